This design comes from an exercise in tuning for small area and a short achievable clock period on the open sky130 flow, not from production work. Where RTL was checked, it was by simulation tests only, not by an equivalence proof against the original. Runs are listed by start time; runs that overlapped did not see each other's results, and the first one shown may already differ from the original design. The series may have gaps, and a smaller design here may also do less where the tests do not look. For runs 4, 5 and 8 to 10, only the layout was checked, not whether the RTL still works.

==> flow/config.mk <==
export PLATFORM = sky130hd
export DESIGN_NAME = fft_frame_buffer
export DESIGN_NICKNAME = fft_frame_buffer
export VERILOG_FILES = /design/flow/design.v
export SDC_FILE = /design/flow/constraint.sdc
export NUM_CORES = 4
export LEC_CHECK = 0
export CAP_MARGIN = 20
export CORE_MARGIN = 2
export CORE_UTILIZATION = 40
export PLACE_DENSITY = 0.6
export SLEW_MARGIN = 20
==> flow/constraint.sdc <==
create_clock -name core_clock -period 4.5 [get_ports {clk}]
set_input_delay 0.9000 -clock core_clock [delete_from_list [all_inputs] [get_ports {clk}]]
set_output_delay 0.9000 -clock core_clock [all_outputs]
set_load 0.01 [all_outputs]
==> flow/design.v <==
module fft_frame_buffer #(
  parameter int unsigned DATA_W = 16,
  parameter int unsigned N_LOG2 = 6
) (
  input  logic              clk,
  input  logic              rst,
  input  logic [DATA_W-1:0] sample_in,
  input  logic              sample_valid,
  input  logic              frame_ready,
  output logic [DATA_W-1:0] dataOut,
  output logic              FFT_en,
  output logic              frame_start,
  output logic              overflow
);
  localparam int unsigned N      = 1 << N_LOG2;
  localparam int unsigned ADDR_W = N_LOG2 + 1;
  typedef enum logic {
    IDLE   = 1'b0,
    STREAM = 1'b1
  } state_t;
  state_t              state_q, state_d;
  logic [DATA_W-1:0]   mem [2*N];
  logic [1:0]          full_q, full_d;
  logic                wr_bank_q, rd_bank_q;
  logic [N_LOG2-1:0]   wr_idx_q, rd_idx_q;
  logic                start_c, issue_c, last_c;
  logic                bank_free_c, accept_c, drop_c, wr_last_c;
  logic [ADDR_W-1:0]   wr_addr_c, rd_addr_c;
  function automatic logic [N_LOG2-1:0] bitrev(input logic [N_LOG2-1:0] a);
    bitrev = '0;
    for (int i = 0; i < N_LOG2; i++) begin
      bitrev[i] = a[N_LOG2 - 1 - i];
    end
  endfunction
  always_comb begin
    state_d = state_q;
    start_c = 1'b0;
    issue_c = 1'b0;
    last_c  = 1'b0;
    case (state_q)
      IDLE: begin
        if (full_q[rd_bank_q] && frame_ready) begin
          state_d = STREAM;
          start_c = 1'b1;
        end
      end
      STREAM: begin
        issue_c = 1'b1;
        if (rd_idx_q == N_LOG2'(N - 1)) begin
          last_c  = 1'b1;
          state_d = IDLE;
        end
      end
      default: state_d = IDLE;
    endcase
  end
  always_comb begin
    bank_free_c = !full_q[wr_bank_q] || (last_c && (rd_bank_q == wr_bank_q));
    accept_c    = sample_valid && bank_free_c;
    drop_c      = sample_valid && !bank_free_c;
    wr_last_c   = accept_c && (wr_idx_q == N_LOG2'(N - 1));
    wr_addr_c   = {wr_bank_q, wr_idx_q};
    rd_addr_c   = {rd_bank_q, bitrev(rd_idx_q)};
  end
  always_comb begin
    full_d = full_q;
    for (int b = 0; b < 2; b++) begin
      if (last_c && (rd_bank_q == 1'(b))) begin
        full_d[b] = 1'b0;
      end
      if (wr_last_c && (wr_bank_q == 1'(b))) begin
        full_d[b] = 1'b1;
      end
    end
  end
  always_ff @(posedge clk) begin
    if (rst) begin
      state_q <= IDLE;
    end else begin
      state_q <= state_d;
    end
  end
  always_ff @(posedge clk) begin
    if (rst) begin
      full_q    <= '0;
      wr_bank_q <= 1'b0;
      wr_idx_q  <= '0;
      rd_bank_q <= 1'b0;
      rd_idx_q  <= '0;
      overflow  <= 1'b0;
    end else begin
      full_q <= full_d;
      if (accept_c) begin
        if (wr_last_c) begin
          wr_idx_q  <= '0;
          wr_bank_q <= ~wr_bank_q;
        end else begin
          wr_idx_q <= wr_idx_q + N_LOG2'(1);
        end
      end
      if (drop_c) begin
        overflow <= 1'b1;
        wr_idx_q <= '0;
      end
      if (start_c) begin
        rd_idx_q <= '0;
      end else if (issue_c) begin
        rd_idx_q <= rd_idx_q + N_LOG2'(1);
      end
      if (last_c) begin
        rd_bank_q <= ~rd_bank_q;
      end
    end
  end
  always_ff @(posedge clk) begin
    if (accept_c) begin
      mem[wr_addr_c] <= sample_in;
    end
  end
  always_ff @(posedge clk) begin
    if (rst) begin
      dataOut     <= '0;
      FFT_en      <= 1'b0;
      frame_start <= 1'b0;
    end else begin
      FFT_en      <= issue_c;
      frame_start <= issue_c && (rd_idx_q == '0);
      if (issue_c) begin
        dataOut <= mem[rd_addr_c];
      end
    end
  end
endmodule
==> flow/run.sh <==
#!/bin/bash
# synth_recipe.tcl (not shown) runs the flow's synth.tcl, then flattens the netlist and writes it again
# the make line also repeats each setting of config.mk as NAME=value (left out here)
make -C /OpenROAD-flow-scripts/flow DESIGN_CONFIG=/design/flow/config.mk WORK_HOME=/design/flow/orfs CLKGATE_MAP_FILE= SYNTH_SCRIPT=/design/flow/synth_recipe.tcl finish
==> results of run 1 <==
-- flip-flops by register name, summed over array words and instances, names as in the netlist --
signal       count
dataOut         16
state_q          1
wr_idx_q         6
wr_bank_q        1
FFT_en           1
rd_idx_q         6
mem           2048
full_q           2
rd_bank_q        1
overflow         1
frame_start      1
-- per-stage QoR --
step / setup slack (ps) / hold WS, ps / cell area, um2 / instances / utilization
global route: 809 / 517 / 92100 / 6861 / 0.460
global placement: 624 / 460 / 85300 / 6476 / 0.426
floorplan: 1270 / 445 / 80700 / 3744 / -
CTS: 962 / 487 / 92100 / 6860 / 0.460
finish: 860 / 490 / 92100 / 6868 / 0.460
detailed placement: 754 / 476 / 85300 / 6476 / 0.426
-- tightest hold or removal path, stage by stage, from the launching register on --
cell and delay, ps:
dfxtp_1 340, a21oi_1 40, nor2_1 70
-- cell usage in the layout, fill, tap and decap left out, types with 13 or more instances in the layout --
master,count
dfxtp_1,30
clkbuf_1,26
buf_12,21
a211oi_1,16
edfxtp_1,2048
nand3_1,20
nand2_1,56
bufinv_16,19
mux2_2,13
a21oi_1,51
buf_4,249
clkbuf_16,207
clkinv_1,50
a22oi_1,17
mux2i_1,287
o21ai_0,56
nor2_2,49
a31oi_1,15
mux4_2,441
clkbuf_8,13
nor2_1,146
o221ai_1,38
clkinv_2,44
nor3_1,15
clkdlybuf4s50_1,22
o22ai_1,42
-- final timing paths --
kind,depth (start not counted),start,endpoint
worst max register to register,7,rd_idx_q[5]$_SDFFE_PP0P_,dataOut[9]$_SDFFE_PP0P_
worst max-delay path,7,rd_idx_q[5]$_SDFFE_PP0P_,dataOut[9]$_SDFFE_PP0P_
worst min register to register,2,overflow$_SDFFE_PP0P_,overflow$_SDFFE_PP0P_
worst min-delay path,2,overflow$_SDFFE_PP0P_,overflow$_SDFFE_PP0P_
-- cell families (layout without fill, tap and decap cells) --
group | count (synthesis) | after routing | synth area share
AOI/OAI and AO/OA | 336 | 336 | 0.0291
xor gates and xnor gates | 8 | 8 | 0.000868
adders and majority gates | 3 | 3 | 0.000465
buffers and inverters | 227 | 687 | 0.0182
DFF | 2084 | 2084 | 0.771
muxes | 745 | 745 | 0.162
other | 0 | 8 | 0
and+or+nand+nor | 341 | 341 | 0.0184
-- layer usage --
layer  routed length [um]  GRT usage  vias to the layer above
li1                     -          -                    16300
met1                87800      0.292                    21400
met2               101000      0.325                     1693
met3                16100     0.0364                      300
met4                 6930     0.0682                        2
met5                   13          0                        -
-- cell type report --
type | count | area share
Clock buffer | 246 | 0.0592
Multi-Input combinational cell | 1433 | 0.186
Timing Repair Buffer | 293 | 0.0274
Inverter | 10 | 0.000407
Clock inverter | 138 | 0.0150
Antenna cell | 8 | 0.000217
Tap cell | 2656 | 0.0361
Sequential cell | 2084 | 0.676
==> flow_summary.json, run 1 <==
{
  "worstPathMaxFanout": 80,
  "critical_path_arrival_ps": 4340,
  "ctsHoldBuffers": 0,
  "sequential_cell_area_um2": 62200,
  "final_nets": 4051,
  "finalSetupTns_ps": 0,
  "synth_area_um2": 80700,
  "dr.pass1.iters": 6,
  "die_w_um": 453,
  "detail_route.vias_per_cell": 5.77,
  "grt_usage": 0.206,
  "yosys.cell_count.top_type": "edfxtp_1",
  "r2r_setup_slack_ps": 860,
  "initial_core_util": 0.403,
  "clk_pin_slew_ps": 70,
  "gp_congestion": 0.897,
  "cts_resized": 0,
  "synth_fp_nets": 3767,
  "vias": 39700,
  "period_minus_slack_ps": 3640,
  "max_freq_ghz": 0.275,
  "synth_flop_cell": "edfxtp_1",
  "crit_path_max_incr_delay_ps": 650,
  "status": "no timing/DRC/antenna violations",
  "crit_chain": "buf_12 > mux4_2 > mux2i_1 > nor2_1 > o221a_2 > a31oi_1 > a22oi_1",
  "dieHeight_um": 453,
  "maxCapViolCount": 0,
  "yosysSeqAreaShare": 0.771,
  "hpwl_um": 125000,
  "die-area_um2": 205000,
  "pin_count": 39,
  "wl_um": 212000,
  "slew_headroom": 0.242,
  "cts_setup_buffers": 0,
  "drc_errors": 0,
  "hold_path_class": "flip-flop to flip-flop",
  "hold_violations": 0,
  "wire_per_inst_um": 30.8,
  "max_slew.worst_pin.slew_ps": 1130,
  "grt_pass1_wl_um": 302000,
  "cp_num_buf_inv": 1,
  "final_antenna_net_count": 0,
  "synth.top_cell.area_share": 0.762,
  "syn_to_final_growth_pct": 14.2,
  "clk_latency_ps": 870,
  "placement.io_buffers": 38,
  "grt_max_degree": 108,
  "yosysWarnings": 1,
  "clockRootBuffer": "clkbuf_16",
  "cts_buffer_depth": 3,
  "cts_sinks": 2084,
  "drv_slew": 0,
  "grt_setup_unrepaired": "no",
  "postSynthCellCount": 3744,
  "end_kind": "flip-flop",
  "drive_gt1_frac": 0.261,
  "setup_viol": 0,
  "synthDistinctLibCells": 70,
  "syn_area_per_cell_um2": 21.5,
  "synth_area_leaders": "edfxtp_1, mux4_2, mux2i_1, nor2_1, dfxtp_1",
  "drt_iter0_drc": 5133,
  "antenna_found_initial": 8,
  "synthTopCellsByCount": "edfxtp_1, mux4_2, mux2i_1, nor2_1, clkbuf_1",
  "synth-async-reset-ratio": 0,
  "crit_family": "multiplexers",
  "crit_type": "flip-flop to flip-flop",
  "cts_buffers": 206,
  "synth_enable_flop_cells": 2048,
  "core_um2": 200000,
  "cts_tree": "done",
  "slowest_stage": "dfxtp_4",
  "fin_worst_skew_ps": 59.1,
  "std_cell_rows": 164,
  "synth_area_leader_cell": "edfxtp_1",
  "multiInputGateArea_um2": 17100,
  "fin_crit_sh": 0.809,
  "required_ps": 5200,
  "cts-htree-levels": 4,
  "grt_pass1_vias": 39400,
  "ys_ff_latch": 2084,
  "overflow": 0,
  "fillCellCount": 16600,
  "startpoint_type": "flip-flop"
}
Power of run 1 is not shown: the default activity estimate is doubtful for this run.
==> run 2: changes to the inputs <==
==> flow/design.v (replaced) <==
module fft_frame_buffer #(
  parameter int unsigned DATA_W = 16,
  parameter int unsigned N_LOG2 = 6
) (
  input  logic              clk,
  input  logic              rst,
  input  logic [DATA_W-1:0] sample_in,
  input  logic              sample_valid,
  input  logic              frame_ready,
  output logic [DATA_W-1:0] dataOut,
  output logic              FFT_en,
  output logic              frame_start,
  output logic              overflow
);
  localparam int unsigned N = 1 << N_LOG2;
  logic                state_q;
  logic [1:0]          full_q, full_d;
  logic                wr_bank_q, rd_bank_q;
  logic [N_LOG2-1:0]   wr_idx_q, rd_idx_q;
  logic                start_c, issue_c, last_c;
  logic                bank_free_c, accept_c, drop_c, wr_last_c;
  logic [DATA_W-1:0]   w_mem [N];
  logic [DATA_W-1:0]   r_mem [N];
  logic [DATA_W-1:0]   sin_q;
  logic                we_q, wl_q;
  logic                wfull_q, rbusy_q;
  logic                load_c;
  logic [N-1:0]        rsel_c;
  logic [DATA_W-1:0]   rdata_c;
  function automatic logic [N_LOG2-1:0] bitrev(input logic [N_LOG2-1:0] a);
    bitrev = '0;
    for (int i = 0; i < N_LOG2; i++) begin
      bitrev[i] = a[N_LOG2 - 1 - i];
    end
  endfunction
  always_comb begin
    issue_c     = state_q;
    last_c      = state_q && (rd_idx_q == N_LOG2'(N - 1));
    start_c     = !state_q && full_q[rd_bank_q] && frame_ready;
    bank_free_c = !full_q[wr_bank_q] || (last_c && (rd_bank_q == wr_bank_q));
    accept_c    = sample_valid && bank_free_c;
    drop_c      = sample_valid && !bank_free_c;
    wr_last_c   = accept_c && (wr_idx_q == N_LOG2'(N - 1));
  end
  always_comb begin
    full_d = full_q;
    for (int b = 0; b < 2; b++) begin
      if (last_c && (rd_bank_q == 1'(b))) begin
        full_d[b] = 1'b0;
      end
      if (wr_last_c && (wr_bank_q == 1'(b))) begin
        full_d[b] = 1'b1;
      end
    end
  end
  always_ff @(posedge clk) begin
    if (rst) begin
      state_q   <= 1'b0;
      full_q    <= '0;
      wr_bank_q <= 1'b0;
      wr_idx_q  <= '0;
      rd_bank_q <= 1'b0;
      rd_idx_q  <= '0;
      overflow  <= 1'b0;
    end else begin
      full_q <= full_d;
      if (start_c) begin
        state_q <= 1'b1;
      end else if (last_c) begin
        state_q <= 1'b0;
      end
      if (accept_c) begin
        wr_idx_q <= wr_idx_q + N_LOG2'(1);
        if (wr_last_c) begin
          wr_bank_q <= ~wr_bank_q;
        end
      end
      if (drop_c) begin
        overflow <= 1'b1;
      end
      if (start_c) begin
        rd_idx_q <= '0;
      end else if (issue_c) begin
        rd_idx_q <= rd_idx_q + N_LOG2'(1);
      end
      if (last_c) begin
        rd_bank_q <= ~rd_bank_q;
      end
    end
  end
  always_ff @(posedge clk) begin
    sin_q <= sample_in;
    if (rst) begin
      we_q <= 1'b0;
      wl_q <= 1'b0;
    end else begin
      we_q <= accept_c;
      wl_q <= wr_last_c;
    end
  end
  always_ff @(posedge clk) begin
    if (we_q) begin
      for (int j = 0; j < N - 1; j++) begin
        w_mem[j] <= w_mem[j + 1];
      end
      w_mem[N-1] <= sin_q;
    end
  end
  assign load_c = wfull_q && (!rbusy_q || last_c);
  always_ff @(posedge clk) begin
    if (rst) begin
      wfull_q <= 1'b0;
      rbusy_q <= 1'b0;
    end else begin
      if (load_c) begin
        wfull_q <= 1'b0;
      end else if (wl_q) begin
        wfull_q <= 1'b1;
      end
      if (load_c) begin
        rbusy_q <= 1'b1;
      end else if (last_c) begin
        rbusy_q <= 1'b0;
      end
    end
  end
  always_ff @(posedge clk) begin
    if (load_c) begin
      for (int j = 0; j < N; j++) begin
        r_mem[j] <= w_mem[j];
      end
    end
  end
  always_comb begin
    rdata_c = '0;
    for (int j = 0; j < N; j++) begin
      rsel_c[j] = (rd_idx_q == bitrev(N_LOG2'(j)));
      rdata_c   = rdata_c | (r_mem[j] & {DATA_W{rsel_c[j]}});
    end
  end
  always_ff @(posedge clk) begin
    dataOut <= rbusy_q ? rdata_c : w_mem[0];
    if (rst) begin
      FFT_en      <= 1'b0;
      frame_start <= 1'b0;
    end else begin
      FFT_en      <= issue_c;
      frame_start <= issue_c && (rd_idx_q == '0);
    end
  end
endmodule
==> flow_summary.json, run 2 <==
{
  "status": "no timing/DRC/antenna violations",
  "slew_headroom": 0.154,
  "placement.io_buffers": 38,
  "final_antenna_net_count": 0,
  "final_cell_mix": "edfxtp_1, a22oi_1, clkbuf_16",
  "dp_slack_ps": 951,
  "synth_area_um2": 70100,
  "synth_mux_area_frac": 0.00557,
  "cts_tree": "done",
  "pin_count": 39,
  "cts-htree-levels": 4,
  "top_regs": "r_mem (1024), w_mem (1024)",
  "grt_max_degree": 152,
  "startpoint_type": "flip-flop",
  "crit_type": "flip-flop to flip-flop",
  "synth-simple-area-share": 0.0331,
  "die_w_um": 423,
  "use_met1": 0.309,
  "clockRootBuffer": "clkbuf_16",
  "synth-async-reset-ratio": 0,
  "cts_buffers": 198,
  "drc_errors": 0,
  "fin_ws_ps": 767,
  "cts_resized": 0,
  "clk_latency_ps": 870,
  "hold_violations": 0,
  "core_um2": 174000,
  "crit_chain": "inv_1 > ha_2 > nand3b_1 > nor2_2 > buf_4 > a22oi_1 > nand4_1 > nor4_1 > a31oi_1",
  "syn_area_per_cell_um2": 21.4,
  "gp_congestion": 0.984,
  "synth_fp_nets": 3294,
  "drive_gt1_frac": 0.145,
  "fillCellCount": 14200,
  "drt_iter0_drc": 6954,
  "cts_buffer_depth": 3,
  "finalNonFillerCells": 6053,
  "critical_path_arrival_ps": 4470,
  "synth_area_leader_cell": "edfxtp_1",
  "synth_area_leaders": "edfxtp_1, a22oi_1, dfxtp_1, nand4_1, nor2_1",
  "overflow": 0,
  "ys_ff_latch": 2104,
  "synth.top_cell.area_share": 0.877,
  "setup_viol": 0,
  "detail_route.vias_per_cell": 5.96,
  "synth_flop_cell": "edfxtp_1",
  "yosysSeqAreaShare": 0.893,
  "syn_to_final_growth_pct": 15.8,
  "std_cell_rows": 153,
  "drv_slew": 0,
  "dr.pass1.iters": 6,
  "grt_usage": 0.228,
  "final_nets": 3570,
  "fin_crit_sh": 0.830,
  "postSynthCellCount": 3269,
  "vias": 36100,
  "cts_setup_buffers": 0,
  "wire_per_inst_um": 34.4,
  "grt_setup_unrepaired": "no",
  "crit_family": "simple AND/OR/NAND/NOR gates",
  "hpwl_um": 134000,
  "initial_core_util": 0.403,
  "grt.busiest_layer": "met2",
  "yosys.area_share.adder": 0.000893,
  "use_met2": 0.325,
  "cp_num_buf_inv": 2,
  "mostFrequentLayoutCell": "edfxtp_1",
  "maxCapViolCount": 0,
  "slowest_stage": "nor2_2",
  "grt_pass1_vias": 34100,
  "synthDistinctLibCells": 65,
  "r2r_setup_slack_ps": 770,
  "die-area_um2": 179000,
  "worstPathMaxFanout": 26,
  "dp.cells": 5670,
  "required_ps": 5240,
  "synthTopCellsByCount": "edfxtp_1, a22oi_1, nor2_1, clkbuf_1, nand2_1",
  "synth_comb_area_leader": "compound AO/OA/AOI/OAI gates",
  "wl_um": 208000,
  "crit_path_max_incr_delay_ps": 840,
  "dieHeight_um": 423,
  "clk_pin_slew_ps": 70,
  "fin_worst_skew_ps": 87.9,
  "hold_path_class": "flip-flop to flip-flop",
  "dpl_cell_area_um2": 74600,
  "ctsHoldBuffers": 0,
  "max_freq_ghz": 0.268,
  "yosys.cell_count.top_type": "edfxtp_1",
  "met3_usage": 0.0785,
  "yosysWarnings": 3,
  "fin_area_um2": 81200,
  "period_minus_slack_ps": 3730,
  "grt_pass1_wl_um": 280000,
  "cts_sinks": 2104,
  "synth_xor_area_frac": 0.00137,
  "synth_enable_flop_cells": 2048,
  "end_kind": "flip-flop",
  "synth-compound-area-share": 0.0589,
  "finalSetupTns_ps": 0,
  "antenna_found_initial": 12,
  "max_slew.worst_pin.slew_ps": 1270
}
[run 2: layout make-up]
| class | instances | area [um2] | area share |
|---|---|---|---|
| flip-flops and latches | 2104 | 62600 | 0.772 |
| multi-input cells | 1044 | 7270 | 0.0896 |
| clock buffers | 258 | 5280 | 0.0651 |
| well taps | 2325 | 2910 | 0.0358 |
| repair buffers | 189 | 1780 | 0.0219 |
| clock inverters | 116 | 1240 | 0.0153 |
| inverters | 8 | 30.0 | 0.000370 |
| diodes | 9 | 22.5 | 0.000277 |
[run 2: worst paths after layout]
kind | from | endpoint | cells past startpoint
worst max-delay path | rd_idx_q[0]$_SDFFE_PP0P_ | dataOut[12]$_DFF_P_ | 9
worst min-delay path | w_mem[39][0]$_DFFE_PP_ | w_mem[38][0]$_DFFE_PP_ | 0
worst min register to register | w_mem[39][0]$_DFFE_PP_ | w_mem[38][0]$_DFFE_PP_ | 0
worst max register to register | rd_idx_q[0]$_SDFFE_PP0P_ | dataOut[12]$_DFF_P_ | 9
[run 2: worst reg2reg max path, stage by stage (launching register included)]
cell      delay [ps]
dfxtp_1          360
inv_1            120
ha_2             780
nand3b_1         450
nor2_2           840
buf_4            470
a22oi_1          210
nand4_1          190
nor4_1            70
a31oi_1          160
[run 2: logic make-up after synthesis]
kind of cell,after synthesis
XOR/XNOR,11
flip-flops,2104
multiplexers,38
AO/OA/AOI/OAI,543
adder cells (fa/ha/maj),5
buffers and inverters,121
AND/OR/NAND/NOR,447
[run 2: routing by layer]
metal	share of wire	up-vias
met1	0.38	18500
met3	0.14	558
li1	-	14100
met5	0.00027	-
met2	0.43	2926
met4	0.054	10
[run 2: metrics by stage]
step | utilization | hold slack [ps]
after global routing | 0.466 | 404
final | 0.466 | 391
after floorplan | - | 386
after detailed placement | 0.429 | 389
after global placement | 0.429 | 390
after CTS | 0.466 | 391
Power of run 2 is not shown: the default activity estimate is doubtful for this run.
==> run 3: changes to the inputs <==
--- a/flow/design.v
+++ b/flow/design.v
@@ -14,4 +14,5 @@
 );
   localparam int unsigned N = 1 << N_LOG2;
+  localparam int unsigned R = 8;    
   logic                state_q;
   logic [1:0]          full_q, full_d;
@@ -20,17 +21,18 @@
   logic                start_c, issue_c, last_c;
   logic                bank_free_c, accept_c, drop_c, wr_last_c;
-  logic [DATA_W-1:0]   w_mem [N];
-  logic [DATA_W-1:0]   r_mem [N];
-  logic [DATA_W-1:0]   sin_q;
-  logic                we_q, wl_q;
-  logic                wfull_q, rbusy_q;
-  logic                load_c;
-  logic [N-1:0]        rsel_c;
-  logic [DATA_W-1:0]   rdata_c;
-  function automatic logic [N_LOG2-1:0] bitrev(input logic [N_LOG2-1:0] a);
-    bitrev = '0;
-    for (int i = 0; i < N_LOG2; i++) begin
-      bitrev[i] = a[N_LOG2 - 1 - i];
-    end
+  logic [DATA_W-1:0]   ring_q [2][R][R];    
+  logic [DATA_W-1:0]   stg_q [R];           
+  logic [2:0]          t_q;                 
+  logic [2:0]          u_c;                 
+  logic                eq0_c, eq1_c;
+  logic                ins_c [2][R];
+  logic                odd_q;               
+  logic [1:0]          tpos_q;              
+  logic [1:0]          tp_c;
+  logic [N_LOG2-1:0]   ti_c;
+  logic [2:0]          tring_c;
+  logic [DATA_W-1:0]   tap_c, dly_q;
+  function automatic logic [2:0] rev3(input logic [2:0] a);
+    rev3 = {a[0], a[1], a[2]};
   endfunction
   always_comb begin
@@ -90,55 +92,61 @@
   end
   always_ff @(posedge clk) begin
-    sin_q <= sample_in;
-    if (rst) begin
-      we_q <= 1'b0;
-      wl_q <= 1'b0;
-    end else begin
-      we_q <= accept_c;
-      wl_q <= wr_last_c;
-    end
-  end
-  always_ff @(posedge clk) begin
-    if (we_q) begin
-      for (int j = 0; j < N - 1; j++) begin
-        w_mem[j] <= w_mem[j + 1];
-      end
-      w_mem[N-1] <= sin_q;
-    end
-  end
-  assign load_c = wfull_q && (!rbusy_q || last_c);
-  always_ff @(posedge clk) begin
-    if (rst) begin
-      wfull_q <= 1'b0;
-      rbusy_q <= 1'b0;
-    end else begin
-      if (load_c) begin
-        wfull_q <= 1'b0;
-      end else if (wl_q) begin
-        wfull_q <= 1'b1;
-      end
-      if (load_c) begin
-        rbusy_q <= 1'b1;
-      end else if (last_c) begin
-        rbusy_q <= 1'b0;
+    for (int r = 0; r < R; r++) begin
+      if (accept_c && (wr_idx_q[2:0] == 3'(r))) begin
+        stg_q[r] <= sample_in;
       end
     end
   end
   always_ff @(posedge clk) begin
-    if (load_c) begin
-      for (int j = 0; j < N; j++) begin
-        r_mem[j] <= w_mem[j];
+    t_q <= t_q + 3'd1;
+  end
+  always_comb begin
+    u_c   = rev3(t_q + 3'd1);
+    eq0_c = (wr_idx_q[5:3] == u_c);
+    eq1_c = (wr_idx_q[5:3] == u_c + 3'd1);
+    for (int r = 0; r < R; r++) begin
+      logic older, dbank;
+      older = (3'(r) >= wr_idx_q[2:0]);
+      dbank = wr_bank_q ^ (older && (wr_idx_q[5:3] == 3'd0));
+      for (int b = 0; b < 2; b++) begin
+        ins_c[b][r] = (dbank == 1'(b)) && (older ? eq1_c : eq0_c);
       end
     end
   end
-  always_comb begin
-    rdata_c = '0;
-    for (int j = 0; j < N; j++) begin
-      rsel_c[j] = (rd_idx_q == bitrev(N_LOG2'(j)));
-      rdata_c   = rdata_c | (r_mem[j] & {DATA_W{rsel_c[j]}});
+  always_ff @(posedge clk) begin
+    for (int b = 0; b < 2; b++) begin
+      for (int r = 0; r < R; r++) begin
+        for (int p = 1; p < R; p++) begin
+          ring_q[b][r][p] <= ring_q[b][r][p-1];
+        end
+        ring_q[b][r][0] <= ins_c[b][r] ? stg_q[r] : ring_q[b][r][R-1];
+      end
     end
   end
   always_ff @(posedge clk) begin
-    dataOut <= rbusy_q ? rdata_c : w_mem[0];
+    if (start_c) begin
+      odd_q  <= ~t_q[0];
+      tpos_q <= t_q[2:1] + 2'(t_q[0]);
+    end
+  end
+  always_comb begin
+    tp_c    = state_q ? tpos_q : t_q[2:1];
+    ti_c    = !state_q ? '0 : (odd_q ? rd_idx_q + N_LOG2'(1) : rd_idx_q);
+    tring_c = rev3(ti_c[5:3]);
+    tap_c   = '0;
+    for (int b = 0; b < 2; b++) begin
+      for (int r = 0; r < R; r++) begin
+        logic [DATA_W-1:0] x;
+        x = '0;
+        for (int p = 0; p < R / 2; p++) begin
+          x = x | (ring_q[b][r][2*p] & {DATA_W{tp_c == 2'(p)}});
+        end
+        tap_c = tap_c | (x & {DATA_W{rd_bank_q == 1'(b) && tring_c == 3'(r)}});
+      end
+    end
+  end
+  always_ff @(posedge clk) begin
+    dly_q   <= tap_c;
+    dataOut <= (state_q && !odd_q) ? tap_c : dly_q;
     if (rst) begin
       FFT_en      <= 1'b0;
==> flow_summary.json, run 3 <==
{
  "startpoint_type": "flip-flop",
  "finalSetupTns_ps": 0,
  "vias": 26900,
  "final_cell_mix": "dfxtp_1, mux2_2, mux4_2",
  "cts_sinks": 2234,
  "worstPathMaxFanout": 19,
  "std_cell_rows": 140,
  "cts_buffer_depth": 3,
  "cts_resized": 0,
  "synth.top_cell.area_share": 0.718,
  "synth_mux_area_frac": 0.157,
  "clk_latency_ps": 820,
  "die_w_um": 387,
  "synthTopCellsByCount": "dfxtp_1, mux2_2, mux4_2, edfxtp_1, buf_2",
  "mostFrequentLayoutCell": "dfxtp_1",
  "synth_fp_nets": 3392,
  "drive_gt1_frac": 0.257,
  "ys_ff_latch": 2234,
  "ctsHoldBuffers": 0,
  "dpl_cell_area_um2": 61700,
  "wire_per_inst_um": 22.9,
  "dr.pass1.iters": 6,
  "synth_area_leader_cell": "dfxtp_1",
  "required_ps": 5190,
  "status": "no timing/DRC/antenna violations",
  "clockRootBuffer": "clkbuf_16",
  "maxCapViolCount": 0,
  "final_antenna_net_count": 0,
  "hold_violations": 0,
  "yosys.area_share.adder": 0.00149,
  "fin_util": 0.471,
  "synthDistinctLibCells": 72,
  "clk_pin_slew_ps": 60,
  "grt_setup_unrepaired": "no",
  "final_nets": 3588,
  "synth-simple-area-share": 0.0198,
  "synth-async-reset-ratio": 0,
  "hold_path_class": "flip-flop to flip-flop",
  "cts_tree": "done",
  "slew_headroom": 0.219,
  "max_freq_ghz": 0.266,
  "gp_congestion": 0.819,
  "cts_buffers": 204,
  "crit_type": "flip-flop to flip-flop",
  "synth_xor_area_frac": 0.00254,
  "synth_flop_cell": "dfxtp_1",
  "core_um2": 146000,
  "grt_max_degree": 56,
  "grt_pass1_vias": 27500,
  "antenna_cells": 0,
  "synth_area_um2": 58600,
  "top_register": "ring_q",
  "dieHeight_um": 387,
  "postSynthCellCount": 3365,
  "placement.io_buffers": 38,
  "fillCellCount": 12400,
  "synth_enable_flop_cells": 131,
  "grt_pass1_wl_um": 188000,
  "cts_setup_buffers": 0,
  "syn_area_per_cell_um2": 17.4,
  "drt_iter0_drc": 1985,
  "syn_to_final_growth_pct": 17.1,
  "drv_slew": 0,
  "max_slew.worst_pin.slew_ps": 1170,
  "grt_usage": 0.172,
  "largest_reg_flops": 2048,
  "fin_worst_skew_ps": 37.7,
  "yosysWarnings": 4,
  "detail_route.vias_per_cell": 4.75,
  "overflow": 0,
  "synth_area_leaders": "dfxtp_1, mux4_2, edfxtp_1, mux2_2, mux2i_1",
  "hpwl_um": 80100,
  "pin_count": 39,
  "fin_area_um2": 68600,
  "top_regs": "ring_q (2048), stg_q (128)",
  "yosys.cell_count.top_type": "dfxtp_1",
  "synth-compound-area-share": 0.0226,
  "cts-htree-levels": 4,
  "die-area_um2": 150000,
  "end_kind": "flip-flop",
  "antenna_found_initial": 3,
  "initial_core_util": 0.403,
  "fin_crit_sh": 0.835,
  "yosysSeqAreaShare": 0.785,
  "wl_um": 129000,
  "drc_errors": 0,
  "synth_comb_area_leader": "multiplexers",
  "setup_viol": 0,
  "critical_path_arrival_ps": 4450,
  "period_minus_slack_ps": 3760
}
==> run 3: cell types whose count changed after synthesis, sizes merged, moves of 55 or more <==
cell	delta
nand4	-55
a22oi	-331
nor2	-64
edfxtp	-1917
dfxtp	+2047
mux2	+269
mux4	+253
buf	+61
==> run 3: critical path, cell delays in order (launching register included) <==
cell	delay (ps)
dfxtp_1	590
nand4_1	320
or3_1	670
nand2_2	740
nor2_1	430
a221oi_1	390
nand4_1	180
mux2_2	300
==> run 3: final timing paths <==
check / from / endpoint / slack (ps) / depth (start not counted)
min: ring_q[3][3]$_DFF_P_ / ring_q[4][3]$_DFF_P_ / 310 / 0
max reg2reg: rd_idx_q[4]$_SDFFE_PP0P_ / dataOut[3]$_DFF_P_ / 740 / 7
max: rd_idx_q[4]$_SDFFE_PP0P_ / dataOut[3]$_DFF_P_ / 740 / 7
min reg2reg: ring_q[3][3]$_DFF_P_ / ring_q[4][3]$_DFF_P_ / 310 / 0
==> run 3: routing by layer <==
metal | share of wire | up-vias | global-route usage
met1 | 0.48 | 13700 | 0.243
met3 | 0.039 | 212 | 0.0316
met5 | 0 | - | 0
li1 | - | 12300 | -
met4 | 0.026 | 0 | 0.0541
met2 | 0.46 | 578 | 0.268
==> run 3: logic make-up after synthesis <==
group | after synthesis
compound gates | 180
xor+xnor | 17
fa+ha+maj | 7
buf+inv | 141
flops | 2234
mux | 567
simple gates | 219
==> run 3: cell type report <==
class	count	area (um2)	share of cell area
tap	1917	2400	0.0350
clock inverter	65	683	0.00995
timing repair buffer	116	1150	0.0168
inverter	15	56.3	0.000820
clock buffer	321	6250	0.0911
multi-input combinational	990	12000	0.176
sequential	2234	46000	0.671
==> run 3: through the flow <==
step	hold slack, ps	instances	setup WS (ps)
after CTS	307	5658	825
after floorplan	310	3365	1210
final	309	5658	744
after detailed placement	312	5272	851
after global routing	311	5658	610
after global placement	310	5272	969
Power of run 3 is not shown: the default activity estimate is doubtful for this run.
==> run 4: changes to the inputs <==
--- a/flow/design.v
+++ b/flow/design.v
@@ -28,8 +28,8 @@
   logic                ins_c [2][R];
   logic                odd_q;               
-  logic [1:0]          tpos_q;              
-  logic [1:0]          tp_c;
+  logic [R/2-1:0]      tp_q;                
+  logic [2*R-1:0]      sel_q;               
   logic [N_LOG2-1:0]   ti_c;
-  logic [2:0]          tring_c;
+  logic                tb_c;
   logic [DATA_W-1:0]   tap_c, dly_q;
   function automatic logic [2:0] rev3(input logic [2:0] a);
@@ -126,22 +126,38 @@
   always_ff @(posedge clk) begin
     if (start_c) begin
-      odd_q  <= ~t_q[0];
-      tpos_q <= t_q[2:1] + 2'(t_q[0]);
+      odd_q <= ~t_q[0];
     end
   end
   always_comb begin
-    tp_c    = state_q ? tpos_q : t_q[2:1];
-    ti_c    = !state_q ? '0 : (odd_q ? rd_idx_q + N_LOG2'(1) : rd_idx_q);
-    tring_c = rev3(ti_c[5:3]);
-    tap_c   = '0;
+    if (state_q && !last_c) begin
+      ti_c = rd_idx_q + (odd_q ? N_LOG2'(2) : N_LOG2'(1));
+    end else begin
+      ti_c = '0;
+    end
+    tb_c = rd_bank_q ^ last_c;
+  end
+  always_ff @(posedge clk) begin
+    for (int p = 0; p < R / 2; p++) begin
+      if (!(state_q && !last_c)) begin
+        tp_q[p] <= (t_q[2:1] + 2'(t_q[0]) == 2'(p));
+      end
+    end
     for (int b = 0; b < 2; b++) begin
       for (int r = 0; r < R; r++) begin
-        logic [DATA_W-1:0] x;
-        x = '0;
-        for (int p = 0; p < R / 2; p++) begin
-          x = x | (ring_q[b][r][2*p] & {DATA_W{tp_c == 2'(p)}});
+        sel_q[b*R + r] <= (tb_c == 1'(b)) && (rev3(ti_c[5:3]) == 3'(r));
+      end
+    end
+  end
+  always_comb begin
+    tap_c = '0;
+    for (int p = 0; p < R / 2; p++) begin
+      logic [DATA_W-1:0] x;
+      x = '0;
+      for (int b = 0; b < 2; b++) begin
+        for (int r = 0; r < R; r++) begin
+          x = x | (ring_q[b][r][2*p] & {DATA_W{sel_q[b*R + r]}});
         end
-        tap_c = tap_c | (x & {DATA_W{rd_bank_q == 1'(b) && tring_c == 3'(r)}});
       end
+      tap_c = tap_c | (x & {DATA_W{tp_q[p]}});
     end
   end
==> flow_summary.json, run 4 <==
{
  "cts_tree": "done",
  "max_slew.worst_pin.slew_ps": 1210,
  "synth_enable_flop_cells": 133,
  "finalSetupTns_ps": 0,
  "finalNonFillerCells": 5755,
  "ys_ff_latch": 2252,
  "yosysSeqAreaShare": 0.815,
  "overflow": 0,
  "drive_gt1_frac": 0.172,
  "die_w_um": 381,
  "postSynthCellCount": 3569,
  "synthDistinctLibCells": 56,
  "synth_flop_cell": "dfxtp_1",
  "synth_area_um2": 57000,
  "fin_area_um2": 66400,
  "slew_headroom": 0.193,
  "grt_setup_unrepaired": "no",
  "placement.io_buffers": 38,
  "syn_area_per_cell_um2": 16.0,
  "grt_pass1_vias": 29000,
  "wl_um": 144000,
  "cts_setup_buffers": 0,
  "antenna_found_initial": 9,
  "setup_viol": 0,
  "core_um2": 141000,
  "crit_type": "flip-flop to flip-flop",
  "syn_to_final_growth_pct": 16.5,
  "dr.pass1.iters": 5,
  "cts_sinks": 2252,
  "mostFrequentLayoutCell": "dfxtp_1",
  "slowest_stage": "o21ai_4",
  "cts_resized": 0,
  "hold_path_class": "flip-flop to flip-flop",
  "pin_count": 39,
  "dpl_cell_area_um2": 59500,
  "dp.cells": 5383,
  "std_cell_rows": 138,
  "maxCapViolCount": 0,
  "cts_buffers": 199,
  "synth-async-reset-ratio": 0,
  "top_register": "ring_q",
  "synth_area_leader_cell": "dfxtp_1",
  "required_ps": 5190,
  "end_kind": "flip-flop",
  "synthTopCellsByCount": "dfxtp_1, mux2_2, a221oi_1, a22o_1, a22oi_1",
  "synth_fp_nets": 3603,
  "fin_worst_skew_ps": 23.3,
  "synth_area_leaders": "dfxtp_1, edfxtp_1, mux2_2, a221oi_1, a22o_1",
  "final_cell_mix": "dfxtp_1, clkbuf_16, mux2_2",
  "crit_path_max_incr_delay_ps": 610,
  "detail_route.vias_per_cell": 5.00,
  "worstPathMaxFanout": 10,
  "top_regs": "ring_q (2048), stg_q (128)",
  "cts-htree-levels": 4,
  "fin_crit_sh": 0.783,
  "initial_core_util": 0.403,
  "drt_iter0_drc": 2712,
  "largest_reg_flops": 2048,
  "yosys.cell_count.top_type": "dfxtp_1",
  "final_nets": 3728,
  "status": "no timing/DRC/antenna violations",
  "period_minus_slack_ps": 3520,
  "grt_usage": 0.196,
  "hpwl_um": 87300,
  "crit_chain": "ha_1 > xor2_1 > ha_1 > xnor2_1 > nand3_2 > buf_4 > o21ai_4 > buf_4 > mux2_2",
  "hold_violations": 0,
  "wire_per_inst_um": 25.1,
  "drc_errors": 0,
  "clk_pin_slew_ps": 70,
  "drv_slew": 0,
  "synth.top_cell.area_share": 0.745,
  "fin_util": 0.469,
  "die-area_um2": 145000,
  "final_antenna_net_count": 0,
  "grt_pass1_wl_um": 205000,
  "vias": 28800,
  "critical_path_arrival_ps": 4220,
  "clk_latency_ps": 810,
  "max_freq_ghz": 0.284,
  "dieHeight_um": 381,
  "startpoint_type": "flip-flop",
  "clockRootBuffer": "clkbuf_16",
  "cts_buffer_depth": 3,
  "grt_max_degree": 56,
  "yosysWarnings": 4,
  "gp_congestion": 0.814,
  "ctsHoldBuffers": 0
}
==> run 4: changes by cell type after synthesis, sizes merged, moves of 23 or more <==
cell    delta
a21oi     -31
o21ai     +23
clkbuf    +50
nand4     +27
nand3     +38
a22oi    +103
mux2i     -34
a221oi   +180
a22o     +177
mux4     -252
==> run 4: cell families after synthesis <==
group,after synthesis,synth area share
and+or+nand+nor,247,0.0225
buffers and inverters,171,0.0135
AOI/OAI and AO/OA,597,0.0867
DFF,2252,0.815
xor gates and xnor gates,21,0.00362
muxes,267,0.0560
adders and majority gates,14,0.00307
==> run 4: area by class of cell <==
type                       count  area (um2)
antenna                        5        12.5
clock buffer                 307        6090
clock inverter                60         787
fill                       12000       75000
inverter                      13        48.8
multi-input combinational   1146        9840
sequential                  2252       46500
tap                         1890        2360
timing repair buffer          82         748
==> run 4: worst max-delay path, delay by kind of cell (launching register included) <==
| family | cells | cell delay [ps] |
|---|---|---|
| adders and majority gates | 2 | 660 |
| xor gates and xnor gates | 2 | 610 |
| AOI/OAI and AO/OA | 1 | 610 |
| buffers and inverters | 2 | 590 |
| DFF | 1 | 430 |
| muxes | 1 | 360 |
| and+or+nand+nor | 1 | 120 |
==> run 4: path summary, 6_finish.rpt <==
| path | to | cells past startpoint | from | slack (ps) |
|---|---|---|---|---|
| max | ring_q[104][10]$_DFF_P_ | 9 | t_q[0]$_DFF_P_ | 980 |
| min | ring_q[124][8]$_DFF_P_ | 0 | ring_q[123][8]$_DFF_P_ | 310 |
| max reg2reg | ring_q[104][10]$_DFF_P_ | 9 | t_q[0]$_DFF_P_ | 980 |
| min reg2reg | ring_q[124][8]$_DFF_P_ | 0 | ring_q[123][8]$_DFF_P_ | 310 |
==> run 4: metal layers <==
metal | share of wire | vias to the layer above | global-route usage
li1 | - | 13100 | -
met1 | 0.47 | 14400 | 0.281
met2 | 0.44 | 1055 | 0.297
met3 | 0.066 | 226 | 0.0365
met4 | 0.025 | 0 | 0.0618
met5 | 0 | - | 0
==> run 4: per-stage QoR <==
step                      setup slack [ps]  hold WS (ps)
after floorplan                       1330           310
after global placement                1060           310
after detailed placement              1010           312
after CTS                              993           303
after global routing                   814           314
final                                  978           308
Power of run 4 is not shown: the default activity estimate is doubtful for this run.
==> run 5: changes to the inputs <==
--- a/flow/config.mk
+++ b/flow/config.mk
@@ -10,3 +10,4 @@
 export CORE_UTILIZATION = 40
 export PLACE_DENSITY = 0.6
+export SETUP_SLACK_MARGIN = 2.0
 export SLEW_MARGIN = 20
==> flow_summary.json, run 5 <==
{
  "std_cell_rows": 138,
  "critical_path_arrival_ps": 3360,
  "hold_path_class": "flip-flop to flip-flop",
  "sequential_cell_area_um2": 46500,
  "synthTopCellsByCount": "dfxtp_1, mux2_2, a221oi_1, a22o_1, a22oi_1",
  "top_register": "ring_q",
  "r2r_cells": 9,
  "cts-htree-levels": 4,
  "core_um2": 141000,
  "period_minus_slack_ps": 2660,
  "hold_violations": 0,
  "hp-start": "ring_q[59][3]$_DFF_P_",
  "r2r-start": "t_q[1]$_DFF_P_",
  "largest_reg_flops": 2048,
  "grt_setup_unrepaired": "yes",
  "yosysSeqAreaShare": 0.815,
  "drc_errors": 0,
  "ys_ff_latch": 2252,
  "hold_path_depth": 0,
  "grt_usage": 0.207,
  "fin_worst_skew_ps": 29.8,
  "whs_endpoint": "ring_q[60][3]$_DFF_P_",
  "top_regs": "ring_q (2048), stg_q (128)",
  "syn_area_per_cell_um2": 16.0,
  "clk_pin_slew_ps": 70,
  "grt_pass1_vias": 29800,
  "dp_slack_ps": 1150,
  "crit_type": "flip-flop to flip-flop",
  "final_antenna_net_count": 0,
  "synth_area_um2": 57000,
  "slew_headroom": 0.459,
  "synth.top_cell.area_share": 0.745,
  "drv_slew": 0,
  "synthDistinctLibCells": 56,
  "startpoint_type": "flip-flop",
  "dr.pass1.iters": 7,
  "grt_max_degree": 46,
  "overflow": 0,
  "fillCellCount": 11800,
  "final_nets": 3809,
  "pin_count": 39,
  "antenna_found_initial": 17,
  "final_cell_mix": "dfxtp_1, clkbuf_16, a22o_1",
  "wl_um": 154000,
  "placement.io_buffers": 38,
  "ctsHoldBuffers": 0,
  "max_freq_ghz": 0.375,
  "synth_flop_cell": "dfxtp_1",
  "cts_buffers": 201,
  "dieHeight_um": 381,
  "setup_viol": 0,
  "required_ps": 5190,
  "synth-async-reset-ratio": 0,
  "clockRootBuffer": "clkbuf_16",
  "fin_area_um2": 68300,
  "fin_util": 0.483,
  "finalSetupTns_ps": 0,
  "worstReg2RegEnd": "ring_q[112][2]$_DFF_P_",
  "die-area_um2": 145000,
  "gp_congestion": 0.803,
  "yosys.cell_count.top_type": "dfxtp_1",
  "end_kind": "flip-flop",
  "cts_tree": "done",
  "worstPathMaxFanout": 8,
  "synth_enable_flop_cells": 133,
  "max_slew.worst_pin.slew_ps": 811,
  "die_w_um": 381,
  "vias": 29700,
  "wire_per_inst_um": 26.4,
  "clk_latency_ps": 820,
  "synth_fp_nets": 3603,
  "syn_to_final_growth_pct": 19.8,
  "r2r_setup_slack_ps": 1840,
  "detail_route.vias_per_cell": 5.08,
  "postSynthCellCount": 3569,
  "maxCapViolCount": 0,
  "status": "no timing/DRC/antenna violations",
  "hpwl_um": 89400,
  "mostFrequentLayoutCell": "dfxtp_1",
  "grt_pass1_wl_um": 214000,
  "fin_crit_sh": 0.592,
  "fin_ws_ps": 1840,
  "drive_gt1_frac": 0.197,
  "drt_iter0_drc": 2999,
  "cts_buffer_depth": 3,
  "dpl_cell_area_um2": 59500,
  "synth_area_leaders": "dfxtp_1, edfxtp_1, mux2_2, a221oi_1, a22o_1",
  "synth_area_leader_cell": "dfxtp_1",
  "multiInputGateArea_um2": 10400,
  "cts_sinks": 2252,
  "yosysWarnings": 4,
  "initial_core_util": 0.403
}
[run 5: cells by family (layout without fill, tap and decap cells)]
logic type                 Yosys count  in the layout  synth area share
buffers and inverters              171            548            0.0135
DFF                               2252           2252             0.815
adders and majority gates           14             14           0.00307
xor gates and xnor gates            21             21           0.00362
muxes                              267            268            0.0560
AOI/OAI and AO/OA                  597            597            0.0867
other                                0              2                 0
and+or+nand+nor                    247            247            0.0225
[run 5: per-layer routing]
metal,share of wire,GRT usage,vias to the layer above
li1,-,-,13200
met1,0.46,0.299,15000
met2,0.44,0.310,1228
met3,0.070,0.0377,277
met4,0.030,0.0709,4
met5,0.00016,0,-
[run 5: area by class of cell]
type	count	share of cell area
sequential	2252	0.681
antenna	2	0.0000733
clock buffer	298	0.0870
multi-input combinational	1147	0.152
tap	1890	0.0346
inverter	13	0.000715
clock inverter	77	0.0145
timing repair buffer	160	0.0301
[run 5: critical path, stage by stage, from the launching register on]
cell,delay [ps]
dfxtp_4,350
ha_4,180
xor2_4,190
ha_4,240
or4_4,440
a221oi_4,260
nor2_2,90
a31oi_4,240
buf_12,230
mux2_4,310
[run 5: metrics by stage]
step	cells	hold WS, ps
2_1_floorplan	3569	310
4_1_cts	5824	311
5_1_grt	5838	320
3_3_place_gp	5382	310
6_report	5839	318
3_5_place_dp	5382	312
[run 5: how the worst max path moves through the flow]
stage                         from                      end  slack (ps)  cells past startpoint
floorplan           t_q[0]$_DFF_P_  ring_q[112][10]$_DFF_P_        1810                     10
global placement      sample_valid   stg_q[3][10]$_DFFE_PP_        1240                      4
detailed placement    sample_valid   stg_q[3][10]$_DFFE_PP_        1150                      4
CTS                 t_q[1]$_DFF_P_   ring_q[112][2]$_DFF_P_        1870                      9
global route        t_q[0]$_DFF_P_    ring_q[72][4]$_DFF_P_        1780                     10
finish              t_q[1]$_DFF_P_   ring_q[112][2]$_DFF_P_        1840                      9
[run 5: repair_timing]
action / in CTS / in global routing
resized for setup: 113 / 44
cloned: 3 / 3
setup endpoints to repair: 413 / 368
pin swaps: 20 / 8
setup buffers: 64 / 10
Power of run 5 is not shown: the default activity estimate is doubtful for this run.
==> run 6: changes to the inputs <==
--- a/flow/design.v
+++ b/flow/design.v
@@ -24,5 +24,5 @@
   logic [DATA_W-1:0]   stg_q [R];           
   logic [2:0]          t_q;                 
-  logic [2:0]          u_c;                 
+  logic [2:0]          u_q, u1_q;
   logic                eq0_c, eq1_c;
   logic                ins_c [2][R];
@@ -99,10 +99,11 @@
   end
   always_ff @(posedge clk) begin
-    t_q <= t_q + 3'd1;
+    t_q  <= t_q + 3'd1;
+    u_q  <= rev3(t_q + 3'd2);
+    u1_q <= rev3(t_q + 3'd2) + 3'd1;
   end
   always_comb begin
-    u_c   = rev3(t_q + 3'd1);
-    eq0_c = (wr_idx_q[5:3] == u_c);
-    eq1_c = (wr_idx_q[5:3] == u_c + 3'd1);
+    eq0_c = (wr_idx_q[5:3] == u_q);
+    eq1_c = (wr_idx_q[5:3] == u1_q);
     for (int r = 0; r < R; r++) begin
       logic older, dbank;
--- a/flow/config.mk
+++ b/flow/config.mk
@@ -10,4 +10,4 @@
 export CORE_UTILIZATION = 40
 export PLACE_DENSITY = 0.6
-export SETUP_SLACK_MARGIN = 2.0
+export SETUP_SLACK_MARGIN = 2.5
 export SLEW_MARGIN = 20
==> flow_summary.json, run 6 <==
{
  "max_slew.worst_pin.slew_ps": 745,
  "hold_path_class": "flip-flop to flip-flop",
  "top_regs": "ring_q (2048), stg_q (128)",
  "finalSetupTns_ps": 0,
  "synth_area_leaders": "dfxtp_1, edfxtp_1, mux2_2, a221oi_1, a22o_1",
  "mostFrequentLayoutCell": "dfxtp_1",
  "final_nets": 3983,
  "synth_flop_cell": "dfxtp_1",
  "cts-htree-levels": 4,
  "wl_met3_um": 14300,
  "setup_viol": 0,
  "grt_setup_unrepaired": "yes",
  "synth_area_um2": 57500,
  "cp_num_buf_inv": 5,
  "synth_enable_flop_cells": 133,
  "die-area_um2": 147000,
  "crit_path_max_incr_delay_ps": 390,
  "initial_core_util": 0.402,
  "dr.pass1.iters": 6,
  "drt_iter0_drc": 3301,
  "ys_ff_latch": 2258,
  "synth-async-reset-ratio": 0,
  "slew_headroom": 0.501,
  "crit_type": "flip-flop to flip-flop",
  "wl_met1_um": 75400,
  "cts_buffer_depth": 3,
  "multiInputGateArea_um2": 11600,
  "yosysWarnings": 4,
  "fin_worst_skew_ps": 32.7,
  "overflow": 0,
  "detail_route.vias_per_cell": 5.20,
  "cts_buffers": 205,
  "maxCapViolCount": 0,
  "synth_area_leader_cell": "dfxtp_1",
  "fillCellCount": 11600,
  "grt_pass1_wl_um": 232000,
  "hold_violations": 0,
  "drc_errors": 0,
  "grt_pass1_vias": 31200,
  "drive_gt1_frac": 0.270,
  "dr_wl_met2_um": 74800,
  "fin_crit_sh": 0.504,
  "max_freq_ghz": 0.441,
  "syn_to_final_growth_pct": 25.5,
  "worstPathMaxFanout": 6,
  "placement.io_buffers": 38,
  "hpwl_um": 89900,
  "synth_fp_nets": 3613,
  "end_kind": "flip-flop",
  "clk_latency_ps": 830,
  "std_cell_rows": 139,
  "period_minus_slack_ps": 2270,
  "yosys.cell_count.top_type": "dfxtp_1",
  "required_ps": 5190,
  "synthDistinctLibCells": 66,
  "sequential_cell_area_um2": 46700,
  "critical_path_arrival_ps": 2960,
  "crit_family": "buffers and inverters",
  "grt_max_degree": 29,
  "final_antenna_net_count": 0,
  "wl_um": 172000,
  "antenna_found_initial": 9,
  "clockRootBuffer": "clkbuf_16",
  "status": "no timing/DRC/antenna violations",
  "ctsHoldBuffers": 0,
  "top_register": "ring_q",
  "gp_congestion": 0.817,
  "die_w_um": 383,
  "drv_slew": 0,
  "top_layer": "met4",
  "startpoint_type": "flip-flop",
  "wire_per_inst_um": 28.4,
  "syn_area_per_cell_um2": 16.1,
  "core_um2": 143000,
  "synth.top_cell.area_share": 0.739,
  "slowest_stage": "dfxtp_4",
  "postSynthCellCount": 3582,
  "synthTopCellsByCount": "dfxtp_1, a221oi_1, a22o_1, mux2_2, a22oi_1",
  "clk_pin_slew_ps": 60,
  "yosysSeqAreaShare": 0.809,
  "dieHeight_um": 383,
  "grt_usage": 0.225,
  "pin_count": 39,
  "final_cell_mix": "dfxtp_1, clkbuf_16, mux2_4",
  "cts_tree": "done",
  "crit_chain": "or2_4 > a21oi_4 > buf_12 > buf_6 > o41ai_4 > buf_4 > a22oi_4 > buf_6 > buf_12 > mux2_4",
  "largest_reg_flops": 2048,
  "vias": 31400,
  "cts_sinks": 2258
}
-- run 6: changes by cell type in the layout (fill, tap and decap cells not counted), sizes merged, moves of 5 or more --
cell | previous run | this run
buf | 120 | 292
mux2 | 264 | 256
dlygate4sd2 | 19 | 0
dfxtp | 2119 | 2125
clkbuf | 300 | 312
o21ai | 35 | 43
nor2 | 54 | 49
-- run 6: layer usage --
layer	GRT usage	up-vias
li1	-	13600
met1	0.315	15900
met2	0.335	1455
met3	0.0508	383
met4	0.0921	0
met5	0	-
-- run 6: logic make-up (layout without fill, tap and decap cells) --
family                   after synthesis  count (layout)  synth area share
multiplexers                         261             261            0.0575
XOR/XNOR                              20              20           0.00331
flip-flops                          2258            2258             0.809
adder cells (fa/ha/maj)               11              11           0.00239
AND/OR/NAND/NOR                      245             246            0.0225
AO/OA/AOI/OAI                        618             618            0.0915
other                                  0               3                 0
buffers and inverters                169             714            0.0139
-- run 6: what timing repair did --
action                                  in CTS  in global routing
endpoints found under the setup margin     454                435
cloned                                       8                  5
pin swaps                                   41                 56
resized for setup                          424                170
endpoints found under the hold margin        0                  0
setup buffers                              179                 32
-- run 6: worst paths after layout --
path	cells after the start	slack (ps)	from	endpoint
worst min-delay path	0	310	ring_q[25][0]$_DFF_P_	ring_q[26][0]$_DFF_P_
worst min register to register	0	310	ring_q[25][0]$_DFF_P_	ring_q[26][0]$_DFF_P_
worst max-delay path	10	2230	wr_idx_q[3]$_SDFFE_PP0P_	ring_q[72][1]$_DFF_P_
worst max register to register	10	2230	wr_idx_q[3]$_SDFFE_PP0P_	ring_q[72][1]$_DFF_P_
-- run 6: layout make-up --
cell class	instances	share of cell area
Sequential cell	2258	0.647
Multi-Input combinational cell	1156	0.161
Clock buffer	307	0.0864
Timing Repair Buffer	316	0.0589
Tap cell	1903	0.0330
Clock inverter	76	0.0128
Inverter	15	0.000936
Antenna cell	3	0.000104
-- run 6: metrics by stage --
stage / hold slack [ps] / setup slack [ps] / utilization / cell area (um2) / std cells
floorplan: 310 / 2270 / - / 57700 / 3582
global placement: 310 / 1280 / 0.421 / 60200 / 5420
detailed placement: 312 / 1360 / 0.421 / 60300 / 5424
CTS: 311 / 2250 / 0.497 / 71100 / 5994
global route: 312 / 2220 / 0.504 / 72200 / 6031
finish: 309 / 2230 / 0.504 / 72200 / 6034
-- run 6: worst register-to-register path, stage by stage, from the launching register on --
cell and delay (ps):
dfxtp_4 390, or2_4 270, a21oi_4 150, buf_12 140, buf_6 100, o41ai_4 60
buf_4 190, a22oi_4 240, buf_6 170, buf_12 140, mux2_4 310
Power of run 6 is not shown: the default activity estimate is doubtful for this run.
==> run 7: changes to the inputs <==
--- a/flow/config.mk
+++ b/flow/config.mk
@@ -10,4 +10,4 @@
 export CORE_UTILIZATION = 40
 export PLACE_DENSITY = 0.6
-export SETUP_SLACK_MARGIN = 2.5
+export SETUP_SLACK_MARGIN = 2.2
 export SLEW_MARGIN = 20
==> flow_summary.json, run 7 <==
{
  "placement.io_buffers": 38,
  "max_slew.worst_pin.slew_ps": 836,
  "cts_buffer_depth": 3,
  "maxCapViolCount": 0,
  "final_antenna_net_count": 0,
  "cts_buffers": 199,
  "overflow": 0,
  "mostFrequentLayoutCell": "dfxtp_1",
  "status": "no timing/DRC/antenna violations",
  "grt.busiest_layer": "met2",
  "worstPathMaxFanout": 11,
  "die_w_um": 383,
  "initial_core_util": 0.402,
  "std_cell_rows": 139,
  "dieHeight_um": 383,
  "hold_path_depth": 0,
  "fin_ws_ps": 2140,
  "clk_latency_ps": 830,
  "hold_violations": 0,
  "crit_path_max_incr_delay_ps": 890,
  "detail_route.vias_per_cell": 5.10,
  "critical_path_arrival_ps": 3030,
  "core_um2": 143000,
  "largest_reg_flops": 2048,
  "gp_congestion": 0.816,
  "cp_num_buf_inv": 1,
  "top_register": "ring_q",
  "required_ps": 5170,
  "hold_path_class": "flip-flop to flip-flop",
  "drc_errors": 0,
  "synth-async-reset-ratio": 0,
  "postSynthCellCount": 3582,
  "yosysWarnings": 4,
  "dp_slack_ps": 1300,
  "syn_to_final_growth_pct": 19.2,
  "synth_area_leader_cell": "dfxtp_1",
  "grt_pass1_wl_um": 216000,
  "final_cell_mix": "dfxtp_1, clkbuf_16, a22o_1",
  "hp-start": "ring_q[89][9]$_DFF_P_",
  "fin_area_um2": 68600,
  "clockRootBuffer": "clkbuf_16",
  "die-area_um2": 147000,
  "grt_usage": 0.208,
  "end_kind": "flip-flop",
  "synth.top_cell.area_share": 0.739,
  "crit_chain": "buf_4 > o21ai_0 > a41oi_1",
  "synthDistinctLibCells": 66,
  "worstReg2RegEnd": "dataOut[10]$_DFF_P_",
  "r2r_cells": 3,
  "hpwl_um": 90100,
  "period_minus_slack_ps": 2360,
  "finalSetupTns_ps": 0,
  "fin_worst_skew_ps": 30.4,
  "syn_area_per_cell_um2": 16.1,
  "startpoint": "tp_q[0]$_DFFE_PN_",
  "cts_tree": "done",
  "yosys.cell_count.top_type": "dfxtp_1",
  "whs_endpoint": "ring_q[90][9]$_DFF_P_",
  "top_regs": "ring_q (2048), stg_q (128)",
  "crit_family": "flip-flops",
  "ys_ff_latch": 2258,
  "met3_usage": 0.0356,
  "synth_area_leaders": "dfxtp_1, edfxtp_1, mux2_2, a221oi_1, a22o_1",
  "startpoint_type": "flip-flop",
  "antenna_found_initial": 9,
  "fin_crit_sh": 0.524,
  "grt_pass1_vias": 29800,
  "slowest_stage": "edfxtp_1",
  "cts_sinks": 2258,
  "drv_slew": 0,
  "r2r-start": "tp_q[0]$_DFFE_PN_",
  "synth_enable_flop_cells": 133,
  "use_met2": 0.313,
  "grt_max_degree": 33,
  "cts-htree-levels": 4,
  "dpl_cell_area_um2": 60300,
  "setup_viol": 0,
  "clk_pin_slew_ps": 60,
  "drt_iter0_drc": 3187,
  "drive_gt1_frac": 0.208,
  "grt_setup_unrepaired": "yes",
  "use_met1": 0.303,
  "synth_fp_nets": 3613,
  "synthTopCellsByCount": "dfxtp_1, a221oi_1, a22o_1, mux2_2, a22oi_1",
  "crit_type": "flip-flop to flip-flop",
  "slew_headroom": 0.443,
  "pin_count": 39,
  "r2r_setup_slack_ps": 2140,
  "wire_per_inst_um": 26.9,
  "wl_um": 158000,
  "synth_flop_cell": "dfxtp_1",
  "final_nets": 3836,
  "max_freq_ghz": 0.424,
  "vias": 30000,
  "ctsHoldBuffers": 0,
  "yosysSeqAreaShare": 0.809,
  "dr.pass1.iters": 5,
  "synth_area_um2": 57500
}
[run 7: cell counts after synthesis]
Identical to the previous run, type by type.
[run 7: kinds of logic after synthesis]
logic type,after synthesis,synth area share
flops,2258,0.809
compound gates,618,0.0915
mux,261,0.0575
simple gates,245,0.0225
buf+inv,169,0.0139
xor+xnor,20,0.00331
fa+ha+maj,11,0.00239
[run 7: how the worst max path moves through the flow]
stage                                   to  slack, ps  cells past startpoint
global placement     ring_q[32][6]$_DFF_P_       1340                      7
finish                 dataOut[10]$_DFF_P_       2140                      3
floorplan            stg_q[1][0]$_DFFE_PP_       2210                      5
global route        ring_q[96][12]$_DFF_P_       2150                      9
CTS                 ring_q[96][11]$_DFF_P_       2080                      9
detailed placement   ring_q[32][9]$_DFF_P_       1300                      7
[run 7: what timing repair did]
action                     4_1_cts  5_1_grt
setup endpoints to repair      379      263
gates cloned                     2        0
pin swaps                       19        1
setup buffers                   67       12
gates resized for setup        119       35
[run 7: through the flow]
stage	cells	hold WS, ps	utilization
finish	5885	315	0.479
CTS	5869	317	0.477
global placement	5419	310	0.420
detailed placement	5426	312	0.421
floorplan	3582	310	-
global route	5881	323	0.479
[run 7: final cells by class]
type / count / area, um2
inverters: 15 / 62.6
multi-input cells: 1155 / 10500
well taps: 1903 / 2380
flip-flops and latches: 2258 / 46600
clock inverters: 83 / 938
diodes: 4 / 10.0
fillers: 12000 / 74500
repair buffers: 176 / 2190
clock buffers: 291 / 5920
[run 7: worst reg2reg max path, delay by kind of cell (launching register included)]
kind,cells,cell delay [ps]
AOI/OAI and AO/OA,2,820
buffers and inverters,1,490
DFF,1,890
[run 7: metal layers]
metal,up-vias,part of all wire
met1,15200,0.47
met4,2,0.028
met3,272,0.070
met2,1231,0.44
met5,-,0.000063
li1,13300,-
Power of run 7 is not shown: the default activity estimate is doubtful for this run.
==> run 8: changes to the inputs <==
--- a/flow/design.v
+++ b/flow/design.v
@@ -27,5 +27,6 @@
   logic                eq0_c, eq1_c;
   logic                ins_c [2][R];
-  logic                odd_q;               
+  logic                odd_c;               
+  logic                direct_q;            
   logic [R/2-1:0]      tp_q;                
   logic [2*R-1:0]      sel_q;               
@@ -125,12 +126,8 @@
     end
   end
-  always_ff @(posedge clk) begin
-    if (start_c) begin
-      odd_q <= ~t_q[0];
-    end
-  end
   always_comb begin
+    odd_c = t_q[0] ^ rd_idx_q[0];
     if (state_q && !last_c) begin
-      ti_c = rd_idx_q + (odd_q ? N_LOG2'(2) : N_LOG2'(1));
+      ti_c = rd_idx_q + (odd_c ? N_LOG2'(2) : N_LOG2'(1));
     end else begin
       ti_c = '0;
@@ -139,9 +136,12 @@
   end
   always_ff @(posedge clk) begin
+    logic [2:0] pn;
+    logic       burst_next;
+    pn         = (state_q && !last_c) ? t_q - rd_idx_q[2:0] : t_q + 3'd1;
+    burst_next = start_c || (state_q && !last_c);
     for (int p = 0; p < R / 2; p++) begin
-      if (!(state_q && !last_c)) begin
-        tp_q[p] <= (t_q[2:1] + 2'(t_q[0]) == 2'(p));
-      end
+      tp_q[p] <= (pn[2:1] == 2'(p));
     end
+    direct_q <= burst_next && !pn[0];
     for (int b = 0; b < 2; b++) begin
       for (int r = 0; r < R; r++) begin
@@ -165,5 +165,5 @@
   always_ff @(posedge clk) begin
     dly_q   <= tap_c;
-    dataOut <= (state_q && !odd_q) ? tap_c : dly_q;
+    dataOut <= direct_q ? tap_c : dly_q;
     if (rst) begin
       FFT_en      <= 1'b0;
--- a/flow/config.mk
+++ b/flow/config.mk
@@ -9,4 +9,6 @@
 export CORE_MARGIN = 2
 export CORE_UTILIZATION = 40
+export CTS_CLUSTER_DIAMETER = 80
+export CTS_CLUSTER_SIZE = 30
 export PLACE_DENSITY = 0.6
 export SETUP_SLACK_MARGIN = 2.2
==> flow_summary.json, run 8 <==
{
  "status": "no timing/DRC/antenna violations",
  "pin_count": 39,
  "placement.io_buffers": 38,
  "final_nets": 3725,
  "yosysWarnings": 4,
  "finalNonFillerCells": 5630,
  "hold_path_class": "flip-flop to flip-flop",
  "max_freq_ghz": 0.436,
  "wire_per_inst_um": 27.6,
  "dr.pass1.iters": 5,
  "vias": 29000,
  "cts_buffers": 91,
  "synth_flop_cell": "dfxtp_1",
  "slowest_stage": "dfxtp_4",
  "dp.cells": 5409,
  "synthDistinctLibCells": 69,
  "clk_latency_ps": 750,
  "synthTopCellsByCount": "dfxtp_1, mux2_2, a221oi_1, a22o_1, a22oi_1",
  "synth_area_leaders": "dfxtp_1, edfxtp_1, mux2_2, a221oi_1, a22o_1",
  "timing.hold.ws_ps": 310,
  "ys_ff_latch": 2258,
  "crit_family": "compound AO/OA/AOI/OAI gates",
  "largest_reg_flops": 2048,
  "max_slew.worst_pin.slew_ps": 1170,
  "final_cell_mix": "dfxtp_1, mux2_2, a22o_1",
  "syn_area_per_cell_um2": 15.9,
  "clk_pin_slew_ps": 110,
  "dieHeight_um": 382,
  "period_minus_slack_ps": 2300,
  "hpwl_um": 88800,
  "yosys.cell_count.top_type": "dfxtp_1",
  "maxCapViolCount": 0,
  "end_kind": "flip-flop",
  "final_antenna_net_count": 0,
  "cts-htree-levels": 3,
  "wl_um": 155000,
  "worstPathMaxFanout": 5,
  "drive_gt1_frac": 0.158,
  "grt_setup_unrepaired": "yes",
  "overflow": 0,
  "antenna_found_initial": 10,
  "hold_violations": 0,
  "slew_headroom": 0.222,
  "cts_buffer_depth": 3,
  "dpl_cell_area_um2": 59800,
  "synth.top_cell.area_share": 0.746,
  "startpoint_type": "flip-flop",
  "grt_pass1_wl_um": 212000,
  "finalSetupTns_ps": 0,
  "cp_num_buf_inv": 3,
  "synth-async-reset-ratio": 0,
  "core_um2": 142000,
  "syn_to_final_growth_pct": 12.1,
  "top_regs": "ring_q (2048), stg_q (128)",
  "cts_sinks": 2258,
  "detail_route.vias_per_cell": 5.15,
  "synth_area_leader_cell": "dfxtp_1",
  "critical_path_arrival_ps": 2950,
  "yosysSeqAreaShare": 0.813,
  "grt_usage": 0.205,
  "clockRootBuffer": "clkbuf_16",
  "mostFrequentLayoutCell": "dfxtp_1",
  "crit_type": "flip-flop to flip-flop",
  "die-area_um2": 146000,
  "crit_chain": "clkinvlp_4 > ha_1 > o21ba_4 > nand2_1 > and2_4 > o22ai_4 > buf_12 > buf_16 > mux2_2",
  "synth_fp_nets": 3622,
  "top_register": "ring_q",
  "fin_worst_skew_ps": 38.2,
  "required_ps": 5150,
  "postSynthCellCount": 3588,
  "fin_crit_sh": 0.510,
  "synth_area_um2": 57200,
  "fin_area_um2": 64100,
  "grt_pass1_vias": 28500,
  "cts_tree": "done",
  "grt_max_degree": 32,
  "drt_iter0_drc": 2950,
  "initial_core_util": 0.403,
  "gp_congestion": 0.813,
  "crit_path_max_incr_delay_ps": 400,
  "setup_viol": 0,
  "drc_errors": 0,
  "std_cell_rows": 138,
  "die_w_um": 382,
  "synth_enable_flop_cells": 128,
  "drv_slew": 0
}
==> run 8: through the flow <==
stage                util  worst slack [ps]
floorplan               -              2120
global placement    0.422              1420
detailed placement  0.422              1290
CTS                 0.449              2190
global route        0.452              2120
finish              0.452              2200
==> run 8: final timing paths <==
path                       startpoint                      to  slack (ps)  cells past startpoint
min            ring_q[107][0]$_DFF_P_  ring_q[108][0]$_DFF_P_         310                      0
min reg2reg    ring_q[107][0]$_DFF_P_  ring_q[108][0]$_DFF_P_         310                      0
max          wr_idx_q[1]$_SDFFE_PP0P_  ring_q[32][12]$_DFF_P_        2200                      9
max reg2reg  wr_idx_q[1]$_SDFFE_PP0P_  ring_q[32][12]$_DFF_P_        2200                      9
==> run 8: area by class of cell <==
cell class,instances,area (um2)
Antenna cell,4,10.0
Clock buffer,118,2400
Fill cell,12300,77600
Timing Repair Buffer,162,2010
Sequential cell,2258,46600
Inverter,17,72.6
Multi-Input combinational cell,1161,10300
Clock inverter,20,425
Tap cell,1890,2360
==> run 8: per-layer routing <==
metal,part of all wire,global-route usage
met1,0.46,0.297
met2,0.46,0.323
met3,0.058,0.0244
met4,0.025,0.0536
met5,0.00028,0
==> run 8: kinds of logic (layout without fill, tap and decap cells) <==
kind of cell,Yosys count,in the layout,synth area share
flops,2258,2258,0.813
compound gates,624,624,0.0911
mux,265,265,0.0549
simple gates,240,240,0.0220
buf+inv,169,317,0.0133
xor+xnor,18,18,0.00276
fa+ha+maj,14,14,0.00319
other cells,0,4,0
==> run 8: what timing repair did <==
action,CTS,global route
endpoints found under the setup margin,438,270
setup buffers,58,19
gates resized for setup,78,43
pin swaps,16,12
hold buffers,0,0
cloned,1,1
Power of run 8 is not shown: the default activity estimate is doubtful for this run.
==> run 9: changes to the inputs <==
--- a/flow/config.mk
+++ b/flow/config.mk
@@ -9,6 +9,6 @@
 export CORE_MARGIN = 2
 export CORE_UTILIZATION = 40
-export CTS_CLUSTER_DIAMETER = 80
-export CTS_CLUSTER_SIZE = 30
+export CTS_CLUSTER_DIAMETER = 70
+export CTS_CLUSTER_SIZE = 24
 export PLACE_DENSITY = 0.6
 export SETUP_SLACK_MARGIN = 2.2
==> flow_summary.json, run 9 <==
{
  "maxCapViolCount": 0,
  "cts_sinks": 2258,
  "drv_slew": 0,
  "cts-htree-levels": 3,
  "synth_flop_cell": "dfxtp_1",
  "grt_pass1_wl_um": 212000,
  "fin_area_um2": 64500,
  "grt_usage": 0.204,
  "gp_congestion": 0.813,
  "synth_fp_nets": 3622,
  "std_cell_rows": 138,
  "vias": 29000,
  "end_kind": "flip-flop",
  "hpwl_um": 88800,
  "wire_per_inst_um": 27.5,
  "cts_buffers": 109,
  "timing.hold.ws_ps": 309,
  "clk_pin_slew_ps": 100,
  "status": "no timing/DRC/antenna violations",
  "cts_buffer_depth": 3,
  "synthTopCellsByCount": "dfxtp_1, mux2_2, a221oi_1, a22o_1, a22oi_1",
  "max_slew.worst_pin.slew_ps": 1180,
  "die_w_um": 382,
  "pin_count": 39,
  "fillCellCount": 12200,
  "crit_type": "flip-flop to flip-flop",
  "syn_to_final_growth_pct": 12.7,
  "overflow": 0,
  "drt_iter0_drc": 3122,
  "synth-async-reset-ratio": 0,
  "top_register": "ring_q",
  "top_regs": "ring_q (2048), stg_q (128)",
  "fin_crit_sh": 0.509,
  "drc_errors": 0,
  "synth_enable_flop_cells": 128,
  "critical_path_arrival_ps": 2940,
  "finalSetupTns_ps": 0,
  "yosysWarnings": 4,
  "dieHeight_um": 382,
  "fin_worst_skew_ps": 39.2,
  "setup_viol": 0,
  "synthDistinctLibCells": 69,
  "postSynthCellCount": 3588,
  "final_cell_mix": "dfxtp_1, mux2_2, a22o_1",
  "core_um2": 142000,
  "die-area_um2": 146000,
  "yosysSeqAreaShare": 0.813,
  "synth_area_um2": 57200,
  "dpl_cell_area_um2": 59800,
  "finalNonFillerCells": 5648,
  "synth_area_leader_cell": "dfxtp_1",
  "grt_setup_unrepaired": "no",
  "max_freq_ghz": 0.437,
  "period_minus_slack_ps": 2290,
  "wl_um": 155000,
  "detail_route.vias_per_cell": 5.14,
  "dr.pass1.iters": 6,
  "required_ps": 5150,
  "syn_area_per_cell_um2": 15.9,
  "clk_latency_ps": 770,
  "grt_pass1_vias": 28600,
  "synth.top_cell.area_share": 0.746,
  "largest_reg_flops": 2048,
  "final_nets": 3736,
  "antenna_found_initial": 12,
  "hold_path_class": "flip-flop to flip-flop",
  "worstPathMaxFanout": 7,
  "placement.io_buffers": 38,
  "startpoint_type": "flip-flop",
  "initial_core_util": 0.403,
  "slew_headroom": 0.212,
  "yosys.cell_count.top_type": "dfxtp_1",
  "synth_area_leaders": "dfxtp_1, edfxtp_1, mux2_2, a221oi_1, a22o_1",
  "mostFrequentLayoutCell": "dfxtp_1",
  "grt_max_degree": 38,
  "clockRootBuffer": "clkbuf_16",
  "cts_tree": "done",
  "hold_violations": 0,
  "final_antenna_net_count": 0,
  "drive_gt1_frac": 0.163,
  "dp.cells": 5409,
  "ys_ff_latch": 2258
}
==> run 9: cell counts after synthesis <==
No cell type changed its count.
==> run 9: cell families (layout without fill, tap and decap cells) <==
group                    Yosys count  after routing  synth area share
flip-flops                      2258           2258             0.813
AO/OA/AOI/OAI                    624            624            0.0911
multiplexers                     265            265            0.0549
AND/OR/NAND/NOR                  240            240            0.0220
buffers and inverters            169            336            0.0133
XOR/XNOR                          18             18           0.00276
adder cells (fa/ha/maj)           14             14           0.00319
other                              0              3                 0
==> run 9: critical path, stage by stage, from the launching register on <==
cell,delay (ps)
dfxtp_1,400
or3_4,440
nor2b_2,260
nand3_1,240
a2bb2oi_4,250
buf_4,240
mux2_1,330
==> run 9: area by class of cell <==
| type | instances | area (um2) | area share |
|---|---|---|---|
| timing repair buffer | 155 | 1940 | 0.0302 |
| sequential | 2258 | 46600 | 0.723 |
| clock buffer | 143 | 2920 | 0.0452 |
| antenna | 3 | 7.51 | 0.000116 |
| clock inverter | 21 | 325 | 0.00505 |
| inverter | 17 | 72.6 | 0.00113 |
| multi-input combinational | 1161 | 10300 | 0.159 |
| tap | 1890 | 2360 | 0.0367 |
==> run 9: stage by stage <==
stage	util	setup slack, ps
floorplan	-	2120
global placement	0.422	1420
detailed placement	0.422	1290
CTS	0.452	2180
global route	0.455	2170
finish	0.455	2210
==> run 9: final timing paths <==
path	from	end	slack, ps	depth (start not counted)
max reg2reg	wr_idx_q[5]$_SDFFE_PP0P_	ring_q[8][8]$_DFF_P_	2210	6
min	ring_q[107][0]$_DFF_P_	ring_q[108][0]$_DFF_P_	310	0
max	wr_idx_q[5]$_SDFFE_PP0P_	ring_q[8][8]$_DFF_P_	2210	6
min reg2reg	ring_q[107][0]$_DFF_P_	ring_q[108][0]$_DFF_P_	310	0
==> run 9: metal layers <==
| layer | vias up | GRT usage | part of all wire |
|---|---|---|---|
| met5 | - | 0 | 0.00016 |
| met4 | 4 | 0.0615 | 0.029 |
| met3 | 232 | 0.0286 | 0.065 |
| met2 | 1098 | 0.317 | 0.45 |
| met1 | 14700 | 0.296 | 0.46 |
| li1 | 13000 | - | - |
==> run 9: what timing repair did <==
item	CTS	global route
hold buffers	0	0
gates resized for setup	88	36
endpoints found under the setup margin	437	255
gates cloned	1	1
pin swaps	16	8
setup buffers	56	14
Power of run 9 is not shown: the default activity estimate is doubtful for this run.
==> run 10: changes to the inputs <==
--- a/flow/config.mk
+++ b/flow/config.mk
@@ -8,8 +8,8 @@
 export CAP_MARGIN = 20
 export CORE_MARGIN = 2
-export CORE_UTILIZATION = 40
-export CTS_CLUSTER_DIAMETER = 70
-export CTS_CLUSTER_SIZE = 24
-export PLACE_DENSITY = 0.6
+export CORE_UTILIZATION = 55
+export CTS_CLUSTER_DIAMETER = 80
+export CTS_CLUSTER_SIZE = 30
+export PLACE_DENSITY = 0.7
 export SETUP_SLACK_MARGIN = 2.2
 export SLEW_MARGIN = 20
==> flow_summary.json, run 10 <==
{
  "status": "no timing/DRC/antenna violations",
  "synth_flop_cell": "dfxtp_1",
  "synth.top_cell.area_share": 0.746,
  "initial_core_util": 0.553,
  "syn_area_per_cell_um2": 15.9,
  "synth_area_um2": 57200,
  "final_antenna_net_count": 0,
  "max_freq_ghz": 0.415,
  "postSynthCellCount": 3588,
  "yosysSeqAreaShare": 0.813,
  "hold_violations": 0,
  "cts_sinks": 2258,
  "met3_usage": 0.0494,
  "final_cell_mix": "dfxtp_1, mux2_2, a22o_1",
  "max_slew.worst_pin.slew_ps": 1240,
  "worstPathMaxFanout": 16,
  "die_w_um": 326,
  "top_regs": "ring_q (2048), stg_q (128)",
  "drc_errors": 0,
  "crit_type": "flip-flop to flip-flop",
  "maxCapViolCount": 0,
  "drt_iter0_drc": 3727,
  "core_um2": 103000,
  "die-area_um2": 107000,
  "synth_enable_flop_cells": 128,
  "dr.pass1.iters": 6,
  "drive_gt1_frac": 0.154,
  "yosysWarnings": 4,
  "r2r_setup_slack_ps": 2090,
  "yosys.cell_count.top_type": "dfxtp_1",
  "setup_viol": 0,
  "synth_fp_nets": 3622,
  "synthDistinctLibCells": 69,
  "grt_max_degree": 32,
  "grt_pass1_wl_um": 205000,
  "placement.io_buffers": 38,
  "crit_path_max_incr_delay_ps": 440,
  "slew_headroom": 0.176,
  "ys_ff_latch": 2258,
  "hold_path_class": "flip-flop to flip-flop",
  "vias": 29700,
  "std_cell_rows": 118,
  "detail_route.vias_per_cell": 5.82,
  "finalSetupTns_ps": 0,
  "clk_pin_slew_ps": 110,
  "antenna_found_initial": 7,
  "use_met1": 0.393,
  "mostFrequentLayoutCell": "dfxtp_1",
  "grt_setup_unrepaired": "yes",
  "final_nets": 3719,
  "synthTopCellsByCount": "dfxtp_1, mux2_2, a221oi_1, a22o_1, a22oi_1",
  "hpwl_um": 81800,
  "grt_usage": 0.272,
  "syn_to_final_growth_pct": 10.6,
  "top_register": "ring_q",
  "critical_path_arrival_ps": 2980,
  "overflow": 0,
  "dieHeight_um": 326,
  "startpoint_type": "flip-flop",
  "drv_slew": 0,
  "cts_tree": "done",
  "pin_count": 39,
  "synth_area_leader_cell": "dfxtp_1",
  "wl_um": 151000,
  "synth_area_leaders": "dfxtp_1, edfxtp_1, mux2_2, a221oi_1, a22o_1",
  "largest_reg_flops": 2048,
  "required_ps": 5080,
  "fin_worst_skew_ps": 27.4,
  "clk_latency_ps": 710,
  "wire_per_inst_um": 29.5,
  "ctsHoldBuffers": 0,
  "grt.busiest_layer": "met2",
  "cts_buffer_depth": 3,
  "gp_congestion": 0.828,
  "use_met2": 0.413,
  "fin_crit_sh": 0.535,
  "cts-htree-levels": 3,
  "crit_chain": "or3_4 > nor2b_2 > nand2_1 > mux2i_4 > buf_12 > mux2_2",
  "clockRootBuffer": "clkbuf_16",
  "slowest_stage": "or3_4",
  "grt_pass1_vias": 28400,
  "cts_buffers": 87,
  "end_kind": "flip-flop",
  "period_minus_slack_ps": 2410,
  "synth-async-reset-ratio": 0
}
-- run 10: metal layers --
layer  share of wire  vias up
met2            0.44     1558
met4           0.033        8
li1                -    13000
met1            0.43    14900
met3           0.099      265
met5         0.00041        -
-- run 10: worst paths after layout --
kind,end,start,cells past startpoint
max,ring_q[40][0]$_DFF_P_,wr_idx_q[5]$_SDFFE_PP0P_,6
min,ring_q[44][0]$_DFF_P_,ring_q[43][0]$_DFF_P_,0
max reg2reg,ring_q[40][0]$_DFF_P_,wr_idx_q[5]$_SDFFE_PP0P_,6
min reg2reg,ring_q[44][0]$_DFF_P_,ring_q[43][0]$_DFF_P_,0
-- run 10: area by class of cell --
type / instances / area (um2)
diodes: 4 / 10.0
clock buffers: 120 / 2350
clock inverters: 8 / 129
fillers: 7521 / 40100
inverters: 17 / 77.6
multi-input cells: 1162 / 10300
flip-flops and latches: 2258 / 46600
well taps: 1380 / 1730
repair buffers: 159 / 2090
-- run 10: logic make-up (layout without fill, tap and decap cells) --
family	count (synthesis)	in the layout	synth area share
buffers and inverters	169	304	0.0133
other	0	4	0
muxes	265	265	0.0549
DFF	2258	2258	0.813
adders and majority gates	14	14	0.00319
and+or+nand+nor	240	241	0.0220
xor gates and xnor gates	18	18	0.00276
AOI/OAI and AO/OA	624	624	0.0911
-- run 10: critical path, delay by kind of cell, from the launching register on --
family / cells / cell delay [ps]
flops: 1 / 420
simple gates: 3 / 960
mux: 2 / 620
buf+inv: 1 / 280
-- run 10: timing repair --
action,4_1_cts,5_1_grt
endpoints found under the setup margin,433,385
resized for setup,66,52
cloned,0,3
pin swaps,16,9
setup buffers,63,23
-- run 10: through the flow --
step | utilization | hold slack [ps] | instance area, um2 | cells | worst slack, ps
finish | 0.612 | 310 | 63300 | 5108 | 2090
global route | 0.612 | 309 | 63300 | 5104 | 2090
CTS | 0.608 | 315 | 62800 | 5078 | 2130
detailed placement | 0.572 | 312 | 59100 | 4887 | 1360
global placement | 0.571 | 310 | 59000 | 4885 | 1380
floorplan | - | 310 | 57300 | 3588 | 2120
Power of run 10 is not shown: the default activity estimate is doubtful for this run.
==> run 11: changes to the inputs <==
--- a/flow/design.v
+++ b/flow/design.v
@@ -24,7 +24,10 @@
   logic [DATA_W-1:0]   stg_q [R];           
   logic [2:0]          t_q;                 
-  logic [2:0]          u_q, u1_q;
+  logic [2:0]          un_q, un1_q;
   logic                eq0_c, eq1_c;
-  logic                ins_c [2][R];
+  logic [DATA_W-1:0]   sin_q;               
+  logic                we_q;
+  logic [2:0]          wq_q;                
+  logic [2*R-1:0]      ins_q;               
   logic                odd_c;               
   logic                direct_q;            
@@ -93,18 +96,23 @@
   end
   always_ff @(posedge clk) begin
+    sin_q <= sample_in;
+    we_q  <= accept_c && !rst;
+    wq_q  <= wr_idx_q[2:0];
     for (int r = 0; r < R; r++) begin
-      if (accept_c && (wr_idx_q[2:0] == 3'(r))) begin
-        stg_q[r] <= sample_in;
+      if (we_q && (wq_q == 3'(r))) begin
+        stg_q[r] <= sin_q;
       end
     end
   end
   always_ff @(posedge clk) begin
-    t_q  <= t_q + 3'd1;
-    u_q  <= rev3(t_q + 3'd2);
-    u1_q <= rev3(t_q + 3'd2) + 3'd1;
+    t_q   <= t_q + 3'd1;
+    un_q  <= rev3(t_q + 3'd3);
+    un1_q <= rev3(t_q + 3'd3) + 3'd1;
   end
   always_comb begin
-    eq0_c = (wr_idx_q[5:3] == u_q);
-    eq1_c = (wr_idx_q[5:3] == u1_q);
+    eq0_c = (wr_idx_q[5:3] == un_q);
+    eq1_c = (wr_idx_q[5:3] == un1_q);
+  end
+  always_ff @(posedge clk) begin
     for (int r = 0; r < R; r++) begin
       logic older, dbank;
@@ -112,5 +120,5 @@
       dbank = wr_bank_q ^ (older && (wr_idx_q[5:3] == 3'd0));
       for (int b = 0; b < 2; b++) begin
-        ins_c[b][r] = (dbank == 1'(b)) && (older ? eq1_c : eq0_c);
+        ins_q[b*R + r] <= (dbank == 1'(b)) && (older ? eq1_c : eq0_c);
       end
     end
@@ -122,5 +130,5 @@
           ring_q[b][r][p] <= ring_q[b][r][p-1];
         end
-        ring_q[b][r][0] <= ins_c[b][r] ? stg_q[r] : ring_q[b][r][R-1];
+        ring_q[b][r][0] <= ins_q[b*R + r] ? stg_q[r] : ring_q[b][r][R-1];
       end
     end
--- a/flow/config.mk
+++ b/flow/config.mk
@@ -12,4 +12,4 @@
 export CTS_CLUSTER_SIZE = 30
 export PLACE_DENSITY = 0.7
-export SETUP_SLACK_MARGIN = 2.2
+export SETUP_SLACK_MARGIN = 2.3
 export SLEW_MARGIN = 20
==> flow_summary.json, run 11 <==
{
  "clockRootBuffer": "clkbuf_16",
  "max_slew.worst_pin.slew_ps": 1190,
  "pin_count": 39,
  "grt_setup_unrepaired": "yes",
  "std_cell_rows": 118,
  "synth_area_leader_cell": "dfxtp_1",
  "drt_iter0_drc": 3046,
  "worstPathMaxFanout": 15,
  "fillCellCount": 7742,
  "synth_xor_area_frac": 0.00335,
  "cts_buffers": 87,
  "antenna_found_initial": 3,
  "fin_crit_sh": 0.486,
  "initial_core_util": 0.555,
  "slowest_stage": "dfxtp_4",
  "detail_route.vias_per_cell": 5.69,
  "fin_worst_skew_ps": 29.2,
  "crit_path_max_incr_delay_ps": 500,
  "drv_slew": 0,
  "synthTopCellsByCount": "dfxtp_1, mux2_2, a221oi_1, a22o_1, a22oi_1",
  "yosys.cell_count.top_type": "dfxtp_1",
  "postSynthCellCount": 3652,
  "status": "no timing/DRC/antenna violations",
  "final_cell_mix": "dfxtp_1, mux2_2, a22o_1",
  "crit_family": "compound AO/OA/AOI/OAI gates",
  "synth_area_um2": 57500,
  "yosysWarnings": 3,
  "required_ps": 5030,
  "dieHeight_um": 327,
  "die_w_um": 327,
  "use_met1": 0.356,
  "slew_headroom": 0.210,
  "mostFrequentLayoutCell": "dfxtp_1",
  "overflow": 0,
  "placement.io_buffers": 38,
  "setup_viol": 0,
  "worstReg2RegEnd": "dataOut[15]$_DFF_P_",
  "startpoint_type": "flip-flop",
  "synth-async-reset-ratio": 0,
  "max_freq_ghz": 0.457,
  "syn_area_per_cell_um2": 15.8,
  "final_nets": 3717,
  "cts_tree": "done",
  "cts_buffer_depth": 3,
  "hold_violations": 0,
  "synth_mux_area_frac": 0.0517,
  "grt_pass1_wl_um": 198000,
  "synth_comb_area_leader": "compound AO/OA/AOI/OAI gates",
  "clk_pin_slew_ps": 110,
  "critical_path_arrival_ps": 2720,
  "wl_um": 149000,
  "use_met2": 0.434,
  "r2r_setup_slack_ps": 2310,
  "end_kind": "flip-flop",
  "met3_usage": 0.0398,
  "hold_path_depth": 0,
  "synthDistinctLibCells": 55,
  "drive_gt1_frac": 0.140,
  "synth_enable_flop_cells": 128,
  "crit_type": "flip-flop to flip-flop",
  "vias": 29200,
  "final_antenna_net_count": 0,
  "hp-start": "ring_q[99][11]$_DFF_P_",
  "cp_num_buf_inv": 1,
  "dr.pass1.iters": 5,
  "top_register": "ring_q",
  "cts-htree-levels": 3,
  "drc_errors": 0,
  "yosys.area_share.adder": 0.00296,
  "dpl_cell_area_um2": 59300,
  "synth-compound-area-share": 0.0865,
  "largest_reg_flops": 2048,
  "wire_per_inst_um": 29.1,
  "synth.top_cell.area_share": 0.753,
  "grt.busiest_layer": "met2",
  "top_regs": "ring_q (2048), stg_q (128)",
  "yosysSeqAreaShare": 0.820,
  "ys_ff_latch": 2293,
  "synth_flop_cell": "dfxtp_1",
  "gp_congestion": 0.795,
  "maxCapViolCount": 0,
  "period_minus_slack_ps": 2190,
  "syn_to_final_growth_pct": 8.88,
  "clk_latency_ps": 700,
  "grt_usage": 0.261,
  "synth-simple-area-share": 0.0228,
  "grt_pass1_vias": 28200,
  "grt_max_degree": 36,
  "cts_sinks": 2293,
  "hold_path_class": "flip-flop to flip-flop",
  "finalSetupTns_ps": 0,
  "die-area_um2": 107000,
  "hpwl_um": 77400,
  "ctsHoldBuffers": 0,
  "crit_chain": "buf_4 > a22o_1 > a221oi_1 > nand4_1 > a22oi_1 > a41oi_1",
  "whs_endpoint": "ring_q[100][11]$_DFF_P_",
  "core_um2": 104000,
  "r2r-start": "sel_q[10]$_DFF_P_",
  "fin_area_um2": 62600,
  "synth_area_leaders": "dfxtp_1, edfxtp_1, mux2_2, a221oi_1, a22o_1",
  "synth_fp_nets": 3685,
  "r2r_cells": 6
}
[run 11: worst register-to-register path, stage by stage, from the launching register on]
cell	delay (ps)
dfxtp_4	500
buf_4	370
a22o_1	220
a221oi_1	370
nand4_1	140
a22oi_1	270
a41oi_1	160
[run 11: final cells by class]
class	instances	area (um2)	area share
Clock buffer	148	2450	0.0391
Timing Repair Buffer	111	1270	0.0203
Inverter	19	75.1	0.00120
Antenna cell	2	5.00	0.0000799
Clock inverter	4	57.6	0.000919
Multi-Input combinational cell	1172	9740	0.155
Sequential cell	2293	47300	0.755
Tap cell	1380	1730	0.0276
[run 11: kinds of logic after synthesis]
logic type | count (synthesis)
DFF | 2293
adders and majority gates | 13
xor gates and xnor gates | 22
buffers and inverters | 187
and+or+nand+nor | 260
AOI/OAI and AO/OA | 612
muxes | 265
[run 11: repair_timing]
action                                  in CTS  in global routing
cloned                                       0                  0
resized for setup                           91                 31
pin swaps                                    0                  1
endpoints found under the setup margin      55                 43
hold endpoints to repair                     0                  0
setup buffers                               17                 30
[run 11: how the worst max path moves through the flow]
stage | startpoint | endpoint | slack [ps] | cells after the start
4_1_cts | dataOut[1]$_DFF_P_ | dataOut[1] | 2180 | 1
6_report | sel_q[10]$_DFF_P_ | dataOut[15]$_DFF_P_ | 2310 | 6
3_3_place_gp | sample_valid | wr_idx_q[5]$_SDFFE_PP0P_ | 1890 | 4
2_1_floorplan | rd_idx_q[1]$_SDFFE_PP0P_ | wr_idx_q[5]$_SDFFE_PP0P_ | 2310 | 7
3_5_place_dp | sample_valid | wr_idx_q[5]$_SDFFE_PP0P_ | 1880 | 4
5_1_grt | sel_q[15]$_DFF_P_ | dataOut[12]$_DFF_P_ | 2280 | 6
[run 11: per-stage QoR]
stage                     worst slack [ps]   util  hold slack [ps]  instances
after floorplan                       2310      -              310       3652
after global placement                1890  0.572              310       4928
after detailed placement              1880  0.572              312       4928
after CTS                             2180  0.600              321       5097
after global routing                  2280  0.604              331       5127
final                                 2310  0.604              326       5129
[run 11: per-layer routing]
metal  vias up  routed length [um]
met5         -                   0
met4         0                5000
met3       264               10800
met2      1155               69900
met1     14800               63300
li1      13000                   -
Power of run 11 is not shown: the default activity estimate is doubtful for this run.
==> run 12: changes to the inputs <==
--- a/flow/config.mk
+++ b/flow/config.mk
@@ -12,4 +12,4 @@
 export CTS_CLUSTER_SIZE = 30
 export PLACE_DENSITY = 0.7
-export SETUP_SLACK_MARGIN = 2.3
+export SETUP_SLACK_MARGIN = 2.4
 export SLEW_MARGIN = 20
==> flow_summary.json, run 12 <==
{
  "final_antenna_net_count": 0,
  "dieHeight_um": 327,
  "yosysWarnings": 3,
  "critical_path_arrival_ps": 1230,
  "fin_crit_sh": 0.473,
  "worstReg2RegEnd": "dataOut[4]$_DFF_P_",
  "crit_type": "flip-flop to output port",
  "fin_worst_skew_ps": 28.6,
  "crit_family": "flip-flops",
  "yosys.cell_count.top_type": "dfxtp_1",
  "pin_count": 39,
  "mostFrequentLayoutCell": "dfxtp_1",
  "synth_fp_nets": 3685,
  "slew_headroom": 0.120,
  "grt_setup_unrepaired": "yes",
  "worstPathMaxFanout": 1,
  "max_freq_ghz": 0.469,
  "hold_path_class": "flip-flop to flip-flop",
  "synth_flop_cell": "dfxtp_1",
  "die_w_um": 327,
  "wire_per_inst_um": 28.7,
  "syn_area_per_cell_um2": 15.8,
  "period_minus_slack_ps": 2130,
  "hpwl_um": 77500,
  "dr.pass1.iters": 6,
  "cts_buffers": 86,
  "gp_congestion": 0.824,
  "vias": 29200,
  "crit_chain": "buf_6",
  "whs_endpoint": "ring_q[38][1]$_DFF_P_",
  "setup_viol": 0,
  "detail_route.vias_per_cell": 5.70,
  "status": "no timing/DRC/antenna violations",
  "cp_num_buf_inv": 1,
  "clk_latency_ps": 710,
  "synth_enable_flop_cells": 128,
  "r2r_cells": 7,
  "syn_to_final_growth_pct": 9.32,
  "synthTopCellsByCount": "dfxtp_1, mux2_2, a221oi_1, a22o_1, a22oi_1",
  "synth_area_leader_cell": "dfxtp_1",
  "drv_slew": 0,
  "cts-htree-levels": 3,
  "drc_errors": 0,
  "grt_max_degree": 37,
  "cts_tree": "done",
  "core_um2": 104000,
  "std_cell_rows": 118,
  "hp-start": "ring_q[37][1]$_DFF_P_",
  "synth.top_cell.area_share": 0.753,
  "final_cell_mix": "dfxtp_1, mux2_2, a22o_1",
  "startpoint_type": "flip-flop",
  "r2r-start": "sel_q[1]$_DFF_P_",
  "synth_area_leaders": "dfxtp_1, edfxtp_1, mux2_2, a221oi_1, a22o_1",
  "slowest_stage": "dfxtp_4",
  "final_nets": 3719,
  "overflow": 0,
  "top_register": "ring_q",
  "synth_area_um2": 57500,
  "placement.io_buffers": 38,
  "hold_path_depth": 0,
  "antenna_found_initial": 3,
  "r2r_setup_slack_ps": 2400,
  "initial_core_util": 0.555,
  "end_kind": "output port",
  "clockRootBuffer": "clkbuf_16",
  "grt_pass1_vias": 28300,
  "max_slew.worst_pin.slew_ps": 1320,
  "cts_buffer_depth": 3,
  "hold_violations": 0,
  "drt_iter0_drc": 3276,
  "finalSetupTns_ps": 0,
  "required_ps": 3600,
  "ys_ff_latch": 2293,
  "die-area_um2": 107000,
  "drive_gt1_frac": 0.146,
  "clk_pin_slew_ps": 110,
  "largest_reg_flops": 2048,
  "grt_pass1_wl_um": 199000,
  "grt_usage": 0.263,
  "crit_path_max_incr_delay_ps": 400,
  "maxCapViolCount": 0,
  "postSynthCellCount": 3652,
  "fillCellCount": 7725,
  "wl_um": 147000,
  "top_regs": "ring_q (2048), stg_q (128)",
  "synth-async-reset-ratio": 0,
  "cts_sinks": 2293,
  "synthDistinctLibCells": 55,
  "yosysSeqAreaShare": 0.820
}
run 12: cell counts after synthesis:
Identical to the previous run, type by type.
run 12: cell type report:
| cell class | count | area [um2] | area share |
|---|---|---|---|
| Inverter | 19 | 72.6 | 0.00115 |
| Tap cell | 1380 | 1730 | 0.0275 |
| Antenna cell | 3 | 7.51 | 0.000119 |
| Timing Repair Buffer | 114 | 1410 | 0.0224 |
| Sequential cell | 2293 | 47300 | 0.753 |
| Multi-Input combinational cell | 1172 | 9830 | 0.156 |
| Clock inverter | 5 | 55.1 | 0.000875 |
| Clock buffer | 145 | 2470 | 0.0393 |
run 12: worst max-delay path by stage:
stage                                   startpoint                       end  slack, ps  cells after the start
final                           dataOut[1]$_DFF_P_                dataOut[1]       2370                      1
after global routing            dataOut[1]$_DFF_P_                dataOut[1]       2330                      1
after CTS                       dataOut[1]$_DFF_P_                dataOut[1]       2320                      1
after detailed placement              sample_valid  wr_idx_q[5]$_SDFFE_PP0P_       1850                      4
after global placement                sample_valid  wr_idx_q[5]$_SDFFE_PP0P_       1840                      4
after floorplan           rd_idx_q[0]$_SDFFE_PP0P_  wr_idx_q[5]$_SDFFE_PP0P_       2410                      7
run 12: cell families after synthesis:
kind of cell,synth area share
AND/OR/NAND/NOR,0.0228
XOR/XNOR,0.00335
AO/OA/AOI/OAI,0.0865
flip-flops,0.820
buffers and inverters,0.0126
adder cells (fa/ha/maj),0.00296
multiplexers,0.0517
run 12: per-layer routing:
layer / vias up / GRT usage / wire (um)
met3: 304 / 0.0414 / 11600
met4: 2 / 0.0908 / 6160
met2: 1219 / 0.422 / 67400
li1: 13000 / - / -
met5: - / 0 / 13
met1: 14700 / 0.365 / 62000
run 12: repair_timing:
item | in CTS | in global routing
resized for setup | 131 | 35
endpoints found under the setup margin | 69 | 60
pin swaps | 2 | 5
hold buffers | 0 | 0
gates cloned | 0 | 0
setup buffers | 27 | 20
run 12: through the flow:
| stage | worst slack (ps) | hold slack [ps] | instances | cell area (um2) | utilization |
|---|---|---|---|---|---|
| floorplan | 2410 | 310 | 3652 | 57600 | - |
| global placement | 1840 | 309 | 4931 | 59400 | 0.573 |
| detailed placement | 1850 | 312 | 4931 | 59400 | 0.573 |
| CTS | 2320 | 320 | 5108 | 62500 | 0.603 |
| global route | 2330 | 321 | 5128 | 62900 | 0.607 |
| finish | 2370 | 317 | 5131 | 62900 | 0.607 |
Power of run 12 is not shown: the default activity estimate is doubtful for this run.
==> run 13: changes to the inputs <==
--- a/flow/design.v
+++ b/flow/design.v
@@ -30,11 +30,8 @@
   logic [2:0]          wq_q;                
   logic [2*R-1:0]      ins_q;               
-  logic                odd_c;               
-  logic                direct_q;            
+  logic                podd_c;              
   logic [R/2-1:0]      tp_q;                
   logic [2*R-1:0]      sel_q;               
-  logic [N_LOG2-1:0]   ti_c;
-  logic                tb_c;
-  logic [DATA_W-1:0]   tap_c, dly_q;
+  logic [DATA_W-1:0]   tap_c, dly1_q, dly2_q;
   function automatic logic [2:0] rev3(input logic [2:0] a);
     rev3 = {a[0], a[1], a[2]};
@@ -134,25 +131,34 @@
     end
   end
-  always_comb begin
-    odd_c = t_q[0] ^ rd_idx_q[0];
-    if (state_q && !last_c) begin
-      ti_c = rd_idx_q + (odd_c ? N_LOG2'(2) : N_LOG2'(1));
+  assign podd_c = t_q[0] ^ rd_idx_q[0];
+  always_ff @(posedge clk) begin
+    logic       cont;
+    logic [2:0] p, q;
+    logic [N_LOG2:0] w;
+    logic       tb;
+    logic [2:0] tr, pn;
+    cont = state_q && !last_c;
+    p    = t_q - rd_idx_q[2:0];
+    q    = p - 3'd1;
+    w    = {1'b0, rd_idx_q} + (podd_c ? 7'd2 : 7'd3);
+    if (cont && !w[N_LOG2]) begin
+      tb = rd_bank_q;
+      tr = rev3(w[5:3]);
+      pn = q;
+    end else if (cont) begin
+      tb = !rd_bank_q;
+      tr = 3'd0;
+      pn = t_q + 3'd1;
     end else begin
-      ti_c = '0;
+      tb = rd_bank_q ^ last_c;
+      tr = 3'd0;
+      pn = start_c ? t_q : t_q + 3'd1;
     end
-    tb_c = rd_bank_q ^ last_c;
-  end
-  always_ff @(posedge clk) begin
-    logic [2:0] pn;
-    logic       burst_next;
-    pn         = (state_q && !last_c) ? t_q - rd_idx_q[2:0] : t_q + 3'd1;
-    burst_next = start_c || (state_q && !last_c);
-    for (int p = 0; p < R / 2; p++) begin
-      tp_q[p] <= (pn[2:1] == 2'(p));
+    for (int i = 0; i < R / 2; i++) begin
+      tp_q[i] <= (pn[2:1] == 2'(i));
     end
-    direct_q <= burst_next && !pn[0];
     for (int b = 0; b < 2; b++) begin
       for (int r = 0; r < R; r++) begin
-        sel_q[b*R + r] <= (tb_c == 1'(b)) && (rev3(ti_c[5:3]) == 3'(r));
+        sel_q[b*R + r] <= (tb == 1'(b)) && (tr == 3'(r));
       end
     end
@@ -172,6 +178,7 @@
   end
   always_ff @(posedge clk) begin
-    dly_q   <= tap_c;
-    dataOut <= direct_q ? tap_c : dly_q;
+    dly1_q  <= tap_c;
+    dly2_q  <= dly1_q;
+    dataOut <= podd_c ? dly1_q : dly2_q;
     if (rst) begin
       FFT_en      <= 1'b0;
==> flow_summary.json, run 13 <==
{
  "max_slew.worst_pin.slew_ps": 1220,
  "core_um2": 104000,
  "synth-compound-area-share": 0.0826,
  "cts_buffer_depth": 3,
  "synth-simple-area-share": 0.0200,
  "yosys.cell_count.top_type": "dfxtp_1",
  "worstPathMaxFanout": 40,
  "ctsHoldBuffers": 0,
  "cts_buffers": 87,
  "clockRootBuffer": "clkbuf_16",
  "slowest_stage": "dfxtp_4",
  "synth_comb_area_leader": "compound AO/OA/AOI/OAI gates",
  "synth_mux_area_frac": 0.0569,
  "drt_iter0_drc": 3254,
  "hpwl_um": 77600,
  "drive_gt1_frac": 0.134,
  "synth_area_leaders": "dfxtp_1, edfxtp_1, mux2_2, a221oi_1, a22o_1",
  "wl_um": 140000,
  "synth_area_leader_cell": "dfxtp_1",
  "yosys.area_share.adder": 0.00230,
  "setup_viol": 0,
  "top_regs": "ring_q (2048), stg_q (128)",
  "maxCapViolCount": 0,
  "syn_area_per_cell_um2": 15.9,
  "wire_per_inst_um": 27.7,
  "syn_to_final_growth_pct": 8.02,
  "end_kind": "flip-flop",
  "required_ps": 5080,
  "synth_fp_nets": 3659,
  "grt_pass1_wl_um": 192000,
  "critical_path_arrival_ps": 2690,
  "startpoint_type": "flip-flop",
  "synth_area_um2": 57700,
  "synth-async-reset-ratio": 0,
  "top_register": "ring_q",
  "clk_latency_ps": 700,
  "pin_count": 39,
  "crit_path_max_incr_delay_ps": 500,
  "synth_xor_area_frac": 0.00319,
  "crit_type": "flip-flop to flip-flop",
  "die_w_um": 328,
  "largest_reg_flops": 2048,
  "crit_chain": "buf_8 > a22o_1 > a221oi_1 > nand4_1 > a22oi_1 > nand3_1",
  "crit_family": "compound AO/OA/AOI/OAI gates",
  "grt_pass1_vias": 27800,
  "drc_errors": 0,
  "antenna_found_initial": 4,
  "detail_route.vias_per_cell": 5.65,
  "hold_violations": 0,
  "std_cell_rows": 118,
  "ys_ff_latch": 2308,
  "hold_path_class": "flip-flop to flip-flop",
  "synth.top_cell.area_share": 0.756,
  "initial_core_util": 0.556,
  "slew_headroom": 0.186,
  "final_nets": 3659,
  "dieHeight_um": 328,
  "cts_tree": "done",
  "max_freq_ghz": 0.475,
  "synth_enable_flop_cells": 128,
  "synthDistinctLibCells": 41,
  "grt_setup_unrepaired": "yes",
  "synth_flop_cell": "dfxtp_1",
  "placement.io_buffers": 38,
  "cts-htree-levels": 3,
  "fin_worst_skew_ps": 23.0,
  "finalSetupTns_ps": 0,
  "yosysWarnings": 3,
  "overflow": 0,
  "fin_crit_sh": 0.468,
  "die-area_um2": 108000,
  "final_antenna_net_count": 0,
  "yosysSeqAreaShare": 0.822,
  "drv_slew": 0,
  "dr.pass1.iters": 5,
  "final_cell_mix": "dfxtp_1, mux2_2, a22o_1, a22oi_1, a221oi_1",
  "mostFrequentLayoutCell": "dfxtp_1",
  "grt_max_degree": 54,
  "gp_congestion": 0.817,
  "clk_pin_slew_ps": 110,
  "synthTopCellsByCount": "dfxtp_1, mux2_2, a221oi_1, a22o_1, a22oi_1",
  "period_minus_slack_ps": 2100,
  "grt_usage": 0.249,
  "status": "no timing/DRC/antenna violations",
  "vias": 28700,
  "fillCellCount": 7677,
  "postSynthCellCount": 3629,
  "cp_num_buf_inv": 1,
  "cts_sinks": 2308
}
## run 13: stage by stage
step | std cells | cell area (um2) | utilization | setup WS, ps | hold WS (ps)
2_1_floorplan | 3629 | 57700 | - | 2490 | 310
3_3_place_gp | 4904 | 59500 | 0.573 | 2150 | 309
3_5_place_dp | 4904 | 59500 | 0.573 | 2100 | 312
4_1_cts | 5056 | 62100 | 0.598 | 2260 | 325
5_1_grt | 5066 | 62400 | 0.601 | 2370 | 326
6_report | 5072 | 62400 | 0.601 | 2400 | 321
## run 13: worst paths after layout
| kind | startpoint | end | slack [ps] | cells past startpoint |
|---|---|---|---|---|
| hold reg to reg | ring_q[1][5]$_DFF_P_ | ring_q[2][5]$_DFF_P_ | 320 | 0 |
| setup reg to reg | sel_q[7]$_DFF_P_ | dly1_q[3]$_DFF_P_ | 2400 | 6 |
| setup / recovery | sel_q[7]$_DFF_P_ | dly1_q[3]$_DFF_P_ | 2400 | 6 |
| hold / removal | ring_q[1][5]$_DFF_P_ | ring_q[2][5]$_DFF_P_ | 320 | 0 |
## run 13: kinds of logic after synthesis
family | Yosys count
DFF | 2308
and+or+nand+nor | 221
muxes | 294
xor gates and xnor gates | 21
buffers and inverters | 182
AOI/OAI and AO/OA | 593
adders and majority gates | 10
## run 13: repair_timing
item / in CTS / in global routing
pin swaps: 0 / 1
setup buffers: 6 / 9
endpoints found under the setup margin: 55 / 28
resized for setup: 96 / 28
## run 13: area by class of cell
type	instances	area, um2	share of cell area
Antenna cell	6	15.0	0.000241
Clock buffer	139	2400	0.0385
Clock inverter	7	83.8	0.00134
Inverter	16	60.1	0.000963
Multi-Input combinational cell	1139	9610	0.154
Sequential cell	2308	47600	0.763
Tap cell	1380	1730	0.0277
Timing Repair Buffer	77	880	0.0141
## run 13: per-layer routing
metal / vias to the layer above / track usage / routed length [um]
li1: 12900 / - / -
met1: 14400 / 0.363 / 62100
met2: 1138 / 0.390 / 63000
met3: 263 / 0.0339 / 10400
met4: 0 / 0.0722 / 5010
met5: - / 0 / 0
## run 13: worst reg2reg max path, cell delays in order (launching register included)
cell and delay, ps:
dfxtp_4 500, buf_8 320, a22o_1 280, a221oi_1 430, nand4_1 150, a22oi_1 200
nand3_1 110
Power of run 13 is not shown: the default activity estimate is doubtful for this run.
==> run 14: changes to the inputs <==
--- a/flow/config.mk
+++ b/flow/config.mk
@@ -12,4 +12,4 @@
 export CTS_CLUSTER_SIZE = 30
 export PLACE_DENSITY = 0.7
-export SETUP_SLACK_MARGIN = 2.4
+export SETUP_SLACK_MARGIN = 2.6
 export SLEW_MARGIN = 20
==> flow_summary.json, run 14 <==
{
  "status": "no timing/DRC/antenna violations",
  "drt_iter0_drc": 3058,
  "setup_viol": 0,
  "cts_buffer_depth": 3,
  "crit_type": "flip-flop to output port",
  "r2r_setup_slack_ps": 2620,
  "fin_crit_sh": 0.463,
  "cts-htree-levels": 3,
  "cts_sinks": 2308,
  "slew_headroom": 0.201,
  "synthDistinctLibCells": 41,
  "synth-async-reset-ratio": 0,
  "r2r-start": "sel_q[12]$_DFF_P_",
  "clockRootBuffer": "clkbuf_16",
  "critical_path_arrival_ps": 1180,
  "ctsHoldBuffers": 0,
  "gp_congestion": 0.821,
  "clk_pin_slew_ps": 110,
  "vias": 29100,
  "grt_pass1_wl_um": 201000,
  "clk_latency_ps": 710,
  "multiInputGateArea_um2": 9760,
  "die_w_um": 328,
  "syn_to_final_growth_pct": 9.90,
  "drv_slew": 0,
  "crit_chain": "buf_6",
  "r2r_cells": 6,
  "grt_max_degree": 37,
  "hold_path_depth": 0,
  "dieHeight_um": 328,
  "initial_core_util": 0.556,
  "finalSetupTns_ps": 0,
  "synth.top_cell.area_share": 0.756,
  "synthTopCellsByCount": "dfxtp_1, mux2_2, a221oi_1, a22o_1, a22oi_1",
  "syn_area_per_cell_um2": 15.9,
  "grt_setup_unrepaired": "yes",
  "cp_num_buf_inv": 1,
  "pin_count": 39,
  "std_cell_rows": 118,
  "hpwl_um": 77700,
  "worstReg2RegEnd": "dly1_q[8]$_DFF_P_",
  "max_freq_ghz": 0.480,
  "cts_tree": "done",
  "sequential_cell_area_um2": 47600,
  "ys_ff_latch": 2308,
  "overflow": 0,
  "hold_path_class": "flip-flop to flip-flop",
  "synth_area_leaders": "dfxtp_1, edfxtp_1, mux2_2, a221oi_1, a22o_1",
  "detail_route.vias_per_cell": 5.65,
  "die-area_um2": 108000,
  "top_register": "ring_q",
  "crit_family": "flip-flops",
  "max_slew.worst_pin.slew_ps": 1200,
  "largest_reg_flops": 2048,
  "postSynthCellCount": 3629,
  "startpoint_type": "flip-flop",
  "dr.pass1.iters": 6,
  "mostFrequentLayoutCell": "dfxtp_1",
  "fillCellCount": 7613,
  "yosysWarnings": 3,
  "slowest_stage": "dfxtp_4",
  "wire_per_inst_um": 28.0,
  "hold_violations": 0,
  "drc_errors": 0,
  "final_antenna_net_count": 0,
  "grt_pass1_vias": 28700,
  "synth_enable_flop_cells": 128,
  "grt_usage": 0.263,
  "synth_fp_nets": 3659,
  "cts_buffers": 87,
  "final_cell_mix": "dfxtp_1, mux2_2, a22o_1, a22oi_1, a221oi_1",
  "synth_area_um2": 57700,
  "yosysSeqAreaShare": 0.822,
  "yosys.cell_count.top_type": "dfxtp_1",
  "wl_um": 144000,
  "crit_path_max_incr_delay_ps": 370,
  "required_ps": 3600,
  "fin_worst_skew_ps": 37.5,
  "top_regs": "ring_q (2048), stg_q (128)",
  "hp-start": "ring_q[115][4]$_DFF_P_",
  "synth_area_leader_cell": "dfxtp_1",
  "drive_gt1_frac": 0.159,
  "placement.io_buffers": 38,
  "maxCapViolCount": 0,
  "final_nets": 3732,
  "worstPathMaxFanout": 1,
  "antenna_found_initial": 3,
  "period_minus_slack_ps": 2080,
  "end_kind": "output port",
  "core_um2": 104000,
  "whs_endpoint": "ring_q[116][4]$_DFF_P_",
  "synth_flop_cell": "dfxtp_1"
}
[run 14: cell count changes in the layout (fill, tap and decap cells not counted), sizes merged]
| cell | delta |
|---|---|
| buf | +73 |
| diode | -5 |
| inv | -2 |
| clkbuf | +14 |
| clkinv | -1 |
[run 14: what timing repair did]
action	in CTS	in global routing
setup buffers	31	51
setup endpoints to repair	97	70
pin swaps	5	6
resized for setup	131	49
[run 14: final cells by class]
class / instances / area share
Inverter: 16 / 0.000946
Antenna cell: 1 / 0.0000394
Tap cell: 1380 / 0.0272
Timing Repair Buffer: 150 / 0.0271
Sequential cell: 2308 / 0.750
Clock inverter: 4 / 0.00103
Clock buffer: 153 / 0.0395
Multi-Input combinational cell: 1139 / 0.154
[run 14: metrics by stage]
stage	cell area, um2	utilization	hold WS [ps]	instances	setup slack, ps
3_5_place_dp	59600	0.574	312	4911	2100
6_report	63500	0.611	315	5151	2420
5_1_grt	63500	0.611	330	5150	2380
3_3_place_gp	59600	0.574	310	4911	2120
2_1_floorplan	57800	-	310	3629	2690
4_1_cts	62800	0.605	317	5099	2350
[run 14: layer usage]
layer	share of wire	global-route usage	vias to the layer above	wire [um]
met5	0	0	-	0
met4	0.030	0.0811	0	4370
met3	0.066	0.0374	228	9540
met2	0.45	0.414	1102	65600
met1	0.45	0.380	14800	64800
li1	-	-	13000	-
[run 14: worst max path at each step]
stage | startpoint | endpoint | depth (start not counted)
4_1_cts | dataOut[8]$_DFF_P_ | dataOut[8] | 1
5_1_grt | dataOut[8]$_DFF_P_ | dataOut[8] | 1
2_1_floorplan | rd_idx_q[1]$_SDFFE_PP0P_ | wr_idx_q[3]$_SDFFE_PP0P_ | 7
3_5_place_dp | frame_ready | tp_q[3]$_DFF_P_ | 6
3_3_place_gp | frame_ready | tp_q[3]$_DFF_P_ | 6
6_report | dataOut[8]$_DFF_P_ | dataOut[8] | 1
[run 14: worst register-to-register path, cell delays in order (launching register included)]
cell      delay [ps]
dfxtp_4          460
buf_12           210
a22o_1           200
a221oi_1         470
nand4_1          150
a22oi_1          190
nand3_1          110
[run 14: cells by family after synthesis]
logic type	count (synthesis)	synth area share
mux	294	0.0569
xor+xnor	21	0.00319
flops	2308	0.822
buf+inv	182	0.0127
compound gates	593	0.0826
simple gates	221	0.0200
fa+ha+maj	10	0.00230
Power of run 14 is not shown: the default activity estimate is doubtful for this run.
==> run 15: changes to the inputs <==
--- a/flow/config.mk
+++ b/flow/config.mk
@@ -12,4 +12,4 @@
 export CTS_CLUSTER_SIZE = 30
 export PLACE_DENSITY = 0.7
-export SETUP_SLACK_MARGIN = 2.6
+export SETUP_SLACK_MARGIN = 2.8
 export SLEW_MARGIN = 20
==> flow_summary.json, run 15 <==
{
  "status": "no timing/DRC/antenna violations",
  "std_cell_rows": 118,
  "grt_pass1_vias": 29000,
  "final_nets": 3802,
  "syn_area_per_cell_um2": 15.9,
  "dr.pass1.iters": 7,
  "cts_buffer_depth": 3,
  "drive_gt1_frac": 0.215,
  "placement.io_buffers": 38,
  "fin_worst_skew_ps": 36.3,
  "cp_num_buf_inv": 1,
  "vias": 30200,
  "synth_area_leaders": "dfxtp_1, edfxtp_1, mux2_2, a221oi_1, a22o_1",
  "wire_per_inst_um": 30.3,
  "cts_sinks": 2308,
  "finalSetupTns_ps": 0,
  "final_antenna_net_count": 0,
  "antenna_found_initial": 5,
  "drv_slew": 0,
  "setup_viol": 0,
  "die_w_um": 328,
  "ctsHoldBuffers": 0,
  "synth_enable_flop_cells": 128,
  "top_regs": "ring_q (2048), stg_q (128)",
  "hold_path_class": "flip-flop to flip-flop",
  "grt_pass1_wl_um": 213000,
  "yosysWarnings": 3,
  "yosys.cell_count.top_type": "dfxtp_1",
  "clockRootBuffer": "clkbuf_16",
  "crit_path_max_incr_delay_ps": 380,
  "synth.top_cell.area_share": 0.756,
  "postSynthCellCount": 3629,
  "startpoint_type": "flip-flop",
  "syn_to_final_growth_pct": 13.6,
  "wl_um": 158000,
  "crit_type": "flip-flop to output port",
  "gp_congestion": 0.836,
  "period_minus_slack_ps": 2100,
  "synthDistinctLibCells": 41,
  "drc_errors": 0,
  "grt_setup_unrepaired": "yes",
  "crit_chain": "buf_6",
  "required_ps": 3600,
  "worstPathMaxFanout": 1,
  "core_um2": 104000,
  "overflow": 0,
  "clk_pin_slew_ps": 110,
  "hold_violations": 0,
  "grt_max_degree": 32,
  "max_freq_ghz": 0.476,
  "slew_headroom": 0.123,
  "synth_flop_cell": "dfxtp_1",
  "pin_count": 39,
  "hpwl_um": 78700,
  "synthTopCellsByCount": "dfxtp_1, mux2_2, a221oi_1, a22o_1, a22oi_1",
  "maxCapViolCount": 0,
  "grt_usage": 0.282,
  "slowest_stage": "dfxtp_4",
  "end_kind": "output port",
  "mostFrequentLayoutCell": "dfxtp_1",
  "synth_fp_nets": 3659,
  "dieHeight_um": 328,
  "final_cell_mix": "dfxtp_1, mux2_2, a22o_1",
  "crit_family": "flip-flops",
  "synth_area_um2": 57700,
  "cts-htree-levels": 3,
  "detail_route.vias_per_cell": 5.78,
  "synth_area_leader_cell": "dfxtp_1",
  "cts_tree": "done",
  "max_slew.worst_pin.slew_ps": 1310,
  "fin_crit_sh": 0.467,
  "drt_iter0_drc": 3736,
  "critical_path_arrival_ps": 1200,
  "ys_ff_latch": 2308,
  "largest_reg_flops": 2048,
  "synth-async-reset-ratio": 0,
  "clk_latency_ps": 700,
  "top_register": "ring_q",
  "die-area_um2": 108000,
  "yosysSeqAreaShare": 0.822,
  "initial_core_util": 0.556,
  "cts_buffers": 87
}
-- run 15: cell count changes in the layout (fill, tap and decap cells not counted), sizes merged --
cell,change
clkdlybuf4s50,-2
o211ai,+1
buf,+61
dlymetal6s2s,+2
clkbuf,+6
-- run 15: final timing paths --
path,slack (ps),endpoint,cells past startpoint,startpoint
min,310,ring_q[58][14]$_DFF_P_,0,ring_q[57][14]$_DFF_P_
min reg2reg,310,ring_q[58][14]$_DFF_P_,0,ring_q[57][14]$_DFF_P_
max reg2reg,2670,dly1_q[7]$_DFF_P_,7,sel_q[9]$_DFF_P_
max,2400,dataOut[9],1,dataOut[9]$_DFF_P_
-- run 15: final cells by class --
class / instances / area (um2)
clock buffer: 151 / 2520
tap: 1380 / 1730
clock inverter: 4 / 63.8
timing repair buffer: 219 / 2800
antenna: 1 / 2.50
multi-input combinational: 1140 / 10800
inverter: 16 / 62.6
fill: 7277 / 38200
sequential: 2308 / 47600
-- run 15: repair_timing --
action	4_1_cts	5_1_grt
setup endpoints to repair	169	92
resized for setup	228	200
pin swaps	21	91
gates cloned	2	11
setup buffers	92	47
-- run 15: metrics by stage --
stage	setup WS, ps	utilization	hold WS [ps]	std cells	cell area, um2
after detailed placement	2160	0.574	312	4911	59600
after floorplan	2790	-	310	3629	57800
final	2400	0.632	309	5219	65600
after CTS	2320	0.616	308	5160	64000
after global placement	2200	0.574	310	4911	59600
after global routing	2340	0.632	320	5218	65600
-- run 15: cells by family after synthesis --
kind of cell	after synthesis	share of synthesized area
DFF	2308	0.822
AOI/OAI and AO/OA	593	0.0826
muxes	294	0.0569
and+or+nand+nor	221	0.0200
buffers and inverters	182	0.0127
xor gates and xnor gates	21	0.00319
adders and majority gates	10	0.00230
-- run 15: per-layer routing --
layer  up-vias  share of wire  GRT usage  routed length [um]
li1      13100              -          -                   -
met2      1464           0.44      0.428               69400
met4         2          0.048      0.118                7650
met1     15200           0.42      0.399               66700
met3       345          0.091     0.0508               14400
met5         -       0.000089          0                  14
Power of run 15 is not shown: the default activity estimate is doubtful for this run.
==> run 16: changes to the inputs <==
--- a/flow/config.mk
+++ b/flow/config.mk
@@ -8,8 +8,8 @@
 export CAP_MARGIN = 20
 export CORE_MARGIN = 2
-export CORE_UTILIZATION = 55
+export CORE_UTILIZATION = 50
 export CTS_CLUSTER_DIAMETER = 80
 export CTS_CLUSTER_SIZE = 30
-export PLACE_DENSITY = 0.7
-export SETUP_SLACK_MARGIN = 2.8
+export PLACE_DENSITY = 0.65
+export SETUP_SLACK_MARGIN = 2.6
 export SLEW_MARGIN = 20
==> flow_summary.json, run 16 <==
{
  "status": "no timing/DRC/antenna violations",
  "fin_util": 0.555,
  "grt_usage": 0.247,
  "synth_enable_flop_cells": 128,
  "final_nets": 3719,
  "dr.pass1.iters": 5,
  "synth_xor_area_frac": 0.00319,
  "largest_reg_flops": 2048,
  "worstPathMaxFanout": 1,
  "wl_um": 148000,
  "yosysWarnings": 3,
  "yosysSeqAreaShare": 0.822,
  "synth_comb_area_leader": "compound AO/OA/AOI/OAI gates",
  "placement.io_buffers": 38,
  "die-area_um2": 118000,
  "period_minus_slack_ps": 2110,
  "synth_area_leaders": "dfxtp_1, edfxtp_1, mux2_2, a221oi_1, a22o_1",
  "synth-compound-area-share": 0.0826,
  "grt_pass1_vias": 28300,
  "slew_headroom": 0.129,
  "syn_to_final_growth_pct": 10.1,
  "fin_crit_sh": 0.469,
  "grt_setup_unrepaired": "yes",
  "pin_count": 39,
  "synth_mux_area_frac": 0.0569,
  "dp.cells": 5044,
  "gp_congestion": 0.811,
  "startpoint_type": "flip-flop",
  "antenna_found_initial": 4,
  "dieHeight_um": 344,
  "drt_iter0_drc": 3052,
  "synth-async-reset-ratio": 0,
  "overflow": 0,
  "drc_errors": 0,
  "timing.hold.ws_ps": 326,
  "fillCellCount": 9157,
  "critical_path_arrival_ps": 1210,
  "slowest_stage": "dfxtp_4",
  "yosys.area_share.adder": 0.00230,
  "detail_route.vias_per_cell": 5.49,
  "final_cell_mix": "dfxtp_1, mux2_2, a22o_1, a22oi_1, a221oi_1",
  "yosys.cell_count.top_type": "dfxtp_1",
  "hold_path_class": "flip-flop to flip-flop",
  "wire_per_inst_um": 28.1,
  "end_kind": "output port",
  "max_freq_ghz": 0.474,
  "hold_violations": 0,
  "synth.top_cell.area_share": 0.756,
  "synth_flop_cell": "dfxtp_1",
  "postSynthCellCount": 3629,
  "cts_sinks": 2308,
  "crit_family": "flip-flops",
  "vias": 28900,
  "cts-htree-levels": 3,
  "finalNonFillerCells": 5275,
  "fin_worst_skew_ps": 35.2,
  "crit_path_max_incr_delay_ps": 380,
  "grt_max_degree": 38,
  "synth-simple-area-share": 0.0200,
  "cp_num_buf_inv": 1,
  "top_regs": "ring_q (2048), stg_q (128)",
  "hpwl_um": 79400,
  "std_cell_rows": 124,
  "core_um2": 115000,
  "top_register": "ring_q",
  "synth_area_um2": 57700,
  "synth_fp_nets": 3659,
  "drive_gt1_frac": 0.158,
  "cts_buffer_depth": 3,
  "die_w_um": 344,
  "final_antenna_net_count": 0,
  "grt_pass1_wl_um": 205000,
  "finalSetupTns_ps": 0,
  "ys_ff_latch": 2308,
  "initial_core_util": 0.504,
  "maxCapViolCount": 0,
  "drv_slew": 0,
  "max_slew.worst_pin.slew_ps": 1310,
  "crit_chain": "buf_6",
  "mostFrequentLayoutCell": "dfxtp_1",
  "setup_viol": 0,
  "syn_area_per_cell_um2": 15.9,
  "synthTopCellsByCount": "dfxtp_1, mux2_2, a221oi_1, a22o_1, a22oi_1",
  "required_ps": 3600,
  "cts_buffers": 87,
  "cts_tree": "done",
  "crit_type": "flip-flop to output port",
  "synth_area_leader_cell": "dfxtp_1",
  "clk_pin_slew_ps": 110,
  "clockRootBuffer": "clkbuf_16",
  "synthDistinctLibCells": 41,
  "ctsHoldBuffers": 0,
  "clk_latency_ps": 710
}
[run 16: worst paths after layout]
| kind | startpoint | to | slack (ps) | cells past startpoint |
|---|---|---|---|---|
| setup / recovery | dataOut[8]$_DFF_P_ | dataOut[8] | 2390 | 1 |
| hold / removal | ring_q[67][2]$_DFF_P_ | ring_q[68][2]$_DFF_P_ | 330 | 0 |
| setup reg to reg | sel_q[13]$_DFF_P_ | dly1_q[9]$_DFF_P_ | 2630 | 6 |
| hold reg to reg | ring_q[67][2]$_DFF_P_ | ring_q[68][2]$_DFF_P_ | 330 | 0 |
[run 16: logic make-up (layout without fill, tap and decap cells)]
logic type,Yosys count,count (layout)
flip-flops,2308,2308
AO/OA/AOI/OAI,593,593
multiplexers,294,294
AND/OR/NAND/NOR,221,221
buffers and inverters,182,315
XOR/XNOR,21,21
adder cells (fa/ha/maj),10,10
other,0,1
[run 16: layout make-up]
type / instances / area, um2 / share of cell area
Antenna cell: 1 / 2.50 / 0.0000394
Clock inverter: 5 / 63.8 / 0.00100
Inverter: 16 / 60.1 / 0.000945
Timing Repair Buffer: 137 / 1570 / 0.0247
Sequential cell: 2308 / 47600 / 0.749
Multi-Input combinational cell: 1139 / 9810 / 0.154
Clock buffer: 157 / 2550 / 0.0401
Tap cell: 1512 / 1890 / 0.0298
[run 16: repair_timing]
action	4_1_cts	5_1_grt
setup endpoints to repair	123	63
hold endpoints to repair	0	0
resized for setup	132	50
setup buffers	54	14
pin swaps	6	4
[run 16: routing by layer]
layer	track usage	vias up	part of all wire
li1	-	13000	-
met1	0.355	14700	0.45
met2	0.389	1036	0.45
met3	0.0364	242	0.067
met4	0.0717	2	0.032
met5	0	-	0.000088
[run 16: through the flow]
step / instance area, um2 / setup WS, ps
after detailed placement: 59700 / 2060
after global placement: 59700 / 2090
after floorplan: 57800 / 2690
final: 63600 / 2390
after global routing: 63600 / 2350
after CTS: 63200 / 2350
Power of run 16 is not shown: the default activity estimate is doubtful for this run.
==> run 17: changes to the inputs <==
--- a/flow/config.mk
+++ b/flow/config.mk
@@ -8,8 +8,8 @@
 export CAP_MARGIN = 20
 export CORE_MARGIN = 2
-export CORE_UTILIZATION = 50
+export CORE_UTILIZATION = 62
 export CTS_CLUSTER_DIAMETER = 80
 export CTS_CLUSTER_SIZE = 30
-export PLACE_DENSITY = 0.65
+export PLACE_DENSITY = 0.77
 export SETUP_SLACK_MARGIN = 2.6
 export SLEW_MARGIN = 20
==> flow_summary.json, run 17 <==
{
  "status": "no timing/DRC/antenna violations",
  "r2r_cells": 6,
  "cts_sinks": 2308,
  "synth_area_leader_cell": "dfxtp_1",
  "mostFrequentLayoutCell": "dfxtp_1",
  "period_minus_slack_ps": 2100,
  "initial_core_util": 0.628,
  "wl_um": 149000,
  "cts_buffer_depth": 3,
  "finalSetupTns_ps": 0,
  "cts-htree-levels": 3,
  "synth-async-reset-ratio": 0,
  "die_w_um": 309,
  "worstReg2RegEnd": "dly1_q[0]$_DFF_P_",
  "crit_type": "flip-flop to output port",
  "wire_per_inst_um": 29.7,
  "max_freq_ghz": 0.477,
  "dieHeight_um": 309,
  "synth.top_cell.area_share": 0.756,
  "hold_path_depth": 0,
  "drive_gt1_frac": 0.153,
  "hold_path_class": "flip-flop to flip-flop",
  "drv_slew": 0,
  "max_slew.worst_pin.slew_ps": 1220,
  "synthTopCellsByCount": "dfxtp_1, mux2_2, a221oi_1, a22o_1, a22oi_1",
  "clk_pin_slew_ps": 110,
  "synth_area_leaders": "dfxtp_1, edfxtp_1, mux2_2, a221oi_1, a22o_1",
  "startpoint": "dataOut[8]$_DFF_P_",
  "cts_tree": "done",
  "overflow": 0,
  "top_regs": "ring_q (2048), stg_q (128)",
  "grt_pass1_wl_um": 202000,
  "fin_util": 0.688,
  "worstPathMaxFanout": 1,
  "synth_area_um2": 57700,
  "synth_fp_nets": 3659,
  "grt_setup_unrepaired": "yes",
  "startpoint_type": "flip-flop",
  "grt_pass1_vias": 28800,
  "required_ps": 3600,
  "grt_usage": 0.302,
  "std_cell_rows": 111,
  "crit_path_max_incr_delay_ps": 390,
  "syn_to_final_growth_pct": 9.48,
  "grt_max_degree": 38,
  "crit_family": "flip-flops",
  "detail_route.vias_per_cell": 5.96,
  "critical_path_arrival_ps": 1200,
  "endpoint": "dataOut[8]",
  "final_nets": 3721,
  "vias": 29800,
  "setup_viol": 0,
  "clk_latency_ps": 690,
  "hold_violations": 0,
  "end_kind": "output port",
  "cts_buffers": 87,
  "slew_headroom": 0.187,
  "yosysSeqAreaShare": 0.822,
  "clockRootBuffer": "clkbuf_16",
  "core_um2": 91900,
  "gp_congestion": 0.838,
  "final_antenna_net_count": 0,
  "largest_reg_flops": 2048,
  "synthDistinctLibCells": 41,
  "final_cell_mix": "dfxtp_1, mux2_2, a22o_1, a22oi_1, a221oi_1",
  "cp_num_cells": 1,
  "dr.pass1.iters": 8,
  "hpwl_um": 77000,
  "fin_crit_sh": 0.466,
  "pin_count": 39,
  "drt_iter0_drc": 3891,
  "r2r_setup_slack_ps": 2610,
  "syn_area_per_cell_um2": 15.9,
  "slowest_stage": "dfxtp_4",
  "synth_enable_flop_cells": 128,
  "dpl_cell_area_um2": 59300,
  "crit_chain": "buf_6",
  "synth_flop_cell": "dfxtp_1",
  "antenna_found_initial": 7,
  "maxCapViolCount": 0,
  "ys_ff_latch": 2308,
  "fin_area_um2": 63200,
  "yosysWarnings": 3,
  "fin_worst_skew_ps": 43.5,
  "cp_num_buf_inv": 1,
  "drc_errors": 0,
  "placement.io_buffers": 38,
  "yosys.cell_count.top_type": "dfxtp_1",
  "postSynthCellCount": 3629,
  "top_register": "ring_q",
  "r2r-start": "sel_q[7]$_DFF_P_",
  "die-area_um2": 95600
}
[run 17: cell counts after synthesis]
Identical to the previous run, type by type.
[run 17: kinds of logic (layout without fill, tap and decap cells)]
kind of cell,after synthesis,after routing,synth area share
mux,294,294,0.0569
xor+xnor,21,21,0.00319
compound gates,593,594,0.0826
buf+inv,182,310,0.0127
fa+ha+maj,10,10,0.00230
simple gates,221,221,0.0200
other cells,0,6,0
flops,2308,2308,0.822
[run 17: repair_timing]
action	4_1_cts	5_1_grt
endpoints found under the setup margin	100	106
setup buffers	38	38
hold buffers	0	0
endpoints found under the hold margin	0	0
resized for setup	123	32
gates cloned	0	1
pin swaps	4	7
[run 17: per-stage QoR]
step / worst slack (ps) / cells / hold WS [ps]
2_1_floorplan: 2690 / 3629 / 310
3_3_place_gp: 2140 / 4768 / 309
3_5_place_dp: 2090 / 4768 / 312
4_1_cts: 2360 / 4962 / 314
5_1_grt: 2380 / 5001 / 328
6_report: 2400 / 5007 / 323
[run 17: routing by layer]
layer,vias up,part of all wire,wire [um],track usage
met4,8,0.048,7160,0.129
li1,13000,-,-,-
met2,1622,0.45,66500,0.465
met5,-,0.00036,54,0
met3,369,0.096,14300,0.0734
met1,14900,0.41,60900,0.410
[run 17: how the worst min path moves through the flow]
stage                      startpoint                      to  slack [ps]
2_1_floorplan   ring_q[99][0]$_DFF_P_  ring_q[100][0]$_DFF_P_         310
3_3_place_gp   ring_q[13][12]$_DFF_P_  ring_q[14][12]$_DFF_P_         310
3_5_place_dp    ring_q[61][7]$_DFF_P_   ring_q[62][7]$_DFF_P_         310
4_1_cts         ring_q[85][8]$_DFF_P_   ring_q[86][8]$_DFF_P_         310
5_1_grt         ring_q[49][6]$_DFF_P_   ring_q[50][6]$_DFF_P_         330
6_report       ring_q[53][14]$_DFF_P_  ring_q[54][14]$_DFF_P_         320
[run 17: worst reg2reg max path: stages (launching register included)]
cell and delay, ps:
dfxtp_4 460, buf_12 190, a22o_1 230, a221oi_1 350, nand4_1 160, a22oi_1 230
nand3_1 140
[run 17: area by class of cell]
cell class	count	area, um2
Multi-Input combinational cell	1140	9730
Fill cell	5978	28700
Timing Repair Buffer	138	1690
Clock buffer	151	2500
Inverter	16	60.1
Clock inverter	5	62.6
Antenna cell	6	15.0
Tap cell	1243	1560
Sequential cell	2308	47600
Power of run 17 is not shown: the default activity estimate is doubtful for this run.
==> run 18: changes to the inputs <==
--- a/flow/design.v
+++ b/flow/design.v
@@ -103,5 +103,5 @@
   end
   always_ff @(posedge clk) begin
-    t_q   <= t_q + 3'd1;
+    t_q   <= rst ? 3'd0 : t_q + 3'd1;
     un_q  <= rev3(t_q + 3'd3);
     un1_q <= rev3(t_q + 3'd3) + 3'd1;
--- a/flow/config.mk
+++ b/flow/config.mk
@@ -8,8 +8,8 @@
 export CAP_MARGIN = 20
 export CORE_MARGIN = 2
-export CORE_UTILIZATION = 62
+export CORE_UTILIZATION = 55
 export CTS_CLUSTER_DIAMETER = 80
 export CTS_CLUSTER_SIZE = 30
-export PLACE_DENSITY = 0.77
+export PLACE_DENSITY = 0.7
 export SETUP_SLACK_MARGIN = 2.6
 export SLEW_MARGIN = 20
==> flow_summary.json, run 18 <==
{
  "std_cell_rows": 118,
  "cp_num_buf_inv": 1,
  "synth-async-reset-ratio": 0,
  "wl_met3_um": 12400,
  "grt_pass1_wl_um": 205000,
  "largest_reg_flops": 2048,
  "final_antenna_net_count": 0,
  "top_regs": "ring_q (2048), stg_q (128)",
  "detail_route.vias_per_cell": 5.74,
  "mostFrequentLayoutCell": "dfxtp_1",
  "critical_path_arrival_ps": 1200,
  "yosysSeqAreaShare": 0.822,
  "startpoint": "dataOut[14]$_DFF_P_",
  "overflow": 0,
  "fin_worst_skew_ps": 28.3,
  "synth_flop_cell": "dfxtp_1",
  "ctsHoldBuffers": 0,
  "synth.top_cell.area_share": 0.756,
  "clk_latency_ps": 710,
  "drc_errors": 0,
  "startpoint_type": "flip-flop",
  "drive_gt1_frac": 0.158,
  "synth_fp_nets": 3669,
  "worstPathMaxFanout": 1,
  "synth_area_leader_cell": "dfxtp_1",
  "initial_core_util": 0.556,
  "status": "no timing/DRC/antenna violations",
  "grt_usage": 0.271,
  "crit_path_max_incr_delay_ps": 380,
  "drv_slew": 0,
  "vias": 29500,
  "synthDistinctLibCells": 47,
  "placement.io_buffers": 38,
  "ys_ff_latch": 2309,
  "synthTopCellsByCount": "dfxtp_1, mux2_2, a221oi_1, a22o_1, a22oi_1",
  "yosys.cell_count.top_type": "dfxtp_1",
  "dieHeight_um": 328,
  "max_slew.worst_pin.slew_ps": 1200,
  "synth_area_leaders": "dfxtp_1, edfxtp_1, mux2_2, a221oi_1, a22o_1",
  "top_layer": "met4",
  "syn_to_final_growth_pct": 9.66,
  "syn_area_per_cell_um2": 15.9,
  "die-area_um2": 108000,
  "required_ps": 3600,
  "hpwl_um": 77400,
  "max_freq_ghz": 0.477,
  "synth_enable_flop_cells": 128,
  "crit_type": "flip-flop to output port",
  "crit_family": "flip-flops",
  "slowest_stage": "dfxtp_4",
  "wl_met1_um": 63900,
  "end_kind": "output port",
  "grt_max_degree": 37,
  "finalSetupTns_ps": 0,
  "fin_crit_sh": 0.466,
  "drt_iter0_drc": 3548,
  "wl_um": 149000,
  "die_w_um": 328,
  "dr_wl_met2_um": 68300,
  "final_nets": 3736,
  "period_minus_slack_ps": 2100,
  "clk_pin_slew_ps": 110,
  "hold_path_class": "flip-flop to flip-flop",
  "yosysWarnings": 3,
  "core_um2": 104000,
  "final_cell_mix": "dfxtp_1, mux2_2, a22o_1, a22oi_1, a221oi_1",
  "antenna_cells": 0,
  "wire_per_inst_um": 29.0,
  "pin_count": 39,
  "r2r-start": "wq_q[0]$_DFF_P_",
  "cts_tree": "done",
  "antenna_found_initial": 4,
  "cts_buffers": 87,
  "grt_pass1_vias": 28700,
  "synth_area_um2": 57800,
  "hp-start": "ring_q[9][1]$_DFF_P_",
  "timing.hold.ws_ps": 319,
  "cts-htree-levels": 3,
  "setup_viol": 0,
  "slew_headroom": 0.201,
  "postSynthCellCount": 3639,
  "top_register": "ring_q",
  "hold_violations": 0,
  "gp_congestion": 0.835,
  "dr.pass1.iters": 5,
  "clockRootBuffer": "clkbuf_16",
  "maxCapViolCount": 0,
  "cts_sinks": 2309,
  "grt_setup_unrepaired": "yes",
  "crit_chain": "buf_6",
  "cts_buffer_depth": 3,
  "r2r_setup_slack_ps": 2610
}
[run 18: worst paths after layout]
kind / to / depth (start not counted)
worst max-delay path: dataOut[14] / 1
worst min-delay path: ring_q[10][1]$_DFF_P_ / 0
worst max register to register: stg_q[1][8]$_DFFE_PP_ / 3
worst min register to register: ring_q[10][1]$_DFF_P_ / 0
[run 18: layer usage]
layer / GRT usage / vias to the layer above
li1: - / 13000
met1: 0.386 / 14900
met2: 0.423 / 1350
met3: 0.0425 / 256
met4: 0.0936 / 0
met5: 0 / -
[run 18: logic make-up after synthesis]
group | share of synthesized area
AND/OR/NAND/NOR | 0.0202
multiplexers | 0.0564
XOR/XNOR | 0.00333
adder cells (fa/ha/maj) | 0.00230
flip-flops | 0.822
AO/OA/AOI/OAI | 0.0833
buffers and inverters | 0.0124
[run 18: layout make-up]
class | count | area (um2)
Sequential cell | 2309 | 47600
Fill cell | 7701 | 40600
Multi-Input combinational cell | 1149 | 9790
Clock buffer | 142 | 2450
Tap cell | 1380 | 1730
Timing Repair Buffer | 144 | 1650
Clock inverter | 7 | 68.8
Inverter | 15 | 56.3
[run 18: repair_timing]
| action | 4_1_cts | 5_1_grt |
|---|---|---|
| resized for setup | 122 | 39 |
| setup buffers | 48 | 31 |
| endpoints found under the setup margin | 106 | 72 |
| gates cloned | 0 | 0 |
| pin swaps | 5 | 6 |
[run 18: stage by stage]
step | area (um2) | worst slack [ps] | std cells | util
floorplan | 57800 | 2680 | 3639 | -
global placement | 59600 | 2070 | 4918 | 0.573
detailed placement | 59600 | 2070 | 4918 | 0.573
CTS | 62900 | 2360 | 5115 | 0.606
global route | 63400 | 2380 | 5146 | 0.610
finish | 63400 | 2400 | 5146 | 0.610
[run 18: worst register-to-register path, stage by stage, from the launching register on]
cell	delay, ps
dfxtp_1	530
nand2b_1	260
nor2_4	390
buf_6	350
Power of run 18 is not shown: the default activity estimate is doubtful for this run.
==> run 19: changes to the inputs <==
--- a/flow/config.mk
+++ b/flow/config.mk
@@ -11,5 +11,5 @@
 export CTS_CLUSTER_DIAMETER = 80
 export CTS_CLUSTER_SIZE = 30
-export PLACE_DENSITY = 0.7
+export PLACE_DENSITY = 0.65
 export SETUP_SLACK_MARGIN = 2.6
 export SLEW_MARGIN = 20
==> flow_summary.json, run 19 <==
{
  "drt_iter0_drc": 3319,
  "synth_area_um2": 57800,
  "ctsHoldBuffers": 0,
  "required_ps": 3600,
  "synth-async-reset-ratio": 0,
  "std_cell_rows": 118,
  "die_w_um": 328,
  "core_um2": 104000,
  "whs_endpoint": "ring_q[62][11]$_DFF_P_",
  "synthTopCellsByCount": "dfxtp_1, mux2_2, a221oi_1, a22o_1, a22oi_1",
  "finalSetupTns_ps": 0,
  "initial_core_util": 0.556,
  "critical_path_arrival_ps": 1210,
  "hold_path_class": "flip-flop to flip-flop",
  "grt_pass1_vias": 28500,
  "wire_per_inst_um": 29.5,
  "cp_num_cells": 1,
  "crit_type": "flip-flop to output port",
  "top_register": "ring_q",
  "synth_flop_cell": "dfxtp_1",
  "worstPathMaxFanout": 1,
  "status": "no timing/DRC/antenna violations",
  "maxCapViolCount": 0,
  "yosys.cell_count.top_type": "dfxtp_1",
  "fin_crit_sh": 0.468,
  "hpwl_um": 78000,
  "grt_setup_unrepaired": "yes",
  "r2r_cells": 4,
  "grt_pass1_wl_um": 209000,
  "cts_tree": "done",
  "wl_um": 152000,
  "drv_slew": 0,
  "startpoint_type": "flip-flop",
  "yosysWarnings": 3,
  "hold_violations": 0,
  "fin_worst_skew_ps": 20.5,
  "top_regs": "ring_q (2048), stg_q (128)",
  "mostFrequentLayoutCell": "dfxtp_1",
  "slowest_stage": "dfxtp_4",
  "placement.io_buffers": 38,
  "r2r_setup_slack_ps": 2660,
  "end_kind": "output port",
  "period_minus_slack_ps": 2110,
  "clockRootBuffer": "clkbuf_16",
  "pin_count": 39,
  "max_freq_ghz": 0.475,
  "vias": 29300,
  "drive_gt1_frac": 0.162,
  "synth_enable_flop_cells": 128,
  "dieHeight_um": 328,
  "cts-htree-levels": 3,
  "hold_path_depth": 0,
  "synth.top_cell.area_share": 0.756,
  "crit_path_max_incr_delay_ps": 380,
  "overflow": 0,
  "largest_reg_flops": 2048,
  "cts_buffers": 87,
  "finalNonFillerCells": 5158,
  "cts_sinks": 2309,
  "hp-start": "ring_q[61][11]$_DFF_P_",
  "synth_area_leader_cell": "dfxtp_1",
  "grt_max_degree": 39,
  "clk_pin_slew_ps": 110,
  "syn_area_per_cell_um2": 15.9,
  "drc_errors": 0,
  "dp.cells": 4922,
  "antenna_found_initial": 8,
  "synth_area_leaders": "dfxtp_1, edfxtp_1, mux2_2, a221oi_1, a22o_1",
  "die-area_um2": 108000,
  "detail_route.vias_per_cell": 5.68,
  "syn_to_final_growth_pct": 10.1,
  "cp_num_buf_inv": 1,
  "setup_viol": 0,
  "yosysSeqAreaShare": 0.822,
  "postSynthCellCount": 3639,
  "final_cell_mix": "dfxtp_1, mux2_2, a22o_1, a22oi_1, a221oi_1",
  "grt_usage": 0.278,
  "dr.pass1.iters": 8,
  "slew_headroom": 0.150,
  "fillCellCount": 7848,
  "fin_util": 0.612,
  "cts_buffer_depth": 3,
  "ys_ff_latch": 2309,
  "max_slew.worst_pin.slew_ps": 1270,
  "gp_congestion": 0.813,
  "synth_fp_nets": 3669,
  "crit_chain": "buf_6",
  "r2r-start": "rd_idx_q[0]$_SDFFE_PP0P_",
  "worstReg2RegEnd": "dataOut[10]$_DFF_P_",
  "synthDistinctLibCells": 47,
  "clk_latency_ps": 700,
  "final_nets": 3746,
  "crit_family": "flip-flops",
  "final_antenna_net_count": 0
}
run 19: changes by cell type in the layout (fill, tap and decap cells not counted), moves of 2 or more:
cell and change:
o21ai_1 -2, clkbuf_16 +2, dfxtp_4 +3, buf_2 +2
buf_16 +4, inv_6 -3, buf_8 +2, dfxtp_1 +4
buf_4 +7, a221oi_1 -2, dfxtp_2 -7, buf_6 -4
run 19: worst max-delay path by stage:
stage                                   startpoint                        to
after detailed placement                       rst    wr_bank_q$_SDFFE_PP0P_
after global routing           dataOut[14]$_DFF_P_               dataOut[14]
after global placement                         rst  wr_idx_q[4]$_SDFFE_PP0P_
after CTS                      dataOut[15]$_DFF_P_               dataOut[15]
final                          dataOut[15]$_DFF_P_               dataOut[15]
after floorplan           rd_idx_q[1]$_SDFFE_PP0P_  wr_idx_q[5]$_SDFFE_PP0P_
run 19: repair_timing:
action                     in CTS  in global routing
gates resized for setup       132                 33
setup buffers                  39                 46
setup endpoints to repair     101                 65
pin swaps                       4                  4
run 19: stage by stage:
| step | hold WS, ps | cell area, um2 | worst slack, ps |
|---|---|---|---|
| floorplan | 310 | 57800 | 2680 |
| global placement | 310 | 59600 | 1960 |
| detailed placement | 312 | 59600 | 1970 |
| CTS | 326 | 63000 | 2370 |
| global route | 330 | 63600 | 2370 |
| finish | 322 | 63600 | 2390 |
run 19: layout make-up:
class	count	area [um2]	share of cell area
sequential	2309	47600	0.749
tap	1380	1730	0.0272
clock buffer	145	2510	0.0395
timing repair buffer	154	1790	0.0281
antenna	1	2.50	0.0000393
inverter	15	56.3	0.000885
multi-input combinational	1149	9810	0.154
clock inverter	5	58.8	0.000925
run 19: per-layer routing:
metal,track usage,vias to the layer above,part of all wire
met1,0.390,14800,0.44
met3,0.0434,259,0.070
li1,-,13000,-
met2,0.446,1154,0.46
met5,0,-,0.00018
met4,0.0867,4,0.034
run 19: cells by family after synthesis:
family	share of synthesized area
buf+inv	0.0124
fa+ha+maj	0.00230
simple gates	0.0202
mux	0.0564
compound gates	0.0833
flops	0.822
xor+xnor	0.00333
Power of run 19 is not shown: the default activity estimate is doubtful for this run.
==> run 20: changes to the inputs <==
--- a/flow/config.mk
+++ b/flow/config.mk
@@ -11,5 +11,5 @@
 export CTS_CLUSTER_DIAMETER = 80
 export CTS_CLUSTER_SIZE = 30
-export PLACE_DENSITY = 0.65
-export SETUP_SLACK_MARGIN = 2.6
+export PLACE_DENSITY = 0.7
+export SETUP_SLACK_MARGIN = 2.7
 export SLEW_MARGIN = 20
==> flow_summary.json, run 20 <==
{
  "status": "no timing/DRC/antenna violations",
  "synth_mux_area_frac": 0.0564,
  "synth-async-reset-ratio": 0,
  "die_w_um": 328,
  "cts_buffers": 87,
  "finalSetupTns_ps": 0,
  "top_regs": "ring_q (2048), stg_q (128)",
  "clk_pin_slew_ps": 110,
  "drive_gt1_frac": 0.186,
  "slew_headroom": 0.176,
  "top_register": "ring_q",
  "drt_iter0_drc": 3517,
  "setup_viol": 0,
  "syn_area_per_cell_um2": 15.9,
  "vias": 29700,
  "crit_chain": "buf_6",
  "end_kind": "output port",
  "crit_type": "flip-flop to output port",
  "yosys.area_share.adder": 0.00230,
  "clk_latency_ps": 720,
  "synth_enable_flop_cells": 128,
  "yosysWarnings": 3,
  "synth-simple-area-share": 0.0202,
  "fin_ws_ps": 2400,
  "synth_fp_nets": 3669,
  "syn_to_final_growth_pct": 11.4,
  "maxCapViolCount": 0,
  "dp_slack_ps": 2060,
  "cts_sinks": 2309,
  "slowest_stage": "dfxtp_4",
  "synthDistinctLibCells": 47,
  "crit_family": "flip-flops",
  "dieHeight_um": 328,
  "final_cell_mix": "dfxtp_1, mux2_2, a22o_1",
  "dr.pass1.iters": 6,
  "max_freq_ghz": 0.476,
  "grt_pass1_vias": 29200,
  "drc_errors": 0,
  "hold_violations": 0,
  "period_minus_slack_ps": 2100,
  "cp_num_buf_inv": 1,
  "synth.top_cell.area_share": 0.756,
  "synth_area_um2": 57800,
  "initial_core_util": 0.556,
  "fin_util": 0.620,
  "worstPathMaxFanout": 1,
  "postSynthCellCount": 3639,
  "fillCellCount": 7623,
  "yosys.cell_count.top_type": "dfxtp_1",
  "ctsHoldBuffers": 0,
  "final_antenna_net_count": 0,
  "antenna_found_initial": 2,
  "fin_worst_skew_ps": 45.0,
  "grt_pass1_wl_um": 207000,
  "core_um2": 104000,
  "hpwl_um": 77900,
  "die-area_um2": 108000,
  "mostFrequentLayoutCell": "dfxtp_1",
  "cts_tree": "done",
  "final_nets": 3770,
  "wl_um": 151000,
  "drv_slew": 0,
  "startpoint_type": "flip-flop",
  "largest_reg_flops": 2048,
  "ys_ff_latch": 2309,
  "clockRootBuffer": "clkbuf_16",
  "cts-htree-levels": 3,
  "crit_path_max_incr_delay_ps": 380,
  "cts_buffer_depth": 3,
  "required_ps": 3600,
  "grt_setup_unrepaired": "yes",
  "detail_route.vias_per_cell": 5.73,
  "synthTopCellsByCount": "dfxtp_1, mux2_2, a221oi_1, a22o_1, a22oi_1",
  "synth_xor_area_frac": 0.00333,
  "grt_usage": 0.273,
  "synth-compound-area-share": 0.0833,
  "overflow": 0,
  "fin_crit_sh": 0.467,
  "max_slew.worst_pin.slew_ps": 1240,
  "grt_max_degree": 35,
  "synth_area_leader_cell": "dfxtp_1",
  "synth_area_leaders": "dfxtp_1, edfxtp_1, mux2_2, a221oi_1, a22o_1",
  "critical_path_arrival_ps": 1200,
  "yosysSeqAreaShare": 0.822,
  "gp_congestion": 0.829,
  "placement.io_buffers": 38,
  "hold_path_class": "flip-flop to flip-flop",
  "wire_per_inst_um": 29.1,
  "std_cell_rows": 118,
  "synth_flop_cell": "dfxtp_1",
  "synth_comb_area_leader": "compound AO/OA/AOI/OAI gates",
  "pin_count": 39
}
==> run 20: final cells by class <==
cell class	instances	area [um2]	share of cell area
well taps	1380	1730	0.0268
diodes	3	7.51	0.000117
multi-input cells	1149	10200	0.159
clock buffers	146	2500	0.0389
flip-flops and latches	2309	47600	0.740
clock inverters	6	88.8	0.00138
repair buffers	178	2130	0.0330
inverters	15	58.8	0.000913
==> run 20: path summary, 6_finish.rpt <==
path | from | to | slack (ps) | cells past startpoint
setup reg to reg | rd_idx_q[0]$_SDFFE_PP0P_ | sel_q[4]$_DFF_P_ | 2610 | 7
hold reg to reg | ring_q[27][4]$_DFF_P_ | ring_q[28][4]$_DFF_P_ | 320 | 0
hold / removal | ring_q[27][4]$_DFF_P_ | ring_q[28][4]$_DFF_P_ | 320 | 0
setup / recovery | dataOut[14]$_DFF_P_ | dataOut[14] | 2400 | 1
==> run 20: stage by stage <==
step	area [um2]	hold WS (ps)	instances
after global placement	59600	310	4918
final	64400	321	5186
after detailed placement	59600	312	4918
after CTS	63400	308	5144
after floorplan	57800	310	3639
after global routing	64400	323	5183
==> run 20: logic make-up (layout without fill, tap and decap cells) <==
logic type	Yosys count	after routing
xor+xnor	22	22
simple gates	229	229
flops	2309	2309
other cells	0	3
fa+ha+maj	10	10
mux	291	291
buf+inv	181	345
compound gates	597	597
==> run 20: repair_timing <==
item                       in CTS  in global routing
cloned                          0                  1
pin swaps                       8                 27
setup endpoints to repair     167                 76
gates resized for setup       146                122
setup buffers                  74                 38
==> run 20: metal layers <==
metal | global-route usage | wire length, um
met3 | 0.0511 | 11800
met4 | 0.115 | 6700
met1 | 0.386 | 65700
met2 | 0.416 | 66500
met5 | 0 | 0
Power of run 20 is not shown: the default activity estimate is doubtful for this run.
==> run 21: changes to the inputs <==
--- a/flow/config.mk
+++ b/flow/config.mk
@@ -12,4 +12,4 @@
 export CTS_CLUSTER_SIZE = 30
 export PLACE_DENSITY = 0.7
-export SETUP_SLACK_MARGIN = 2.7
+export SETUP_SLACK_MARGIN = 2.5
 export SLEW_MARGIN = 20
==> flow_summary.json, run 21 <==
{
  "synth_area_leader_cell": "dfxtp_1",
  "dieHeight_um": 328,
  "startpoint_type": "flip-flop",
  "std_cell_rows": 118,
  "initial_core_util": 0.556,
  "required_ps": 3600,
  "synth-async-reset-ratio": 0,
  "finalNonFillerCells": 5129,
  "synth_enable_flop_cells": 128,
  "synth_area_um2": 57800,
  "synthTopCellsByCount": "dfxtp_1, mux2_2, a221oi_1, a22o_1, a22oi_1",
  "setup_viol": 0,
  "cts_buffers": 87,
  "hold_path_class": "flip-flop to flip-flop",
  "critical_path_arrival_ps": 1190,
  "postSynthCellCount": 3639,
  "cts-htree-levels": 3,
  "maxCapViolCount": 0,
  "worstPathMaxFanout": 1,
  "grt_max_degree": 41,
  "max_freq_ghz": 0.479,
  "clk_latency_ps": 700,
  "die-area_um2": 108000,
  "yosys.cell_count.top_type": "dfxtp_1",
  "wire_per_inst_um": 28.7,
  "drv_slew": 0,
  "synth-simple-area-share": 0.0202,
  "ys_ff_latch": 2309,
  "drc_errors": 0,
  "synth_fp_nets": 3669,
  "dr.pass1.iters": 5,
  "crit_path_max_incr_delay_ps": 380,
  "synth.top_cell.area_share": 0.756,
  "largest_reg_flops": 2048,
  "placement.io_buffers": 38,
  "fin_crit_sh": 0.464,
  "yosysSeqAreaShare": 0.822,
  "core_um2": 104000,
  "synthDistinctLibCells": 47,
  "mostFrequentLayoutCell": "dfxtp_1",
  "top_register": "ring_q",
  "crit_chain": "buf_6",
  "pin_count": 39,
  "final_antenna_net_count": 0,
  "synth_xor_area_frac": 0.00333,
  "hold_violations": 0,
  "yosys.area_share.adder": 0.00230,
  "finalSetupTns_ps": 0,
  "hpwl_um": 77900,
  "cts_tree": "done",
  "synth_flop_cell": "dfxtp_1",
  "final_cell_mix": "dfxtp_1, mux2_2, a22o_1, a22oi_1, a221oi_1",
  "cp_num_buf_inv": 1,
  "slew_headroom": 0.184,
  "dp.cells": 4919,
  "final_nets": 3712,
  "period_minus_slack_ps": 2090,
  "yosysWarnings": 3,
  "detail_route.vias_per_cell": 5.74,
  "slowest_stage": "dfxtp_4",
  "sequential_cell_area_um2": 47600,
  "drt_iter0_drc": 3529,
  "syn_area_per_cell_um2": 15.9,
  "top_regs": "ring_q (2048), stg_q (128)",
  "cts_buffer_depth": 3,
  "vias": 29500,
  "crit_family": "flip-flops",
  "clk_pin_slew_ps": 110,
  "clockRootBuffer": "clkbuf_16",
  "status": "no timing/DRC/antenna violations",
  "end_kind": "output port",
  "synth_mux_area_frac": 0.0564,
  "antenna_found_initial": 6,
  "max_slew.worst_pin.slew_ps": 1220,
  "synth_area_leaders": "dfxtp_1, edfxtp_1, mux2_2, a221oi_1, a22o_1",
  "overflow": 0,
  "die_w_um": 328,
  "grt_usage": 0.261,
  "multiInputGateArea_um2": 9690,
  "grt_pass1_vias": 28700,
  "fin_worst_skew_ps": 40.0,
  "synth_comb_area_leader": "compound AO/OA/AOI/OAI gates",
  "crit_type": "flip-flop to output port",
  "drive_gt1_frac": 0.149,
  "fillCellCount": 7703,
  "grt_pass1_wl_um": 199000,
  "synth-compound-area-share": 0.0833,
  "gp_congestion": 0.839,
  "wl_um": 147000,
  "grt_setup_unrepaired": "yes",
  "syn_to_final_growth_pct": 9.25,
  "cts_sinks": 2309,
  "ctsHoldBuffers": 0,
  "timing.hold.ws_ps": 310
}
## run 21: cell count changes in the layout (fill, tap and decap cells not counted), moves of 4 or more
cell	change
a221oi_2	-64
buf_12	-20
a221oi_1	+64
a22oi_1	+4
buf_4	-36
dfxtp_2	+5
dfxtp_4	-7
o21ai_1	-9
o21ai_0	+10
clkbuf_1	+6
a22oi_2	-4
buf_6	-4
## run 21: cell type report
type	instances	share of cell area
Clock inverter	5	0.00113
Inverter	15	0.000892
Timing Repair Buffer	120	0.0234
Multi-Input combinational cell	1149	0.154
Sequential cell	2309	0.754
Tap cell	1380	0.0274
Antenna cell	1	0.0000396
Clock buffer	150	0.0392
## run 21: repair_timing
| action | in CTS | in global routing |
|---|---|---|
| endpoints found under the setup margin | 70 | 87 |
| pin swaps | 3 | 5 |
| gates resized for setup | 113 | 35 |
| setup buffers | 22 | 32 |
## run 21: metal layers
metal	track usage	up-vias	wire, um
met1	0.377	14900	63500
met5	0	-	12
met4	0.0918	2	5680
met3	0.0380	280	11600
li1	-	13000	-
met2	0.404	1348	66300
## run 21: path summary, 6_finish.rpt
| kind | slack, ps | cells after the start | startpoint | endpoint |
|---|---|---|---|---|
| hold / removal | 310 | 0 | ring_q[83][1]$_DFF_P_ | ring_q[84][1]$_DFF_P_ |
| setup reg to reg | 2450 | 6 | sel_q[1]$_DFF_P_ | dly1_q[15]$_DFF_P_ |
| hold reg to reg | 310 | 0 | ring_q[83][1]$_DFF_P_ | ring_q[84][1]$_DFF_P_ |
| setup / recovery | 2410 | 1 | dataOut[14]$_DFF_P_ | dataOut[14] |
## run 21: metrics by stage
step / util / worst slack (ps) / instance area, um2
final: 0.607 / 2410 / 63100
after global routing: 0.607 / 2360 / 63100
after CTS: 0.602 / 2340 / 62600
after detailed placement: 0.573 / 2040 / 59600
after global placement: 0.573 / 2000 / 59600
after floorplan: - / 2550 / 57800
## run 21: cells by family after synthesis
kind of cell | Yosys count
AO/OA/AOI/OAI | 597
multiplexers | 291
XOR/XNOR | 22
flip-flops | 2309
AND/OR/NAND/NOR | 229
buffers and inverters | 181
adder cells (fa/ha/maj) | 10
Power of run 21 is not shown: the default activity estimate is doubtful for this run.
==> run 22: changes to the inputs <==
--- a/flow/config.mk
+++ b/flow/config.mk
@@ -11,5 +11,5 @@
 export CTS_CLUSTER_DIAMETER = 80
 export CTS_CLUSTER_SIZE = 30
-export PLACE_DENSITY = 0.7
-export SETUP_SLACK_MARGIN = 2.5
+export PLACE_DENSITY = 0.75
+export SETUP_SLACK_MARGIN = 2.6
 export SLEW_MARGIN = 20
==> flow_summary.json, run 22 <==
{
  "clk_pin_slew_ps": 110,
  "synth_enable_flop_cells": 128,
  "crit_chain": "buf_6",
  "clk_latency_ps": 690,
  "maxCapViolCount": 0,
  "endpoint": "dataOut[14]",
  "worstPathMaxFanout": 1,
  "largest_reg_flops": 2048,
  "mostFrequentLayoutCell": "dfxtp_1",
  "end_kind": "output port",
  "synth_fp_nets": 3669,
  "wl_um": 148000,
  "overflow": 0,
  "slowest_stage": "dfxtp_4",
  "hold_violations": 0,
  "grt_usage": 0.267,
  "fin_crit_sh": 0.465,
  "startpoint_type": "flip-flop",
  "drt_iter0_drc": 3402,
  "synth_area_leaders": "dfxtp_1, edfxtp_1, mux2_2, a221oi_1, a22o_1",
  "hpwl_um": 77100,
  "die_w_um": 328,
  "setup_viol": 0,
  "cp_num_buf_inv": 1,
  "yosysWarnings": 3,
  "final_antenna_net_count": 0,
  "crit_type": "flip-flop to output port",
  "dr.pass1.iters": 6,
  "syn_area_per_cell_um2": 15.9,
  "clockRootBuffer": "clkbuf_16",
  "vias": 29500,
  "dpl_cell_area_um2": 59600,
  "finalSetupTns_ps": 0,
  "synth_flop_cell": "dfxtp_1",
  "cts_buffer_depth": 3,
  "cts_sinks": 2309,
  "yosys.cell_count.top_type": "dfxtp_1",
  "fin_ws_ps": 2410,
  "final_nets": 3716,
  "cts_buffers": 88,
  "required_ps": 3600,
  "max_slew.worst_pin.slew_ps": 1240,
  "cts-htree-levels": 3,
  "ys_ff_latch": 2309,
  "crit_path_max_incr_delay_ps": 380,
  "die-area_um2": 108000,
  "synthDistinctLibCells": 47,
  "antenna_found_initial": 2,
  "fin_worst_skew_ps": 39.3,
  "hold_path_class": "flip-flop to flip-flop",
  "cts_tree": "done",
  "pin_count": 39,
  "worstReg2RegEnd": "stg_q[7][10]$_DFFE_PP_",
  "final_cell_mix": "dfxtp_1, mux2_2, a22o_1",
  "max_freq_ghz": 0.478,
  "cp_num_cells": 1,
  "synth.top_cell.area_share": 0.756,
  "crit_family": "flip-flops",
  "placement.io_buffers": 38,
  "hold_path_depth": 0,
  "r2r-start": "wq_q[1]$_DFF_P_",
  "postSynthCellCount": 3639,
  "fin_area_um2": 63400,
  "startpoint": "dataOut[14]$_DFF_P_",
  "drv_slew": 0,
  "dp_slack_ps": 2050,
  "core_um2": 104000,
  "r2r_setup_slack_ps": 2620,
  "period_minus_slack_ps": 2090,
  "r2r_cells": 3,
  "fin_util": 0.610,
  "initial_core_util": 0.556,
  "yosysSeqAreaShare": 0.822,
  "grt_pass1_vias": 28900,
  "syn_to_final_growth_pct": 9.72,
  "gp_congestion": 0.833,
  "detail_route.vias_per_cell": 5.75,
  "synth-async-reset-ratio": 0,
  "synth_area_leader_cell": "dfxtp_1",
  "grt_setup_unrepaired": "yes",
  "synth_area_um2": 57800,
  "slew_headroom": 0.172,
  "std_cell_rows": 118,
  "dieHeight_um": 328,
  "grt_max_degree": 45,
  "synthTopCellsByCount": "dfxtp_1, mux2_2, a221oi_1, a22o_1, a22oi_1",
  "drive_gt1_frac": 0.154,
  "wire_per_inst_um": 28.8,
  "critical_path_arrival_ps": 1190,
  "status": "no timing/DRC/antenna violations",
  "top_register": "ring_q",
  "drc_errors": 0,
  "top_regs": "ring_q (2048), stg_q (128)",
  "grt_pass1_wl_um": 203000
}
==> run 22: per-stage QoR <==
stage / hold WS, ps / std cells
floorplan: 310 / 3639
global placement: 309 / 4912
detailed placement: 312 / 4915
CTS: 326 / 5113
global route: 331 / 5133
finish: 323 / 5134
==> run 22: logic make-up after synthesis <==
| family | synth area share |
|---|---|
| mux | 0.0564 |
| compound gates | 0.0833 |
| flops | 0.822 |
| simple gates | 0.0202 |
| fa+ha+maj | 0.00230 |
| buf+inv | 0.0124 |
| xor+xnor | 0.00333 |
==> run 22: area by class of cell <==
type                       instances  area (um2)
sequential                      2309       47600
fill                            7579       40500
multi-input combinational       1149        9780
clock buffer                     150        2480
tap                             1380        1730
timing repair buffer             123        1620
clock inverter                     7         105
inverter                          15        56.3
antenna                            1        2.50
==> run 22: worst min-delay path by stage <==
stage	slack (ps)	end	startpoint
after floorplan	310	ring_q[100][0]$_DFF_P_	ring_q[99][0]$_DFF_P_
after global placement	310	ring_q[108][13]$_DFF_P_	ring_q[107][13]$_DFF_P_
after detailed placement	310	ring_q[100][12]$_DFF_P_	ring_q[99][12]$_DFF_P_
after CTS	330	ring_q[30][6]$_DFF_P_	ring_q[29][6]$_DFF_P_
after global routing	330	ring_q[60][0]$_DFF_P_	ring_q[59][0]$_DFF_P_
final	320	ring_q[30][6]$_DFF_P_	ring_q[29][6]$_DFF_P_
==> run 22: timing repair <==
action,in CTS,in global routing
endpoints found under the setup margin,95,82
resized for setup,143,35
hold buffers,0,0
setup buffers,41,20
pin swaps,4,3
==> run 22: worst register-to-register path, delay by kind of cell (launching register included) <==
family / cells / cell delay [ps]
buffers and inverters: 1 / 260
AND/OR/NAND/NOR: 2 / 770
flip-flops: 1 / 540
==> run 22: per-layer routing <==
metal,part of all wire,vias up,track usage
met2,0.44,1449,0.408
met3,0.090,325,0.0475
li1,-,13000,-
met1,0.43,14800,0.375
met4,0.044,0,0.116
met5,0,-,0
Power of run 22 is not shown: the default activity estimate is doubtful for this run.
==> run 23: changes to the inputs <==
--- a/flow/config.mk
+++ b/flow/config.mk
@@ -11,5 +11,6 @@
 export CTS_CLUSTER_DIAMETER = 80
 export CTS_CLUSTER_SIZE = 30
-export PLACE_DENSITY = 0.75
+export PLACE_DENSITY = 0.7
 export SETUP_SLACK_MARGIN = 2.6
 export SLEW_MARGIN = 20
+export TNS_END_PERCENT = 10
==> flow_summary.json, run 23 <==
{
  "fin_worst_skew_ps": 40.6,
  "synth.top_cell.area_share": 0.756,
  "mostFrequentLayoutCell": "dfxtp_1",
  "core_um2": 104000,
  "hp-start": "ring_q[83][1]$_DFF_P_",
  "startpoint": "dataOut[14]$_DFF_P_",
  "final_antenna_net_count": 0,
  "grt_pass1_vias": 28200,
  "die_w_um": 328,
  "dr_wl_met2_um": 65800,
  "syn_to_final_growth_pct": 9.50,
  "final_cell_mix": "dfxtp_1, mux2_2, a22o_1",
  "synth_enable_flop_cells": 128,
  "std_cell_rows": 118,
  "grt_setup_unrepaired": "yes",
  "ctsHoldBuffers": 0,
  "status": "no timing/DRC/antenna violations",
  "cts_buffers": 87,
  "r2r-start": "we_q$_DFF_P_",
  "slew_headroom": 0.156,
  "clockRootBuffer": "clkbuf_16",
  "crit_type": "flip-flop to output port",
  "crit_path_max_incr_delay_ps": 370,
  "drv_slew": 0,
  "synth_fp_nets": 3669,
  "synth_area_leaders": "dfxtp_1, edfxtp_1, mux2_2, a221oi_1, a22o_1",
  "final_nets": 3725,
  "synthDistinctLibCells": 47,
  "critical_path_arrival_ps": 1200,
  "top_register": "ring_q",
  "drc_errors": 0,
  "largest_reg_flops": 2048,
  "synth_area_leader_cell": "dfxtp_1",
  "dr.pass1.iters": 5,
  "gp_congestion": 0.839,
  "vias": 29400,
  "max_slew.worst_pin.slew_ps": 1270,
  "die-area_um2": 108000,
  "fin_crit_sh": 0.467,
  "top_regs": "ring_q (2048), stg_q (128)",
  "required_ps": 3600,
  "cts-htree-levels": 3,
  "ys_ff_latch": 2309,
  "dieHeight_um": 328,
  "clk_pin_slew_ps": 110,
  "synth_flop_cell": "dfxtp_1",
  "synthTopCellsByCount": "dfxtp_1, mux2_2, a221oi_1, a22o_1, a22oi_1",
  "pin_count": 39,
  "hold_path_class": "flip-flop to flip-flop",
  "cp_num_buf_inv": 1,
  "maxCapViolCount": 0,
  "antenna_found_initial": 11,
  "placement.io_buffers": 38,
  "worstPathMaxFanout": 1,
  "syn_area_per_cell_um2": 15.9,
  "wire_per_inst_um": 28.6,
  "hpwl_um": 77900,
  "drive_gt1_frac": 0.152,
  "wl_um": 147000,
  "sequential_cell_area_um2": 47600,
  "synth-async-reset-ratio": 0,
  "max_freq_ghz": 0.475,
  "setup_viol": 0,
  "hold_violations": 0,
  "crit_family": "flip-flops",
  "yosysWarnings": 3,
  "postSynthCellCount": 3639,
  "startpoint_type": "flip-flop",
  "wl_met3_um": 12000,
  "grt_pass1_wl_um": 190000,
  "period_minus_slack_ps": 2100,
  "grt_usage": 0.245,
  "drt_iter0_drc": 3523,
  "clk_latency_ps": 700,
  "finalSetupTns_ps": 0,
  "initial_core_util": 0.556,
  "end_kind": "output port",
  "cts_sinks": 2309,
  "yosys.cell_count.top_type": "dfxtp_1",
  "slowest_stage": "dfxtp_2",
  "synth_area_um2": 57800,
  "fillCellCount": 7697,
  "overflow": 0,
  "detail_route.vias_per_cell": 5.72,
  "multiInputGateArea_um2": 9740,
  "crit_chain": "buf_2",
  "cts_buffer_depth": 3,
  "grt_max_degree": 65,
  "top_layer": "met5",
  "wl_met1_um": 63800,
  "cts_tree": "done",
  "yosysSeqAreaShare": 0.822
}
run 23: cell counts after synthesis:
Identical to the previous run, type by type.
run 23: cell families after synthesis:
group                      count (synthesis)  share of synthesized area
AOI/OAI and AO/OA                        597                     0.0833
xor gates and xnor gates                  22                    0.00333
adders and majority gates                 10                    0.00230
buffers and inverters                    181                     0.0124
DFF                                     2309                      0.822
muxes                                    291                     0.0564
and+or+nand+nor                          229                     0.0202
run 23: routing by layer:
metal	global-route usage	vias up
met5	0	-
met4	0.0659	8
met3	0.0332	314
met2	0.391	1270
met1	0.354	14800
li1	-	13000
run 23: layout make-up:
type	instances	area share
Timing Repair Buffer	133	0.0249
Tap cell	1380	0.0273
Inverter	15	0.000890
Clock inverter	5	0.00113
Multi-Input combinational cell	1149	0.154
Antenna cell	3	0.000119
Sequential cell	2309	0.753
Clock buffer	150	0.0392
run 23: repair_timing:
action | 4_1_cts | 5_1_grt
setup endpoints to repair | 117 | 122
hold endpoints to repair | 0 | 0
pin swaps | 0 | 3
gates resized for setup | 95 | 48
setup buffers | 2 | 65
run 23: worst paths after layout:
check	endpoint	slack (ps)	cells after the start
min reg2reg	ring_q[84][1]$_DFF_P_	310	0
max	dataOut[14]	2400	1
max reg2reg	stg_q[0][10]$_DFFE_PP_	2420	3
min	ring_q[84][1]$_DFF_P_	310	0
run 23: through the flow:
step	worst slack [ps]	cell area [um2]	utilization	cells	hold WS, ps
after floorplan	2550	57800	-	3639	310
after global placement	2000	59600	0.573	4919	309
after detailed placement	2040	59600	0.573	4919	312
after CTS	2340	62200	0.598	5076	313
after global routing	2340	63300	0.609	5141	303
final	2400	63300	0.609	5144	308
Power of run 23 is not shown: the default activity estimate is doubtful for this run.
==> run 24: changes to the inputs <==
--- a/flow/config.mk
+++ b/flow/config.mk
@@ -14,3 +14,3 @@
 export SETUP_SLACK_MARGIN = 2.6
 export SLEW_MARGIN = 20
-export TNS_END_PERCENT = 10
+export TNS_END_PERCENT = 40
==> flow_summary.json, run 24 <==
{
  "status": "no timing/DRC/antenna violations",
  "wl_um": 147000,
  "hold_path_depth": 0,
  "wire_per_inst_um": 28.6,
  "die_w_um": 328,
  "clockRootBuffer": "clkbuf_16",
  "r2r-start": "we_q$_DFF_P_",
  "drv_slew": 0,
  "yosysSeqAreaShare": 0.822,
  "drc_errors": 0,
  "clk_latency_ps": 700,
  "yosys.cell_count.top_type": "dfxtp_1",
  "antenna_found_initial": 5,
  "grt_pass1_wl_um": 205000,
  "r2r_cells": 2,
  "slowest_stage": "dfxtp_4",
  "synth_area_leader_cell": "dfxtp_1",
  "cts-htree-levels": 3,
  "placement.io_buffers": 38,
  "synth-async-reset-ratio": 0,
  "startpoint_type": "flip-flop",
  "hp-start": "ring_q[83][1]$_DFF_P_",
  "final_antenna_net_count": 0,
  "std_cell_rows": 118,
  "whs_endpoint": "ring_q[84][1]$_DFF_P_",
  "core_um2": 104000,
  "final_nets": 3711,
  "synth_enable_flop_cells": 128,
  "maxCapViolCount": 0,
  "initial_core_util": 0.556,
  "crit_family": "flip-flops",
  "synthDistinctLibCells": 47,
  "gp_congestion": 0.839,
  "grt_usage": 0.270,
  "drive_gt1_frac": 0.149,
  "vias": 29500,
  "synthTopCellsByCount": "dfxtp_1, mux2_2, a221oi_1, a22o_1, a22oi_1",
  "largest_reg_flops": 2048,
  "r2r_setup_slack_ps": 2490,
  "pin_count": 39,
  "overflow": 0,
  "dr.pass1.iters": 6,
  "synth_area_leaders": "dfxtp_1, edfxtp_1, mux2_2, a221oi_1, a22o_1",
  "worstPathMaxFanout": 1,
  "cts_buffers": 87,
  "slew_headroom": 0.201,
  "ys_ff_latch": 2309,
  "hold_path_class": "flip-flop to flip-flop",
  "timing.hold.ws_ps": 311,
  "setup_viol": 0,
  "crit_chain": "buf_6",
  "worstReg2RegEnd": "stg_q[1][8]$_DFFE_PP_",
  "crit_type": "flip-flop to output port",
  "grt_max_degree": 41,
  "top_register": "ring_q",
  "syn_area_per_cell_um2": 15.9,
  "fin_crit_sh": 0.464,
  "clk_pin_slew_ps": 100,
  "cp_num_buf_inv": 1,
  "synth.top_cell.area_share": 0.756,
  "required_ps": 3600,
  "finalSetupTns_ps": 0,
  "detail_route.vias_per_cell": 5.76,
  "max_freq_ghz": 0.479,
  "fin_worst_skew_ps": 38.3,
  "final_cell_mix": "dfxtp_1, mux2_2, a22o_1, a22oi_1, a221oi_1",
  "grt_setup_unrepaired": "yes",
  "synth_fp_nets": 3669,
  "hpwl_um": 77900,
  "startpoint": "dataOut[14]$_DFF_P_",
  "postSynthCellCount": 3639,
  "die-area_um2": 108000,
  "synth_area_um2": 57800,
  "cts_buffer_depth": 3,
  "dieHeight_um": 328,
  "crit_path_max_incr_delay_ps": 380,
  "end_kind": "output port",
  "hold_violations": 0,
  "top_regs": "ring_q (2048), stg_q (128)",
  "drt_iter0_drc": 3487,
  "synth_flop_cell": "dfxtp_1",
  "cts_sinks": 2309,
  "max_slew.worst_pin.slew_ps": 1200,
  "grt_pass1_vias": 29000,
  "yosysWarnings": 3,
  "cts_tree": "done",
  "critical_path_arrival_ps": 1190,
  "syn_to_final_growth_pct": 9.21,
  "mostFrequentLayoutCell": "dfxtp_1",
  "period_minus_slack_ps": 2090
}
==> run 24: cell counts after synthesis <==
Identical to the previous run, type by type.
==> run 24: area by class of cell <==
cell class,count,area (um2)
Antenna cell,1,2.50
Clock buffer,150,2480
Clock inverter,5,71.3
Fill cell,7720,40800
Inverter,15,56.3
Multi-Input combinational cell,1149,9700
Sequential cell,2309,47600
Tap cell,1380,1730
Timing Repair Buffer,119,1450
==> run 24: per-layer routing <==
metal  up-vias  part of all wire  GRT usage
met2      1301              0.45      0.421
met5         -          0.000082          0
met3       306             0.074     0.0396
li1      13000                 -          -
met1     15000              0.43      0.386
met4         2             0.042     0.0989
==> run 24: how the worst max path moves through the flow <==
| stage | end | slack (ps) | cells after the start |
|---|---|---|---|
| after global placement | wr_bank_q$_SDFFE_PP0P_ | 2000 | 3 |
| after global routing | dataOut[14] | 2360 | 1 |
| final | dataOut[14] | 2410 | 1 |
| after detailed placement | wr_bank_q$_SDFFE_PP0P_ | 2040 | 3 |
| after floorplan | stg_q[4][0]$_DFFE_PP_ | 2550 | 2 |
| after CTS | dataOut[14] | 2340 | 1 |
==> run 24: cell families after synthesis <==
logic type,after synthesis,synth area share
buf+inv,181,0.0124
simple gates,229,0.0202
fa+ha+maj,10,0.00230
flops,2309,0.822
xor+xnor,22,0.00333
mux,291,0.0564
compound gates,597,0.0833
==> run 24: timing repair <==
| action | CTS | global route |
|---|---|---|
| gates cloned | 0 | 0 |
| gates resized for setup | 128 | 20 |
| hold buffers | 0 | 0 |
| pin swaps | 2 | 3 |
| setup buffers | 50 | 3 |
| setup endpoints to repair | 117 | 120 |
==> run 24: stage by stage <==
stage / std cells / instance area (um2) / utilization / worst slack [ps]
finish: 5128 / 63100 / 0.607 / 2410
floorplan: 3639 / 57800 / - / 2550
global route: 5128 / 63100 / 0.607 / 2360
detailed placement: 4919 / 59600 / 0.573 / 2040
global placement: 4919 / 59600 / 0.573 / 2000
CTS: 5124 / 63000 / 0.606 / 2340
Power of run 24 is not shown: the default activity estimate is doubtful for this run.
==> run 25: changes to the inputs <==
--- a/flow/config.mk
+++ b/flow/config.mk
@@ -11,6 +11,5 @@
 export CTS_CLUSTER_DIAMETER = 80
 export CTS_CLUSTER_SIZE = 30
-export PLACE_DENSITY = 0.7
+export PLACE_DENSITY = 0.8
 export SETUP_SLACK_MARGIN = 2.6
 export SLEW_MARGIN = 20
-export TNS_END_PERCENT = 40
==> flow_summary.json, run 25 <==
{
  "grt_usage": 0.267,
  "ctsHoldBuffers": 0,
  "drt_iter0_drc": 3834,
  "period_minus_slack_ps": 2030,
  "startpoint_type": "flip-flop",
  "wl_um": 149000,
  "synth_area_leader_cell": "dfxtp_1",
  "top_regs": "ring_q (2048), stg_q (128)",
  "initial_core_util": 0.556,
  "crit_type": "flip-flop to output port",
  "final_nets": 3731,
  "dr.pass1.iters": 6,
  "fin_worst_skew_ps": 27.2,
  "grt_max_degree": 37,
  "yosysWarnings": 3,
  "antenna_found_initial": 5,
  "crit_path_max_incr_delay_ps": 350,
  "dieHeight_um": 328,
  "cts_tree": "done",
  "max_slew.worst_pin.slew_ps": 1260,
  "die-area_um2": 108000,
  "maxCapViolCount": 0,
  "largest_reg_flops": 2048,
  "fillCellCount": 7332,
  "synth.top_cell.area_share": 0.756,
  "required_ps": 3600,
  "clk_pin_slew_ps": 110,
  "synth_area_leaders": "dfxtp_1, edfxtp_1, mux2_2, a221oi_1, a22o_1",
  "core_um2": 104000,
  "final_cell_mix": "dfxtp_1, mux2_2, a22o_1",
  "synthTopCellsByCount": "dfxtp_1, mux2_2, a221oi_1, a22o_1, a22oi_1",
  "fin_crit_sh": 0.451,
  "detail_route.vias_per_cell": 5.89,
  "final_antenna_net_count": 0,
  "top_register": "ring_q",
  "grt_pass1_wl_um": 206000,
  "synth_flop_cell": "dfxtp_1",
  "crit_chain": "buf_6",
  "overflow": 0,
  "critical_path_arrival_ps": 1130,
  "cts-htree-levels": 3,
  "wire_per_inst_um": 28.9,
  "max_freq_ghz": 0.493,
  "status": "no timing/DRC/antenna violations",
  "finalSetupTns_ps": 0,
  "clk_latency_ps": 680,
  "pin_count": 39,
  "yosysSeqAreaShare": 0.822,
  "ys_ff_latch": 2309,
  "synth_enable_flop_cells": 128,
  "drv_slew": 0,
  "clockRootBuffer": "clkbuf_16",
  "slowest_stage": "dfxtp_2",
  "std_cell_rows": 118,
  "yosys.cell_count.top_type": "dfxtp_1",
  "drive_gt1_frac": 0.161,
  "crit_family": "flip-flops",
  "die_w_um": 328,
  "setup_viol": 0,
  "cp_num_buf_inv": 1,
  "sequential_cell_area_um2": 47600,
  "vias": 30300,
  "mostFrequentLayoutCell": "dfxtp_1",
  "postSynthCellCount": 3639,
  "r2r_setup_slack_ps": 2480,
  "drc_errors": 0,
  "grt_pass1_vias": 30100,
  "timing.hold.ws_ps": 322,
  "synthDistinctLibCells": 47,
  "hpwl_um": 76700,
  "gp_congestion": 0.852,
  "placement.io_buffers": 38,
  "cts_buffer_depth": 3,
  "hold_violations": 0,
  "cts_buffers": 87,
  "worstPathMaxFanout": 1,
  "synth_area_um2": 57800,
  "synth_fp_nets": 3669,
  "syn_to_final_growth_pct": 9.88,
  "hold_path_class": "flip-flop to flip-flop",
  "synth-async-reset-ratio": 0,
  "syn_area_per_cell_um2": 15.9,
  "cts_sinks": 2309,
  "end_kind": "output port",
  "grt_setup_unrepaired": "yes",
  "slew_headroom": 0.161,
  "multiInputGateArea_um2": 9830
}
[run 25: cell count changes in the layout (fill, tap and decap cells not counted), sizes merged]
cell	delta
buf	+19
clkbuf	-8
clkdlybuf4s50	-1
clkinv	-1
clkinvlp	-1
diode	+7
dlymetal6s2s	+1
inv	+4
[run 25: worst paths after layout]
check	from	to	cells past startpoint
setup / recovery	dataOut[8]$_DFF_P_	dataOut[8]	1
hold / removal	ring_q[117][9]$_DFF_P_	ring_q[118][9]$_DFF_P_	0
setup reg to reg	sel_q[1]$_DFF_P_	dly1_q[15]$_DFF_P_	6
hold reg to reg	ring_q[117][9]$_DFF_P_	ring_q[118][9]$_DFF_P_	0
[run 25: metrics by stage]
stage,cell area (um2),utilization,worst slack [ps],instances
final,63500,0.611,2470,5148
after detailed placement,59500,0.573,1990,4910
after floorplan,57800,-,2680,3639
after global placement,59500,0.573,2020,4910
after global routing,63500,0.611,2420,5141
after CTS,63100,0.607,2390,5124
[run 25: cells by family (layout without fill, tap and decap cells)]
kind of cell / after synthesis / count (layout) / share of synthesized area
AO/OA/AOI/OAI: 597 / 597 / 0.0833
flip-flops: 2309 / 2309 / 0.822
other: 0 / 8 / 0
XOR/XNOR: 22 / 22 / 0.00333
AND/OR/NAND/NOR: 229 / 229 / 0.0202
buffers and inverters: 181 / 302 / 0.0124
multiplexers: 291 / 291 / 0.0564
adder cells (fa/ha/maj): 10 / 10 / 0.00230
[run 25: repair_timing]
action	in CTS	in global routing
resized for setup	141	49
pin swaps	7	8
endpoints found under the setup margin	153	65
cloned	0	1
setup buffers	66	15
[run 25: final cells by class]
cell class,count,share of cell area
flip-flops and latches,2309,0.750
diodes,8,0.000315
clock buffers,141,0.0383
well taps,1380,0.0272
inverters,15,0.000887
repair buffers,139,0.0273
multi-input cells,1149,0.155
clock inverters,7,0.00106
[run 25: per-layer routing]
layer  GRT usage  vias up  wire length [um]
met5    0.000444        -                40
met4       0.127        2              7770
met3      0.0667      436             15200
met2       0.412     1773             66100
met1       0.355    15100             59600
li1            -    13000                 -
Power of run 25 is not shown: the default activity estimate is doubtful for this run.
==> run 26: changes to the inputs <==
--- a/flow/config.mk
+++ b/flow/config.mk
@@ -11,5 +11,5 @@
 export CTS_CLUSTER_DIAMETER = 80
 export CTS_CLUSTER_SIZE = 30
-export PLACE_DENSITY = 0.8
+export PLACE_DENSITY = 0.85
 export SETUP_SLACK_MARGIN = 2.6
 export SLEW_MARGIN = 20
==> flow_summary.json, run 26 <==
{
  "yosys.area_share.adder": 0.00230,
  "synth_mux_area_frac": 0.0564,
  "syn_area_per_cell_um2": 15.9,
  "final_cell_mix": "dfxtp_1, mux2_2, a22o_1",
  "r2r-start": "sel_q[5]$_DFF_P_",
  "drive_gt1_frac": 0.162,
  "mostFrequentLayoutCell": "dfxtp_1",
  "fillCellCount": 6885,
  "cts_buffer_depth": 3,
  "top_regs": "ring_q (2048), stg_q (128)",
  "initial_core_util": 0.556,
  "overflow": 0,
  "final_nets": 3734,
  "cts_buffers": 86,
  "synth-async-reset-ratio": 0,
  "worstPathMaxFanout": 8,
  "r2r_setup_slack_ps": 2320,
  "postSynthCellCount": 3639,
  "status": "no timing/DRC/antenna violations",
  "grt_setup_unrepaired": "yes",
  "top_register": "ring_q",
  "die_w_um": 328,
  "worstReg2RegEnd": "dly1_q[2]$_DFF_P_",
  "multiInputGateArea_um2": 9880,
  "startpoint": "sel_q[5]$_DFF_P_",
  "fin_crit_sh": 0.485,
  "core_um2": 104000,
  "startpoint_type": "flip-flop",
  "grt_max_degree": 42,
  "detail_route.vias_per_cell": 6.03,
  "std_cell_rows": 118,
  "max_slew.worst_pin.slew_ps": 1240,
  "maxCapViolCount": 0,
  "fin_worst_skew_ps": 35.1,
  "r2r_cells": 6,
  "grt_pass1_vias": 31300,
  "final_antenna_net_count": 0,
  "wire_per_inst_um": 30.4,
  "endpoint": "dly1_q[2]$_DFF_P_",
  "largest_reg_flops": 2048,
  "synth_flop_cell": "dfxtp_1",
  "cts_tree": "done",
  "slew_headroom": 0.170,
  "synth.top_cell.area_share": 0.756,
  "antenna_found_initial": 5,
  "dr.pass1.iters": 8,
  "sequential_cell_area_um2": 47600,
  "clockRootBuffer": "clkbuf_16",
  "synthDistinctLibCells": 47,
  "critical_path_arrival_ps": 2720,
  "synthTopCellsByCount": "dfxtp_1, mux2_2, a221oi_1, a22o_1, a22oi_1",
  "vias": 31000,
  "hold_path_class": "flip-flop to flip-flop",
  "syn_to_final_growth_pct": 10.3,
  "synth-simple-area-share": 0.0202,
  "placement.io_buffers": 38,
  "finalSetupTns_ps": 0,
  "synth_fp_nets": 3669,
  "crit_type": "flip-flop to flip-flop",
  "synth-compound-area-share": 0.0833,
  "hold_violations": 0,
  "end_kind": "flip-flop",
  "synth_area_leader_cell": "dfxtp_1",
  "drv_slew": 0,
  "synth_comb_area_leader": "compound AO/OA/AOI/OAI gates",
  "synth_xor_area_frac": 0.00333,
  "synth_area_um2": 57800,
  "die-area_um2": 108000,
  "drt_iter0_drc": 4507,
  "yosysSeqAreaShare": 0.822,
  "wl_um": 157000,
  "synth_enable_flop_cells": 128,
  "required_ps": 5040,
  "gp_congestion": 0.844,
  "synth_area_leaders": "dfxtp_1, edfxtp_1, mux2_2, a221oi_1, a22o_1",
  "setup_viol": 0,
  "drc_errors": 0,
  "max_freq_ghz": 0.458,
  "hpwl_um": 78400,
  "cts_sinks": 2309,
  "ys_ff_latch": 2309,
  "pin_count": 39,
  "grt_pass1_wl_um": 215000,
  "cts-htree-levels": 3,
  "yosysWarnings": 3,
  "clk_latency_ps": 720,
  "yosys.cell_count.top_type": "dfxtp_1",
  "clk_pin_slew_ps": 120,
  "dieHeight_um": 328,
  "grt_usage": 0.279,
  "period_minus_slack_ps": 2180
}
[run 26: cell counts after synthesis]
Identical to the previous run, type by type.
[run 26: worst min path at each step]
stage	end	slack, ps	from	depth (start not counted)
5_1_grt	ring_q[26][14]$_DFF_P_	320	ring_q[25][14]$_DFF_P_	0
3_3_place_gp	ring_q[58][8]$_DFF_P_	310	ring_q[57][8]$_DFF_P_	0
3_5_place_dp	ring_q[100][3]$_DFF_P_	310	ring_q[99][3]$_DFF_P_	0
4_1_cts	ring_q[126][3]$_DFF_P_	330	ring_q[125][3]$_DFF_P_	0
2_1_floorplan	ring_q[100][0]$_DFF_P_	310	ring_q[99][0]$_DFF_P_	0
6_report	ring_q[26][14]$_DFF_P_	300	ring_q[25][14]$_DFF_P_	0
[run 26: routing by layer]
metal / vias to the layer above / track usage / share of wire
met5: - / 0 / 0.00016
met4: 4 / 0.162 / 0.063
met3: 533 / 0.0648 / 0.11
met2: 2078 / 0.431 / 0.44
met1: 15400 / 0.362 / 0.38
li1: 13000 / - / -
[run 26: area by class of cell]
type,count,share of cell area
Tap cell,1380,0.0271
Antenna cell,1,0.0000393
Multi-Input combinational cell,1149,0.155
Clock inverter,3,0.000530
Inverter,15,0.000883
Sequential cell,2309,0.748
Timing Repair Buffer,143,0.0300
Clock buffer,149,0.0389
[run 26: through the flow]
stage	cell area, um2	hold WS [ps]	util	setup WS [ps]	std cells
2_1_floorplan	57800	310	-	2680	3639
4_1_cts	63200	329	0.608	2260	5126
6_report	63700	304	0.613	2320	5149
5_1_grt	63700	323	0.613	2370	5148
3_5_place_dp	59500	312	0.573	2060	4912
3_3_place_gp	59500	310	0.573	2070	4912
[run 26: cells by family (layout without fill, tap and decap cells)]
| group | Yosys count | after routing |
|---|---|---|
| other cells | 0 | 1 |
| xor+xnor | 22 | 22 |
| flops | 2309 | 2309 |
| fa+ha+maj | 10 | 10 |
| simple gates | 229 | 229 |
| mux | 291 | 291 |
| compound gates | 597 | 597 |
| buf+inv | 181 | 310 |
[run 26: worst max-delay path, stage by stage (launching register included)]
cell	delay, ps
dfxtp_4	460
buf_4	240
a22o_1	250
a221oi_1	340
nand4_1	280
a22oi_2	250
nand3_1	180
[run 26: what timing repair did]
item	in CTS	in global routing
hold endpoints to repair	0	0
hold buffers	0	0
pin swaps	10	8
setup buffers	62	22
endpoints found under the setup margin	150	66
gates resized for setup	158	53
Power of run 26 is not shown: the default activity estimate is doubtful for this run.
==> run 27: changes to the inputs <==
--- a/flow/config.mk
+++ b/flow/config.mk
@@ -11,5 +11,5 @@
 export CTS_CLUSTER_DIAMETER = 80
 export CTS_CLUSTER_SIZE = 30
-export PLACE_DENSITY = 0.85
+export PLACE_DENSITY = 0.78
 export SETUP_SLACK_MARGIN = 2.6
 export SLEW_MARGIN = 20
==> flow_summary.json, run 27 <==
{
  "status": "no timing/DRC/antenna violations",
  "crit_path_max_incr_delay_ps": 380,
  "hold_violations": 0,
  "top_register": "ring_q",
  "synth-async-reset-ratio": 0,
  "r2r_setup_slack_ps": 2620,
  "hp-start": "ring_q[25][8]$_DFF_P_",
  "wire_per_inst_um": 28.7,
  "die_w_um": 328,
  "r2r-start": "sel_q[3]$_DFF_P_",
  "top_regs": "ring_q (2048), stg_q (128)",
  "crit_family": "flip-flops",
  "drc_errors": 0,
  "maxCapViolCount": 0,
  "worstPathMaxFanout": 1,
  "vias": 30100,
  "yosysWarnings": 3,
  "largest_reg_flops": 2048,
  "cts_sinks": 2309,
  "final_nets": 3741,
  "synth_flop_cell": "dfxtp_1",
  "crit_chain": "buf_6",
  "max_slew.worst_pin.slew_ps": 1240,
  "slew_headroom": 0.173,
  "postSynthCellCount": 3639,
  "critical_path_arrival_ps": 1190,
  "final_antenna_net_count": 0,
  "drt_iter0_drc": 3763,
  "std_cell_rows": 118,
  "cts-htree-levels": 3,
  "finalSetupTns_ps": 0,
  "cts_buffers": 88,
  "synth_area_leader_cell": "dfxtp_1",
  "top_layer": "met5",
  "drv_slew": 0,
  "grt_pass1_wl_um": 204000,
  "cp_num_buf_inv": 1,
  "gp_congestion": 0.836,
  "cts_tree": "done",
  "hold_path_class": "flip-flop to flip-flop",
  "final_cell_mix": "dfxtp_1, mux2_2, a22o_1",
  "grt_usage": 0.266,
  "synth_area_leaders": "dfxtp_1, edfxtp_1, mux2_2, a221oi_1, a22o_1",
  "r2r_cells": 7,
  "required_ps": 3600,
  "wl_met3_um": 13700,
  "syn_to_final_growth_pct": 10.3,
  "end_kind": "output port",
  "core_um2": 104000,
  "fin_crit_sh": 0.463,
  "synth_area_um2": 57800,
  "grt_pass1_vias": 29600,
  "synth.top_cell.area_share": 0.756,
  "overflow": 0,
  "grt_setup_unrepaired": "yes",
  "wl_met1_um": 59900,
  "synth_enable_flop_cells": 128,
  "dr_wl_met2_um": 66700,
  "initial_core_util": 0.556,
  "yosys.cell_count.top_type": "dfxtp_1",
  "ys_ff_latch": 2309,
  "placement.io_buffers": 38,
  "clk_pin_slew_ps": 110,
  "synthTopCellsByCount": "dfxtp_1, mux2_2, a221oi_1, a22o_1, a22oi_1",
  "slowest_stage": "dfxtp_4",
  "endpoint": "dataOut[14]",
  "cts_buffer_depth": 3,
  "clk_latency_ps": 690,
  "dieHeight_um": 328,
  "max_freq_ghz": 0.479,
  "period_minus_slack_ps": 2090,
  "synthDistinctLibCells": 47,
  "yosysSeqAreaShare": 0.822,
  "synth_fp_nets": 3669,
  "syn_area_per_cell_um2": 15.9,
  "dr.pass1.iters": 8,
  "setup_viol": 0,
  "startpoint": "dataOut[14]$_DFF_P_",
  "wl_um": 148000,
  "fin_worst_skew_ps": 36.6,
  "ctsHoldBuffers": 0,
  "antenna_found_initial": 3,
  "hpwl_um": 77300,
  "startpoint_type": "flip-flop",
  "pin_count": 39,
  "crit_type": "flip-flop to output port",
  "mostFrequentLayoutCell": "dfxtp_1",
  "grt_max_degree": 41,
  "clockRootBuffer": "clkbuf_16",
  "cp_num_cells": 1,
  "die-area_um2": 108000,
  "worstReg2RegEnd": "dly1_q[4]$_DFF_P_",
  "detail_route.vias_per_cell": 5.85,
  "drive_gt1_frac": 0.164
}
==> run 27: cell types whose count changed in the layout (fill, tap and decap cells not counted), moves of 3 or more <==
cell,before,now
buf_4,47,59
buf_12,41,32
a221oi_1,156,160
clkbuf_1,58,54
a221oi_2,19,16
==> run 27: layer usage <==
| metal | GRT usage | up-vias |
|---|---|---|
| li1 | - | 13100 |
| met1 | 0.359 | 15100 |
| met2 | 0.419 | 1647 |
| met3 | 0.0513 | 380 |
| met4 | 0.122 | 2 |
| met5 | 0 | - |
==> run 27: layout make-up <==
type / instances / area (um2)
clock inverter: 7 / 105
antenna: 2 / 5.00
inverter: 15 / 58.8
multi-input combinational: 1149 / 9860
fill: 7321 / 40200
tap: 1380 / 1730
sequential: 2309 / 47600
clock buffer: 145 / 2480
timing repair buffer: 148 / 1860
==> run 27: cell families (layout without fill, tap and decap cells) <==
logic type                 count (synthesis)  in the layout  synth area share
DFF                                     2309           2309             0.822
AOI/OAI and AO/OA                        597            597            0.0833
muxes                                    291            291            0.0564
and+or+nand+nor                          229            229            0.0202
buffers and inverters                    181            315            0.0124
xor gates and xnor gates                  22             22           0.00333
adders and majority gates                 10             10           0.00230
other                                      0              2                 0
==> run 27: worst min-delay path by stage <==
stage	end	slack, ps	cells past startpoint
finish	ring_q[26][8]$_DFF_P_	320	0
global route	ring_q[74][9]$_DFF_P_	330	0
CTS	ring_q[74][9]$_DFF_P_	320	0
detailed placement	ring_q[38][15]$_DFF_P_	310	0
global placement	ring_q[4][11]$_DFF_P_	310	0
floorplan	ring_q[100][0]$_DFF_P_	310	0
==> run 27: metrics by stage <==
step / setup slack (ps) / util / hold slack (ps) / std cells / cell area, um2
after floorplan: 2680 / - / 310 / 3639 / 57800
after global placement: 2030 / 0.573 / 310 / 4915 / 59600
after detailed placement: 1990 / 0.573 / 312 / 4915 / 59600
after CTS: 2380 / 0.608 / 322 / 5119 / 63200
after global routing: 2380 / 0.613 / 326 / 5155 / 63700
final: 2410 / 0.613 / 322 / 5155 / 63700
==> run 27: what timing repair did <==
item	4_1_cts	5_1_grt
pin swaps	10	9
setup buffers	52	34
endpoints found under the setup margin	128	76
resized for setup	155	55
==> run 27: worst reg2reg max path: stages (launching register included) <==
cell and delay (ps):
dfxtp_4 440, buf_12 200, buf_4 160, a22o_1 190
a221oi_1 280, nand4_1 140, a22oi_1 220, nand3_1 130
Power of run 27 is not shown: the default activity estimate is doubtful for this run.
==> run 28: changes to the inputs <==
--- a/flow/config.mk
+++ b/flow/config.mk
@@ -11,5 +11,5 @@
 export CTS_CLUSTER_DIAMETER = 80
 export CTS_CLUSTER_SIZE = 30
-export PLACE_DENSITY = 0.78
-export SETUP_SLACK_MARGIN = 2.6
+export PLACE_DENSITY = 0.8
+export SETUP_SLACK_MARGIN = 2.65
 export SLEW_MARGIN = 20
==> flow_summary.json, run 28 <==
{
  "syn_area_per_cell_um2": 15.9,
  "die_w_um": 328,
  "hold_violations": 0,
  "ys_ff_latch": 2309,
  "drv_slew": 0,
  "grt_usage": 0.270,
  "antenna_found_initial": 3,
  "cts_sinks": 2309,
  "crit_family": "flip-flops",
  "whs_endpoint": "ring_q[36][11]$_DFF_P_",
  "cp_num_buf_inv": 1,
  "clk_pin_slew_ps": 110,
  "r2r_setup_slack_ps": 2480,
  "max_slew.worst_pin.slew_ps": 1250,
  "grt_setup_unrepaired": "yes",
  "timing.hold.ws_ps": 317,
  "worstPathMaxFanout": 1,
  "hold_path_depth": 0,
  "synthTopCellsByCount": "dfxtp_1, mux2_2, a221oi_1, a22o_1, a22oi_1",
  "period_minus_slack_ps": 2030,
  "ctsHoldBuffers": 0,
  "setup_viol": 0,
  "startpoint_type": "flip-flop",
  "vias": 30500,
  "wire_per_inst_um": 29.1,
  "slowest_stage": "dfxtp_2",
  "cts_tree": "done",
  "dr.pass1.iters": 6,
  "clk_latency_ps": 690,
  "r2r-start": "sel_q[15]$_DFF_P_",
  "fin_crit_sh": 0.452,
  "gp_congestion": 0.852,
  "yosysSeqAreaShare": 0.822,
  "die-area_um2": 108000,
  "hpwl_um": 76700,
  "synth_area_leaders": "dfxtp_1, edfxtp_1, mux2_2, a221oi_1, a22o_1",
  "core_um2": 104000,
  "final_nets": 3745,
  "top_register": "ring_q",
  "synth_flop_cell": "dfxtp_1",
  "end_kind": "output port",
  "required_ps": 3600,
  "finalSetupTns_ps": 0,
  "final_cell_mix": "dfxtp_1, mux2_2, a22o_1",
  "initial_core_util": 0.556,
  "synth_area_um2": 57800,
  "top_regs": "ring_q (2048), stg_q (128)",
  "maxCapViolCount": 0,
  "clockRootBuffer": "clkbuf_16",
  "grt_max_degree": 37,
  "crit_chain": "buf_6",
  "yosys.cell_count.top_type": "dfxtp_1",
  "slew_headroom": 0.168,
  "grt_pass1_vias": 30100,
  "max_freq_ghz": 0.492,
  "wl_um": 150000,
  "pin_count": 39,
  "dieHeight_um": 328,
  "detail_route.vias_per_cell": 5.90,
  "drt_iter0_drc": 3618,
  "drc_errors": 0,
  "yosysWarnings": 3,
  "cts-htree-levels": 3,
  "fin_worst_skew_ps": 32.0,
  "grt_pass1_wl_um": 207000,
  "cts_buffer_depth": 3,
  "synth.top_cell.area_share": 0.756,
  "crit_path_max_incr_delay_ps": 360,
  "hold_path_class": "flip-flop to flip-flop",
  "synth-async-reset-ratio": 0,
  "largest_reg_flops": 2048,
  "drive_gt1_frac": 0.171,
  "std_cell_rows": 118,
  "postSynthCellCount": 3639,
  "synth_enable_flop_cells": 128,
  "synth_area_leader_cell": "dfxtp_1",
  "crit_type": "flip-flop to output port",
  "placement.io_buffers": 38,
  "synth_fp_nets": 3669,
  "r2r_cells": 6,
  "synthDistinctLibCells": 47,
  "worstReg2RegEnd": "dly1_q[15]$_DFF_P_",
  "syn_to_final_growth_pct": 10.5,
  "cts_buffers": 87,
  "hp-start": "ring_q[35][11]$_DFF_P_",
  "status": "no timing/DRC/antenna violations",
  "critical_path_arrival_ps": 1130,
  "final_antenna_net_count": 0,
  "mostFrequentLayoutCell": "dfxtp_1",
  "overflow": 0
}
-- run 28: cell count changes in the layout (fill, tap and decap cells not counted), sizes merged --
cell | previous run | this run
buf | 129 | 133
clkbuf | 145 | 142
clkdlybuf4s50 | 19 | 18
clkinv | 4 | 2
diode | 2 | 8
dlymetal6s2s | 0 | 1
inv | 18 | 20
-- run 28: layer usage --
layer	vias to the layer above	track usage	wire length (um)
met5	-	0.00311	13
met4	2	0.134	8640
met3	467	0.0627	14700
met2	1798	0.418	66600
met1	15200	0.358	60200
li1	13000	-	-
-- run 28: cell type report --
cell class,instances,area (um2)
well taps,1380,1730
multi-input cells,1149,10000
diodes,8,20.0
inverters,15,56.3
fillers,7269,40100
clock buffers,141,2430
repair buffers,153,1930
flip-flops and latches,2309,47600
clock inverters,7,67.6
-- run 28: timing repair --
action	CTS	global route
gates cloned	0	1
endpoints found under the setup margin	165	66
gates resized for setup	147	83
pin swaps	8	10
setup buffers	70	25
-- run 28: worst max path at each step --
stage,slack [ps],from,cells past startpoint,to
after floorplan,2680,rd_idx_q[1]$_SDFFE_PP0P_,6,wr_idx_q[5]$_SDFFE_PP0P_
after global placement,2020,rst,3,wr_idx_q[4]$_SDFFE_PP0P_
after detailed placement,1990,rst,3,wr_bank_q$_SDFFE_PP0P_
after CTS,2390,dataOut[8]$_DFF_P_,1,dataOut[8]
after global routing,2420,dataOut[8]$_DFF_P_,1,dataOut[8]
final,2470,dataOut[8]$_DFF_P_,1,dataOut[8]
-- run 28: cells by family after synthesis --
logic type,synth area share
compound gates,0.0833
xor+xnor,0.00333
fa+ha+maj,0.00230
buf+inv,0.0124
flops,0.822
mux,0.0564
simple gates,0.0202
-- run 28: through the flow --
step	cells	instance area, um2	setup slack (ps)	util
final	5162	63900	2470	0.614
after global routing	5154	63900	2420	0.614
after CTS	5128	63200	2390	0.608
after detailed placement	4910	59500	1990	0.573
after global placement	4910	59500	2020	0.573
after floorplan	3639	57800	2680	-
Power of run 28 is not shown: the default activity estimate is doubtful for this run.

==> static timing again, ports no longer ideal <==
How much do the figures lean on ideal ports? The routed layouts below were timed once more, with nothing changed but the port constraints.
Step 1, drivers: a clkbuf_16 drives clk and a buf_2 each remaining input, both assumed.
Step 2 adds t to the input delays and takes it off the output delays; t is the mean of the earliest and latest rising clock arrival at the registers after step 1. Input paths then give back, and output paths get back, about the clock's delay inside the block.
Slacks: no drivers / after step 1 / after step 2; pairs: no drivers / after step 1.
run | t (ns) | setup WS [ns] | hold slack, ns | latest minus earliest clock arrival (ns) | worst data-port slew with drivers (ns)
run 1 | 0.923 | 0.860 / 0.860 / 0.783 | 0.490 / 0.490 / 0.490 | 0.074 / 0.073 | 0.06
run 2 | 0.905 | 0.767 / 0.767 / 0.767 | 0.391 / 0.391 / 0.391 | 0.103 / 0.102 | 0.04
run 3 | 0.883 | 0.744 / 0.744 / 0.744 | 0.309 / 0.309 / 0.309 | 0.041 / 0.041 | 0.13
run 4 | 0.878 | 0.978 / 0.978 / 0.978 | 0.308 / 0.308 / 0.308 | 0.030 / 0.030 | 0.11
run 5 | 0.876 | 1.835 / 1.835 / 1.654 | 0.318 / 0.318 / 0.318 | 0.034 / 0.034 | 0.14
run 6 | 0.893 | 2.234 / 2.223 / 1.828 | 0.309 / 0.309 / 0.309 | 0.033 / 0.033 | 0.04
run 7 | 0.889 | 2.140 / 2.140 / 1.602 | 0.315 / 0.315 / 0.315 | 0.033 / 0.034 | 0.10
run 8 | 0.797 | 2.204 / 2.193 / 1.742 | 0.310 / 0.310 / 0.310 | 0.050 / 0.050 | 0.13
run 9 | 0.815 | 2.210 / 2.196 / 1.743 | 0.309 / 0.309 / 0.309 | 0.043 / 0.043 | 0.13
run 10 | 0.768 | 2.093 / 2.093 / 1.697 | 0.310 / 0.310 / 0.310 | 0.037 / 0.037 | 0.12
run 11 | 0.752 | 2.312 / 2.282 / 1.930 | 0.326 / 0.326 / 0.326 | 0.034 / 0.034 | 0.03
run 12 | 0.769 | 2.370 / 2.299 / 1.916 | 0.317 / 0.317 / 0.317 | 0.036 / 0.036 | 0.03
run 13 | 0.750 | 2.395 / 2.359 / 2.074 | 0.321 / 0.321 / 0.321 | 0.028 / 0.029 | 0.04
run 14 | 0.763 | 2.416 / 2.345 / 2.066 | 0.315 / 0.315 / 0.315 | 0.043 / 0.044 | 0.04
run 15 | 0.760 | 2.397 / 2.323 / 2.164 | 0.309 / 0.309 / 0.309 | 0.040 / 0.039 | 0.04
run 16 | 0.764 | 2.390 / 2.318 / 2.080 | 0.326 / 0.326 / 0.326 | 0.039 / 0.040 | 0.04
run 17 | 0.734 | 2.404 / 2.339 / 2.026 | 0.323 / 0.323 / 0.323 | 0.055 / 0.055 | 0.05
run 18 | 0.767 | 2.404 / 2.331 / 2.031 | 0.319 / 0.319 / 0.319 | 0.038 / 0.038 | 0.04
run 19 | 0.767 | 2.394 / 2.321 / 2.206 | 0.322 / 0.322 / 0.322 | 0.030 / 0.030 | 0.03
run 20 | 0.773 | 2.398 / 2.324 / 2.050 | 0.321 / 0.321 / 0.321 | 0.045 / 0.046 | 0.04
run 21 | 0.754 | 2.410 / 2.340 / 1.841 | 0.310 / 0.310 / 0.310 | 0.052 / 0.053 | 0.04
run 22 | 0.744 | 2.408 / 2.340 / 2.054 | 0.323 / 0.323 / 0.323 | 0.043 / 0.042 | 0.04
run 23 | 0.748 | 2.397 / 2.330 / 1.988 | 0.308 / 0.308 / 0.308 | 0.052 / 0.052 | 0.04
run 24 | 0.752 | 2.413 / 2.344 / 1.999 | 0.311 / 0.311 / 0.311 | 0.050 / 0.050 | 0.04
run 25 | 0.732 | 2.470 / 2.407 / 2.177 | 0.322 / 0.322 / 0.322 | 0.031 / 0.031 | 0.06
run 26 | 0.766 | 2.318 / 2.318 / 2.059 | 0.304 / 0.304 / 0.304 | 0.047 / 0.048 | 0.07
run 27 | 0.741 | 2.414 / 2.348 / 2.024 | 0.322 / 0.322 / 0.322 | 0.038 / 0.038 | 0.04
run 28 | 0.737 | 2.466 / 2.402 / 2.174 | 0.317 / 0.317 / 0.317 | 0.035 / 0.034 | 0.06
After both steps every run listed still meets setup and hold. For run 21, which loses most, drivers alone change the setup slack by -0.070 ns; drivers and shift together by -0.569 ns.
